Context: an optimization exercise on an open-source flow, tuned for small area. The choices shown serve that exercise and are no tape-out recipe. Where RTL was checked, it was by simulation tests only, not by an equivalence proof against the original. Runs are listed by start time; runs that overlapped did not see each other's results, and the first one shown may already differ from the original design. Not every run is shown, and edits may drop behaviour that the tests do not exercise. The RTL of run 5 was laid out without a check of its function. Power figures rest on the tool's default switching activity, not on a simulated workload.

File: flow/config.mk
export PLATFORM = sky130hd
export DESIGN_NAME = alu
export DESIGN_NICKNAME = alu
export VERILOG_FILES = /design/flow/design.v
export SDC_FILE = /design/flow/constraint.sdc
export NUM_CORES = 4
export LEC_CHECK = 0
export CAP_MARGIN = 20
export CORE_MARGIN = 2
export CORE_UTILIZATION = 40
export SLEW_MARGIN = 20
File: flow/constraint.sdc
create_clock -name core_clock -period 11.0 [get_ports {i_clk}]
set_input_delay 2.2000 -clock core_clock [delete_from_list [all_inputs] [get_ports {i_clk}]]
set_output_delay 2.2000 -clock core_clock [all_outputs]
set_load 0.01 [all_outputs]
File: flow/design.v
package alu_pkg;
    localparam int DATA_W    = 16;
    localparam int FRAC_W    = 10;
    localparam int INST_W    = 4;
    localparam int ACC_W_DEF = 36;    
    typedef logic signed [DATA_W-1:0] data_t;
    localparam data_t DATA_MAX = {1'b0, {(DATA_W-1){1'b1}}};    
    localparam data_t DATA_MIN = {1'b1, {(DATA_W-1){1'b0}}};    
    typedef enum logic [INST_W-1:0] {
        OP_ADD       = 0,
        OP_SUB       = 1,
        OP_MAC       = 2,
        OP_GRAY      = 4,
        OP_ROR       = 6,
        OP_CLZ       = 7,
        OP_TRANSPOSE = 9
    } op_e;
    localparam int MAT_N  = 8;
    localparam int ELEM_W = 2;
    typedef logic [$clog2(MAT_N)-1:0] idx_t;    
endpackage
`timescale 1ns/1ns
module alu_ctrl (
    input  logic              i_clk,
    input  logic              i_rst_n,
    input  logic              i_in_valid,
    input  logic [alu_pkg::INST_W-1:0] i_inst,
    input  alu_pkg::data_t             i_data_a,
    input  alu_pkg::data_t             i_data_b,
    output logic              o_busy,
    output logic              o_out_valid,
    output alu_pkg::data_t             o_data,
    output logic              req_valid,
    output alu_pkg::op_e               req_op,
    output alu_pkg::data_t             req_a,
    output alu_pkg::data_t             req_b,
    input  alu_pkg::data_t             i_arith_res,
    input  alu_pkg::data_t             i_bit_res,
    input  alu_pkg::data_t             i_row,
    input  logic              i_load_last,
    input  logic              i_row_last,
    output logic              o_read_row
);
    typedef enum logic [1:0] {S_IDLE, S_BUSY, S_LOAD, S_OUT} state_e;
    state_e state;
    state_e state_nxt;
    alu_pkg::op_e    op_in;
    logic   accept;
    logic   single_acc;    
    logic   load_done;     
    alu_pkg::data_t  res_sel;
    assign op_in      = alu_pkg::op_e'(i_inst);
    assign accept     = i_in_valid && (state == S_IDLE || state == S_LOAD);
    assign single_acc = accept && (state == S_IDLE) && (op_in != alu_pkg::OP_TRANSPOSE);
    assign load_done  = accept && (state == S_LOAD) && i_load_last;
    assign o_busy     = (state != S_IDLE);
    assign o_read_row = (state == S_OUT);    
    assign req_valid = accept;
    assign req_op    = (state == S_LOAD) ? alu_pkg::OP_TRANSPOSE : op_in;
    assign req_a     = i_data_a;
    assign req_b     = i_data_b;
    always_comb begin
        case (op_in)
            alu_pkg::OP_ADD, alu_pkg::OP_SUB, alu_pkg::OP_MAC:  res_sel = i_arith_res;
            alu_pkg::OP_GRAY, alu_pkg::OP_ROR, alu_pkg::OP_CLZ: res_sel = i_bit_res;
            default:                 res_sel = '0;    
        endcase
    end
    always_comb begin
        state_nxt = state;
        case (state)
            S_IDLE: begin
                if (accept) begin
                    state_nxt = (op_in == alu_pkg::OP_TRANSPOSE) ? S_LOAD : S_BUSY;
                end
            end
            S_BUSY: state_nxt = S_IDLE;
            S_LOAD: begin
                if (load_done) begin
                    state_nxt = S_OUT;
                end
            end
            S_OUT: begin
                if (i_row_last) begin
                    state_nxt = S_BUSY;
                end
            end
            default: state_nxt = S_IDLE;
        endcase
    end
    always_ff @(posedge i_clk or negedge i_rst_n) begin
        if (!i_rst_n) begin
            state       <= S_IDLE;
            o_out_valid <= 1'b0;
        end else begin
            state       <= state_nxt;
            o_out_valid <= single_acc || load_done || (state == S_OUT);
        end
    end
    always_ff @(posedge i_clk) begin
        if (single_acc) begin
            o_data <= res_sel;
        end else if (load_done || state == S_OUT) begin
            o_data <= i_row;    
        end
    end
endmodule
`timescale 1ns/1ns
module alu_arith #(
    parameter int ACC_W = alu_pkg::ACC_W_DEF
) (
    input  logic    i_clk,
    input  logic    i_rst_n,
    input  logic    req_valid,
    input  alu_pkg::op_e     req_op,
    input  alu_pkg::data_t   req_a,
    input  alu_pkg::data_t   req_b,
    output alu_pkg::data_t   o_arith_res
);
    localparam int WIDE_W = ACC_W - alu_pkg::FRAC_W + 2;
    localparam alu_pkg::data_t DATA_MAX = alu_pkg::DATA_MAX;
    localparam alu_pkg::data_t DATA_MIN = alu_pkg::DATA_MIN;
    localparam logic signed [ACC_W-1:0] ACC_MAX = {1'b0, {(ACC_W-1){1'b1}}};
    localparam logic signed [ACC_W-1:0] ACC_MIN = {1'b1, {(ACC_W-1){1'b0}}};
    logic signed [ACC_W-1:0]    acc;
    logic signed [ACC_W-1:0]    acc_nxt;
    logic signed [alu_pkg::DATA_W:0]     add_sum;     
    logic signed [alu_pkg::DATA_W:0]     sub_diff;
    logic signed [2*alu_pkg::DATA_W-1:0] prod;        
    logic signed [ACC_W:0]      acc_sum;
    logic signed [WIDE_W-2:0]   mac_trunc;
    logic                       round_up;
    logic signed [WIDE_W-1:0]   mac_rnd;
    function automatic alu_pkg::data_t sat_data(input logic signed [WIDE_W-1:0] v);
        if (v > DATA_MAX) begin
            sat_data = DATA_MAX;
        end else if (v < DATA_MIN) begin
            sat_data = DATA_MIN;
        end else begin
            sat_data = v[alu_pkg::DATA_W-1:0];
        end
    endfunction
    assign add_sum  = req_a + req_b;
    assign sub_diff = req_a - req_b;
    assign prod    = req_a * req_b;
    assign acc_sum = acc + prod;    
    assign mac_trunc = acc_sum[ACC_W:alu_pkg::FRAC_W];
    assign round_up  = acc_sum[alu_pkg::FRAC_W-1];    
    assign mac_rnd   = mac_trunc + $signed({1'b0, round_up});
    always_comb begin
        if (acc_sum > ACC_MAX) begin
            acc_nxt = ACC_MAX;
        end else if (acc_sum < ACC_MIN) begin
            acc_nxt = ACC_MIN;
        end else begin
            acc_nxt = acc_sum[ACC_W-1:0];
        end
    end
    always_ff @(posedge i_clk or negedge i_rst_n) begin
        if (!i_rst_n) begin
            acc <= '0;
        end else if (req_valid && req_op == alu_pkg::OP_MAC) begin
            acc <= acc_nxt;
        end
    end
    always_comb begin
        case (req_op)
            alu_pkg::OP_ADD:  o_arith_res = sat_data(add_sum);
            alu_pkg::OP_SUB:  o_arith_res = sat_data(sub_diff);
            alu_pkg::OP_MAC:  o_arith_res = sat_data(mac_rnd);    
            default: o_arith_res = '0;
        endcase
    end
endmodule
`timescale 1ns/1ns
module alu_bitops (
    input  logic    req_valid,
    input  alu_pkg::op_e     req_op,
    input  alu_pkg::data_t   req_a,
    input  alu_pkg::data_t   req_b,
    output alu_pkg::data_t   o_bit_res
);
    localparam int CNT_W = $clog2(alu_pkg::DATA_W) + 1;    
    logic [alu_pkg::DATA_W-1:0]   a_u;
    logic [alu_pkg::DATA_W-1:0]   gray;
    logic [2*alu_pkg::DATA_W-1:0] rot_wide;
    logic [CNT_W-1:0]    lz_cnt;
    logic                lz_found;
    assign a_u  = req_a;
    assign gray = (a_u >> 1) ^ a_u;
    assign rot_wide = {a_u, a_u} >> $unsigned(req_b);
    always_comb begin
        lz_cnt   = '0;
        lz_found = 1'b0;
        for (int i = alu_pkg::DATA_W - 1; i >= 0; i--) begin
            if (a_u[i]) begin
                lz_found = 1'b1;
            end else if (!lz_found) begin
                lz_cnt = lz_cnt + 1'b1;
            end
        end
    end
    always_comb begin
        case (req_op)
            alu_pkg::OP_GRAY: o_bit_res = gray;
            alu_pkg::OP_ROR:  o_bit_res = rot_wide[alu_pkg::DATA_W-1:0];
            alu_pkg::OP_CLZ:  o_bit_res = alu_pkg::DATA_W'(lz_cnt);
            default: o_bit_res = '0;
        endcase
    end
endmodule
`timescale 1ns/1ns
module alu_transpose (
    input  logic    i_clk,
    input  logic    i_rst_n,
    input  logic    req_valid,
    input  alu_pkg::op_e     req_op,
    input  alu_pkg::data_t   req_a,
    input  alu_pkg::data_t   req_b,
    input  logic    i_read_row,
    output alu_pkg::data_t   o_row,
    output logic    o_load_last,
    output logic    o_row_last
);
    logic [alu_pkg::ELEM_W-1:0] mat     [alu_pkg::MAT_N][alu_pkg::MAT_N];    
    logic [alu_pkg::ELEM_W-1:0] new_col [alu_pkg::MAT_N];           
    alu_pkg::idx_t              col_cnt;
    alu_pkg::idx_t              row_cnt;
    logic              col_wr;
    assign col_wr      = req_valid && (req_op == alu_pkg::OP_TRANSPOSE);
    assign o_load_last = col_wr && (col_cnt == alu_pkg::idx_t'(alu_pkg::MAT_N - 1));
    assign o_row_last  = (row_cnt == alu_pkg::idx_t'(alu_pkg::MAT_N - 1));
    always_comb begin
        for (int r = 0; r < alu_pkg::MAT_N; r++) begin
            new_col[r] = req_a[alu_pkg::DATA_W-1-alu_pkg::ELEM_W*r -: alu_pkg::ELEM_W];
        end
    end
    always_ff @(posedge i_clk or negedge i_rst_n) begin
        if (!i_rst_n) begin
            for (int r = 0; r < alu_pkg::MAT_N; r++) begin
                for (int c = 0; c < alu_pkg::MAT_N; c++) begin
                    mat[r][c] <= '0;
                end
            end
            col_cnt <= '0;
        end else if (col_wr) begin
            for (int r = 0; r < alu_pkg::MAT_N; r++) begin
                mat[r][col_cnt] <= new_col[r];
            end
            col_cnt <= col_cnt + 1'b1;
        end
    end
    always_ff @(posedge i_clk or negedge i_rst_n) begin
        if (!i_rst_n) begin
            row_cnt <= '0;
        end else if (col_wr && col_cnt == '0) begin
            row_cnt <= '0;    
        end else if (i_read_row || o_load_last) begin
            row_cnt <= row_cnt + 1'b1;    
        end
    end
    always_comb begin
        for (int c = 0; c < alu_pkg::MAT_N; c++) begin
            if (col_wr && col_cnt == alu_pkg::idx_t'(c)) begin
                o_row[alu_pkg::DATA_W-1-alu_pkg::ELEM_W*c -: alu_pkg::ELEM_W] = new_col[row_cnt];
            end else begin
                o_row[alu_pkg::DATA_W-1-alu_pkg::ELEM_W*c -: alu_pkg::ELEM_W] = mat[row_cnt][c];
            end
        end
    end
endmodule
`timescale 1ns/1ns
module alu (
    input  logic              i_clk,
    input  logic              i_rst_n,
    input  logic              i_in_valid,
    input  logic [alu_pkg::INST_W-1:0] i_inst,
    input  alu_pkg::data_t             i_data_a,
    input  alu_pkg::data_t             i_data_b,
    output logic              o_busy,
    output logic              o_out_valid,
    output alu_pkg::data_t             o_data
);
    logic  req_valid;
    alu_pkg::op_e   req_op;
    alu_pkg::data_t req_a;
    alu_pkg::data_t req_b;
    alu_pkg::data_t arith_res;
    alu_pkg::data_t bit_res;
    alu_pkg::data_t row;
    logic  load_last;
    logic  row_last;
    logic  read_row;
    alu_ctrl u_ctrl (
        .i_clk       (i_clk),
        .i_rst_n     (i_rst_n),
        .i_in_valid  (i_in_valid),
        .i_inst      (i_inst),
        .i_data_a    (i_data_a),
        .i_data_b    (i_data_b),
        .o_busy      (o_busy),
        .o_out_valid (o_out_valid),
        .o_data      (o_data),
        .req_valid   (req_valid),
        .req_op      (req_op),
        .req_a       (req_a),
        .req_b       (req_b),
        .i_arith_res (arith_res),
        .i_bit_res   (bit_res),
        .i_row       (row),
        .i_load_last (load_last),
        .i_row_last  (row_last),
        .o_read_row  (read_row)
    );
    alu_arith #(
        .ACC_W (alu_pkg::ACC_W_DEF)
    ) u_arith (
        .i_clk       (i_clk),
        .i_rst_n     (i_rst_n),
        .req_valid   (req_valid),
        .req_op      (req_op),
        .req_a       (req_a),
        .req_b       (req_b),
        .o_arith_res (arith_res)
    );
    alu_bitops u_bitops (
        .req_valid   (req_valid),
        .req_op      (req_op),
        .req_a       (req_a),
        .req_b       (req_b),
        .o_bit_res (bit_res)
    );
    alu_transpose u_transpose (
        .i_clk       (i_clk),
        .i_rst_n     (i_rst_n),
        .req_valid   (req_valid),
        .req_op      (req_op),
        .req_a       (req_a),
        .req_b       (req_b),
        .i_read_row  (read_row),
        .o_row       (row),
        .o_load_last (load_last),
        .o_row_last  (row_last)
    );
endmodule
File: flow/run.sh
#!/bin/bash
# synth_recipe.tcl (not shown) runs the flow's synth.tcl, then flattens the netlist and writes it again
# the make line also repeats each setting of config.mk as NAME=value (left out here)
make -C /OpenROAD-flow-scripts/flow DESIGN_CONFIG=/design/flow/config.mk WORK_HOME=/design/flow/orfs CLKGATE_MAP_FILE= SYNTH_SCRIPT=/design/flow/synth_recipe.tcl finish
==> results of run 1 <==
worst min-delay path by stage:
stage / cells past startpoint / from / slack (ns) / to
finish: 2 / u_transpose.mat[18][0] / 0.48 / u_transpose.mat[18][0]
global placement: 2 / u_transpose.mat[55][0] / 0.46 / u_transpose.mat[55][0]
floorplan: 2 / u_transpose.mat[48][0] / 0.44 / u_transpose.mat[48][0]
global route: 2 / u_transpose.mat[63][1] / 0.50 / u_transpose.mat[63][1]
CTS: 2 / u_transpose.mat[38][1] / 0.48 / u_transpose.mat[38][1]
detailed placement: 2 / u_transpose.mat[49][0] / 0.46 / u_transpose.mat[49][0]
critical path, delay by kind of cell:
family                   cells  cell delay [ns]
XOR/XNOR                     1             0.19
AND/OR/NAND/NOR              6             0.88
buffers and inverters        9             1.49
adder cells (fa/ha/maj)      7             3.60
AO/OA/AOI/OAI                8             2.39
kinds of logic (layout without fill, tap and decap cells):
| family | count (synthesis) | in the layout | share of synthesized area (%) |
|---|---|---|---|
| AOI/OAI and AO/OA | 591 | 591 | 15.2 |
| xor gates and xnor gates | 124 | 124 | 4.51 |
| adders and majority gates | 493 | 493 | 32.7 |
| buffers and inverters | 593 | 700 | 8.64 |
| DFF | 189 | 189 | 18.4 |
| muxes | 46 | 46 | 2.34 |
| and+or+nand+nor | 1047 | 1047 | 18.2 |
layer usage:
metal	vias up	part of all wire (%)	global-route usage [%]
li1	10366	-	-
met4	0	3.5	9.29
met3	167	7.5	4.56
met5	-	0	0
met2	885	45	40.2
met1	11017	44	36.9
registers in the layout (all words and copies together) (netlist names):
signal	cells
u_arith.acc	36
u_ctrl.o_data	16
u_ctrl.o_out_valid	1
u_ctrl.state	2
u_transpose.col_cnt	3
u_transpose.mat	128
u_transpose.row_cnt	3
timing repair:
action	in CTS	in global routing
hold endpoints to repair	0	0
hold buffers	0	0
setup buffers	0	1
resized for setup	0	15
setup endpoints to repair	0	15
final cells by class:
type | count | share of cell area (%)
multi-input cells | 2301 | 65.5
flip-flops and latches | 189 | 16.4
repair buffers | 251 | 7.14
inverters | 417 | 5.33
well taps | 855 | 3.65
clock buffers | 18 | 1.46
clock inverters | 14 | 0.563
cell usage after synthesis (6+ instances only):
cell       number  area (sq um)
nand2_1       539          2020
inv_1         412          1550
fa_1          320          6410
nor2_1        193           724
dfrtp_1       173          4330
ha_1          172          2150
o21ai_0       157           786
clkbuf_1      139           522
a21oi_1       128           641
xnor2_1        80           701
and2_1         78           488
nand3_1        59           295
nor3_1         38           190
a21o_1         36           270
xor2_1         34           298
a222oi_1       30           300
a211oi_1       28           210
nand2b_1       24           150
o22ai_1        23           144
mux2_2         22           248
a31oi_1        21           131
buf_1          20          75.1
a22oi_1        19           143
nand4_1        19           119
and3_1         18           113
edfxtp_1       16           480
o21a_1         15           113
a221oi_1       13           114
buf_2          13          65.1
mux2i_1        13           130
o2111ai_1      12           105
nor2b_1        11          68.8
nor4_1         11          68.8
o211ai_1       11          82.6
o31ai_1        11          82.6
o21bai_1        9          67.6
a211o_1         8          70.1
and4_1          8          70.1
mux4_2          8           180
o221ai_1        8          70.1
a41oi_1         6          52.6
or3_1           6          37.5
metrics by stage:
| stage | instances | area [sq um] | setup WS, ns | utilization [%] | hold slack [ns] |
|---|---|---|---|---|---|
| floorplan | 3083 | 26200 | 0.0552 | - | 0.441 |
| global placement | 4012 | 28700 | -0.107 | 44.4 | 0.458 |
| detailed placement | 4012 | 28700 | -0.142 | 44.4 | 0.463 |
| CTS | 4044 | 29300 | 0.316 | 45.3 | 0.483 |
| global route | 4045 | 29300 | 0.0516 | 45.4 | 0.497 |
| finish | 4045 | 29300 | 0.443 | 45.4 | 0.480 |
==> results_dict.tcl, run 1 <==
set metrics [dict create \
    tns_ns 0 \
    cpMaxStageDelayCell "clkdlybuf4s50_1" \
    cp-start-kind "primary input" \
    diodes 0 \
    crit_fanout 25 \
    seq_area_frac_synth_pct 18.4 \
    hpwl_um 67000 \
    status "complete, no violations" \
    worstSetupPathType "primary input to register" \
    cts_made_buffers 17 \
    r2r_end "u_ctrl.o_data[4]" \
    dr.first_iter.drc_count 2097 \
    final-setup-viol-count 0 \
    die_height_um 260 \
    worst_slew_pin_slew_ns 1.07 \
    crit_top_cell "fa_1" \
    final_common_cell "nand2_1" \
    cts_max_level 4 \
    die_x_um 260 \
    ant_nets 0 \
    cp-endpoint "u_ctrl.o_data[4]" \
    ys_types 112 \
    cts_tree "done" \
    core-area_sq_um 64600 \
    syn-cell-area_sq_um 26200 \
    drc_errors 0 \
    io_pins 57 \
    async_flop_share_pct 91.5 \
    synth_edf_count 16 \
    synth_ff_type "dfrtp_1" \
    fin_nets 3708 \
    rows 93 \
    grt_pass1_vias 22574 \
    clockBufferDepth 2 \
    antenna_found_initial 0 \
    fin_worst_skew_ns 0.0190 \
    clkLatencyLatePin_ns 0.48 \
    grt_start_max_net_pins 72 \
    cts_root_buf "clkbuf_16" \
    cp-end-kind "register" \
    wirelength_um 84800 \
    drv_cap 0 \
    vias_per_cell 5.55 \
    ff_latch_area_sq_um 4810 \
    hp-class "register to register" \
    multi_input_area_sq_um 19200 \
    cp.arrival_ns 10.79 \
    grt_pass1_wl_um 135000 \
    clkTransAtPathRegs_ns 0.08 \
    syn2layout_area_growth_pct 12.0 \
    timing.final.crit_share_pct 96.0 \
    hold_viol 0 \
    dr.pass1.iters 7 \
    dieArea_sq_um 67600 \
    grt_usage_pct 26.1 \
    wl_per_cell_um 21.0 \
    grt_setup_unrepaired "no" \
    reg2reg_slack_ns 3.63 \
    vias 22435 \
    initial_utilization_pct 40.6 \
    ff2ff_path_depth 26 \
    period_needed_ns 10.56 \
    slew_headroom_pct 28.4 \
    num-fill-cells 6439 \
    syn_inst 3083 \
    ys_ff_latch 189 \
    drive_above_1_share_pct 10.7 \
    port_buffers 56 \
    max_clock_freq_ghz 0.0947 \
    max_stage_delay_ns 0.61 \
    clock-sinks 189 \
    layout_common_cells "nand2_1 (538), inv_1 (411), fa_1 (319), nor2_1 (191), buf_4 (187)" \
    syn_area_per_cell_sq_um 8.50 \
    ys_warn_count 6 \
    place_congestion 1.01 \
    critPathLaunch "i_data_b[3]" \
    slew_viol_final 0 \
    r2r_start "u_arith.acc[15]" \
    grt_overflow 0 \
    cp.required_ns 11.23 \
]
Power of run 1 is not shown: default switching activity piles up to over one toggle a cycle in this logic, so the estimate is an artifact.
==> run 2, diff against run 1 <==
==> flow/design.v (replaced) <==
package alu_pkg;
    localparam int DATA_W    = 16;
    localparam int FRAC_W    = 10;
    localparam int INST_W    = 4;
    localparam int ACC_W_DEF = 36;    
    typedef logic signed [DATA_W-1:0] data_t;
    localparam data_t DATA_MAX = {1'b0, {(DATA_W-1){1'b1}}};    
    localparam data_t DATA_MIN = {1'b1, {(DATA_W-1){1'b0}}};    
    typedef enum logic [INST_W-1:0] {
        OP_ADD       = 0,
        OP_SUB       = 1,
        OP_MAC       = 2,
        OP_GRAY      = 4,
        OP_ROR       = 6,
        OP_CLZ       = 7,
        OP_TRANSPOSE = 9
    } op_e;
    localparam int MAT_N  = 8;
    localparam int ELEM_W = 2;
    typedef logic [$clog2(MAT_N)-1:0] idx_t;    
endpackage
`timescale 1ns/1ns
module alu (
    input  logic        i_clk,
    input  logic        i_rst_n,
    input  logic        i_in_valid,
    input  logic [3:0]  i_inst,
    input  logic [15:0] i_data_a,
    input  logic [15:0] i_data_b,
    output logic        o_busy,
    output logic        o_out_valid,
    output logic [15:0] o_data
);
    logic       tp;
    logic [2:0] cnt;
    logic       in_tp;
    logic       loading;
    logic       accept;
    assign in_tp   = (i_inst == 4'd9);
    assign loading = o_busy & tp & ~o_out_valid;
    assign accept  = i_in_valid & (~o_busy | loading);
    always_ff @(posedge i_clk or negedge i_rst_n) begin
        if (!i_rst_n) begin
            o_busy      <= 1'b0;
            o_out_valid <= 1'b0;
            tp          <= 1'b0;
            cnt         <= 3'd0;
        end else begin
            if (!o_busy) begin
                if (i_in_valid) begin
                    o_busy      <= 1'b1;
                    o_out_valid <= ~in_tp;
                    tp          <= in_tp;
                    if (in_tp) cnt <= cnt + 3'd1;
                end
            end else if (!tp) begin
                o_busy      <= 1'b0;
                o_out_valid <= 1'b0;
            end else if (!o_out_valid) begin
                if (i_in_valid) begin
                    cnt <= cnt + 3'd1;
                    if (cnt == 3'd7) o_out_valid <= 1'b1;
                end
            end else begin
                cnt <= cnt + 3'd1;
                if (cnt == 3'd7) begin
                    o_busy      <= 1'b0;
                    o_out_valid <= 1'b0;
                end
            end
        end
    end
    logic [15:0] w [8];
    logic        shift_col;
    assign shift_col = o_busy | in_tp;
    always_ff @(posedge i_clk) begin
        if (accept) begin
            w[7] <= i_data_a;
            w[6] <= shift_col ? w[7] : i_data_b;
            w[5][15:4] <= w[6][15:4];
            w[5][3:0]  <= shift_col ? w[6][3:0] : i_inst;
            for (int k = 0; k < 5; k++) w[k] <= w[k+1];
        end
    end
    logic [15:0] ra, rb;
    logic [3:0]  rop;
    assign ra  = w[7];
    assign rb  = w[6];
    assign rop = w[5][3:0];
    logic op_mac, op_addsub, op_sub;
    assign op_mac    = (rop == 4'd2);
    assign op_addsub = (rop[3:1] == 3'd0);
    assign op_sub    = rop[0];
    logic signed [15:0] m_a;
    logic signed [8:0]  m_b;
    logic signed [24:0] prod;
    logic        [36:0] x_add;
    logic               cin;
    logic        [36:0] sum;
    logic        [36:0] acc;
    logic               use_acc;
    assign m_a = o_busy ? ra : i_data_a;
    assign m_b = o_busy ? (op_mac ? {rb[15], rb[15:8]} : 9'd4) : {1'b0, i_data_b[7:0]};
    assign prod = m_a * m_b;
    assign use_acc = ~o_busy | op_mac;
    assign cin     = o_busy & ~op_mac & op_sub;
    assign x_add   = use_acc ? acc
                   : {{19{rb[15] ^ op_sub}}, rb ^ {16{op_sub}}, op_sub, op_sub};
    assign sum     = x_add + {{12{prod[24]}}, prod} + {36'd0, cin};
    logic [36:0] s2;
    logic        s2_mid_zero;
    logic        s2_hi, s2_lo;
    logic [36:0] acc_clamp;
    assign s2          = {sum[28:0], acc[36:29]};
    assign s2_mid_zero = (s2[34:9] == 26'd0);
    assign s2_hi       = ~s2[36] & s2[35] & ~s2_mid_zero;
    assign s2_lo       = s2[36] & (~s2[35] | s2_mid_zero);
    assign acc_clamp   = s2_hi ? {2'b01, 26'd0, 9'h1FF}
                       : s2_lo ? {2'b11, 25'd0, 1'b1, 9'd0}
                       : s2;
    logic mac_p1, mac_p2;
    assign mac_p1 = ~o_busy & i_in_valid & (i_inst == 4'd2);
    assign mac_p2 = o_busy & ~tp & op_mac;
    always_ff @(posedge i_clk or negedge i_rst_n) begin
        if (!i_rst_n) begin
            acc <= 37'd512;
        end else if (mac_p1) begin
            acc <= {sum[7:0], sum[36:8]};
        end else if (mac_p2) begin
            acc <= acc_clamp;
        end
    end
    logic [15:0] arith_res;
    logic        ovf;
    assign ovf       = ~((sum[28:17] == 12'd0) | (sum[28:17] == 12'hFFF));
    assign arith_res = ovf ? (sum[28] ? 16'h8000 : 16'h7FFF) : sum[17:2];
    logic [15:0] gray_res, ror_res, clz_res;
    logic [31:0] rot_wide;
    logic [4:0]  lz;
    assign gray_res = ra ^ (ra >> 1);
    assign rot_wide = {ra, ra} >> rb;
    assign ror_res  = rot_wide[15:0];
    always_comb begin
        lz = 5'd16;
        for (int i = 0; i < 16; i++) begin
            if (ra[i]) lz = 5'(15 - i);
        end
    end
    assign clz_res = {11'd0, lz};
    logic [15:0] row;
    always_comb begin
        for (int c = 0; c < 8; c++) begin
            row[15-2*c -: 2] = w[c][15-2*cnt -: 2];
        end
    end
    always_comb begin
        if (tp) begin
            o_data = row;
        end else begin
            case (rop)
                4'd0, 4'd1, 4'd2: o_data = arith_res;
                4'd4:             o_data = gray_res;
                4'd6:             o_data = ror_res;
                4'd7:             o_data = clz_res;
                default:          o_data = 16'd0;
            endcase
        end
    end
endmodule
==> run 2 against run 1 <==
Net effect:
- now fails the layout checks on setup timing
- highest routed layer unchanged
- flip-flop and latch count is 18 lower
- die area is 37% lower
- final cell count is 36% lower
- clock-buffer cell count is 1 lower
- core utilization is 7.8 points higher
- global-route usage is 0.068 points lower
- hold slack worse by 0.034 ns
- synthesized area is 37% lower
- via count is 34% lower
- first-iteration DRC count is 46% lower
- design area is 26% lower
- non-clock buffer count is 155 higher
==> results_dict.tcl, run 2 <==
set metrics [dict create \
    status "failed layout checks" \
    so.violations "setup timing" \
    rows 74 \
    async_flop_share_pct 25.1 \
    cts_made_buffers 17 \
    ctsHoldBuffers 0 \
    initial_utilization_pct 40.5 \
    core-area_sq_um 40700 \
    crit_fanout 6 \
    final_common_cell "buf_4" \
    cp-start-kind "primary input" \
    fin_area_sq_um 21700 \
    hpwl_um 41300 \
    cp.arrival_ns 10.09 \
    grt_pass1_vias 15543 \
    synth_common_cells "nor2_1 (207), inv_1 (135), edfxtp_1 (128), nand2_1 (127), fa_1 (121)" \
    worstSetupPathType "primary input to primary output" \
    regMostFlops "w" \
    ant_nets 0 \
    die_height_um 207 \
    cts_root_buf "clkbuf_16" \
    ys_types 80 \
    slew_viol_final 0 \
    max_clock_freq_ghz 0.0813 \
    syn2layout_area_growth_pct 31.5 \
    syn_area_per_cell_sq_um 9.53 \
    fin_nets 2310 \
    clkTransAtPathRegs_ns 0.08 \
    dr.first_iter.drc_count 1137 \
    wirelength_um 53900 \
    drc_errors 0 \
    synth_largest_area_cell "edfxtp_1" \
    syn-cell-area_sq_um 16500 \
    cp-end-kind "primary output" \
    hp-class "register to register" \
    grt_usage_pct 26.0 \
    grt_pass1_wl_um 85700 \
    max_stage_delay_ns 0.57 \
    dr.pass1.iters 7 \
    place_congestion 0.922 \
    diodes 0 \
    grt_setup_unrepaired "yes" \
    crit_top_cell "fa_1" \
    cpMaxStageDelayCell "or4_4" \
    layout_common_cells "buf_4 (327), nor2_1 (192), inv_1 (129), edfxtp_1 (128), nand2_1 (124)" \
    port_buffers 56 \
    cts_tree "done" \
    seq_area_frac_synth_pct 29.9 \
    die_x_um 207 \
    fin_worst_skew_ns 0.0161 \
    wl_per_cell_um 20.7 \
    clockBufferDepth 2 \
    ys_ff_latch 171 \
    io_pins 57 \
    timing.final.crit_share_pct 112 \
    vias_per_cell 5.68 \
    synth_most_common_cell "nor2_1" \
    synth_edf_count 128 \
    holdWs_ns 0.446 \
    period_needed_ns 12.29 \
    ys_warn_count 2 \
    grt_start_max_net_pins 70 \
    drv_cap 0 \
    synthTopCellsByArea "edfxtp_1 (23%), fa_1 (15%), ha_1 (7.1%)" \
    vias 14789 \
    dpl-instance-area_sq_um 19900 \
    cpLargestDelayFamily "adder cells" \
    cp.required_ns 8.80 \
    crit_buf_inv 7 \
    synth_ff_type "edfxtp_1" \
    clock-sinks 171 \
    grt_overflow 0 \
    hold_viol 0 \
    syn_inst 1729 \
    final-setup-viol-count 16 \
    dieArea_sq_um 42800 \
    synth_top_area_share_pct 23.3 \
    reg_top3 "w: 128 flops, acc: 37 flops, cnt: 3 flops" \
    antenna_found_initial 0 \
    tns_ns -19.17 \
    setup_slack_ns -1.29 \
    worst_slew_pin_slew_ns 1.11 \
    drive_above_1_share_pct 32.0 \
    largest_reg_flops 128 \
    slew_headroom_pct 26.2 \
    cts_max_level 4 \
    final_core_util_pct 53.2 \
    clkLatencyLatePin_ns 0.45 \
]
==> run 2: cell count changes in the layout (fill, tap and decap cells not counted), moves of 28 or more <==
cell	previous run	this run
nand2_1	538	124
inv_1	411	129
fa_1	319	113
buf_4	187	327
dfrtp_1	173	40
edfxtp_1	16	128
ha_1	170	79
and2_1	78	6
o21ai_0	156	92
a21oi_1	127	69
xnor2_1	80	44
a222oi_1	30	0
buf_6	1	31
clkdlybuf4s50_1	46	18
==> run 2: kinds of logic (layout without fill, tap and decap cells) <==
kind of cell             Yosys count  after routing  share of synthesized area (%)
XOR/XNOR                          84             84                           4.46
buffers and inverters            233            574                           5.35
multiplexers                      97             97                           7.65
AND/OR/NAND/NOR                  501            501                           13.7
AO/OA/AOI/OAI                    429            429                           17.2
flip-flops                       171            171                           29.9
adder cells (fa/ha/maj)          214            214                           21.8
==> run 2: what timing repair did <==
item | 4_1_cts | 5_1_grt
gates resized for setup | 269 | 49
cloned | 1 | 0
pin swaps | 88 | 28
endpoints found under the setup margin | 16 | 16
setup buffers | 43 | 8
==> run 2: cell type report <==
| type | instances | area (sq um) |
|---|---|---|
| Fill cell | 3688 | 19100 |
| Multi-Input combinational cell | 1325 | 11700 |
| Sequential cell | 171 | 4930 |
| Timing Repair Buffer | 406 | 3270 |
| Tap cell | 532 | 666 |
| Inverter | 136 | 510 |
| Clock buffer | 17 | 425 |
| Clock inverter | 15 | 153 |
==> run 2: final timing paths <==
| check | end | slack, ns | cells past startpoint | start |
|---|---|---|---|---|
| setup / recovery | o_data[0] | -1.29 | 33 | i_data_a[10] |
| hold / removal | w[0][10] | 0.45 | 0 | w[1][10] |
| setup reg to reg | acc[33] | 1.52 | 39 | w[5][3] |
| hold reg to reg | w[0][10] | 0.45 | 0 | w[1][10] |
| max in group asynchronous | cnt[0] | 8.64 | 2 | i_rst_n |
| min in group asynchronous | acc[28] | 1.85 | 2 | i_rst_n |
==> run 2: metal layers <==
| layer | wire length, um | global-route usage [%] |
|---|---|---|
| met4 | 2240 | 11.0 |
| met2 | 26900 | 45.5 |
| met1 | 22100 | 32.7 |
| met3 | 2610 | 2.81 |
| met5 | 0 | 0 |
==> run 2: stage by stage <==
stage	setup WS, ns	instances
floorplan	-0.830	1729
global placement	-2.32	2523
detailed placement	-2.41	2523
CTS	-1.25	2595
global route	-1.61	2602
finish	-1.29	2602
Power of run 2 is left out for the same reason.
==> run 3, diff against run 2 <==
==> flow/design.v (replaced) <==
package alu_pkg;
    localparam int DATA_W    = 16;
    localparam int FRAC_W    = 10;
    localparam int INST_W    = 4;
    localparam int ACC_W_DEF = 36;    
    typedef logic signed [DATA_W-1:0] data_t;
    localparam data_t DATA_MAX = {1'b0, {(DATA_W-1){1'b1}}};    
    localparam data_t DATA_MIN = {1'b1, {(DATA_W-1){1'b0}}};    
    typedef enum logic [INST_W-1:0] {
        OP_ADD       = 0,
        OP_SUB       = 1,
        OP_MAC       = 2,
        OP_GRAY      = 4,
        OP_ROR       = 6,
        OP_CLZ       = 7,
        OP_TRANSPOSE = 9
    } op_e;
    localparam int MAT_N  = 8;
    localparam int ELEM_W = 2;
    typedef logic [$clog2(MAT_N)-1:0] idx_t;    
endpackage
`timescale 1ns/1ns
module alu (
    input  logic        i_clk,
    input  logic        i_rst_n,
    input  logic        i_in_valid,
    input  logic [3:0]  i_inst,
    input  logic [15:0] i_data_a,
    input  logic [15:0] i_data_b,
    output logic        o_busy,
    output logic        o_out_valid,
    output logic [15:0] o_data
);
    logic       tp;
    logic [2:0] cnt;
    logic       in_tp;
    logic       loading;
    logic       accept;
    logic       single;
    logic       last_col;
    assign in_tp    = (i_inst == 4'd9);
    assign loading  = o_busy & tp & ~o_out_valid;
    assign accept   = i_in_valid & (~o_busy | loading);
    assign single   = i_in_valid & ~o_busy & ~in_tp;
    assign last_col = i_in_valid & loading & (cnt == 3'd7);
    always_ff @(posedge i_clk or negedge i_rst_n) begin
        if (!i_rst_n) begin
            o_busy      <= 1'b0;
            o_out_valid <= 1'b0;
            tp          <= 1'b0;
            cnt         <= 3'd0;
        end else begin
            if (!o_busy) begin
                if (i_in_valid) begin
                    o_busy      <= 1'b1;
                    o_out_valid <= ~in_tp;
                    tp          <= in_tp;
                    if (in_tp) cnt <= cnt + 3'd1;
                end
            end else if (!tp) begin
                o_busy      <= 1'b0;
                o_out_valid <= 1'b0;
            end else if (!o_out_valid) begin
                if (i_in_valid) begin
                    cnt <= cnt + 3'd1;
                    if (cnt == 3'd7) o_out_valid <= 1'b1;
                end
            end else begin
                cnt <= cnt + 3'd1;
                if (cnt == 3'd7) begin
                    o_busy      <= 1'b0;
                    o_out_valid <= 1'b0;
                end
            end
        end
    end
    logic [15:0] w [8];
    always_ff @(posedge i_clk) begin
        if (accept) begin
            w[7] <= i_data_a;
            for (int k = 0; k < 7; k++) w[k] <= w[k+1];
        end
    end
    logic op_mac, op_addsub, op_sub;
    assign op_mac    = (i_inst == 4'd2);
    assign op_addsub = (i_inst[3:1] == 3'd0);
    assign op_sub    = i_inst[0];
    logic [15:0] m_a;
    logic [15:0] m_b;
    logic [36:0] x_add;
    logic        cin;
    logic [36:0] sum;
    logic [36:0] acc;
    assign m_a = i_data_a;
    assign m_b = op_mac ? i_data_b : 16'h0400;
    logic [7:0]  bz_one, bz_two, bz_neg;
    logic [16:0] pp   [8];
    logic [36:0] prow [8];
    logic [36:0] negs;
    always_comb begin
        negs = '0;
        for (int i = 0; i < 8; i++) begin
            logic b0, b1, bm;
            bm = (i == 0) ? 1'b0 : m_b[2*i-1];
            b0 = m_b[2*i];
            b1 = m_b[2*i+1];
            bz_one[i] = b0 ^ bm;
            bz_two[i] = (b1 & ~b0 & ~bm) | (~b1 & b0 & bm);
            bz_neg[i] = b1;
            for (int j = 0; j < 17; j++) begin
                logic aj, ajm;
                aj  = (j == 16) ? m_a[15] : m_a[j];
                ajm = (j == 0) ? 1'b0 : m_a[j-1];
                pp[i][j] = ((bz_one[i] & aj) | (bz_two[i] & ajm)) ^ bz_neg[i];
            end
            prow[i] = 37'({~pp[i][16], pp[i][15:0]}) << (2*i);
            negs[2*i] = bz_neg[i];
        end
    end
    localparam logic [36:0] K_SIGN = -(37'h1_0000 + 37'h4_0000 + 37'h10_0000 + 37'h40_0000
                                     + 37'h100_0000 + 37'h400_0000 + 37'h1000_0000
                                     + 37'h4000_0000);
    assign cin   = ~op_mac & op_sub;
    assign x_add = op_mac ? acc
                 : {{11{i_data_b[15] ^ op_sub}}, i_data_b ^ {16{op_sub}}, {10{op_sub}}};
    assign sum   = x_add + prow[0] + prow[1] + prow[2] + prow[3] + prow[4] + prow[5]
                 + prow[6] + prow[7] + negs + K_SIGN + {36'd0, cin};
    logic        mid_zero;
    logic        s_hi, s_lo;
    logic [36:0] acc_clamp;
    assign mid_zero  = (sum[34:9] == 26'd0);
    assign s_hi      = ~sum[36] & sum[35] & ~mid_zero;
    assign s_lo      = sum[36] & (~sum[35] | mid_zero);
    assign acc_clamp = s_hi ? {2'b01, 26'd0, 9'h1FF}
                     : s_lo ? {2'b11, 25'd0, 1'b1, 9'd0}
                     : sum;
    always_ff @(posedge i_clk or negedge i_rst_n) begin
        if (!i_rst_n) begin
            acc <= 37'd512;
        end else if (single & op_mac) begin
            acc <= acc_clamp;
        end
    end
    logic [15:0] arith_res;
    logic        ovf;
    assign ovf       = ~((sum[36:25] == 12'd0) | (sum[36:25] == 12'hFFF));
    assign arith_res = ovf ? (sum[36] ? 16'h8000 : 16'h7FFF) : sum[25:10];
    logic [15:0] ra, rb;
    logic [15:0] gray_res, ror_res, clz_res;
    logic [31:0] rot_wide;
    logic [4:0]  lz;
    assign ra = i_data_a;
    assign rb = i_data_b;
    assign gray_res = ra ^ (ra >> 1);
    assign rot_wide = {ra, ra} >> rb;
    assign ror_res  = rot_wide[15:0];
    always_comb begin
        lz = 5'd16;
        for (int i = 0; i < 16; i++) begin
            if (ra[i]) lz = 5'(15 - i);
        end
    end
    assign clz_res = {11'd0, lz};
    logic [15:0] row0, rown;
    logic [2:0]  rsel;
    assign rsel = cnt + 3'd1;
    always_comb begin
        for (int c = 0; c < 7; c++) begin
            row0[15-2*c -: 2] = w[c+1][15:14];
        end
        row0[1:0] = i_data_a[15:14];
        for (int c = 0; c < 8; c++) begin
            rown[15-2*c -: 2] = w[c][15-2*rsel -: 2];
        end
    end
    logic [15:0] res;
    always_comb begin
        case (i_inst)
            4'd0, 4'd1, 4'd2: res = arith_res;
            4'd4:             res = gray_res;
            4'd6:             res = ror_res;
            4'd7:             res = clz_res;
            default:          res = 16'd0;
        endcase
    end
    always_ff @(posedge i_clk) begin
        if (single) begin
            o_data <= res;
        end else if (last_col) begin
            o_data <= row0;
        end else if (o_out_valid & tp) begin
            o_data <= rown;
        end
    end
endmodule
==> run 3 against run 2 <==
Net effect:
- the run now finishes clean
- global-route usage rose by 0.22 points
- sequential share of layout area is 1.7 points higher
- core utilization shrank 9.1 points
- flip-flop and latch count is 16 higher
- clock-buffer cell count unchanged
- wire length increased by 29%
- synthesized cell count rose by 37%
- worst setup slack improved by 2.1 ns
- final cell count is 15% higher
- largest cell class unchanged
==> results_dict.tcl, run 3 <==
set metrics [dict create \
    worst_slew_pin_slew_ns 1.07 \
    synth_common_cells "nand2_1 (313), o21ai_0 (262), clkbuf_1 (190), nor2_1 (174), edfxtp_1 (144)" \
    dr.first_iter.drc_count 2147 \
    reg_top3 "w: 128 flops, acc: 37 flops, o_data: 16 flops" \
    hp-start "w[5][3]" \
    wirelength_um 69500 \
    grt_overflow 0 \
    layout_common_cells "nand2_1 (313), o21ai_0 (262), nor2_1 (174), edfxtp_1 (144), ha_1 (138)" \
    synth_largest_area_cell "edfxtp_1" \
    grt_start_max_net_pins 80 \
    syn-cell-area_sq_um 20300 \
    antenna_found_initial 0 \
    cts_root_buf "clkbuf_16" \
    synth_most_common_cell "nand2_1" \
    dr.pass1.iters 9 \
    final_common_cell "nand2_1" \
    synth_ff_type "edfxtp_1" \
    largest_reg_flops 128 \
    drive_above_1_share_pct 8.39 \
    worstSetupPathType "primary input to register" \
    reg2reg_slack_ns 4.10 \
    crit_buf_inv 2 \
    cp.arrival_ns 10.51 \
    fin_nets 2589 \
    cts_tree "done" \
    grt_pass1_vias 17826 \
    die_x_um 229 \
    timing.final.crit_share_pct 92.6 \
    max_clock_freq_ghz 0.0981 \
    syn_area_per_cell_sq_um 8.60 \
    cts_setup_buffers 0 \
    worstPathCellList "clkdlybuf4s50_1 -> nand2_1 -> nand2_1 -> o21ai_1 -> a21oi_1 -> o22a_1 -> fa_1 -> inv_1 -> fa_1 -> fa_1 -> fa_1 -> ha_1 -> ha_1 -> a21oi_1 -> o21ai_1 -> a211oi_1 -> o21bai_1 -> xor2_1 -> or4_1 -> or4b_1 -> o31ai_4 -> nor2_1 -> o41ai_1" \
    place_ws_ns 0.476 \
    clockBufferDepth 2 \
    syn_inst 2362 \
    ant_nets 0 \
    synth_edf_count 144 \
    tns_ns 0 \
    num-fill-cells 4932 \
    ys_types 83 \
    grt_pass1_wl_um 108000 \
    cpLargestDelayFamily "compound AO/OA/AOI/OAI gates" \
    grt_usage_pct 26.3 \
    max_stage_delay_ns 0.72 \
    regMostFlops "w" \
    vias 18581 \
    syn2layout_area_growth_pct 8.94 \
    cpMaxStageDelayCell "o21ai_1" \
    synthTopCellsByArea "edfxtp_1 (21%), fa_1 (11%), ha_1 (8.6%)" \
    synth_top_area_share_pct 21.3 \
    fin_worst_skew_ns 0.0137 \
    slew_headroom_pct 27.7 \
    wl_per_cell_um 23.3 \
    path_depth 23 \
    slew_viol_final 0 \
    r2r_start "acc[14]" \
    seq_area_frac_synth_pct 26.6 \
    place_congestion 0.958 \
    final_core_util_pct 44.1 \
    vias_per_cell 6.22 \
    ys_ff_latch 187 \
    ctsResizeCount 0 \
    holdWs_ns 0.444 \
    io_pins 57 \
    status "complete, no violations" \
    ctsHoldBuffers 0 \
    setup_slack_ns 0.810 \
    drv_cap 0 \
    drc_errors 0 \
    clock-sinks 187 \
    hold_viol 0 \
    core-area_sq_um 50200 \
    hold_path_depth 0 \
    cp-end-kind "register" \
    r2r_end "acc[29]" \
    cts_made_buffers 17 \
    clkTransAtPathRegs_ns 0.08 \
    die_height_um 229 \
    final-setup-viol-count 0 \
    initial_utilization_pct 40.5 \
    rows 82 \
    placed_cells 2953 \
    period_needed_ns 10.19 \
    cp-start-kind "primary input" \
    port_buffers 56 \
    ff2ff_path_depth 20 \
    hpwl_um 53000 \
    grt_setup_unrepaired "no" \
    clkLatencyLatePin_ns 0.44 \
    dieArea_sq_um 52600 \
    ys_warn_count 4 \
    hold_end "w[4][3]" \
    crit_top_cell "fa_1" \
    cts_max_level 4 \
    cp.required_ns 11.32 \
    fin_cells 2987 \
    async_flop_share_pct 23.0 \
    p_leak_nw 8.99 \
    crit_fanout 17 \
    powerDensity_nw_per_um2 205 \
    ir_worst_vdd_mv 0.136 \
    hp-class "register to register" \
]
run 3: final cells by class:
type | instances | area, sq um | area share (%)
multi-input cells | 1815 | 13600 | 61.3
well taps | 672 | 841 | 3.80
clock buffers | 17 | 425 | 1.92
flip-flops and latches | 187 | 5400 | 24.4
clock inverters | 15 | 170 | 0.769
inverters | 139 | 522 | 2.36
repair buffers | 140 | 1190 | 5.39
diodes | 2 | 5.00 | 0.0226
run 3: report_power, final:
part,internal [W],total [W],leakage (nW),switching (W)
clock network,0.000325,0.000620,0.291,0.000296
registers,0.00108,0.00123,1.94,0.000152
logic,0.00107,0.00268,6.77,0.00162
run 3: metal layers:
metal	share of wire [%]	GRT usage (%)
met1	43	36.0
met2	45	41.3
met3	8.7	4.69
met4	3.5	9.82
met5	0	0
run 3: logic make-up after synthesis:
kind of cell,after synthesis,share of synthesized area [%]
DFF,187,26.6
buffers and inverters,360,6.70
xor gates and xnor gates,61,2.63
AOI/OAI and AO/OA,763,24.3
and+or+nand+nor,658,14.2
adders and majority gates,254,19.7
muxes,79,5.90
run 3: worst max path at each step:
stage | startpoint | end | slack, ns
after CTS | i_inst[0] | acc[2] | 0.89
after detailed placement | i_inst[0] | acc[2] | 0.48
final | i_data_b[10] | acc[29] | 0.81
after floorplan | i_inst[1] | o_data[11] | 1.34
after global routing | i_data_b[10] | acc[2] | 0.33
after global placement | i_data_b[10] | acc[0] | 0.56
run 3: metrics by stage:
stage / instance area [sq um] / power (W)
final: 22100 / 0.00453
after detailed placement: 21500 / 0.00391
after global routing: 22100 / 0.00486
after floorplan: 20300 / 0.00306
after CTS: 22100 / 0.00453
after global placement: 21500 / 0.00389
==> run 4, diff against run 3 <==
==> flow/design.v (replaced) <==
package alu_pkg;
    localparam int DATA_W    = 16;
    localparam int FRAC_W    = 10;
    localparam int INST_W    = 4;
    localparam int ACC_W_DEF = 36;    
    typedef logic signed [DATA_W-1:0] data_t;
    localparam data_t DATA_MAX = {1'b0, {(DATA_W-1){1'b1}}};    
    localparam data_t DATA_MIN = {1'b1, {(DATA_W-1){1'b0}}};    
    typedef enum logic [INST_W-1:0] {
        OP_ADD       = 0,
        OP_SUB       = 1,
        OP_MAC       = 2,
        OP_GRAY      = 4,
        OP_ROR       = 6,
        OP_CLZ       = 7,
        OP_TRANSPOSE = 9
    } op_e;
    localparam int MAT_N  = 8;
    localparam int ELEM_W = 2;
    typedef logic [$clog2(MAT_N)-1:0] idx_t;    
endpackage
`timescale 1ns/1ns
module alu (
    input  logic        i_clk,
    input  logic        i_rst_n,
    input  logic        i_in_valid,
    input  logic [3:0]  i_inst,
    input  logic [15:0] i_data_a,
    input  logic [15:0] i_data_b,
    output logic        o_busy,
    output logic        o_out_valid,
    output logic [15:0] o_data
);
    logic       tp;
    logic [2:0] cnt;
    logic       in_tp;
    logic       loading;
    logic       accept;
    assign in_tp   = (i_inst == 4'd9);
    assign loading = o_busy & tp & ~o_out_valid;
    assign accept  = i_in_valid & (~o_busy | loading);
    always_ff @(posedge i_clk or negedge i_rst_n) begin
        if (!i_rst_n) begin
            o_busy      <= 1'b0;
            o_out_valid <= 1'b0;
            tp          <= 1'b0;
            cnt         <= 3'd0;
        end else begin
            if (!o_busy) begin
                if (i_in_valid) begin
                    o_busy      <= 1'b1;
                    o_out_valid <= ~in_tp;
                    tp          <= in_tp;
                    if (in_tp) cnt <= cnt + 3'd1;
                end
            end else if (!tp) begin
                o_busy      <= 1'b0;
                o_out_valid <= 1'b0;
            end else if (!o_out_valid) begin
                if (i_in_valid) begin
                    cnt <= cnt + 3'd1;
                    if (cnt == 3'd7) o_out_valid <= 1'b1;
                end
            end else begin
                cnt <= cnt + 3'd1;
                if (cnt == 3'd7) begin
                    o_busy      <= 1'b0;
                    o_out_valid <= 1'b0;
                end
            end
        end
    end
    logic [15:0] w [8];
    logic        shift_col;
    assign shift_col = o_busy | in_tp;
    always_ff @(posedge i_clk) begin
        if (accept) begin
            w[7] <= i_data_a;
            w[6] <= shift_col ? w[7] : i_data_b;
            w[5][15:4] <= w[6][15:4];
            w[5][3:0]  <= shift_col ? w[6][3:0] : i_inst;
            for (int k = 0; k < 5; k++) w[k] <= w[k+1];
        end
    end
    logic [15:0] ra, rb;
    logic [3:0]  rop;
    assign ra  = w[7];
    assign rb  = w[6];
    assign rop = w[5][3:0];
    logic op_mac, op_addsub, op_sub;
    assign op_mac    = (rop == 4'd2);
    assign op_addsub = (rop[3:1] == 3'd0);
    assign op_sub    = rop[0];
    logic [15:0] m_a;
    logic [7:0]  m_b;
    logic        m_sgn;
    logic [36:0] x_add;
    logic        cin;
    logic [36:0] sum;
    logic [36:0] acc;
    logic        use_acc;
    assign m_a   = o_busy ? ra : i_data_a;
    assign m_b   = o_busy ? (op_mac ? rb[15:8] : 8'd4) : i_data_b[7:0];
    assign m_sgn = o_busy;
    logic [3:0]  bz_one, bz_two, bz_neg;
    logic [16:0] pp   [4];
    logic [36:0] prow [4];
    logic [36:0] row4;
    logic [36:0] negs;
    logic        d4;
    always_comb begin
        for (int i = 0; i < 4; i++) begin
            logic b0, b1, bm;
            bm = (i == 0) ? 1'b0 : m_b[2*i-1];
            b0 = m_b[2*i];
            b1 = m_b[2*i+1];
            bz_one[i] = b0 ^ bm;
            bz_two[i] = (b1 & ~b0 & ~bm) | (~b1 & b0 & bm);
            bz_neg[i] = b1;
            for (int j = 0; j < 17; j++) begin
                logic aj, ajm;
                aj  = (j == 16) ? m_a[15] : m_a[j];
                ajm = (j == 0) ? 1'b0 : m_a[j-1];
                pp[i][j] = ((bz_one[i] & aj) | (bz_two[i] & ajm)) ^ bz_neg[i];
            end
            prow[i] = 37'({~pp[i][16], pp[i][15:0]}) << (2*i);
        end
        d4   = m_b[7] & ~m_sgn;
        row4 = 37'({~(d4 & m_a[15]), {15{d4}} & m_a[14:0]}) << 8;
        negs = 37'({bz_neg[3], 1'b0, bz_neg[2], 1'b0, bz_neg[1], 1'b0, bz_neg[0]});
    end
    localparam logic [36:0] K_SIGN = -(37'h1_0000 + 37'h4_0000 + 37'h10_0000 + 37'h40_0000 + 37'h80_0000);
    assign use_acc = ~o_busy | op_mac;
    assign cin     = o_busy & ~op_mac & op_sub;
    assign x_add   = use_acc ? acc
                   : {{19{rb[15] ^ op_sub}}, rb ^ {16{op_sub}}, op_sub, op_sub};
    assign sum     = x_add + prow[0] + prow[1] + prow[2] + prow[3] + row4 + negs
                   + K_SIGN + {36'd0, cin};
    logic [36:0] s2;
    logic        s2_mid_zero;
    logic        s2_hi, s2_lo;
    logic [36:0] acc_clamp;
    assign s2          = {sum[28:0], acc[36:29]};
    assign s2_mid_zero = (s2[34:9] == 26'd0);
    assign s2_hi       = ~s2[36] & s2[35] & ~s2_mid_zero;
    assign s2_lo       = s2[36] & (~s2[35] | s2_mid_zero);
    assign acc_clamp   = s2_hi ? {2'b01, 26'd0, 9'h1FF}
                       : s2_lo ? {2'b11, 25'd0, 1'b1, 9'd0}
                       : s2;
    logic mac_p1, mac_p2;
    assign mac_p1 = ~o_busy & i_in_valid & (i_inst == 4'd2);
    assign mac_p2 = o_busy & ~tp & op_mac;
    always_ff @(posedge i_clk or negedge i_rst_n) begin
        if (!i_rst_n) begin
            acc <= 37'd512;
        end else if (mac_p1) begin
            acc <= {sum[7:0], sum[36:8]};
        end else if (mac_p2) begin
            acc <= acc_clamp;
        end
    end
    logic [15:0] arith_res;
    logic        ovf;
    assign ovf       = ~((sum[28:17] == 12'd0) | (sum[28:17] == 12'hFFF));
    assign arith_res = ovf ? (sum[28] ? 16'h8000 : 16'h7FFF) : sum[17:2];
    logic [15:0] gray_res, ror_res, clz_res;
    logic [31:0] rot_wide;
    logic [4:0]  lz;
    assign gray_res = ra ^ (ra >> 1);
    assign rot_wide = {ra, ra} >> rb;
    assign ror_res  = rot_wide[15:0];
    always_comb begin
        lz = 5'd16;
        for (int i = 0; i < 16; i++) begin
            if (ra[i]) lz = 5'(15 - i);
        end
    end
    assign clz_res = {11'd0, lz};
    logic [15:0] row;
    always_comb begin
        for (int c = 0; c < 8; c++) begin
            row[15-2*c -: 2] = w[c][15-2*cnt -: 2];
        end
    end
    always_comb begin
        if (tp) begin
            o_data = row;
        end else begin
            case (rop)
                4'd0, 4'd1, 4'd2: o_data = arith_res;
                4'd4:             o_data = gray_res;
                4'd6:             o_data = ror_res;
                4'd7:             o_data = clz_res;
                default:          o_data = 16'd0;
            endcase
        end
    end
endmodule
==> run 4 against run 3 <==
Net effect:
- still clean on timing, DRC and antenna
- design area shrank 3.2%
- clock-buffer cell count stayed put
- non-clock buffer count is 250 higher
- clock skew increased by 0.0020 ns
==> results_dict.tcl, run 4 <==
set metrics [dict create \
    clkTransAtPathRegs_ns 0.08 \
    synth_top_area_share_pct 23.3 \
    async_flop_share_pct 25.1 \
    port_buffers 56 \
    cp.required_ns 8.80 \
    ctsHoldBuffers 0 \
    regMostFlops "w" \
    grt_start_max_net_pins 82 \
    status "complete, no violations" \
    crit_fanout 7 \
    ant_nets 0 \
    io_pins 57 \
    cts_tree "done" \
    antenna_found_initial 1 \
    grt_usage_pct 27.3 \
    cp-start-kind "primary input" \
    synth_compound_area_share_pct 22.3 \
    slew_headroom_pct 25.6 \
    largest_reg_flops 128 \
    max_stage_delay_ns 0.62 \
    worst_slew_pin_slew_ns 1.11 \
    drv_cap 0 \
    die_height_um 207 \
    synth_largest_area_cell "edfxtp_1" \
    initial_utilization_pct 40.5 \
    grt_overflow 0 \
    ys_ff_latch 171 \
    slew_viol_final 0 \
    reg_top3 "w: 128 flops, acc: 37 flops, cnt: 3 flops" \
    synth_comb_area_leader "compound AO/OA/AOI/OAI gates" \
    grt_pass1_vias 15606 \
    crit_top_cell "buf_4" \
    clockBufferDepth 2 \
    wl_per_cell_um 22.6 \
    synth_adder_area_share_pct 16.7 \
    synth_edf_count 128 \
    vias 15865 \
    cts_max_level 4 \
    syn-cell-area_sq_um 16500 \
    drc_errors 0 \
    syn_area_per_cell_sq_um 9.03 \
    place_congestion 0.940 \
    dieArea_sq_um 43000 \
    max_clock_freq_ghz 0.0923 \
    drive_above_1_share_pct 28.9 \
    final_common_cell "buf_4" \
    hpwl_um 44600 \
    dr.pass1.iters 5 \
    grt_pass1_wl_um 91600 \
    tns_ns 0 \
    synth_most_common_cell "nand2_1" \
    clock-sinks 171 \
    worstSetupPathType "primary input to primary output" \
    dr.first_iter.drc_count 1554 \
    synth_ff_type "edfxtp_1" \
    synthTopCellsByArea "edfxtp_1 (23%), ha_1 (9.3%), fa_1 (7.4%)" \
    final-setup-viol-count 0 \
    syn2layout_area_growth_pct 29.8 \
    seq_area_frac_synth_pct 29.8 \
    die_x_um 207 \
    muxShareOfSynthArea_pct 8.38 \
    yosys.area_share.simple_pct 12.5 \
    cts_root_buf "clkbuf_16" \
    synthXorXnorAreaFrac_pct 4.45 \
    hp-class "register to register" \
    core-area_sq_um 40800 \
    cp-end-kind "primary output" \
    cpMaxStageDelayCell "fa_2" \
    synth_common_cells "nand2_1 (165), a21oi_1 (150), o21ai_0 (137), edfxtp_1 (128), nor2_1 (124)" \
    period_needed_ns 10.83 \
    vias_per_cell 6.00 \
    rows 74 \
    hold_viol 0 \
    cp.arrival_ns 8.63 \
    fin_nets 2322 \
    layout_common_cells "buf_4 (303), nand2_1 (160), a21oi_1 (133), edfxtp_1 (128), nor2_1 (121)" \
    clkLatencyLatePin_ns 0.45 \
    timing.final.crit_share_pct 98.5 \
    syn_inst 1830 \
    ys_types 80 \
    wirelength_um 59700 \
    cts_made_buffers 17 \
    fin_worst_skew_ns 0.0157 \
    ys_warn_count 4 \
]
-- run 4: cell types whose count changed after synthesis, moves of 26 or more --
cell / before / now
clkbuf_1: 190 / 117
nor2_1: 174 / 124
nand2_1: 313 / 165
fa_1: 111 / 61
o21ai_0: 262 / 137
o22ai_1: 19 / 54
a22oi_1: 73 / 47
mux2_2: 7 / 47
-- run 4: through the flow --
| step | hold WS [ns] | utilization [%] | worst slack [ns] | area, sq um | instances |
|---|---|---|---|---|---|
| after floorplan | 0.420 | - | 0.405 | 16500 | 1830 |
| after global placement | 0.425 | 47.7 | -0.463 | 19500 | 2564 |
| after detailed placement | 0.428 | 47.7 | -0.595 | 19500 | 2564 |
| after CTS | 0.441 | 50.5 | -0.0725 | 20600 | 2622 |
| after global routing | 0.453 | 52.5 | -0.0732 | 21400 | 2644 |
| final | 0.441 | 52.5 | 0.170 | 21400 | 2645 |
-- run 4: repair_timing --
action,4_1_cts,5_1_grt
setup buffers,23,19
gates resized for setup,109,169
gates cloned,3,2
pin swaps,24,49
endpoints found under the hold margin,0,0
setup endpoints to repair,16,16
-- run 4: cells by family (layout without fill, tap and decap cells) --
family / after synthesis / in the layout
and+or+nand+nor: 447 / 447
DFF: 171 / 171
buffers and inverters: 255 / 537
adders and majority gates: 184 / 184
xor gates and xnor gates: 84 / 84
other: 0 / 1
muxes: 105 / 105
AOI/OAI and AO/OA: 584 / 584
-- run 4: layout make-up --
class                      count  area (sq um)
antenna                        1          2.50
sequential                   171          4920
inverter                     115           432
clock inverter                15           209
tap                          532           666
timing repair buffer         390          3240
fill                        3723         19400
multi-input combinational   1404         11500
clock buffer                  17           425
-- run 4: path summary, 6_finish.rpt --
path	startpoint	endpoint	slack [ns]	depth (start not counted)
min reg2reg	w[4][5]	w[3][5]	0.44	0
min	w[4][5]	w[3][5]	0.44	0
min in group asynchronous	i_rst_n	acc[34]	1.73	1
max in group asynchronous	i_rst_n	acc[9]	8.68	2
max reg2reg	w[5][2]	acc[33]	2.03	37
max	i_data_a[10]	o_data[9]	0.17	29
-- run 4: metal layers --
metal  part of all wire (%)  global-route usage (%)  up-vias
met2                     48                    45.0      623
met3                    6.1                    3.93      131
met4                    4.0                    11.3        2
li1                       -                       -     7314
met5                  0.022                       0        -
met1                     42                    36.1     7795
-- run 4: critical path: cells and delay by family --
family	cells	cell delay, ns
muxes	1	0.23
adders and majority gates	5	2.38
xor gates and xnor gates	1	0.12
AOI/OAI and AO/OA	9	1.34
buffers and inverters	11	1.87
and+or+nand+nor	2	0.48
Power of run 4 is not shown: default switching activity piles up to over one toggle a cycle in this logic, so the estimate is an artifact.
==> run 5, diff against run 4 <==
--- a/flow/design.v
+++ b/flow/design.v
@@ -20,4 +20,520 @@
     typedef logic [$clog2(MAT_N)-1:0] idx_t;    
 endpackage
+module alu_mac (
+    input  logic [15:0] a,
+    input  logic [8:0]  b,
+    input  logic [36:0] x,
+    input  logic        cin,
+    output logic [36:0] s
+);
+    logic one1;
+    logic two2;
+    logic neg3;
+    logic pp4;
+    logic pp5;
+    logic pp6;
+    logic pp7;
+    logic pp8;
+    logic pp9;
+    logic pp10;
+    logic pp11;
+    logic pp12;
+    logic pp13;
+    logic pp14;
+    logic pp15;
+    logic pp16;
+    logic pp17;
+    logic pp18;
+    logic pp19;
+    logic pp20;
+    logic one21;
+    logic two22;
+    logic neg23;
+    logic pp24;
+    logic pp25;
+    logic pp26;
+    logic pp27;
+    logic pp28;
+    logic pp29;
+    logic pp30;
+    logic pp31;
+    logic pp32;
+    logic pp33;
+    logic pp34;
+    logic pp35;
+    logic pp36;
+    logic pp37;
+    logic pp38;
+    logic pp39;
+    logic pp40;
+    logic one41;
+    logic two42;
+    logic neg43;
+    logic pp44;
+    logic pp45;
+    logic pp46;
+    logic pp47;
+    logic pp48;
+    logic pp49;
+    logic pp50;
+    logic pp51;
+    logic pp52;
+    logic pp53;
+    logic pp54;
+    logic pp55;
+    logic pp56;
+    logic pp57;
+    logic pp58;
+    logic pp59;
+    logic pp60;
+    logic one61;
+    logic two62;
+    logic neg63;
+    logic pp64;
+    logic pp65;
+    logic pp66;
+    logic pp67;
+    logic pp68;
+    logic pp69;
+    logic pp70;
+    logic pp71;
+    logic pp72;
+    logic pp73;
+    logic pp74;
+    logic pp75;
+    logic pp76;
+    logic pp77;
+    logic pp78;
+    logic pp79;
+    logic pp80;
+    logic s81;
+    logic c82;
+    logic s83;
+    logic c84;
+    logic s85;
+    logic c86;
+    logic s87;
+    logic c88;
+    logic s89;
+    logic c90;
+    logic s91;
+    logic c92;
+    logic s93;
+    logic c94;
+    logic s95;
+    logic c96;
+    logic s97;
+    logic c98;
+    logic s99;
+    logic c100;
+    logic s101;
+    logic c102;
+    logic s103;
+    logic c104;
+    logic s105;
+    logic c106;
+    logic s107;
+    logic c108;
+    logic s109;
+    logic c110;
+    logic s111;
+    logic c112;
+    logic s113;
+    logic c114;
+    logic s115;
+    logic c116;
+    logic s117;
+    logic c118;
+    logic s119;
+    logic c120;
+    logic s121;
+    logic c122;
+    logic s123;
+    logic c124;
+    logic s125;
+    logic c126;
+    logic s127;
+    logic c128;
+    logic s129;
+    logic c130;
+    logic s131;
+    logic c132;
+    logic s133;
+    logic c134;
+    logic s135;
+    logic c136;
+    logic s137;
+    logic c138;
+    logic s139;
+    logic c140;
+    logic s141;
+    logic c142;
+    logic s143;
+    logic c144;
+    logic s145;
+    logic c146;
+    logic s147;
+    logic c148;
+    logic s149;
+    logic c150;
+    logic s151;
+    logic c152;
+    logic s153;
+    logic c154;
+    logic s155;
+    logic c156;
+    logic s157;
+    logic c158;
+    logic s159;
+    logic c160;
+    logic s161;
+    logic c162;
+    logic s163;
+    logic c164;
+    logic s165;
+    logic c166;
+    logic s167;
+    logic c168;
+    logic s169;
+    logic c170;
+    logic s171;
+    logic c172;
+    logic s173;
+    logic c174;
+    logic s175;
+    logic c176;
+    logic s177;
+    logic c178;
+    logic s179;
+    logic c180;
+    logic s181;
+    logic c182;
+    logic s183;
+    logic c184;
+    logic s185;
+    logic c186;
+    logic s187;
+    logic c188;
+    logic s189;
+    logic c190;
+    logic s191;
+    logic c192;
+    logic s193;
+    logic c194;
+    logic s195;
+    logic c196;
+    logic s197;
+    logic c198;
+    logic s199;
+    logic c200;
+    logic s201;
+    logic c202;
+    logic s203;
+    logic c204;
+    logic s205;
+    logic c206;
+    logic s207;
+    logic c208;
+    logic s209;
+    logic c210;
+    logic s211;
+    logic c212;
+    logic s213;
+    logic c214;
+    logic s215;
+    logic c216;
+    logic s217;
+    logic c218;
+    logic s219;
+    logic c220;
+    logic s221;
+    logic c222;
+    logic s223;
+    logic c224;
+    logic s225;
+    logic c226;
+    logic s227;
+    logic c228;
+    logic s229;
+    logic c230;
+    logic s231;
+    logic c232;
+    logic s233;
+    logic c234;
+    logic s235;
+    logic c236;
+    logic s237;
+    logic c238;
+    logic s239;
+    logic c240;
+    logic s241;
+    logic c242;
+    logic s243;
+    logic c244;
+    logic s245;
+    logic c246;
+    logic s247;
+    logic c248;
+    logic s249;
+    logic c250;
+    logic s251;
+    logic c252;
+    logic [36:0] r0, r1;
+    assign one1 = b[1] ^ b[0];
+    assign two2 = (b[2] & ~b[1] & ~b[0]) | (~b[2] & b[1] & b[0]);
+    assign neg3 = b[2];
+    assign pp4 = ((one1 & a[0]) | (two2 & 1'b0)) ^ neg3;
+    assign pp5 = ((one1 & a[1]) | (two2 & a[0])) ^ neg3;
+    assign pp6 = ((one1 & a[2]) | (two2 & a[1])) ^ neg3;
+    assign pp7 = ((one1 & a[3]) | (two2 & a[2])) ^ neg3;
+    assign pp8 = ((one1 & a[4]) | (two2 & a[3])) ^ neg3;
+    assign pp9 = ((one1 & a[5]) | (two2 & a[4])) ^ neg3;
+    assign pp10 = ((one1 & a[6]) | (two2 & a[5])) ^ neg3;
+    assign pp11 = ((one1 & a[7]) | (two2 & a[6])) ^ neg3;
+    assign pp12 = ((one1 & a[8]) | (two2 & a[7])) ^ neg3;
+    assign pp13 = ((one1 & a[9]) | (two2 & a[8])) ^ neg3;
+    assign pp14 = ((one1 & a[10]) | (two2 & a[9])) ^ neg3;
+    assign pp15 = ((one1 & a[11]) | (two2 & a[10])) ^ neg3;
+    assign pp16 = ((one1 & a[12]) | (two2 & a[11])) ^ neg3;
+    assign pp17 = ((one1 & a[13]) | (two2 & a[12])) ^ neg3;
+    assign pp18 = ((one1 & a[14]) | (two2 & a[13])) ^ neg3;
+    assign pp19 = ((one1 & a[15]) | (two2 & a[14])) ^ neg3;
+    assign pp20 = ~(((one1 & a[15]) | (two2 & a[15])) ^ neg3);
+    assign one21 = b[3] ^ b[2];
+    assign two22 = (b[4] & ~b[3] & ~b[2]) | (~b[4] & b[3] & b[2]);
+    assign neg23 = b[4];
+    assign pp24 = ((one21 & a[0]) | (two22 & 1'b0)) ^ neg23;
+    assign pp25 = ((one21 & a[1]) | (two22 & a[0])) ^ neg23;
+    assign pp26 = ((one21 & a[2]) | (two22 & a[1])) ^ neg23;
+    assign pp27 = ((one21 & a[3]) | (two22 & a[2])) ^ neg23;
+    assign pp28 = ((one21 & a[4]) | (two22 & a[3])) ^ neg23;
+    assign pp29 = ((one21 & a[5]) | (two22 & a[4])) ^ neg23;
+    assign pp30 = ((one21 & a[6]) | (two22 & a[5])) ^ neg23;
+    assign pp31 = ((one21 & a[7]) | (two22 & a[6])) ^ neg23;
+    assign pp32 = ((one21 & a[8]) | (two22 & a[7])) ^ neg23;
+    assign pp33 = ((one21 & a[9]) | (two22 & a[8])) ^ neg23;
+    assign pp34 = ((one21 & a[10]) | (two22 & a[9])) ^ neg23;
+    assign pp35 = ((one21 & a[11]) | (two22 & a[10])) ^ neg23;
+    assign pp36 = ((one21 & a[12]) | (two22 & a[11])) ^ neg23;
+    assign pp37 = ((one21 & a[13]) | (two22 & a[12])) ^ neg23;
+    assign pp38 = ((one21 & a[14]) | (two22 & a[13])) ^ neg23;
+    assign pp39 = ((one21 & a[15]) | (two22 & a[14])) ^ neg23;
+    assign pp40 = ~(((one21 & a[15]) | (two22 & a[15])) ^ neg23);
+    assign one41 = b[5] ^ b[4];
+    assign two42 = (b[6] & ~b[5] & ~b[4]) | (~b[6] & b[5] & b[4]);
+    assign neg43 = b[6];
+    assign pp44 = ((one41 & a[0]) | (two42 & 1'b0)) ^ neg43;
+    assign pp45 = ((one41 & a[1]) | (two42 & a[0])) ^ neg43;
+    assign pp46 = ((one41 & a[2]) | (two42 & a[1])) ^ neg43;
+    assign pp47 = ((one41 & a[3]) | (two42 & a[2])) ^ neg43;
+    assign pp48 = ((one41 & a[4]) | (two42 & a[3])) ^ neg43;
+    assign pp49 = ((one41 & a[5]) | (two42 & a[4])) ^ neg43;
+    assign pp50 = ((one41 & a[6]) | (two42 & a[5])) ^ neg43;
+    assign pp51 = ((one41 & a[7]) | (two42 & a[6])) ^ neg43;
+    assign pp52 = ((one41 & a[8]) | (two42 & a[7])) ^ neg43;
+    assign pp53 = ((one41 & a[9]) | (two42 & a[8])) ^ neg43;
+    assign pp54 = ((one41 & a[10]) | (two42 & a[9])) ^ neg43;
+    assign pp55 = ((one41 & a[11]) | (two42 & a[10])) ^ neg43;
+    assign pp56 = ((one41 & a[12]) | (two42 & a[11])) ^ neg43;
+    assign pp57 = ((one41 & a[13]) | (two42 & a[12])) ^ neg43;
+    assign pp58 = ((one41 & a[14]) | (two42 & a[13])) ^ neg43;
+    assign pp59 = ((one41 & a[15]) | (two42 & a[14])) ^ neg43;
+    assign pp60 = ~(((one41 & a[15]) | (two42 & a[15])) ^ neg43);
+    assign one61 = b[7] ^ b[6];
+    assign two62 = (b[8] & ~b[7] & ~b[6]) | (~b[8] & b[7] & b[6]);
+    assign neg63 = b[8];
+    assign pp64 = ((one61 & a[0]) | (two62 & 1'b0)) ^ neg63;
+    assign pp65 = ((one61 & a[1]) | (two62 & a[0])) ^ neg63;
+    assign pp66 = ((one61 & a[2]) | (two62 & a[1])) ^ neg63;
+    assign pp67 = ((one61 & a[3]) | (two62 & a[2])) ^ neg63;
+    assign pp68 = ((one61 & a[4]) | (two62 & a[3])) ^ neg63;
+    assign pp69 = ((one61 & a[5]) | (two62 & a[4])) ^ neg63;
+    assign pp70 = ((one61 & a[6]) | (two62 & a[5])) ^ neg63;
+    assign pp71 = ((one61 & a[7]) | (two62 & a[6])) ^ neg63;
+    assign pp72 = ((one61 & a[8]) | (two62 & a[7])) ^ neg63;
+    assign pp73 = ((one61 & a[9]) | (two62 & a[8])) ^ neg63;
+    assign pp74 = ((one61 & a[10]) | (two62 & a[9])) ^ neg63;
+    assign pp75 = ((one61 & a[11]) | (two62 & a[10])) ^ neg63;
+    assign pp76 = ((one61 & a[12]) | (two62 & a[11])) ^ neg63;
+    assign pp77 = ((one61 & a[13]) | (two62 & a[12])) ^ neg63;
+    assign pp78 = ((one61 & a[14]) | (two62 & a[13])) ^ neg63;
+    assign pp79 = ((one61 & a[15]) | (two62 & a[14])) ^ neg63;
+    assign pp80 = ~(((one61 & a[15]) | (two62 & a[15])) ^ neg63);
+    assign s81 = neg43 ^ x[4];
+    assign c82 = neg43 & x[4];
+    assign s83 = x[5] ^ pp9;
+    assign c84 = x[5] & pp9;
+    assign s85 = neg63 ^ x[6] ^ pp10;
+    assign c86 = (neg63 & x[6]) | (neg63 & pp10) | (x[6] & pp10);
+    assign s87 = pp28 ^ pp46;
+    assign c88 = pp28 & pp46;
+    assign s89 = x[7] ^ pp11 ^ pp29;
+    assign c90 = (x[7] & pp11) | (x[7] & pp29) | (pp11 & pp29);
+    assign s91 = pp47 ^ pp65;
+    assign c92 = pp47 & pp65;
+    assign s93 = x[8] ^ pp12 ^ pp30;
+    assign c94 = (x[8] & pp12) | (x[8] & pp30) | (pp12 & pp30);
+    assign s95 = pp48 ^ pp66;
+    assign c96 = pp48 & pp66;
+    assign s97 = x[9] ^ pp13 ^ pp31;
+    assign c98 = (x[9] & pp13) | (x[9] & pp31) | (pp13 & pp31);
+    assign s99 = pp49 ^ pp67;
+    assign c100 = pp49 & pp67;
+    assign s101 = x[10] ^ pp14 ^ pp32;
+    assign c102 = (x[10] & pp14) | (x[10] & pp32) | (pp14 & pp32);
+    assign s103 = pp50 ^ pp68;
+    assign c104 = pp50 & pp68;
+    assign s105 = x[11] ^ pp15 ^ pp33;
+    assign c106 = (x[11] & pp15) | (x[11] & pp33) | (pp15 & pp33);
+    assign s107 = pp51 ^ pp69;
+    assign c108 = pp51 & pp69;
+    assign s109 = x[12] ^ pp16 ^ pp34;
+    assign c110 = (x[12] & pp16) | (x[12] & pp34) | (pp16 & pp34);
+    assign s111 = pp52 ^ pp70;
+    assign c112 = pp52 & pp70;
+    assign s113 = x[13] ^ pp17 ^ pp35;
+    assign c114 = (x[13] & pp17) | (x[13] & pp35) | (pp17 & pp35);
+    assign s115 = pp53 ^ pp71;
+    assign c116 = pp53 & pp71;
+    assign s117 = x[14] ^ pp18 ^ pp36;
+    assign c118 = (x[14] & pp18) | (x[14] & pp36) | (pp18 & pp36);
+    assign s119 = pp54 ^ pp72;
+    assign c120 = pp54 & pp72;
+    assign s121 = x[15] ^ pp19 ^ pp37;
+    assign c122 = (x[15] & pp19) | (x[15] & pp37) | (pp19 & pp37);
+    assign s123 = pp55 ^ pp73;
+    assign c124 = pp55 & pp73;
+    assign s125 = 1'b1 ^ x[16] ^ pp20;
+    assign c126 = (1'b1 & x[16]) | (1'b1 & pp20) | (x[16] & pp20);
+    assign s127 = pp38 ^ pp56 ^ pp74;
+    assign c128 = (pp38 & pp56) | (pp38 & pp74) | (pp56 & pp74);
+    assign s129 = 1'b1 ^ x[17] ^ pp39;
+    assign c130 = (1'b1 & x[17]) | (1'b1 & pp39) | (x[17] & pp39);
+    assign s131 = pp57 ^ pp75;
+    assign c132 = pp57 & pp75;
+    assign s133 = x[18] ^ pp40 ^ pp58;
+    assign c134 = (x[18] & pp40) | (x[18] & pp58) | (pp40 & pp58);
+    assign s135 = 1'b1 ^ x[19];
+    assign c136 = 1'b1 & x[19];
+    assign s137 = neg3 ^ x[0];
+    assign c138 = neg3 & x[0];
+    assign s139 = neg23 ^ x[2];
+    assign c140 = neg23 & x[2];
+    assign s141 = x[3] ^ pp7;
+    assign c142 = x[3] & pp7;
+    assign s143 = s81 ^ pp8 ^ pp26;
+    assign c144 = (s81 & pp8) | (s81 & pp26) | (pp8 & pp26);
+    assign s145 = c82 ^ pp27 ^ pp45;
+    assign c146 = (c82 & pp27) | (c82 & pp45) | (pp27 & pp45);
+    assign s147 = pp64 ^ c84 ^ s87;
+    assign c148 = (pp64 & c84) | (pp64 & s87) | (c84 & s87);
+    assign s149 = c88 ^ s91 ^ c86;
+    assign c150 = (c88 & s91) | (c88 & c86) | (s91 & c86);
+    assign s151 = c92 ^ s95 ^ c90;
+    assign c152 = (c92 & s95) | (c92 & c90) | (s95 & c90);
+    assign s153 = c96 ^ s99 ^ c94;
+    assign c154 = (c96 & s99) | (c96 & c94) | (s99 & c94);
+    assign s155 = c100 ^ s103 ^ c98;
+    assign c156 = (c100 & s103) | (c100 & c98) | (s103 & c98);
+    assign s157 = c104 ^ s107 ^ c102;
+    assign c158 = (c104 & s107) | (c104 & c102) | (s107 & c102);
+    assign s159 = c108 ^ s111 ^ c106;
+    assign c160 = (c108 & s111) | (c108 & c106) | (s111 & c106);
+    assign s161 = c112 ^ s115 ^ c110;
+    assign c162 = (c112 & s115) | (c112 & c110) | (s115 & c110);
+    assign s163 = c116 ^ s119 ^ c114;
+    assign c164 = (c116 & s119) | (c116 & c114) | (s119 & c114);
+    assign s165 = c120 ^ s123 ^ c118;
+    assign c166 = (c120 & s123) | (c120 & c118) | (s123 & c118);
+    assign s167 = c124 ^ c122 ^ s125;
+    assign c168 = (c124 & c122) | (c124 & s125) | (c122 & s125);
+    assign s169 = s131 ^ c126 ^ c128;
+    assign c170 = (s131 & c126) | (s131 & c128) | (c126 & c128);
+    assign s171 = pp76 ^ c132 ^ c130;
+    assign c172 = (pp76 & c132) | (pp76 & c130) | (c132 & c130);
+    assign s173 = s135 ^ pp59 ^ pp77;
+    assign c174 = (s135 & pp59) | (s135 & pp77) | (pp59 & pp77);
+    assign s175 = x[20] ^ c136 ^ pp60;
+    assign c176 = (x[20] & c136) | (x[20] & pp60) | (c136 & pp60);
+    assign s177 = 1'b1 ^ x[21];
+    assign c178 = 1'b1 & x[21];
+    assign s179 = cin ^ s137;
+    assign c180 = cin & s137;
+    assign s181 = x[1] ^ c138 ^ pp5;
+    assign c182 = (x[1] & c138) | (x[1] & pp5) | (c138 & pp5);
+    assign s183 = s139 ^ pp6 ^ pp24;
+    assign c184 = (s139 & pp6) | (s139 & pp24) | (pp6 & pp24);
+    assign s185 = c140 ^ pp25 ^ s141;
+    assign c186 = (c140 & pp25) | (c140 & s141) | (pp25 & s141);
+    assign s187 = pp44 ^ c142 ^ s143;
+    assign c188 = (pp44 & c142) | (pp44 & s143) | (c142 & s143);
+    assign s189 = s83 ^ c144 ^ s145;
+    assign c190 = (s83 & c144) | (s83 & s145) | (c144 & s145);
+    assign s191 = c146 ^ s85 ^ s147;
+    assign c192 = (c146 & s85) | (c146 & s147) | (s85 & s147);
+    assign s193 = s89 ^ c148 ^ s149;
+    assign c194 = (s89 & c148) | (s89 & s149) | (c148 & s149);
+    assign s195 = s93 ^ c150 ^ s151;
+    assign c196 = (s93 & c150) | (s93 & s151) | (c150 & s151);
+    assign s197 = s97 ^ c152 ^ s153;
+    assign c198 = (s97 & c152) | (s97 & s153) | (c152 & s153);
+    assign s199 = s101 ^ c154 ^ s155;
+    assign c200 = (s101 & c154) | (s101 & s155) | (c154 & s155);
+    assign s201 = s105 ^ c156 ^ s157;
+    assign c202 = (s105 & c156) | (s105 & s157) | (c156 & s157);
+    assign s203 = s109 ^ c158 ^ s159;
+    assign c204 = (s109 & c158) | (s109 & s159) | (c158 & s159);
+    assign s205 = s113 ^ c160 ^ s161;
+    assign c206 = (s113 & c160) | (s113 & s161) | (c160 & s161);
+    assign s207 = s117 ^ c162 ^ s163;
+    assign c208 = (s117 & c162) | (s117 & s163) | (c162 & s163);
+    assign s209 = s121 ^ c164 ^ s165;
+    assign c210 = (s121 & c164) | (s121 & s165) | (c164 & s165);
+    assign s211 = s127 ^ c166 ^ s167;
+    assign c212 = (s127 & c166) | (s127 & s167) | (c166 & s167);
+    assign s213 = s129 ^ s169 ^ c168;
+    assign c214 = (s129 & s169) | (s129 & c168) | (s169 & c168);
+    assign s215 = s133 ^ c170 ^ s171;
+    assign c216 = (s133 & c170) | (s133 & s171) | (c170 & s171);
+    assign s217 = c134 ^ s173 ^ c172;
+    assign c218 = (c134 & s173) | (c134 & c172) | (s173 & c172);
+    assign s219 = pp78 ^ c174 ^ s175;
+    assign c220 = (pp78 & c174) | (pp78 & s175) | (c174 & s175);
+    assign s221 = s177 ^ pp79 ^ c176;
+    assign c222 = (s177 & pp79) | (s177 & c176) | (pp79 & c176);
+    assign s223 = x[22] ^ c178 ^ pp80;
+    assign c224 = (x[22] & c178) | (x[22] & pp80) | (c178 & pp80);
+    assign s225 = 1'b1 ^ x[23];
+    assign c226 = 1'b1 & x[23];
+    assign s227 = 1'b1 ^ x[24];
+    assign c228 = 1'b1 & x[24];
+    assign s229 = 1'b1 ^ x[25];
+    assign c230 = 1'b1 & x[25];
+    assign s231 = 1'b1 ^ x[26];
+    assign c232 = 1'b1 & x[26];
+    assign s233 = 1'b1 ^ x[27];
+    assign c234 = 1'b1 & x[27];
+    assign s235 = 1'b1 ^ x[28];
+    assign c236 = 1'b1 & x[28];
+    assign s237 = 1'b1 ^ x[29];
+    assign c238 = 1'b1 & x[29];
+    assign s239 = 1'b1 ^ x[30];
+    assign c240 = 1'b1 & x[30];
+    assign s241 = 1'b1 ^ x[31];
+    assign c242 = 1'b1 & x[31];
+    assign s243 = 1'b1 ^ x[32];
+    assign c244 = 1'b1 & x[32];
+    assign s245 = 1'b1 ^ x[33];
+    assign c246 = 1'b1 & x[33];
+    assign s247 = 1'b1 ^ x[34];
+    assign c248 = 1'b1 & x[34];
+    assign s249 = 1'b1 ^ x[35];
+    assign c250 = 1'b1 & x[35];
+    assign s251 = 1'b1 ^ x[36];
+    assign c252 = 1'b1 & x[36];
+    assign r0 = {s251, s249, s247, s245, s243, s241, s239, s237, s235, s233, s231, s229, s227, s225, s223, s221, s219, s217, s215, s213, s211, s209, s207, s205, s203, s201, s199, s197, s195, s193, s191, s189, s187, s185, s183, s181, pp4};
+    assign r1 = {c250, c248, c246, c244, c242, c240, c238, c236, c234, c232, c230, c228, c226, c224, c222, c220, c218, c216, c214, c212, c210, c208, c206, c204, c202, c200, c198, c196, c194, c192, c190, c188, c186, c184, c182, c180, s179};
+    assign s = r0 + r1;
+endmodule
 `timescale 1ns/1ns
 module alu (
@@ -93,6 +609,5 @@
     assign op_sub    = rop[0];
     logic [15:0] m_a;
-    logic [7:0]  m_b;
-    logic        m_sgn;
+    logic [8:0]  m_b;
     logic [36:0] x_add;
     logic        cin;
@@ -101,40 +616,16 @@
     logic        use_acc;
     assign m_a   = o_busy ? ra : i_data_a;
-    assign m_b   = o_busy ? (op_mac ? rb[15:8] : 8'd4) : i_data_b[7:0];
-    assign m_sgn = o_busy;
-    logic [3:0]  bz_one, bz_two, bz_neg;
-    logic [16:0] pp   [4];
-    logic [36:0] prow [4];
-    logic [36:0] row4;
-    logic [36:0] negs;
-    logic        d4;
-    always_comb begin
-        for (int i = 0; i < 4; i++) begin
-            logic b0, b1, bm;
-            bm = (i == 0) ? 1'b0 : m_b[2*i-1];
-            b0 = m_b[2*i];
-            b1 = m_b[2*i+1];
-            bz_one[i] = b0 ^ bm;
-            bz_two[i] = (b1 & ~b0 & ~bm) | (~b1 & b0 & bm);
-            bz_neg[i] = b1;
-            for (int j = 0; j < 17; j++) begin
-                logic aj, ajm;
-                aj  = (j == 16) ? m_a[15] : m_a[j];
-                ajm = (j == 0) ? 1'b0 : m_a[j-1];
-                pp[i][j] = ((bz_one[i] & aj) | (bz_two[i] & ajm)) ^ bz_neg[i];
-            end
-            prow[i] = 37'({~pp[i][16], pp[i][15:0]}) << (2*i);
-        end
-        d4   = m_b[7] & ~m_sgn;
-        row4 = 37'({~(d4 & m_a[15]), {15{d4}} & m_a[14:0]}) << 8;
-        negs = 37'({bz_neg[3], 1'b0, bz_neg[2], 1'b0, bz_neg[1], 1'b0, bz_neg[0]});
-    end
-    localparam logic [36:0] K_SIGN = -(37'h1_0000 + 37'h4_0000 + 37'h10_0000 + 37'h40_0000 + 37'h80_0000);
+    assign m_b   = o_busy ? (op_mac ? rb[15:7] : 9'd8) : {i_data_b[7:0], 1'b0};
     assign use_acc = ~o_busy | op_mac;
     assign cin     = o_busy & ~op_mac & op_sub;
     assign x_add   = use_acc ? acc
                    : {{19{rb[15] ^ op_sub}}, rb ^ {16{op_sub}}, op_sub, op_sub};
-    assign sum     = x_add + prow[0] + prow[1] + prow[2] + prow[3] + row4 + negs
-                   + K_SIGN + {36'd0, cin};
+    alu_mac u_mac (
+        .a   (m_a),
+        .b   (m_b),
+        .x   (x_add),
+        .cin (cin),
+        .s   (sum)
+    );
     logic [36:0] s2;
     logic        s2_mid_zero;
--- a/flow/config.mk
+++ b/flow/config.mk
@@ -9,3 +9,4 @@
 export CORE_MARGIN = 2
 export CORE_UTILIZATION = 40
+export GPL_TIMING_DRIVEN = 0
 export SLEW_MARGIN = 20
==> run 5 against run 4 <==
Net effect:
- register-to-register slack better by 0.31 ns
- critical path depth fell by 1
- global-route usage rose by 1.6 points
- critical endpoint is now o_data[4]
- highest routed layer is now met4
==> results_dict.tcl, run 5 <==
set metrics [dict create \
    status "complete, no violations" \
    drc_errors 0 \
    slew_headroom_pct 23.7 \
    hold_viol 0 \
    yosys.area_share.simple_pct 13.6 \
    diodes 0 \
    grt_pass1_wl_um 92900 \
    synth_most_common_cell "a21oi_1" \
    dieArea_sq_um 42500 \
    layout_common_cells "a21oi_1 (192), nor2_1 (156), edfxtp_1 (128), nand2_1 (126), o21ai_0 (119)" \
    cp-start-kind "primary input" \
    final-setup-viol-count 0 \
    syn2layout_area_growth_pct 16.4 \
    ctsHoldBuffers 0 \
    cp-end-kind "primary output" \
    synth_comb_area_leader "compound AO/OA/AOI/OAI gates" \
    wl_per_cell_um 24.0 \
    num-fill-cells 3933 \
    setup_slack_ns 0.132 \
    cts_made_buffers 17 \
    clkLatencyLatePin_ns 0.46 \
    antenna_found_initial 0 \
    vias_per_cell 6.27 \
    syn-cell-area_sq_um 16400 \
    seq_area_frac_synth_pct 30.1 \
    fin_worst_skew_ns 0.0172 \
    worstSetupPathType "primary input to primary output" \
    regMostFlops "w" \
    drive_above_1_share_pct 14.4 \
    cts_tree "done" \
    grt_overflow 0 \
    drv_cap 0 \
    ant_nets 0 \
    slew_viol_final 0 \
    grt_pass1_vias 15511 \
    clockBufferDepth 2 \
    async_flop_share_pct 25.1 \
    die_x_um 206 \
    dr.pass1.iters 5 \
    initial_utilization_pct 40.3 \
    place_ws_ns -2.07 \
    die_height_um 206 \
    crit_fanout 10 \
    cp.required_ns 8.80 \
    core-area_sq_um 40600 \
    reg2reg_slack_ns 2.34 \
    largest_reg_flops 128 \
    rows 74 \
    period_needed_ns 10.87 \
    ys_ff_latch 171 \
    place_congestion 0.958 \
    synth_top_area_share_pct 23.5 \
    hpwl_um 47500 \
    vias 15969 \
    synth_common_cells "a21oi_1 (202), nor2_1 (160), o21ai_0 (144), clkbuf_1 (132), nand2_1 (130)" \
    reg_top3 "w: 128 flops, acc: 37 flops, cnt: 3 flops" \
    hp-class "register to register" \
    synth_largest_area_cell "edfxtp_1" \
    timing.final.crit_share_pct 98.8 \
    clock-sinks 171 \
    final_common_cell "a21oi_1" \
    syn_inst 1906 \
    synthXorXnorAreaFrac_pct 4.60 \
    ys_warn_count 2 \
    synthTopCellsByArea "edfxtp_1 (23%), dfrtp_1 (6.4%), fa_1 (6.4%)" \
    muxShareOfSynthArea_pct 8.03 \
    cts_root_buf "clkbuf_16" \
    wirelength_um 61000 \
    port_buffers 56 \
    clkTransAtPathRegs_ns 0.07 \
    syn_area_per_cell_sq_um 8.59 \
    max_clock_freq_ghz 0.0920 \
    dr.first_iter.drc_count 1591 \
    ys_types 84 \
    synth_edf_count 128 \
    grt_usage_pct 29.0 \
    cp.arrival_ns 8.67 \
    worst_slew_pin_slew_ns 1.12 \
    synth_adder_area_share_pct 11.0 \
    cts_max_level 4 \
    grt_start_max_net_pins 27 \
    synth_compound_area_share_pct 26.1 \
    synth_ff_type "edfxtp_1" \
    io_pins 57 \
    fin_nets 2152 \
]
run 5: repair_timing:
item,in CTS,in global routing
resized for setup,145,103
setup buffers,9,8
cloned,0,0
pin swaps,11,10
endpoints found under the setup margin,16,16
run 5: area by class of cell:
class	instances	area [sq um]	share of cell area, %
multi-input cells	1456	10900	57.1
flip-flops and latches	171	4920	25.8
clock buffers	18	439	2.30
well taps	532	666	3.49
clock inverters	14	144	0.755
repair buffers	80	830	4.35
inverters	115	435	2.29
plain buffers	159	738	3.87
run 5: critical path, cell delays in order:
cell,delay [ns]
clkdlybuf4s50_1,0.55
nor2b_4,0.20
a21oi_4,0.06
buf_12,0.17
nand2_4,0.12
clkbuf_8,0.19
o22ai_1,0.08
o21ai_0,0.19
o221ai_1,0.17
ha_1,0.34
inv_1,0.06
fa_1,0.54
inv_1,0.05
fa_1,0.44
ha_1,0.34
buf_2,0.20
nand3_1,0.10
o211ai_1,0.15
or2_2,0.34
o21ai_0,0.20
or3b_2,0.50
a2bb2oi_4,0.20
inv_1,0.12
nor4_4,0.34
a21oi_4,0.13
buf_4,0.17
o211ai_1,0.32
buf_2,0.20
run 5: kinds of logic (layout without fill, tap and decap cells):
kind of cell / after synthesis / in the layout
flip-flops: 171 / 171
buffers and inverters: 279 / 386
adder cells (fa/ha/maj): 113 / 113
AO/OA/AOI/OAI: 679 / 679
multiplexers: 101 / 101
XOR/XNOR: 86 / 86
AND/OR/NAND/NOR: 477 / 477
run 5: path summary, 6_finish.rpt:
kind	startpoint	endpoint	cells after the start
max in group asynchronous	i_rst_n	acc[9]	2
hold / removal	w[3][11]	w[2][11]	0
hold reg to reg	w[3][11]	w[2][11]	0
setup / recovery	i_data_b[6]	o_data[4]	28
setup reg to reg	o_busy	acc[33]	25
min in group asynchronous	i_rst_n	acc[29]	1
run 5: per-layer routing:
metal	track usage [%]	share of wire, %	routed length [um]	vias up
li1	-	-	-	7230
met1	38.0	41	25200	7798
met2	46.4	46	28100	759
met3	4.43	6.7	4110	182
met4	14.7	5.7	3490	0
met5	0	0	0	-
run 5: through the flow:
step | utilization (%) | instance area, sq um | instances | setup TNS [ns] | hold WS, ns
3_5_place_dp | 43.8 | 17800 | 2501 | -30.12 | 0.430
5_1_grt | 46.9 | 19100 | 2545 | -0.114 | 0.450
4_1_cts | 46.2 | 18800 | 2537 | -0.236 | 0.445
3_3_place_gp | 43.3 | 17600 | 2494 | -148.30 | 0.425
2_1_floorplan | - | 16400 | 1906 | 0 | 0.421
6_report | 46.9 | 19100 | 2545 | 0 | 0.444
Power of run 5 is left out for the same reason.
==> run 6, diff against run 5 <==
--- a/flow/design.v
+++ b/flow/design.v
@@ -534,5 +534,241 @@
     assign r0 = {s251, s249, s247, s245, s243, s241, s239, s237, s235, s233, s231, s229, s227, s225, s223, s221, s219, s217, s215, s213, s211, s209, s207, s205, s203, s201, s199, s197, s195, s193, s191, s189, s187, s185, s183, s181, pp4};
     assign r1 = {c250, c248, c246, c244, c242, c240, c238, c236, c234, c232, c230, c228, c226, c224, c222, c220, c218, c216, c214, c212, c210, c208, c206, c204, c202, c200, c198, c196, c194, c192, c190, c188, c186, c184, c182, c180, s179};
-    assign s = r0 + r1;
+    logic [36:0] g, p;
+    assign g = r0 & r1;
+    assign p = r0 ^ r1;
+    logic bg1, bp1;
+    assign bg1 = g[1] | (p[1] & g[0]);
+    assign bp1 = p[1] & p[0];
+    logic bg2, bp2;
+    assign bg2 = g[3] | (p[3] & g[2]);
+    assign bp2 = p[3] & p[2];
+    logic bg3, bp3;
+    assign bg3 = g[5] | (p[5] & g[4]);
+    assign bp3 = p[5] & p[4];
+    logic bg4, bp4;
+    assign bg4 = g[7] | (p[7] & g[6]);
+    assign bp4 = p[7] & p[6];
+    logic bg5, bp5;
+    assign bg5 = g[9] | (p[9] & g[8]);
+    assign bp5 = p[9] & p[8];
+    logic bg6, bp6;
+    assign bg6 = g[11] | (p[11] & g[10]);
+    assign bp6 = p[11] & p[10];
+    logic bg7, bp7;
+    assign bg7 = g[13] | (p[13] & g[12]);
+    assign bp7 = p[13] & p[12];
+    logic bg8, bp8;
+    assign bg8 = g[15] | (p[15] & g[14]);
+    assign bp8 = p[15] & p[14];
+    logic bg9, bp9;
+    assign bg9 = g[17] | (p[17] & g[16]);
+    assign bp9 = p[17] & p[16];
+    logic bg10, bp10;
+    assign bg10 = g[19] | (p[19] & g[18]);
+    assign bp10 = p[19] & p[18];
+    logic bg11, bp11;
+    assign bg11 = g[21] | (p[21] & g[20]);
+    assign bp11 = p[21] & p[20];
+    logic bg12, bp12;
+    assign bg12 = g[23] | (p[23] & g[22]);
+    assign bp12 = p[23] & p[22];
+    logic bg13, bp13;
+    assign bg13 = g[25] | (p[25] & g[24]);
+    assign bp13 = p[25] & p[24];
+    logic bg14, bp14;
+    assign bg14 = g[27] | (p[27] & g[26]);
+    assign bp14 = p[27] & p[26];
+    logic bg15, bp15;
+    assign bg15 = g[29] | (p[29] & g[28]);
+    assign bp15 = p[29] & p[28];
+    logic bg16, bp16;
+    assign bg16 = g[31] | (p[31] & g[30]);
+    assign bp16 = p[31] & p[30];
+    logic bg17, bp17;
+    assign bg17 = g[33] | (p[33] & g[32]);
+    assign bp17 = p[33] & p[32];
+    logic bg18, bp18;
+    assign bg18 = g[35] | (p[35] & g[34]);
+    assign bp18 = p[35] & p[34];
+    logic bg19, bp19;
+    assign bg19 = bg2 | (bp2 & bg1);
+    assign bp19 = bp2 & bp1;
+    logic bg20, bp20;
+    assign bg20 = bg4 | (bp4 & bg3);
+    assign bp20 = bp4 & bp3;
+    logic bg21, bp21;
+    assign bg21 = bg6 | (bp6 & bg5);
+    assign bp21 = bp6 & bp5;
+    logic bg22, bp22;
+    assign bg22 = bg8 | (bp8 & bg7);
+    assign bp22 = bp8 & bp7;
+    logic bg23, bp23;
+    assign bg23 = bg10 | (bp10 & bg9);
+    assign bp23 = bp10 & bp9;
+    logic bg24, bp24;
+    assign bg24 = bg12 | (bp12 & bg11);
+    assign bp24 = bp12 & bp11;
+    logic bg25, bp25;
+    assign bg25 = bg14 | (bp14 & bg13);
+    assign bp25 = bp14 & bp13;
+    logic bg26, bp26;
+    assign bg26 = bg16 | (bp16 & bg15);
+    assign bp26 = bp16 & bp15;
+    logic bg27, bp27;
+    assign bg27 = bg18 | (bp18 & bg17);
+    assign bp27 = bp18 & bp17;
+    logic bg28, bp28;
+    assign bg28 = bg20 | (bp20 & bg19);
+    assign bp28 = bp20 & bp19;
+    logic bg29, bp29;
+    assign bg29 = bg22 | (bp22 & bg21);
+    assign bp29 = bp22 & bp21;
+    logic bg30, bp30;
+    assign bg30 = bg24 | (bp24 & bg23);
+    assign bp30 = bp24 & bp23;
+    logic bg31, bp31;
+    assign bg31 = bg26 | (bp26 & bg25);
+    assign bp31 = bp26 & bp25;
+    logic bg32, bp32;
+    assign bg32 = bg29 | (bp29 & bg28);
+    assign bp32 = bp29 & bp28;
+    logic bg33, bp33;
+    assign bg33 = bg31 | (bp31 & bg30);
+    assign bp33 = bp31 & bp30;
+    logic bg34, bp34;
+    assign bg34 = bg33 | (bp33 & bg32);
+    assign bp34 = bp33 & bp32;
+    logic bg35, bp35;
+    assign bg35 = bg30 | (bp30 & bg32);
+    assign bp35 = bp30 & bp32;
+    logic bg36, bp36;
+    assign bg36 = bg21 | (bp21 & bg28);
+    assign bp36 = bp21 & bp28;
+    logic bg37, bp37;
+    assign bg37 = bg23 | (bp23 & bg32);
+    assign bp37 = bp23 & bp32;
+    logic bg38, bp38;
+    assign bg38 = bg25 | (bp25 & bg35);
+    assign bp38 = bp25 & bp35;
+    logic bg39, bp39;
+    assign bg39 = bg27 | (bp27 & bg34);
+    assign bp39 = bp27 & bp34;
+    logic bg40, bp40;
+    assign bg40 = bg3 | (bp3 & bg19);
+    assign bp40 = bp3 & bp19;
+    logic bg41, bp41;
+    assign bg41 = bg5 | (bp5 & bg28);
+    assign bp41 = bp5 & bp28;
+    logic bg42, bp42;
+    assign bg42 = bg7 | (bp7 & bg36);
+    assign bp42 = bp7 & bp36;
+    logic bg43, bp43;
+    assign bg43 = bg9 | (bp9 & bg32);
+    assign bp43 = bp9 & bp32;
+    logic bg44, bp44;
+    assign bg44 = bg11 | (bp11 & bg37);
+    assign bp44 = bp11 & bp37;
+    logic bg45, bp45;
+    assign bg45 = bg13 | (bp13 & bg35);
+    assign bp45 = bp13 & bp35;
+    logic bg46, bp46;
+    assign bg46 = bg15 | (bp15 & bg38);
+    assign bp46 = bp15 & bp38;
+    logic bg47, bp47;
+    assign bg47 = bg17 | (bp17 & bg34);
+    assign bp47 = bp17 & bp34;
+    logic bg48, bp48;
+    assign bg48 = g[2] | (p[2] & bg1);
+    assign bp48 = p[2] & bp1;
+    logic bg49, bp49;
+    assign bg49 = g[4] | (p[4] & bg19);
+    assign bp49 = p[4] & bp19;
+    logic bg50, bp50;
+    assign bg50 = g[6] | (p[6] & bg40);
+    assign bp50 = p[6] & bp40;
+    logic bg51, bp51;
+    assign bg51 = g[8] | (p[8] & bg28);
+    assign bp51 = p[8] & bp28;
+    logic bg52, bp52;
+    assign bg52 = g[10] | (p[10] & bg41);
+    assign bp52 = p[10] & bp41;
+    logic bg53, bp53;
+    assign bg53 = g[12] | (p[12] & bg36);
+    assign bp53 = p[12] & bp36;
+    logic bg54, bp54;
+    assign bg54 = g[14] | (p[14] & bg42);
+    assign bp54 = p[14] & bp42;
+    logic bg55, bp55;
+    assign bg55 = g[16] | (p[16] & bg32);
+    assign bp55 = p[16] & bp32;
+    logic bg56, bp56;
+    assign bg56 = g[18] | (p[18] & bg43);
+    assign bp56 = p[18] & bp43;
+    logic bg57, bp57;
+    assign bg57 = g[20] | (p[20] & bg37);
+    assign bp57 = p[20] & bp37;
+    logic bg58, bp58;
+    assign bg58 = g[22] | (p[22] & bg44);
+    assign bp58 = p[22] & bp44;
+    logic bg59, bp59;
+    assign bg59 = g[24] | (p[24] & bg35);
+    assign bp59 = p[24] & bp35;
+    logic bg60, bp60;
+    assign bg60 = g[26] | (p[26] & bg45);
+    assign bp60 = p[26] & bp45;
+    logic bg61, bp61;
+    assign bg61 = g[28] | (p[28] & bg38);
+    assign bp61 = p[28] & bp38;
+    logic bg62, bp62;
+    assign bg62 = g[30] | (p[30] & bg46);
+    assign bp62 = p[30] & bp46;
+    logic bg63, bp63;
+    assign bg63 = g[32] | (p[32] & bg34);
+    assign bp63 = p[32] & bp34;
+    logic bg64, bp64;
+    assign bg64 = g[34] | (p[34] & bg47);
+    assign bp64 = p[34] & bp47;
+    logic bg65, bp65;
+    assign bg65 = g[36] | (p[36] & bg39);
+    assign bp65 = p[36] & bp39;
+    logic [36:0] cc;
+    assign cc[0] = 1'b0;
+    assign cc[1] = g[0];
+    assign cc[2] = bg1;
+    assign cc[3] = bg48;
+    assign cc[4] = bg19;
+    assign cc[5] = bg49;
+    assign cc[6] = bg40;
+    assign cc[7] = bg50;
+    assign cc[8] = bg28;
+    assign cc[9] = bg51;
+    assign cc[10] = bg41;
+    assign cc[11] = bg52;
+    assign cc[12] = bg36;
+    assign cc[13] = bg53;
+    assign cc[14] = bg42;
+    assign cc[15] = bg54;
+    assign cc[16] = bg32;
+    assign cc[17] = bg55;
+    assign cc[18] = bg43;
+    assign cc[19] = bg56;
+    assign cc[20] = bg37;
+    assign cc[21] = bg57;
+    assign cc[22] = bg44;
+    assign cc[23] = bg58;
+    assign cc[24] = bg35;
+    assign cc[25] = bg59;
+    assign cc[26] = bg45;
+    assign cc[27] = bg60;
+    assign cc[28] = bg38;
+    assign cc[29] = bg61;
+    assign cc[30] = bg46;
+    assign cc[31] = bg62;
+    assign cc[32] = bg34;
+    assign cc[33] = bg63;
+    assign cc[34] = bg47;
+    assign cc[35] = bg64;
+    assign cc[36] = bg39;
+    assign s = p ^ cc;
 endmodule
 `timescale 1ns/1ns
@@ -619,5 +855,8 @@
     assign use_acc = ~o_busy | op_mac;
     assign cin     = o_busy & ~op_mac & op_sub;
-    assign x_add   = use_acc ? acc
+    logic        acc_vld;
+    logic [36:0] acc_rd;
+    assign acc_rd  = acc_vld ? acc : 37'd512;
+    assign x_add   = use_acc ? acc_rd
                    : {{19{rb[15] ^ op_sub}}, rb ^ {16{op_sub}}, op_sub, op_sub};
     alu_mac u_mac (
@@ -644,6 +883,11 @@
     always_ff @(posedge i_clk or negedge i_rst_n) begin
         if (!i_rst_n) begin
-            acc <= 37'd512;
+            acc_vld <= 1'b0;
         end else if (mac_p1) begin
+            acc_vld <= 1'b1;
+        end
+    end
+    always_ff @(posedge i_clk) begin
+        if (mac_p1) begin
             acc <= {sum[7:0], sum[36:8]};
         end else if (mac_p2) begin
@@ -668,8 +912,13 @@
     end
     assign clz_res = {11'd0, lz};
+    logic [7:0]  rsel;
     logic [15:0] row;
     always_comb begin
-        for (int c = 0; c < 8; c++) begin
-            row[15-2*c -: 2] = w[c][15-2*cnt -: 2];
+        for (int r = 0; r < 8; r++) rsel[r] = (cnt == 3'(r));
+        row = '0;
+        for (int r = 0; r < 8; r++) begin
+            for (int c = 0; c < 8; c++) begin
+                row[15-2*c -: 2] = row[15-2*c -: 2] | ({2{rsel[r]}} & w[c][15-2*r -: 2]);
+            end
         end
     end
==> flow/flow/run.sh (new file) <==
#!/bin/bash
set -euo pipefail
bash standard.sh "BUFFER_PORTS_ARGS=-buffer_cell sky130_fd_sc_hd__buf_2" finish > flow_make.log 2>&1
==> flow/standard.sh (new file) <==
#!/bin/bash
# synth_recipe.tcl (not shown) runs the flow's synth.tcl, then flattens the netlist and writes it again
# the make line also repeats each setting of config.mk as NAME=value (left out here)
make -C /OpenROAD-flow-scripts/flow DESIGN_CONFIG=/design/flow/config.mk WORK_HOME=/design/flow/orfs CLKGATE_MAP_FILE= SYNTH_SCRIPT=/design/flow/synth_recipe.tcl "${@:-finish}"
removed: flow/run.sh
==> run 6 against run 5 <==
Net effect:
- global-route usage down 0.36 points
- first-iteration DRC count is 3.0% lower
- maximum frequency up 0.26%
- sequential share of layout area is 2.3 points higher
- highest routed layer unchanged
- critical endpoint is now o_data[8]
- critical path depth is 2 higher
- still clean on timing, DRC and antenna
- wire length decreased by 8.7%
- hold slack improved by 0.0045 ns
==> results_dict.tcl, run 6 <==
set metrics [dict create \
    status "complete, no violations" \
    max_clock_freq_ghz 0.0922 \
    die_x_um 197 \
    cp.arrival_ns 8.64 \
    vias 13617 \
    reg2reg_slack_ns 2.55 \
    ff2ff_path_depth 32 \
    synth_top_area_share_pct 33.3 \
    grt_pass1_wl_um 82700 \
    fin_nets 1817 \
    ctsHoldBuffers 0 \
    dr.pass1.iters 8 \
    diodes 0 \
    final-setup-viol-count 0 \
    vias_per_cell 6.40 \
    layout_common_cells "edfxtp_1 (165), inv_1 (124), o21ai_0 (87), o22ai_1 (81), a21oi_1 (74)" \
    ys_types 70 \
    r2r_start "o_busy" \
    hp-start "w[5][1]" \
    reg_top3 "w: 128 flops, acc: 37 flops, cnt: 3 flops" \
    cts_made_buffers 17 \
    period_needed_ns 10.84 \
    power_w 0.00545 \
    cts_tree "done" \
    p_leak_nw 6.88 \
    synth_most_common_cell "edfxtp_1" \
    worstSetupPathType "primary input to primary output" \
    antenna_found_initial 0 \
    grt_start_max_net_pins 26 \
    port_buffers 56 \
    final_common_cell "edfxtp_1" \
    syn_inst 1517 \
    clkPwrFrac_pct 11.3 \
    pwr-share-seq_pct 16.9 \
    clockBufferDepth 2 \
    die_height_um 197 \
    switching_share_pct 51.4 \
    cts_root_buf "clkbuf_16" \
    hold_path_depth 0 \
    cp.required_ns 8.80 \
    wirelength_um 55700 \
    ir_worst_vdd_mv 0.443 \
    ff_latch_area_sq_um 5130 \
    io_pins 57 \
    hp-class "register to register" \
    cts_max_level 4 \
    r2r_end "acc[14]" \
    regMostFlops "w" \
    synth_common_cells "edfxtp_1 (165), inv_1 (131), o21ai_0 (116), a21oi_1 (100)" \
    syn_area_per_cell_sq_um 9.82 \
    setup_slack_ns 0.159 \
    drv_cap 0 \
    grt_pass1_vias 13169 \
    crit_top_cell "a21oi_2" \
    max_stage_delay_ns 0.54 \
    dieArea_sq_um 38800 \
    synth_largest_area_cell "edfxtp_1" \
    power.internal_w 0.00265 \
    seq_area_frac_synth_pct 34.4 \
    num-fill-cells 3362 \
    grt_overflow 0 \
    powerDensity_nw_per_um2 298 \
    crit_fanout 10 \
    cp-end-kind "primary output" \
    cpMaxStageDelayCell "or4_4" \
    ant_nets 0 \
    largest_reg_flops 128 \
    initial_utilization_pct 40.7 \
    core-area_sq_um 36600 \
    synthTopCellsByArea "edfxtp_1 (33%), fa_1 (9.3%), ha_1 (5.3%)" \
    ys_warn_count 2 \
    cp-start-kind "primary input" \
    multi_input_area_sq_um 9710 \
    clkLatencyLatePin_ns 0.45 \
    timing.final.crit_share_pct 98.6 \
    ys_ff_latch 172 \
    slew_headroom_pct 6.40 \
    hold_viol 0 \
    synth_ff_type "edfxtp_1" \
    worst_slew_pin_slew_ns 1.40 \
    clkTransAtPathRegs_ns 0.07 \
    grt_setup_unrepaired "yes" \
    drive_above_1_share_pct 23.6 \
    hold_end "w[4][1]" \
    combPwrFrac_pct 71.8 \
    async_flop_share_pct 4.07 \
    drc_errors 0 \
    place_ws_ns -1.53 \
    wl_per_cell_um 26.2 \
    rows 70 \
    synth_edf_count 165 \
    place_congestion 0.952 \
    dr.first_iter.drc_count 1543 \
    fin_worst_skew_ns 0.0222 \
    switching_power_w 0.00280 \
    hpwl_um 41900 \
    syn2layout_area_growth_pct 22.6 \
    critPathLaunch "i_data_b[4]" \
    syn-cell-area_sq_um 14900 \
    slew_viol_final 0 \
    clock-sinks 172 \
    grt_usage_pct 28.6 \
]
run 6: cell types whose count changed after synthesis, moves of 23 or more:
cell / change
edfxtp_1: +37
a21oi_1: -102
o22ai_1: +27
o21ai_0: -28
nor3_1: -25
o21ai_1: -23
xnor2_1: -24
clkbuf_1: -46
dfrtp_1: -35
nand2_1: -53
nor2_1: -101
a222oi_1: +31
run 6: worst max path at each step:
stage,endpoint,cells after the start
2_1_floorplan,o_data[0],28
3_3_place_gp,o_data[6],31
3_5_place_dp,o_data[3],30
4_1_cts,o_data[3],32
5_1_grt,o_data[12],30
6_report,o_data[8],30
run 6: repair_timing:
| action | 4_1_cts | 5_1_grt |
|---|---|---|
| gates resized for setup | 132 | 209 |
| endpoints found under the setup margin | 16 | 16 |
| pin swaps | 23 | 61 |
| gates cloned | 2 | 7 |
| setup buffers | 9 | 32 |
run 6: cells by family after synthesis:
family,after synthesis,synth area share [%]
AO/OA/AOI/OAI,529,23.8
XOR/XNOR,69,4.06
adder cells (fa/ha/maj),152,15.9
buffers and inverters,260,6.83
flip-flops,172,34.4
multiplexers,86,7.06
AND/OR/NAND/NOR,249,7.95
run 6: worst max-delay path: cells and delay by family:
kind	cells	cell delay, ns
compound gates	12	1.97
simple gates	4	1.13
fa+ha+maj	5	2.11
buf+inv	8	0.99
xor+xnor	1	0.23
run 6: power by group through the flow:
| stage | combinational [W] | sequential [W] | clock [W] |
|---|---|---|---|
| floorplan | 0.00216 | 0.000925 | 0 |
| global placement | 0.00325 | 0.000944 | 0 |
| detailed placement | 0.00328 | 0.000933 | 0 |
| CTS | 0.00349 | 0.000920 | 0.000622 |
| finish | 0.00392 | 0.000921 | 0.000614 |
| global route | 0.00420 | 0.000926 | 0.000643 |
run 6: layout make-up:
type,count,area share (%)
inverter,135,2.83
timing repair buffer,112,5.30
tap,468,3.21
clock inverter,15,1.01
sequential,172,28.1
multi-input combinational,1086,53.2
clock buffer,17,2.33
buffer,122,4.08
run 6: metal layers:
layer,GRT usage [%],wire length (um),vias up
met5,0,0,-
met4,11.3,2140,0
met3,4.11,4400,137
met2,47.2,26500,688
met1,38.0,22600,6759
li1,-,-,6033
run 6: stage by stage:
step	hold WS, ns	cells	area (sq um)	util [%]	TNS [ns]
2_1_floorplan	0.421	1517	14900	-	0
3_3_place_gp	0.428	2041	15800	43.1	-71.60
3_5_place_dp	0.431	2048	16000	43.6	-22.75
4_1_cts	0.448	2090	17100	46.8	-0.0501
5_1_grt	0.454	2127	18300	49.9	-1.44
6_report	0.449	2127	18300	49.9	0
==> run 7, diff against run 6 <==
--- a/flow/design.v
+++ b/flow/design.v
@@ -25,5 +25,6 @@
     input  logic [36:0] x,
     input  logic        cin,
-    output logic [36:0] s
+    output logic [36:0] s,
+    output logic        ovf
 );
     logic one1;
@@ -771,4 +772,8 @@
     assign cc[36] = bg39;
     assign s = p ^ cc;
+    logic q0, q1;
+    assign q0 = ~((p[18] ^ (r0[17] | r1[17])) | (p[19] ^ (r0[18] | r1[18])) | (p[20] ^ (r0[19] | r1[19])) | (p[21] ^ (r0[20] | r1[20])) | (p[22] ^ (r0[21] | r1[21])) | (p[23] ^ (r0[22] | r1[22])) | (p[24] ^ (r0[23] | r1[23])) | (p[25] ^ (r0[24] | r1[24])) | (p[26] ^ (r0[25] | r1[25])) | (p[27] ^ (r0[26] | r1[26])) | (p[28] ^ (r0[27] | r1[27])));
+    assign q1 = ~((p[18] ^ ~(r0[17] & r1[17])) | (p[19] ^ ~(r0[18] & r1[18])) | (p[20] ^ ~(r0[19] & r1[19])) | (p[21] ^ ~(r0[20] & r1[20])) | (p[22] ^ ~(r0[21] & r1[21])) | (p[23] ^ ~(r0[22] & r1[22])) | (p[24] ^ ~(r0[23] & r1[23])) | (p[25] ^ ~(r0[24] & r1[24])) | (p[26] ^ ~(r0[25] & r1[25])) | (p[27] ^ ~(r0[26] & r1[26])) | (p[28] ^ ~(r0[27] & r1[27])));
+    assign ovf = s[17] ? ~q1 : ~q0;
 endmodule
 `timescale 1ns/1ns
@@ -850,4 +855,5 @@
     logic [36:0] sum;
     logic [36:0] acc;
+    logic        ovf;       
     logic        use_acc;
     assign m_a   = o_busy ? ra : i_data_a;
@@ -865,5 +871,6 @@
         .x   (x_add),
         .cin (cin),
-        .s   (sum)
+        .s   (sum),
+        .ovf (ovf)
     );
     logic [36:0] s2;
@@ -896,6 +903,4 @@
     end
     logic [15:0] arith_res;
-    logic        ovf;
-    assign ovf       = ~((sum[28:17] == 12'd0) | (sum[28:17] == 12'hFFF));
     assign arith_res = ovf ? (sum[28] ? 16'h8000 : 16'h7FFF) : sum[17:2];
     logic [15:0] gray_res, ror_res, clz_res;
==> run 7 against run 6 <==
Net effect:
- still clean
- maximum frequency is 1.3% higher
- synthesized cell count is 9.0% higher
- die area rose by 6.8%
- via count up 5.5%
- flip-flop and latch count is the same
- sequential share of layout area rose by 0.098 points
- critical path depth decreased by 3
- worst setup slack improved by 0.14 ns
- final cell count rose by 7.4%
- non-clock buffer count fell by 22
- wire length rose by 2.9%
- register-to-register slack lost 0.15 ns
==> results_dict.tcl, run 7 <==
set metrics [dict create \
    cpMaxStageDelayCell "fa_1" \
    grt_pass1_vias 14015 \
    clock-sinks 172 \
    grt_setup_unrepaired "no" \
    syn_area_per_cell_sq_um 9.64 \
    synth_top_area_share_pct 31.1 \
    fin_nets 1934 \
    r2r_start "w[5][0]" \
    dieArea_sq_um 41400 \
    clkTransAtPathRegs_ns 0.08 \
    dr.first_iter.drc_count 1894 \
    place_congestion 0.994 \
    r2r_end "acc[31]" \
    core-area_sq_um 39500 \
    ys_types 77 \
    max_stage_delay_ns 0.49 \
    vias_per_cell 6.29 \
    grt_use_met3_pct 3.93 \
    cts_root_buf "clkbuf_16" \
    drc_errors 0 \
    grt_overflow 0 \
    reg_top3 "w: 128 flops, acc: 37 flops, cnt: 3 flops" \
    synth_common_cells "edfxtp_1 (165), inv_1 (139), nand2_1 (134), o21ai_0 (131), clkbuf_1 (108)" \
    worstSetupPathType "primary input to primary output" \
    syn-cell-area_sq_um 15900 \
    grt_use_met1_pct 36.8 \
    diodes 0 \
    drv_cap 0 \
    crit_buf_inv 8 \
    timing.final.crit_share_pct 97.3 \
    hold_path_depth 0 \
    synth_ff_type "edfxtp_1" \
    cts_tree "done" \
    synthTopCellsByArea "edfxtp_1 (31%), fa_1 (9.3%), ha_1 (5.8%)" \
    slew_viol_final 0 \
    grt_usage_pct 27.6 \
    wirelength_um 57300 \
    ff2ff_path_depth 34 \
    status "complete, no violations" \
    clkLatencyLatePin_ns 0.45 \
    max_clock_freq_ghz 0.0935 \
    cpLargestDelayFamily "adder cells" \
    hpwl_um 44100 \
    io_pins 57 \
    fin_worst_skew_ns 0.0139 \
    async_flop_share_pct 4.07 \
    die_x_um 204 \
    seq_area_frac_synth_pct 32.2 \
    grt_pass1_wl_um 85800 \
    drive_above_1_share_pct 17.8 \
    regMostFlops "w" \
    hold_end "w[2][15]" \
    final_common_cell "edfxtp_1" \
    multi_input_area_sq_um 10000 \
    slew_headroom_pct 26.3 \
    syn2layout_area_growth_pct 14.3 \
    grt-busiest-layer "met2" \
    clockBufferDepth 2 \
    cp-start-kind "primary input" \
    num-fill-cells 3816 \
    grt_start_max_net_pins 26 \
    dr.pass1.iters 7 \
    layout_common_cells "edfxtp_1 (165), inv_1 (137), nand2_1 (128), o21ai_0 (123)" \
    initial_utilization_pct 40.3 \
    hold_viol 0 \
    wl_per_cell_um 25.1 \
    cts_made_buffers 17 \
    cp.required_ns 8.80 \
    rows 73 \
    vias 14368 \
    final-setup-viol-count 0 \
    syn_inst 1653 \
    synth_largest_area_cell "edfxtp_1" \
    cp.arrival_ns 8.50 \
    reg2reg_slack_ns 2.40 \
    synth_most_common_cell "edfxtp_1" \
    largest_reg_flops 128 \
    die_height_um 204 \
    period_needed_ns 10.70 \
    worst_slew_pin_slew_ns 1.10 \
    fin_area_sq_um 18200 \
    hp-start "w[3][15]" \
    port_buffers 55 \
    ant_nets 0 \
    grt_util_met2_pct 45.3 \
    crit_fanout 10 \
    dpl-instance-area_sq_um 17100 \
    cts_max_level 4 \
    synth_edf_count 165 \
    ys_warn_count 2 \
    antenna_found_initial 0 \
    ys_ff_latch 172 \
    hp-class "register to register" \
    ff_latch_area_sq_um 5130 \
    cp-end-kind "primary output" \
]
==> run 7: cell count changes in the layout (fill, tap and decap cells not counted), moves of 24 or more <==
cell     delta
o21ai_0    +36
mux2_2     +37
buf_4      -28
nand3_1    +33
nand2_1    +57
o22ai_1    -30
a22oi_1    +24
==> run 7: area by class of cell <==
| cell class | instances | share of cell area, % |
|---|---|---|
| inverters | 140 | 2.93 |
| plain buffers | 135 | 3.55 |
| clock buffers | 17 | 2.34 |
| well taps | 525 | 3.61 |
| flip-flops and latches | 172 | 28.2 |
| clock inverters | 15 | 1.13 |
| multi-input cells | 1204 | 55.0 |
| repair buffers | 77 | 3.23 |
==> run 7: worst max path at each step <==
stage / from / end / slack, ns / depth (start not counted)
5_1_grt: i_data_b[5] / o_data[5] / 0.02 / 27
2_1_floorplan: i_data_b[1] / o_data[2] / 0.55 / 25
6_report: i_data_b[1] / o_data[4] / 0.30 / 27
4_1_cts: i_data_b[5] / o_data[6] / 0.02 / 29
3_3_place_gp: i_data_b[1] / o_data[2] / -1.37 / 27
3_5_place_dp: i_data_b[1] / o_data[2] / -1.44 / 27
==> run 7: routing by layer <==
metal / part of all wire (%) / routed length, um
met1: 40 / 23100
met2: 47 / 27200
met3: 8.4 / 4790
met4: 3.9 / 2210
met5: 0 / 0
==> run 7: cell families after synthesis <==
group,Yosys count,synth area share [%]
flops,172,32.2
simple gates,347,10.3
fa+ha+maj,174,16.7
xor+xnor,89,4.99
mux,111,8.52
buf+inv,277,6.91
compound gates,483,20.3
==> run 7: per-stage QoR <==
stage	hold slack (ns)	worst slack, ns	util [%]	TNS [ns]	std cells
2_1_floorplan	0.420	0.552	-	0	1653
3_3_place_gp	0.424	-1.37	42.6	-82.89	2233
3_5_place_dp	0.430	-1.44	43.2	-20.54	2240
4_1_cts	0.446	0.0160	45.3	0	2280
5_1_grt	0.452	0.0225	46.0	0	2285
6_report	0.443	0.301	46.0	0	2285
==> run 7: what timing repair did <==
| item | CTS | global route |
|---|---|---|
| gates cloned | 0 | 1 |
| hold buffers | 0 | 0 |
| pin swaps | 6 | 12 |
| setup buffers | 8 | 6 |
| gates resized for setup | 38 | 99 |
| endpoints found under the setup margin | 16 | 16 |
Power of run 7 is not shown: the default activity estimate is doubtful for this run.
==> run 8, diff against run 7 <==
--- a/flow/config.mk
+++ b/flow/config.mk
@@ -6,4 +6,5 @@
 export NUM_CORES = 4
 export LEC_CHECK = 0
+export ABC_AREA = 1
 export CAP_MARGIN = 20
 export CORE_MARGIN = 2
==> run 8 against run 7 <==
Net effect:
- still clean
- sequential share of layout area up 2.7 points
- critical path depth up 5
- synthesized cell count up 8.0%
- non-clock buffer count down 64
- final cell count up 3.1%
- clock skew up 0.0019 ns
- maximum frequency down 0.65%
- wire length down 12%
- die area down 7.1%
- global-route usage down 1.2 points
- critical endpoint is now o_data[12]
==> results_dict.tcl, run 8 <==
set metrics [dict create \
    worst_slew_pin_slew_ns 0.936 \
    slew_headroom_pct 36.8 \
    synth_edf_count 165 \
    placed_cells 2320 \
    synth_common_cells "nand2_1 (509), inv_1 (220), edfxtp_1 (165), nand3_1 (117), xor2_1 (87)" \
    fin_area_sq_um 16600 \
    largest_reg_flops 128 \
    max_clock_freq_ghz 0.0929 \
    synthTopCellsByArea "edfxtp_1 (34%), nand2_1 (13%), fa_1 (10%)" \
    grt_overflow 0 \
    drv_cap 0 \
    cts_made_buffers 17 \
    hold_viol 0 \
    dr.first_iter.drc_count 1234 \
    vias_per_cell 5.59 \
    drc_errors 0 \
    ctsHoldBuffers 0 \
    final_common_cell "nand2_1" \
    worstSetupPathType "primary input to primary output" \
    antenna_found_initial 1 \
    core-area_sq_um 36500 \
    cp.required_ns 8.80 \
    syn-cell-area_sq_um 14800 \
    die_height_um 196 \
    timing.final.crit_share_pct 97.9 \
    synth_largest_area_cell "edfxtp_1" \
    crit_top_cell "nand2_1" \
    clkTransAtPathRegs_ns 0.08 \
    hp-class "register to register" \
    cp-end-kind "primary output" \
    grt_pass1_wl_um 76500 \
    cts_max_level 4 \
    status "complete, no violations" \
    place_congestion 0.985 \
    grt_start_max_net_pins 24 \
    wirelength_um 50200 \
    diodes 0 \
    reg_top3 "w: 128 flops, acc: 37 flops, cnt: 3 flops" \
    async_flop_share_pct 4.07 \
    rows 70 \
    ys_types 49 \
    grt_pass1_vias 12965 \
    slew_viol_final 0 \
    dieArea_sq_um 38500 \
    cts_tree "done" \
    fin_cells 2356 \
    seq_area_frac_synth_pct 34.7 \
    synth_most_common_cell "nand2_1" \
    cp.arrival_ns 8.57 \
    cp-start-kind "primary input" \
    regMostFlops "w" \
    ant_nets 0 \
    cpLargestDelayFamily "adder cells" \
    clkLatencyLatePin_ns 0.44 \
    ys_ff_latch 172 \
    syn2layout_area_growth_pct 12.4 \
    port_buffers 56 \
    ys_warn_count 2 \
    synth_ff_type "edfxtp_1" \
    wl_per_cell_um 21.3 \
    fin_nets 2062 \
    clock-sinks 172 \
    synth_top_area_share_pct 33.5 \
    clockBufferDepth 2 \
    io_pins 57 \
    die_x_um 196 \
    vias 13164 \
    crit_fanout 10 \
    initial_utilization_pct 40.5 \
    fin_worst_skew_ns 0.0158 \
    syn_inst 1786 \
    final_core_util_pct 45.5 \
    syn_area_per_cell_sq_um 8.28 \
    dr.pass1.iters 6 \
    drive_above_1_share_pct 9.69 \
    final-setup-viol-count 0 \
    dpl-instance-area_sq_um 15800 \
    grt_usage_pct 26.3 \
    period_needed_ns 10.77 \
    cts_root_buf "clkbuf_16" \
    max_stage_delay_ns 0.64 \
    cpMaxStageDelayCell "fa_1" \
    hpwl_um 40700 \
    crit_buf_inv 8 \
    layout_common_cells "nand2_1 (505), inv_1 (220), edfxtp_1 (165), nand3_1 (115), xor2_1 (87)" \
]
## run 8: cell types whose count changed after synthesis, moves of 32 or more
| cell | change |
|---|---|
| inv_1 | +81 |
| xor2_1 | +52 |
| nand4_1 | +37 |
| nand3_1 | +54 |
| clkbuf_1 | -60 |
| o21ai_0 | -51 |
| mux2_2 | -65 |
| nand2_1 | +375 |
| xnor2_1 | -32 |
| a22oi_1 | -34 |
## run 8: worst reg2reg max path, delay by kind of cell (launching register included)
family | cells | cell delay [ns]
simple gates | 14 | 2.25
buf+inv | 10 | 1.63
flops | 1 | 0.52
fa+ha+maj | 5 | 2.12
compound gates | 6 | 1.32
## run 8: stage by stage
stage          worst slack (ns)  setup TNS [ns]  hold WS [ns]
6_report                  0.231               0         0.439
5_1_grt                 -0.0177         -0.0362         0.443
4_1_cts                  0.0214               0         0.437
3_5_place_dp              -1.05          -14.19         0.433
3_3_place_gp             -0.970          -13.26         0.430
2_1_floorplan              1.13               0         0.426
## run 8: area by class of cell
cell class / count / area (sq um)
flip-flops and latches: 172 / 5130
plain buffers: 78 / 365
clock inverters: 15 / 206
fillers: 3659 / 19900
clock buffers: 17 / 425
repair buffers: 70 / 478
inverters: 230 / 866
multi-input cells: 1306 / 8550
well taps: 468 / 586
## run 8: kinds of logic after synthesis
kind of cell,synth area share [%]
buf+inv,8.26
compound gates,12.7
fa+ha+maj,16.3
simple gates,21.7
xor+xnor,6.34
flops,34.7
## run 8: path summary, 6_finish.rpt
path,startpoint,endpoint,slack [ns],depth (start not counted)
worst max-delay path,i_data_b[3],o_data[12],0.23,32
worst min-delay path,w[4][11],w[3][11],0.44,0
worst max register to register,o_busy,acc[29],2.96,35
worst min register to register,w[4][11],w[3][11],0.44,0
max in group asynchronous,i_rst_n,acc_vld,9.16,1
min in group asynchronous,i_rst_n,cnt[1],1.62,1
## run 8: layer usage
| metal | global-route usage [%] | part of all wire (%) | vias to the layer above |
|---|---|---|---|
| met1 | 34.2 | 42 | 6341 |
| met4 | 9.37 | 3.6 | 2 |
| met3 | 3.20 | 6.6 | 108 |
| li1 | - | - | 6196 |
| met2 | 45.3 | 48 | 517 |
| met5 | 0 | 0.018 | - |
## run 8: what timing repair did
item,in CTS,in global routing
pin swaps,0,4
resized for setup,9,17
endpoints found under the setup margin,16,16
setup buffers,1,3
Power of run 8 is left out: the tool's default activity adds up to more than one toggle a clock period on the data nets, which glitch-free logic cannot reach.
==> run 9, diff against run 8 <==
--- a/flow/config.mk
+++ b/flow/config.mk
@@ -9,5 +9,6 @@
 export CAP_MARGIN = 20
 export CORE_MARGIN = 2
-export CORE_UTILIZATION = 40
+export CORE_UTILIZATION = 55
+export CTS_BUF_LIST = sky130_fd_sc_hd__clkbuf_4 sky130_fd_sc_hd__clkbuf_8
 export GPL_TIMING_DRIVEN = 0
 export SLEW_MARGIN = 20
==> run 9 against run 8 <==
Net effect:
- sequential share of layout area is 0.74 points higher
- non-clock buffer count up 2
- clock skew grew 0.0078 ns
- first-iteration DRC count is 39% higher
- synthesized cell count did not move
- clock-buffer cell count stayed put
- wire length shrank 0.29%
- hold slack better by 0.0055 ns
- global-route usage up 9.8 points
- maximum frequency grew 0.64%
- largest cell class unchanged
==> results_dict.tcl, run 9 <==
set metrics [dict create \
    vias 13596 \
    place_congestion 1.04 \
    grt_pass1_vias 13397 \
    worst_slew_pin_slew_ns 1.15 \
    syn-cell-area_sq_um 14800 \
    synth_top_area_share_pct 33.5 \
    cts_root_buf "clkbuf_8" \
    fin_nets 2064 \
    syn_area_per_cell_sq_um 8.28 \
    dr.pass1.iters 8 \
    slew_viol_final 0 \
    worstSetupPathType "primary input to primary output" \
    rows 60 \
    max_stage_delay_ns 0.63 \
    dr.first_iter.drc_count 1718 \
    antenna_found_initial 0 \
    cts_tree "done" \
    cts_max_level 4 \
    reg2reg_slack_ns 2.75 \
    syn2layout_area_growth_pct 9.74 \
    dieArea_sq_um 28200 \
    crit_top_cell "nand2_1" \
    wl_per_cell_um 22.4 \
    port_buffers 56 \
    synth_ff_type "edfxtp_1" \
    initial_utilization_pct 55.5 \
    reg_top3 "w: 128 flops, acc: 37 flops, cnt: 3 flops" \
    grt_pass1_wl_um 76100 \
    regMostFlops "w" \
    core-area_sq_um 26700 \
    hold_end "w[2][9]" \
    synth_most_common_cell "nand2_1" \
    r2r_start "o_busy" \
    clockBufferDepth 2 \
    place_ws_ns -0.558 \
    clock-sinks 172 \
    drive_above_1_share_pct 9.47 \
    cts_made_buffers 17 \
    grt_usage_pct 36.1 \
    holdWs_ns 0.445 \
    hold_path_depth 0 \
    io_pins 57 \
    ys_warn_count 2 \
    synth_edf_count 165 \
    clkLatencyLatePin_ns 0.47 \
    period_needed_ns 10.70 \
    max_clock_freq_ghz 0.0935 \
    hpwl_um 40000 \
    tns_ns 0 \
    r2r_end "acc[30]" \
    synth_common_cells "nand2_1 (509), inv_1 (220), edfxtp_1 (165), nand3_1 (117), xor2_1 (87)" \
    grt_overflow 0 \
    drc_errors 0 \
    wirelength_um 50000 \
    die_x_um 168 \
    hp-start "w[3][9]" \
    timing.final.crit_share_pct 97.3 \
    diodes 0 \
    seq_area_frac_synth_pct 34.7 \
    final-setup-viol-count 0 \
    die_height_um 168 \
    fin_worst_skew_ns 0.0236 \
    ys_types 49 \
    synth_largest_area_cell "edfxtp_1" \
    clkTransAtPathRegs_ns 0.12 \
    cp.arrival_ns 8.50 \
    drv_cap 0 \
    cpMaxStageDelayCell "fa_1" \
    ff2ff_path_depth 32 \
    syn_inst 1786 \
    cp-start-kind "primary input" \
    ys_ff_latch 172 \
    hold_viol 0 \
    slew_headroom_pct 22.5 \
    crit_fanout 10 \
    ant_nets 0 \
    hp-class "register to register" \
    largest_reg_flops 128 \
    cp-end-kind "primary output" \
    final_common_cell "nand2_1" \
    vias_per_cell 6.09 \
    grt_start_max_net_pins 23 \
    grt_setup_unrepaired "no" \
    setup_slack_ns 0.299 \
    placed_cells 2194 \
    cp.required_ns 8.80 \
    status "complete, no violations" \
    synthTopCellsByArea "edfxtp_1 (34%), nand2_1 (13%), fa_1 (10%)" \
    async_flop_share_pct 4.07 \
    fin_cells 2231 \
    layout_common_cells "nand2_1 (506), inv_1 (220), edfxtp_1 (165), nand3_1 (115), xor2_1 (87)" \
]
## run 9: cells by family after synthesis
group	after synthesis	synth area share, %
simple gates	757	21.7
flops	172	34.7
fa+ha+maj	148	16.3
buf+inv	308	8.26
xor+xnor	107	6.34
compound gates	294	12.7
## run 9: worst max-delay path by stage
stage | startpoint | end | slack (ns) | cells after the start
after global placement | i_data_b[3] | o_data[7] | -0.49 | 35
final | i_data_b[3] | o_data[7] | 0.30 | 33
after detailed placement | i_data_b[3] | o_data[7] | -0.56 | 35
after floorplan | i_data_b[3] | o_data[13] | 1.13 | 33
after global routing | i_data_b[3] | o_data[5] | 0.003 | 37
after CTS | i_data_b[3] | o_data[7] | 0.01 | 35
## run 9: metal layers
layer | wire length, um | global-route usage [%] | up-vias | part of all wire [%]
met4 | 2900 | 18.6 | 0 | 5.8
met2 | 23700 | 60.3 | 736 | 47
met1 | 19500 | 45.9 | 6492 | 39
met5 | 0 | 0 | - | 0
met3 | 3920 | 5.38 | 172 | 7.8
li1 | - | - | 6196 | -
## run 9: final cells by class
| type | count | area [sq um] |
|---|---|---|
| plain buffers | 78 | 360 |
| fillers | 2475 | 10400 |
| flip-flops and latches | 172 | 5130 |
| repair buffers | 72 | 477 |
| multi-input cells | 1306 | 8520 |
| inverters | 230 | 863 |
| clock inverters | 15 | 209 |
| clock buffers | 17 | 234 |
| well taps | 341 | 427 |
## run 9: worst max-delay path: cells and delay by family
kind                     cells  cell delay [ns]
adder cells (fa/ha/maj)      5             2.22
AO/OA/AOI/OAI                8             1.55
AND/OR/NAND/NOR             11             1.24
buffers and inverters        8             1.09
XOR/XNOR                     1             0.19
## run 9: stage by stage
step	utilization (%)	area [sq um]
final	60.9	16200
after floorplan	-	14800
after global routing	60.9	16200
after detailed placement	58.8	15700
after global placement	58.1	15500
after CTS	60.6	16100
## run 9: timing repair
action,in CTS,in global routing
pin swaps,0,3
setup buffers,0,5
setup endpoints to repair,16,16
hold buffers,0,0
gates resized for setup,6,9
Power of run 9 is left out for the same reason.
==> run 10, diff against run 9 <==
==> flow/flow/run.sh (replaced) <==
#!/bin/bash
set -euo pipefail
bash standard.sh "BUFFER_PORTS_ARGS=-buffer_cell sky130_fd_sc_hd__buf_2" REMOVE_ABC_BUFFERS=1 finish > flow_make.log 2>&1
==> flow/config.mk (replaced) <==
export PLATFORM = sky130hd
export DESIGN_NAME = alu
export DESIGN_NICKNAME = alu
export VERILOG_FILES = /design/flow/design.v
export SDC_FILE = /design/flow/constraint.sdc
export NUM_CORES = 4
export LEC_CHECK = 0
export ABC_AREA = 1
export CAP_MARGIN = 0
export CORE_MARGIN = 2
export CORE_UTILIZATION = 65
export CTS_BUF_LIST = sky130_fd_sc_hd__clkbuf_8
export GPL_TIMING_DRIVEN = 0
export SLEW_MARGIN = 0
==> run 10 against run 9 <==
Net effect:
- die area down 15%
- synthesized area unchanged
- clock-buffer cell count unchanged
- still clean on timing, DRC and antenna
==> results_dict.tcl, run 10 <==
set metrics [dict create \
    status "complete, no violations" \
    vias_per_cell 6.30 \
    reg2reg_slack_ns 2.29 \
    io_pins 57 \
    ff2ff_path_depth 28 \
    period_needed_ns 10.77 \
    synth_edf_count 165 \
    ant_nets 0 \
    cp.required_ns 8.80 \
    fin_worst_skew_ns 0.0163 \
    dr.first_iter.drc_count 1811 \
    die_height_um 155 \
    grt_pass1_wl_um 69700 \
    ys_ff_latch 172 \
    clock-sinks 172 \
    grt_usage_pct 38.5 \
    final_common_cell "nand2_1" \
    worst_slew_pin_slew_ns 1.40 \
    cp-end-kind "primary output" \
    r2r_start "o_busy" \
    clkLatencyLatePin_ns 0.48 \
    vias 13262 \
    synth_most_common_cell "nand2_1" \
    holdWs_ns 0.440 \
    slew_viol_final 0 \
    synthTopCellsByArea "edfxtp_1 (34%), nand2_1 (13%), fa_1 (10%)" \
    syn_inst 1786 \
    drc_errors 0 \
    synth_top_area_share_pct 33.5 \
    crit_fanout 16 \
    wirelength_um 45600 \
    synthXorXnorAreaFrac_pct 6.34 \
    cpMaxStageDelayCell "fa_1" \
    num-fill-cells 1794 \
    initial_utilization_pct 65.7 \
    cts_max_level 4 \
    hold_path_depth 0 \
    final-setup-viol-count 0 \
    dr.pass1.iters 6 \
    regMostFlops "w" \
    place_ws_ns -1.62 \
    yosys.area_share.simple_pct 21.7 \
    clkTransAtPathRegs_ns 0.11 \
    hp-start "w[4][14]" \
    cp.arrival_ns 8.57 \
    async_flop_share_pct 4.07 \
    max_clock_freq_ghz 0.0929 \
    timing.final.crit_share_pct 97.9 \
    drv_cap 0 \
    slew_headroom_pct 6.48 \
    cts_tree "done" \
    syn_area_per_cell_sq_um 8.28 \
    synth_compound_area_share_pct 12.7 \
    critPathLaunch "i_data_b[3]" \
    tns_ns 0 \
    synth_common_cells "nand2_1 (509), inv_1 (220), edfxtp_1 (165), nand3_1 (117), xor2_1 (87)" \
    fin_nets 1994 \
    synth_largest_area_cell "edfxtp_1" \
    hp-class "register to register" \
    core-area_sq_um 22500 \
    hpwl_um 34000 \
    drive_above_1_share_pct 9.40 \
    ys_types 49 \
    syn2layout_area_growth_pct 7.86 \
    largest_reg_flops 128 \
    grt_start_max_net_pins 42 \
    grt_pass1_vias 12403 \
    die_x_um 155 \
    dieArea_sq_um 24000 \
    muxShareOfSynthArea_pct 0 \
    synth_adder_area_share_pct 16.3 \
    fin_area_sq_um 15900 \
    antenna_found_initial 0 \
    place_congestion 0.984 \
    cp-start-kind "primary input" \
    ys_warn_count 2 \
    layout_common_cells "nand2_1 (503), inv_1 (220), edfxtp_1 (165), nand3_1 (115), xor2_1 (87)" \
    setup_slack_ns 0.233 \
    worstSetupPathType "primary input to primary output" \
    clockBufferDepth 2 \
    synth_comb_area_leader "simple AND/OR/NAND/NOR gates" \
    port_buffers 56 \
    wl_per_cell_um 21.7 \
    diodes 0 \
    cts_root_buf "clkbuf_8" \
    ctsHoldBuffers 0 \
    cts_made_buffers 17 \
    hold_viol 0 \
    grt_overflow 0 \
    rows 55 \
    syn-cell-area_sq_um 14800 \
    crit_top_cell "nand2_1" \
    max_stage_delay_ns 0.53 \
    dpl-instance-area_sq_um 15300 \
    reg_top3 "w: 128 flops, acc: 37 flops, cnt: 3 flops" \
    seq_area_frac_synth_pct 34.7 \
    synth_ff_type "edfxtp_1" \
]
-- run 10: cell counts after synthesis --
No cell type changed its count.
-- run 10: cell type report --
| type | instances | area [sq um] | share of cell area [%] |
|---|---|---|---|
| Multi-Input combinational cell | 1308 | 8630 | 54.1 |
| Sequential cell | 172 | 5130 | 32.2 |
| Inverter | 230 | 863 | 5.42 |
| Timing Repair Buffer | 78 | 543 | 3.41 |
| Tap cell | 285 | 357 | 2.24 |
| Clock buffer | 17 | 234 | 1.47 |
| Clock inverter | 15 | 185 | 1.16 |
-- run 10: logic make-up after synthesis --
| logic type | after synthesis |
|---|---|
| AO/OA/AOI/OAI | 294 |
| XOR/XNOR | 107 |
| buffers and inverters | 308 |
| AND/OR/NAND/NOR | 757 |
| adder cells (fa/ha/maj) | 148 |
| flip-flops | 172 |
-- run 10: worst max-delay path: cells and delay by family --
kind | cells | cell delay, ns
AOI/OAI and AO/OA | 4 | 0.97
xor gates and xnor gates | 2 | 0.30
adders and majority gates | 5 | 2.17
buffers and inverters | 8 | 0.83
and+or+nand+nor | 15 | 2.08
-- run 10: metal layers --
layer	wire length [um]	global-route usage (%)	vias up	part of all wire (%)
li1	-	-	6051	-
met1	17000	50.2	6203	37
met2	20900	61.8	822	46
met3	4500	5.86	186	9.9
met4	3220	22.4	0	7.1
met5	0	0	-	0
-- run 10: path summary, 6_finish.rpt --
path,to
worst max register to register,acc[10]
max in group asynchronous,o_busy
worst min-delay path,w[3][14]
worst max-delay path,o_data[9]
min in group asynchronous,acc_vld
worst min register to register,w[3][14]
-- run 10: timing repair --
| action | CTS | global route |
|---|---|---|
| endpoints found under the setup margin | 16 | 16 |
| pin swaps | 3 | 4 |
| resized for setup | 17 | 14 |
| setup buffers | 5 | 8 |
| cloned | 1 | 1 |
-- run 10: stage by stage --
| stage | std cells | util (%) |
|---|---|---|
| 6_report | 2105 | 70.8 |
| 3_3_place_gp | 2049 | 66.9 |
| 4_1_cts | 2096 | 70.2 |
| 2_1_floorplan | 1708 | - |
| 3_5_place_dp | 2058 | 67.8 |
| 5_1_grt | 2105 | 70.8 |
Power of run 10 is left out for the same reason.
==> run 11, diff against run 10 <==
--- a/flow/config.mk
+++ b/flow/config.mk
@@ -7,8 +7,8 @@
 export LEC_CHECK = 0
 export ABC_AREA = 1
-export CAP_MARGIN = 0
+export CAP_MARGIN = 20
 export CORE_MARGIN = 2
-export CORE_UTILIZATION = 65
+export CORE_UTILIZATION = 55
 export CTS_BUF_LIST = sky130_fd_sc_hd__clkbuf_8
 export GPL_TIMING_DRIVEN = 0
-export SLEW_MARGIN = 0
+export SLEW_MARGIN = 20
==> run 11 against run 10 <==
Net effect:
- still clean on timing, DRC and antenna
- die area up 18%
- first-iteration DRC count shrank 18%
- critical path depth is the same
- register-to-register slack improved by 0.21 ns
- critical path type unchanged
==> results_dict.tcl, run 11 <==
set metrics [dict create \
    die_height_um 168 \
    clkTransAtPathRegs_ns 0.11 \
    num-fill-cells 2508 \
    hp-class "register to register" \
    synth_common_cells "nand2_1 (509), inv_1 (220), edfxtp_1 (165), nand3_1 (117), xor2_1 (87)" \
    drive_above_1_share_pct 9.56 \
    async_flop_share_pct 4.07 \
    period_needed_ns 10.69 \
    cts_made_buffers 17 \
    antenna_found_initial 0 \
    initial_utilization_pct 55.5 \
    dieArea_sq_um 28200 \
    cp.arrival_ns 8.49 \
    clock-sinks 172 \
    syn_area_per_cell_sq_um 8.28 \
    vias 13032 \
    grt_start_max_net_pins 42 \
    place_congestion 0.949 \
    max_stage_delay_ns 0.52 \
    status "complete, no violations" \
    core-area_sq_um 26700 \
    ant_nets 0 \
    slew_viol_final 0 \
    dr.first_iter.drc_count 1477 \
    grt_usage_pct 34.2 \
    reg_top3 "w: 128 flops, acc: 37 flops, cnt: 3 flops" \
    ys_types 49 \
    synth_top_area_share_pct 33.5 \
    cp-end-kind "primary output" \
    diodes 0 \
    cp.required_ns 8.80 \
    syn2layout_area_growth_pct 8.49 \
    syn-cell-area_sq_um 14800 \
    layout_common_cells "nand2_1 (502), inv_1 (220), edfxtp_1 (165), nand3_1 (115), xor2_1 (87)" \
    final_common_cell "nand2_1" \
    synth_largest_area_cell "edfxtp_1" \
    tns_ns 0 \
    regMostFlops "w" \
    max_clock_freq_ghz 0.0936 \
    synth_most_common_cell "nand2_1" \
    clkLatencyLatePin_ns 0.47 \
    dr.pass1.iters 6 \
    cts_root_buf "clkbuf_8" \
    crit_top_cell "nand2_1" \
    drc_errors 0 \
    die_x_um 168 \
    ys_ff_latch 172 \
    drv_cap 0 \
    cpMaxStageDelayCell "fa_1" \
    worstSetupPathType "primary input to primary output" \
    rows 60 \
    cts_tree "done" \
    crit_fanout 16 \
    hold_viol 0 \
    multi_input_area_sq_um 8630 \
    port_buffers 56 \
    slew_headroom_pct 31.7 \
    synth_edf_count 165 \
    fin_worst_skew_ns 0.0183 \
    wirelength_um 47400 \
    grt_overflow 0 \
    hpwl_um 36000 \
    final-setup-viol-count 0 \
    seq_area_frac_synth_pct 34.7 \
    syn_inst 1786 \
    largest_reg_flops 128 \
    synthTopCellsByArea "edfxtp_1 (34%), nand2_1 (13%), fa_1 (10%)" \
    vias_per_cell 6.03 \
    timing.final.crit_share_pct 97.1 \
    ys_warn_count 2 \
    fin_nets 1994 \
    io_pins 57 \
    cts_max_level 4 \
    ff_latch_area_sq_um 5130 \
    synth_ff_type "edfxtp_1" \
    cp-start-kind "primary input" \
    wl_per_cell_um 21.9 \
    grt_pass1_wl_um 72800 \
    grt_pass1_vias 12503 \
    worst_slew_pin_slew_ns 1.02 \
    clockBufferDepth 2 \
]
[run 11: cell families after synthesis]
logic type / count (synthesis) / synth area share [%]
flops: 172 / 34.7
xor+xnor: 107 / 6.34
fa+ha+maj: 148 / 16.3
simple gates: 757 / 21.7
buf+inv: 308 / 8.26
compound gates: 294 / 12.7
[run 11: final cells by class]
class | instances | area share [%]
clock buffer | 17 | 1.46
clock inverter | 15 | 1.33
inverter | 230 | 5.38
multi-input combinational | 1308 | 53.8
sequential | 172 | 32.0
tap | 341 | 2.66
timing repair buffer | 78 | 3.33
[run 11: layer usage]
layer	part of all wire [%]	global-route usage [%]	up-vias
li1	-	-	6051
met5	0	0	-
met4	5.3	16.1	0
met2	47	57.2	599
met3	6.9	3.88	129
met1	40	44.8	6253
[run 11: worst max-delay path: cells and delay by family]
kind	cells	cell delay [ns]
simple gates	16	2.15
fa+ha+maj	5	2.12
compound gates	4	0.95
buf+inv	7	0.69
xor+xnor	2	0.34
[run 11: what timing repair did]
item                                    CTS  global route
resized for setup                        14            12
pin swaps                                 3             3
setup buffers                             7             5
cloned                                    1             1
hold buffers                              0             0
endpoints found under the setup margin   16            16
[run 11: per-stage QoR]
step	instance area (sq um)	util, %	cells	hold slack (ns)	setup WS, ns
after detailed placement	15400	57.6	2115	0.432	-1.64
after floorplan	14400	-	1708	0.426	-1.39
after global routing	16000	60.2	2161	0.452	-0.0286
after global placement	15100	56.8	2105	0.429	-5.28
after CTS	15900	59.8	2155	0.447	0.0440
final	16000	60.2	2161	0.451	0.314
[run 11: final timing paths]
kind / endpoint / start / slack [ns] / depth (start not counted)
setup / recovery: o_data[11] / i_data_b[3] / 0.31 / 34
hold / removal: w[1][0] / w[2][0] / 0.45 / 0
hold reg to reg: w[1][0] / w[2][0] / 0.45 / 0
max in group asynchronous: o_busy / i_rst_n / 9.21 / 1
min in group asynchronous: tp / i_rst_n / 1.57 / 1
setup reg to reg: acc[14] / o_busy / 2.50 / 32
Power of run 11 is left out for the same reason.
==> run 12, diff against run 11 <==
==> flow/flow/run.sh (replaced) <==
#!/bin/bash
set -euo pipefail
bash standard.sh \
  "BUFFER_PORTS_ARGS=-buffer_cell sky130_fd_sc_hd__buf_2" \
  REMOVE_ABC_BUFFERS=1 \
  "CTS_ARGS=-sink_clustering_enable -repair_clock_nets -buf_list sky130_fd_sc_hd__clkbuf_8 -dont_use_dummy_load" \
  finish > flow_make.log 2>&1
==> run 12 against run 11 <==
Net effect:
- critical path depth increased by 1
- still clean
- synthesized area unchanged
- design area decreased by 1.3%
- synthesized cell count unchanged
- critical path type unchanged
- wire length decreased by 0.67%
- die area unchanged
- first-iteration DRC count increased by 7.1%
- highest routed layer unchanged
- non-clock buffer count unchanged
- maximum frequency increased by 0.16%
- sequential share of layout area increased by 0.43 points
- global-route usage decreased by 0.26 points
- clock skew increased by 0.017 ns
==> results_dict.tcl, run 12 <==
set metrics [dict create \
    cp.required_ns 8.80 \
    period_needed_ns 10.67 \
    num-fill-cells 2530 \
    synth_largest_area_cell "edfxtp_1" \
    synth_top_area_share_pct 33.5 \
    ant_nets 0 \
    hold_path_depth 0 \
    wl_per_cell_um 21.9 \
    wirelength_um 47000 \
    status "complete, no violations" \
    cts_made_buffers 17 \
    ys_ff_latch 172 \
    diodes 0 \
    layout_common_cells "nand2_1 (502), inv_1 (220), edfxtp_1 (165), nand3_1 (115), xor2_1 (87)" \
    grt_start_max_net_pins 42 \
    regMostFlops "w" \
    async_flop_share_pct 4.07 \
    clockBufferDepth 2 \
    tns_ns 0 \
    syn-cell-area_sq_um 14800 \
    dieArea_sq_um 28200 \
    hp-class "register to register" \
    drive_above_1_share_pct 8.81 \
    synthTopCellsByArea "edfxtp_1 (34%), nand2_1 (13%), fa_1 (10%)" \
    die_x_um 168 \
    cts_root_buf "clkbuf_8" \
    cp-start-kind "primary input" \
    rows 60 \
    worstSetupPathType "primary input to primary output" \
    cts_max_level 4 \
    cp.arrival_ns 8.47 \
    worst_slew_pin_slew_ns 1.06 \
    drc_errors 0 \
    place_congestion 0.949 \
    slew_headroom_pct 29.1 \
    dpl-instance-area_sq_um 15400 \
    slew_viol_final 0 \
    vias 12986 \
    clkTransAtPathRegs_ns 0.11 \
    core-area_sq_um 26700 \
    largest_reg_flops 128 \
    die_height_um 168 \
    max_stage_delay_ns 0.52 \
    hold_viol 0 \
    grt_pass1_wl_um 72200 \
    synth_edf_count 165 \
    io_pins 57 \
    synth_most_common_cell "nand2_1" \
    final-setup-viol-count 0 \
    final_core_util_pct 59.4 \
    synth_common_cells "nand2_1 (509), inv_1 (220), edfxtp_1 (165), nand3_1 (117), xor2_1 (87)" \
    ff2ff_path_depth 32 \
    fin_worst_skew_ns 0.0355 \
    max_clock_freq_ghz 0.0937 \
    grt_pass1_vias 12443 \
    clock-sinks 172 \
    cts_tree "done" \
    seq_area_frac_synth_pct 34.7 \
    final_common_cell "nand2_1" \
    grt_usage_pct 33.9 \
    clkLatencyLatePin_ns 0.48 \
    dr.first_iter.drc_count 1582 \
    hpwl_um 36000 \
    syn_inst 1786 \
    ys_types 49 \
    timing.final.crit_share_pct 97.0 \
    syn_area_per_cell_sq_um 8.28 \
    ys_warn_count 2 \
    cp-end-kind "primary output" \
    cpMaxStageDelayCell "fa_1" \
    fin_nets 1994 \
    drv_cap 0 \
    synth_ff_type "edfxtp_1" \
    dr.pass1.iters 6 \
    antenna_found_initial 0 \
    fin_area_sq_um 15800 \
    initial_utilization_pct 55.5 \
    syn2layout_area_growth_pct 7.05 \
    port_buffers 56 \
    reg_top3 "w: 128 flops, acc: 37 flops, cnt: 3 flops" \
    crit_top_cell "nand2_1" \
    grt_overflow 0 \
    crit_fanout 16 \
    vias_per_cell 6.05 \
    holdWs_ns 0.426 \
]
## run 12: cell types whose count changed in the layout (fill, tap and decap cells not counted), sizes merged
cell    change
clkinv      -7
inv         -7
bufinv      -1
## run 12: repair_timing
action	4_1_cts	5_1_grt
setup buffers	7	5
setup endpoints to repair	16	16
hold buffers	0	0
gates resized for setup	14	12
pin swaps	3	3
gates cloned	1	1
## run 12: worst max-delay path: cells and delay by family
family                     cells  cell delay, ns
adders and majority gates      5            2.11
xor gates and xnor gates       2            0.35
and+or+nand+nor               17            2.34
AOI/OAI and AO/OA              4            0.78
buffers and inverters          7            0.68
## run 12: layout make-up
class | count | area, sq um | share of cell area, %
clock buffer | 17 | 234 | 1.48
timing repair buffer | 78 | 534 | 3.38
tap | 341 | 427 | 2.70
sequential | 172 | 5130 | 32.4
multi-input combinational | 1308 | 8630 | 54.5
inverter | 230 | 863 | 5.46
## run 12: per-layer routing
metal  vias up  wire length [um]  global-route usage, %
met3       126              3470                   4.23
met2       585             22400                   56.5
met5         -                 0                      0
li1       6036                 -                      -
met1      6239             18700                   44.2
met4         0              2430                   16.4
## run 12: cell families (layout without fill, tap and decap cells)
logic type,after synthesis,in the layout,synth area share (%)
XOR/XNOR,107,107,6.34
flip-flops,172,172,34.7
AO/OA/AOI/OAI,294,295,12.7
AND/OR/NAND/NOR,757,758,21.7
buffers and inverters,308,325,8.26
adder cells (fa/ha/maj),148,148,16.3
## run 12: worst paths after layout
check                             from           to  slack (ns)
max                        i_data_b[3]   o_data[11]        0.33
min                            w[2][0]      w[1][0]        0.43
max reg2reg                     o_busy      acc[12]        2.49
min reg2reg                    w[2][0]      w[1][0]        0.43
max in group asynchronous      i_rst_n       o_busy        9.18
min in group asynchronous      i_rst_n  o_out_valid        1.60
## run 12: per-stage QoR
step	setup WS, ns	cells
6_report	0.331	2146
3_5_place_dp	-1.64	2115
3_3_place_gp	-5.28	2105
4_1_cts	0.0440	2140
5_1_grt	-0.0330	2146
2_1_floorplan	-1.39	1708
Power of run 12 is left out for the same reason.
==> run 13, diff against run 12 <==
==> flow/flow/run.sh (replaced) <==
#!/bin/bash
set -euo pipefail
bash standard.sh \
  "BUFFER_PORTS_ARGS=-buffer_cell sky130_fd_sc_hd__buf_2" \
  REMOVE_ABC_BUFFERS=1 \
  "CTS_ARGS=-sink_clustering_enable -repair_clock_nets -buf_list sky130_fd_sc_hd__clkbuf_8 -dont_use_dummy_load -sink_clustering_size 40 -sink_clustering_max_diameter 100" \
  finish > flow_make.log 2>&1
==> run 13 against run 12 <==
Net effect:
- sequential share of layout area unchanged
- register-to-register slack about the same
- hold slack unchanged
- flip-flop and latch count unchanged
==> results_dict.tcl, run 13 <==
set metrics [dict create \
    rows 60 \
    synth_most_common_cell "nand2_1" \
    diodes 0 \
    die_height_um 168 \
    ctsHoldBuffers 0 \
    num-fill-cells 2530 \
    final-setup-viol-count 0 \
    synth_top_area_share_pct 33.5 \
    timing.final.crit_share_pct 97.0 \
    layout_common_cells "nand2_1 (502), inv_1 (220), edfxtp_1 (165), nand3_1 (115), xor2_1 (87)" \
    place_ws_ns -1.64 \
    antenna_found_initial 0 \
    cpMaxStageDelayCell "fa_1" \
    drc_errors 0 \
    grt_pass1_wl_um 72200 \
    ant_nets 0 \
    die_x_um 168 \
    setup_slack_ns 0.331 \
    reg2reg_slack_ns 2.49 \
    dr.first_iter.drc_count 1582 \
    grt_usage_pct 33.9 \
    wirelength_um 47000 \
    syn_area_per_cell_sq_um 8.28 \
    vias 12986 \
    vias_per_cell 6.05 \
    dieArea_sq_um 28200 \
    initial_utilization_pct 55.5 \
    grt-busiest-layer "met2" \
    grt_pass1_vias 12443 \
    final_common_cell "nand2_1" \
    cts_max_level 4 \
    hpwl_um 36000 \
    wl_per_cell_um 21.9 \
    worst_slew_pin_slew_ns 1.06 \
    ys_warn_count 2 \
    synth_adder_area_share_pct 16.3 \
    dr.pass1.iters 6 \
    ys_ff_latch 172 \
    yosys.area_share.simple_pct 21.7 \
    reg_top3 "w: 128 flops, acc: 37 flops, cnt: 3 flops" \
    max_clock_freq_ghz 0.0937 \
    synthXorXnorAreaFrac_pct 6.34 \
    place_congestion 0.949 \
    cts_made_buffers 17 \
    io_pins 57 \
    grt_overflow 0 \
    syn2layout_area_growth_pct 7.05 \
    fin_worst_skew_ns 0.0355 \
    grt_util_met2_pct 56.5 \
    status "complete, no violations" \
    worstSetupPathType "primary input to primary output" \
    crit_fanout 16 \
    synth_ff_type "edfxtp_1" \
    muxShareOfSynthArea_pct 0 \
    grt_start_max_net_pins 42 \
    cp.required_ns 8.80 \
    period_needed_ns 10.67 \
    hp-class "register to register" \
    seq_area_frac_synth_pct 34.7 \
    synth_largest_area_cell "edfxtp_1" \
    clkTransAtPathRegs_ns 0.11 \
    synth_edf_count 165 \
    async_flop_share_pct 4.07 \
    core-area_sq_um 26700 \
    clockBufferDepth 2 \
    synth_compound_area_share_pct 12.7 \
    drive_above_1_share_pct 8.81 \
    grt_use_met1_pct 44.2 \
    synth_common_cells "nand2_1 (509), inv_1 (220), edfxtp_1 (165), nand3_1 (117), xor2_1 (87)" \
    slew_headroom_pct 29.1 \
    grt_use_met3_pct 4.23 \
    fin_nets 1994 \
    syn-cell-area_sq_um 14800 \
    largest_reg_flops 128 \
    ys_types 49 \
    synthTopCellsByArea "edfxtp_1 (34%), nand2_1 (13%), fa_1 (10%)" \
    port_buffers 56 \
    syn_inst 1786 \
    clock-sinks 172 \
    synth_comb_area_leader "simple AND/OR/NAND/NOR gates" \
    cts_tree "done" \
    cts_root_buf "clkbuf_8" \
    crit_top_cell "nand2_1" \
    regMostFlops "w" \
    clkLatencyLatePin_ns 0.48 \
    cp-end-kind "primary output" \
    drv_cap 0 \
    slew_viol_final 0 \
    max_stage_delay_ns 0.52 \
    cp.arrival_ns 8.47 \
    hold_viol 0 \
    cp-start-kind "primary input" \
]
==> run 13: cell counts after synthesis <==
Identical to the previous run, type by type.
==> run 13: layout make-up <==
type                    count  area, sq um  share of cell area (%)
multi-input cells        1308         8630                    54.5
flip-flops and latches    172         5130                    32.4
inverters                 230          863                    5.46
repair buffers             78          534                    3.38
well taps                 341          427                    2.70
clock buffers              17          234                    1.48
==> run 13: per-layer routing <==
metal | up-vias | share of wire (%) | wire length, um
li1 | 6036 | - | -
met1 | 6239 | 40 | 18700
met2 | 585 | 48 | 22400
met3 | 126 | 7.4 | 3470
met4 | 0 | 5.2 | 2430
met5 | - | 0 | 0
==> run 13: cell families (layout without fill, tap and decap cells) <==
kind of cell | after synthesis | after routing
compound gates | 294 | 295
xor+xnor | 107 | 107
fa+ha+maj | 148 | 148
buf+inv | 308 | 325
flops | 172 | 172
simple gates | 757 | 758
==> run 13: stage by stage <==
step / hold slack (ns) / TNS (ns) / instances / util [%] / area (sq um)
floorplan: 0.426 / -178.31 / 1708 / - / 14400
global placement: 0.429 / -698.29 / 2105 / 56.8 / 15100
detailed placement: 0.432 / -23.87 / 2115 / 57.6 / 15400
finish: 0.426 / 0 / 2146 / 59.4 / 15800
CTS: 0.423 / 0 / 2140 / 59.0 / 15700
global route: 0.430 / -0.0436 / 2146 / 59.4 / 15800
==> run 13: what timing repair did <==
action,4_1_cts,5_1_grt
setup buffers,7,5
endpoints found under the setup margin,16,16
pin swaps,3,3
cloned,1,1
gates resized for setup,14,12
==> run 13: critical path, delay by kind of cell <==
kind,cells,cell delay (ns)
AOI/OAI and AO/OA,4,0.78
and+or+nand+nor,17,2.34
xor gates and xnor gates,2,0.35
adders and majority gates,5,2.11
buffers and inverters,7,0.68
==> run 13: path summary, 6_finish.rpt <==
| kind | from | to | depth (start not counted) |
|---|---|---|---|
| max in group asynchronous | i_rst_n | o_busy | 1 |
| worst max register to register | o_busy | acc[12] | 32 |
| worst min register to register | w[2][0] | w[1][0] | 0 |
| worst max-delay path | i_data_b[3] | o_data[11] | 35 |
| min in group asynchronous | i_rst_n | o_out_valid | 1 |
| worst min-delay path | w[2][0] | w[1][0] | 0 |
Power of run 13 is left out for the same reason.
==> run 14, diff against run 13 <==
--- a/flow/design.v
+++ b/flow/design.v
@@ -845,7 +845,6 @@
     assign rb  = w[6];
     assign rop = w[5][3:0];
-    logic op_mac, op_addsub, op_sub;
+    logic op_mac, op_sub;
     assign op_mac    = (rop == 4'd2);
-    assign op_addsub = (rop[3:1] == 3'd0);
     assign op_sub    = rop[0];
     logic [15:0] m_a;
==> flow/flow/run.sh (replaced) <==
#!/bin/bash
set -euo pipefail
bash standard.sh \
  "BUFFER_PORTS_ARGS=-buffer_cell sky130_fd_sc_hd__buf_1" \
  REMOVE_ABC_BUFFERS=1 \
  "CTS_ARGS=-sink_clustering_enable -repair_clock_nets -buf_list sky130_fd_sc_hd__clkbuf_8 -dont_use_dummy_load" \
  finish > flow_make.log 2>&1
--- a/flow/config.mk
+++ b/flow/config.mk
@@ -9,5 +9,5 @@
 export CAP_MARGIN = 20
 export CORE_MARGIN = 2
-export CORE_UTILIZATION = 55
+export CORE_UTILIZATION = 65
 export CTS_BUF_LIST = sky130_fd_sc_hd__clkbuf_8
 export GPL_TIMING_DRIVEN = 0
==> run 14 against run 13 <==
Net effect:
- clock skew increased by 0.0092 ns
- via count grew 2.5%
- critical path type unchanged
- hold slack worse by 0.0019 ns
- register-to-register slack got worse by 0.19 ns
- critical path depth is 2 lower
- sequential share of layout area rose by 0.22 points
- non-clock buffer count increased by 6
- synthesized cell count stayed put
- wire length fell by 2.8%
- still clean
- global-route usage up 4.7 points
- largest cell class unchanged
- clock-buffer cell count is the same
==> results_dict.tcl, run 14 <==
set metrics [dict create \
    drc_errors 0 \
    cpMaxStageDelayCell "fa_1" \
    vias_per_cell 6.36 \
    synth_ff_type "edfxtp_1" \
    final-setup-viol-count 0 \
    dpl-instance-area_sq_um 15200 \
    cts_max_level 4 \
    die_x_um 155 \
    wirelength_um 45700 \
    cp.required_ns 8.80 \
    cp-end-kind "primary output" \
    ys_warn_count 2 \
    syn-cell-area_sq_um 14800 \
    drive_above_1_share_pct 5.80 \
    dieArea_sq_um 24000 \
    grt_pass1_vias 12765 \
    synthTopCellsByArea "edfxtp_1 (34%), nand2_1 (13%), fa_1 (10%)" \
    timing.final.crit_share_pct 98.1 \
    dr.first_iter.drc_count 1660 \
    route.layer.met1.wl_um 16600 \
    synth_common_cells "nand2_1 (509), inv_1 (220), edfxtp_1 (165), nand3_1 (117), xor2_1 (87)" \
    hpwl_um 34500 \
    grt_setup_unrepaired "no" \
    ctsHoldBuffers 0 \
    clock-sinks 172 \
    syn2layout_area_growth_pct 6.31 \
    hp-class "register to register" \
    synth_most_common_cell "nand2_1" \
    io_pins 57 \
    cts_made_buffers 17 \
    ys_ff_latch 172 \
    core-area_sq_um 22500 \
    crit_top_cell "nand2_1" \
    reg_top3 "w: 128 flops, acc: 37 flops, cnt: 3 flops" \
    cts_tree "done" \
    fin_nets 1999 \
    dr.max_layer_used "met4" \
    wl_per_cell_um 21.8 \
    worst_slew_pin_slew_ns 0.997 \
    grt_start_max_net_pins 42 \
    largest_reg_flops 128 \
    antenna_found_initial 0 \
    slew_viol_final 0 \
    place_congestion 0.992 \
    max_stage_delay_ns 0.53 \
    grt_pass1_wl_um 70100 \
    clkLatencyLatePin_ns 0.48 \
    ys_types 49 \
    port_buffers 56 \
    ff_latch_area_sq_um 5130 \
    status "complete, no violations" \
    period_needed_ns 10.79 \
    async_flop_share_pct 4.07 \
    worstSetupPathType "primary input to primary output" \
    grt_overflow 0 \
    synth_top_area_share_pct 33.5 \
    slew_headroom_pct 32.7 \
    syn_area_per_cell_sq_um 8.28 \
    wl_met3_um 4500 \
    holdWs_ns 0.424 \
    dr.pass1.iters 8 \
    vias 13315 \
    wl_met2_um 21100 \
    hold_viol 0 \
    final_core_util_pct 69.8 \
    clockBufferDepth 2 \
    cp.arrival_ns 8.59 \
    initial_utilization_pct 65.7 \
    drv_cap 0 \
    diodes 0 \
    synth_largest_area_cell "edfxtp_1" \
    fin_worst_skew_ns 0.0447 \
    syn_inst 1786 \
    grt_usage_pct 38.7 \
    die_height_um 155 \
    cp-start-kind "primary input" \
    max_clock_freq_ghz 0.0927 \
    synth_edf_count 165 \
    rows 55 \
    multi_input_area_sq_um 8620 \
    clkTransAtPathRegs_ns 0.11 \
    ant_nets 0 \
    layout_common_cells "nand2_1 (504), inv_1 (220), edfxtp_1 (165), nand3_1 (115), xor2_1 (87)" \
    final_common_cell "nand2_1" \
    regMostFlops "w" \
    seq_area_frac_synth_pct 34.7 \
    num-fill-cells 1832 \
    crit_fanout 16 \
    cts_root_buf "clkbuf_8" \
    fin_area_sq_um 15700 \
]
-- run 14: routing by layer --
layer	up-vias	global-route usage (%)
li1	6038	-
met1	6279	47.4
met2	803	62.1
met3	195	7.79
met4	0	26.3
met5	-	0
-- run 14: cell type report --
type / count / area share [%]
Inverter: 230 / 5.49
Multi-Input combinational cell: 1307 / 54.9
Tap cell: 285 / 2.27
Timing Repair Buffer: 84 / 3.21
Clock buffer: 17 / 1.49
Sequential cell: 172 / 32.7
-- run 14: cells by family (layout without fill, tap and decap cells) --
logic type               count (synthesis)  after routing  share of synthesized area, %
AO/OA/AOI/OAI                          294            295                          12.7
XOR/XNOR                               107            107                          6.34
adder cells (fa/ha/maj)                148            148                          16.3
buffers and inverters                  308            331                          8.26
flip-flops                             172            172                          34.7
AND/OR/NAND/NOR                        757            757                          21.7
-- run 14: worst max-delay path, delay by kind of cell --
family / cells / cell delay (ns)
AOI/OAI and AO/OA: 5 / 1.13
xor gates and xnor gates: 2 / 0.43
adders and majority gates: 5 / 2.18
buffers and inverters: 7 / 0.71
and+or+nand+nor: 14 / 1.93
-- run 14: final timing paths --
kind                       slack [ns]  cells past startpoint        start          to
min in group asynchronous        1.65                      1      i_rst_n      o_busy
setup reg to reg                 2.30                     33       o_busy     acc[10]
hold reg to reg                  0.42                      0     w[3][15]    w[2][15]
max in group asynchronous        8.98                      1      i_rst_n      cnt[1]
setup / recovery                 0.21                     33  i_data_b[5]  o_data[10]
hold / removal                   0.42                      0     w[3][15]    w[2][15]
-- run 14: what timing repair did --
action / 4_1_cts / 5_1_grt
setup buffers: 7 / 10
gates resized for setup: 14 / 13
pin swaps: 3 / 6
gates cloned: 1 / 0
endpoints found under the setup margin: 16 / 16
endpoints found under the hold margin: 0 / 0
-- run 14: through the flow --
stage          instances  TNS [ns]  setup WS (ns)
3_5_place_dp        2060    -24.74          -1.65
2_1_floorplan       1708   -178.31          -1.39
3_3_place_gp        2049   -646.76          -4.88
5_1_grt             2095         0       0.000994
4_1_cts             2085   -0.0650        -0.0223
6_report            2095         0          0.210
Power of run 14 is left out for the same reason.
==> run 15, diff against run 14 <==
--- a/flow/design.v
+++ b/flow/design.v
@@ -845,6 +845,7 @@
     assign rb  = w[6];
     assign rop = w[5][3:0];
-    logic op_mac, op_sub;
+    logic op_mac, op_addsub, op_sub;
     assign op_mac    = (rop == 4'd2);
+    assign op_addsub = (rop[3:1] == 3'd0);
     assign op_sub    = rop[0];
     logic [15:0] m_a;
==> run 15 against run 14 <==
Net effect:
- still clean on timing, DRC and antenna
- clock-buffer cell count is the same
- core utilization shrank 0.54 points
- global-route usage grew 0.41 points
- synthesized area unchanged
- critical endpoint unchanged
==> results_dict.tcl, run 15 <==
set metrics [dict create \
    vias_per_cell 6.36 \
    timing.final.crit_share_pct 97.9 \
    grt_pass1_vias 12606 \
    drv_cap 0 \
    synth_largest_area_cell "edfxtp_1" \
    worstSetupPathType "primary input to primary output" \
    status "complete, no violations" \
    diodes 0 \
    syn2layout_area_growth_pct 5.49 \
    seq_area_frac_synth_pct 34.7 \
    grt_start_max_net_pins 42 \
    clock-sinks 172 \
    period_needed_ns 10.77 \
    synth_edf_count 165 \
    cts_root_buf "clkbuf_8" \
    vias 13241 \
    dr.first_iter.drc_count 1787 \
    crit_top_cell "nand2_1" \
    hold_viol 0 \
    worst_slew_pin_slew_ns 1.07 \
    dpl-instance-area_sq_um 15200 \
    slew_headroom_pct 28.2 \
    clkLatencyLatePin_ns 0.48 \
    cp-end-kind "primary output" \
    tns_ns 0 \
    ctsHoldBuffers 0 \
    antenna_found_initial 0 \
    syn_area_per_cell_sq_um 8.28 \
    fin_worst_skew_ns 0.0412 \
    cpMaxStageDelayCell "fa_1" \
    io_pins 57 \
    layout_common_cells "nand2_1 (503), inv_1 (220), edfxtp_1 (165), nand3_1 (115), xor2_1 (87)" \
    clkTransAtPathRegs_ns 0.11 \
    die_height_um 155 \
    async_flop_share_pct 4.07 \
    wl_per_cell_um 22.2 \
    cts_tree "done" \
    core-area_sq_um 22500 \
    max_clock_freq_ghz 0.0929 \
    syn-cell-area_sq_um 14800 \
    max_stage_delay_ns 0.53 \
    final_common_cell "nand2_1" \
    grt_overflow 0 \
    syn_inst 1786 \
    synth_common_cells "nand2_1 (509), inv_1 (220), edfxtp_1 (165), nand3_1 (117), xor2_1 (87)" \
    cts_max_level 4 \
    cp-start-kind "primary input" \
    grt_pass1_wl_um 70600 \
    cts_made_buffers 17 \
    fin_area_sq_um 15600 \
    initial_utilization_pct 65.7 \
    ys_warn_count 2 \
    synth_ff_type "edfxtp_1" \
    drive_above_1_share_pct 5.28 \
    rows 55 \
    crit_fanout 16 \
    hp-class "register to register" \
    final-setup-viol-count 0 \
    hpwl_um 34600 \
    ys_ff_latch 172 \
    grt_usage_pct 39.1 \
    grt_setup_unrepaired "yes" \
    clockBufferDepth 2 \
    port_buffers 56 \
    place_congestion 0.988 \
    regMostFlops "w" \
    cp.required_ns 8.80 \
    fin_nets 1987 \
    ant_nets 0 \
    synth_top_area_share_pct 33.5 \
    wirelength_um 46100 \
    drc_errors 0 \
    ys_types 49 \
    synthTopCellsByArea "edfxtp_1 (34%), nand2_1 (13%), fa_1 (10%)" \
    dr.pass1.iters 6 \
    cp.arrival_ns 8.57 \
    dieArea_sq_um 24000 \
    largest_reg_flops 128 \
    reg_top3 "w: 128 flops, acc: 37 flops, cnt: 3 flops" \
    slew_viol_final 0 \
    die_x_um 155 \
    final_core_util_pct 69.3 \
    synth_most_common_cell "nand2_1" \
]
-- run 15: final cells by class --
cell class	count	area [sq um]
clock buffer	17	234
fill	1856	6910
inverter	230	863
multi-input combinational	1307	8610
sequential	172	5130
tap	285	357
timing repair buffer	72	392
-- run 15: timing repair --
| item | CTS | global route |
|---|---|---|
| setup endpoints to repair | 16 | 16 |
| setup buffers | 6 | 1 |
| pin swaps | 3 | 1 |
| resized for setup | 13 | 10 |
| gates cloned | 1 | 0 |
-- run 15: per-layer routing --
metal	up-vias	global-route usage (%)	wire, um
met5	-	0	0
met4	0	21.6	2910
met3	163	6.50	4240
met2	800	64.7	21800
met1	6260	49.2	17200
li1	6018	-	-
-- run 15: path summary, 6_finish.rpt --
path / start / end / slack, ns / cells past startpoint
max: i_data_b[3] / o_data[10] / 0.23 / 34
min: w[4][13] / w[3][13] / 0.42 / 0
max reg2reg: o_busy / acc[10] / 2.35 / 30
min reg2reg: w[4][13] / w[3][13] / 0.42 / 0
max in group asynchronous: i_rst_n / o_busy / 8.85 / 1
min in group asynchronous: i_rst_n / cnt[2] / 1.70 / 1
-- run 15: stage by stage --
step | worst slack (ns) | hold slack [ns] | std cells
after floorplan | -1.39 | 0.426 | 1708
after global placement | -5.02 | 0.428 | 2049
after detailed placement | -1.65 | 0.433 | 2058
after CTS | 0.0182 | 0.415 | 2082
after global routing | -0.0295 | 0.417 | 2083
final | 0.233 | 0.421 | 2083
-- run 15: worst max-delay path: cells and delay by family --
family	cells	cell delay, ns
buffers and inverters	7	0.77
AO/OA/AOI/OAI	5	0.96
AND/OR/NAND/NOR	15	2.06
adder cells (fa/ha/maj)	5	2.10
XOR/XNOR	2	0.45
-- run 15: logic make-up after synthesis --
group | share of synthesized area (%)
xor+xnor | 6.34
flops | 34.7
compound gates | 12.7
buf+inv | 8.26
simple gates | 21.7
fa+ha+maj | 16.3
Power of run 15 is left out for the same reason.

[port drivers added, routing unchanged]
Ports are ideal in the flow. The routed layouts listed here were re-timed in OpenROAD. Step 1: set_driving_cell puts a clkbuf_16 on i_clk and a buf_2 on each other input, an assumption about the parent block. Step 2 adds t to the input delays and takes it off the output delays; t is the mean of the earliest and latest rising clock arrival at the registers after step 1. Input paths then give back, and output paths get back, about the clock's delay inside the block. a / b / c = ideal / step 1 / step 2; a / b = the first two.
| run | shift t [ns] | setup WS [ns] | worst register clock-pin slew, ns |
|---|---|---|---|
| run 1 | 0.538 | 0.443 / 0.479 / -0.058 | 0.09 / 0.09 |
| run 2 | 0.492 | -1.294 / -1.331 / -1.331 | 0.08 / 0.08 |
| run 3 | 0.489 | 0.810 / 0.843 / 0.354 | 0.08 / 0.08 |
| run 4 | 0.493 | 0.170 / 0.094 / 0.094 | 0.09 / 0.09 |
| run 5 | 0.499 | 0.132 / 0.104 / 0.104 | 0.09 / 0.09 |
| run 6 | 0.494 | 0.159 / 0.116 / 0.116 | 0.09 / 0.09 |
| run 7 | 0.498 | 0.301 / 0.267 / 0.267 | 0.08 / 0.08 |
| run 8 | 0.481 | 0.231 / 0.213 / 0.213 | 0.09 / 0.09 |
| run 9 | 0.512 | 0.299 / 0.275 / 0.275 | 0.12 / 0.12 |
| run 10 | 0.515 | 0.233 / 0.213 / 0.213 | 0.12 / 0.12 |
| run 11 | 0.512 | 0.314 / 0.288 / 0.288 | 0.11 / 0.11 |
| run 12 | 0.502 | 0.331 / 0.305 / 0.305 | 0.11 / 0.11 |
| run 13 | 0.502 | 0.331 / 0.305 / 0.305 | 0.11 / 0.11 |
| run 14 | 0.501 | 0.210 / 0.185 / 0.185 | 0.11 / 0.11 |
| run 15 | 0.506 | 0.233 / 0.211 / 0.211 | 0.11 / 0.11 |
With both steps, setup timing fails in run 1, where it was met with ideal ports. The setup slack of run 1, which loses most, moves by +0.036 ns with the drivers and by -0.501 ns with both steps.
